Context: an optimization exercise on an open-source flow, tuned for small area and a short achievable clock period. The choices shown serve that exercise and are no tape-out recipe.
Where RTL was checked, it was by simulation tests only, not by an equivalence proof against the original.
The runs stand in the order in which they began. Some may have run side by side, so a run need not build on the results above it, and the first need not be the original design.
Some runs may be left out. An edit can pass the tests and still lose a function that they never use.
For runs 3 to 9, 11, 12, 17, 23 and 24, only the layout was checked, not whether the RTL still works.
No activity file was given, so power comes from the tool's default toggle rates.

## flow/constraint.sdc

```tcl
create_clock -name core_clock -period 5.5 [get_ports {clock}]
set_input_delay 1.1000 -clock core_clock [delete_from_list [all_inputs] [get_ports {clock}]]
set_output_delay 1.1000 -clock core_clock [all_outputs]
set_load 0.01 [all_outputs]
```

## flow/design.v

```verilog
package rob_pkg;
   localparam int rob_depth = 32;
   localparam int rob_idx_width = 5;
   localparam int rob_count_width = rob_idx_width + 1;
   localparam int phys_tag_width = 6;
   localparam int opcode_width = 5;
   typedef logic [rob_idx_width-1:0]   rob_idx_t;
   typedef logic [rob_count_width-1:0] rob_count_t;
   typedef logic [phys_tag_width-1:0]  phys_tag_t;
   typedef logic [opcode_width-1:0]    opcode_t;
   localparam opcode_t opcode_store = opcode_t'(0);
endpackage
`timescale 1ns/100ps
module rob_dispatch
(
   input  logic       clock,
   input  logic       reset,
   input  logic       dispatch_valid_a,
   input  logic       dispatch_valid_b,
   input  logic [1:0] retire_count,
   output logic       dispatch_ready,
   output logic       alloc_en_a,
   output logic       alloc_en_b,
   output logic       rob_full,
   output logic       rob_almost_full,
   output logic       rob_empty,
   output rob_pkg::rob_idx_t   rob_idx_a,
   output rob_pkg::rob_idx_t   rob_idx_b,
   output rob_pkg::rob_idx_t   rob_tail,
   output rob_pkg::rob_count_t rob_count
);
   rob_pkg::rob_idx_t   tail;
   rob_pkg::rob_count_t count;
   rob_pkg::rob_count_t count_next;
   logic [1:0] accept_count;
   assign dispatch_ready = (count <= rob_pkg::rob_count_t'(rob_pkg::rob_depth - 2));
   assign alloc_en_a = dispatch_valid_a & dispatch_ready;
   assign alloc_en_b = dispatch_valid_b & dispatch_ready;
   assign accept_count = {1'b0, alloc_en_a} + {1'b0, alloc_en_b};
   assign rob_idx_a = tail;
   assign rob_idx_b = tail + rob_pkg::rob_idx_t'(1);
   assign count_next = count + rob_pkg::rob_count_t'(accept_count) - rob_pkg::rob_count_t'(retire_count);
   always_ff @(posedge clock)
   begin
      if (reset)
      begin
         tail  <= '0;
         count <= '0;
      end
      else
      begin
         tail  <= tail + rob_pkg::rob_idx_t'(accept_count);
         count <= count_next;
      end
   end
   assign rob_full        = (count == rob_pkg::rob_count_t'(rob_pkg::rob_depth));
   assign rob_almost_full = (count >= rob_pkg::rob_count_t'(rob_pkg::rob_depth - 2));
   assign rob_empty       = (count == '0);
   assign rob_tail  = tail;
   assign rob_count = count;
endmodule
`timescale 1ns/100ps
module rob_entry_table
(
   input  logic       clock,
   input  logic       reset,
   input  logic       alloc_en_a,
   input  logic       alloc_en_b,
   input  rob_pkg::rob_idx_t   rob_idx_a,
   input  rob_pkg::rob_idx_t   rob_idx_b,
   input  rob_pkg::rob_idx_t   rob_head,
   input  rob_pkg::opcode_t    opcode_a,
   input  rob_pkg::opcode_t    opcode_b,
   input  rob_pkg::phys_tag_t  told_a,
   input  rob_pkg::phys_tag_t  told_b,
   input  logic       cdb_valid_a,
   input  logic       cdb_valid_b,
   input  logic       cdb_valid_c,
   input  logic       cdb_valid_d,
   input  rob_pkg::rob_idx_t   cdb_idx_a,
   input  rob_pkg::rob_idx_t   cdb_idx_b,
   input  rob_pkg::rob_idx_t   cdb_idx_c,
   input  rob_pkg::rob_idx_t   cdb_idx_d,
   input  logic [1:0] retire_count,
   output logic       head_complete,
   output logic       next_complete,
   output logic       head_store,
   output logic       next_store,
   output rob_pkg::phys_tag_t  head_told,
   output rob_pkg::phys_tag_t  next_told
);
   logic [rob_pkg::rob_depth-1:0] entry_valid;
   logic [rob_pkg::rob_depth-1:0] entry_complete;
   logic [rob_pkg::rob_depth-1:0] entry_store;
   rob_pkg::phys_tag_t            entry_told [rob_pkg::rob_depth];
   rob_pkg::rob_idx_t next_idx;
   logic [3:0] cdb_valid;
   rob_pkg::rob_idx_t   cdb_idx [4];
   assign next_idx = rob_head + rob_pkg::rob_idx_t'(1);
   assign cdb_valid  = {cdb_valid_d, cdb_valid_c, cdb_valid_b, cdb_valid_a};
   assign cdb_idx[0] = cdb_idx_a;
   assign cdb_idx[1] = cdb_idx_b;
   assign cdb_idx[2] = cdb_idx_c;
   assign cdb_idx[3] = cdb_idx_d;
   always_ff @(posedge clock)
   begin
      if (reset)
      begin
         entry_valid    <= '0;
         entry_complete <= '0;
      end
      else
      begin
         if (retire_count != 2'd0)
         begin
            entry_valid[rob_head]    <= 1'b0;
            entry_complete[rob_head] <= 1'b0;
         end
         if (retire_count == 2'd2)
         begin
            entry_valid[next_idx]    <= 1'b0;
            entry_complete[next_idx] <= 1'b0;
         end
         if (alloc_en_a)
         begin
            entry_valid[rob_idx_a]    <= 1'b1;
            entry_complete[rob_idx_a] <= 1'b0;
         end
         if (alloc_en_b)
         begin
            entry_valid[rob_idx_b]    <= 1'b1;
            entry_complete[rob_idx_b] <= 1'b0;
         end
         for (int p = 0; p < 4; p++)
         begin
            if (cdb_valid[p])
               entry_complete[cdb_idx[p]] <= 1'b1;
         end
      end
   end
   always_ff @(posedge clock)
   begin
      if (alloc_en_a)
      begin
         entry_store[rob_idx_a] <= (opcode_a == rob_pkg::opcode_store);
         entry_told[rob_idx_a]  <= told_a;
      end
      if (alloc_en_b)
      begin
         entry_store[rob_idx_b] <= (opcode_b == rob_pkg::opcode_store);
         entry_told[rob_idx_b]  <= told_b;
      end
   end
   assign head_complete = entry_valid[rob_head] & entry_complete[rob_head];
   assign next_complete = entry_valid[next_idx] & entry_complete[next_idx];
   assign head_store    = entry_store[rob_head];
   assign next_store    = entry_store[next_idx];
   assign head_told     = entry_told[rob_head];
   assign next_told     = entry_told[next_idx];
endmodule
`timescale 1ns/100ps
module rob_retire
(
   input  logic       clock,
   input  logic       reset,
   input  logic       head_complete,
   input  logic       next_complete,
   input  logic       head_store,
   input  logic       next_store,
   input  rob_pkg::phys_tag_t  head_told,
   input  rob_pkg::phys_tag_t  next_told,
   input  rob_pkg::rob_count_t rob_count,
   output rob_pkg::rob_idx_t   rob_head,
   output logic [1:0] retire_count,
   output logic       retire_en_a,
   output logic       retire_en_b,
   output rob_pkg::phys_tag_t  retire_told_a,
   output rob_pkg::phys_tag_t  retire_told_b
);
   rob_pkg::rob_idx_t head;
   logic retire_head;
   logic retire_next;
   assign retire_head = head_complete;
   assign retire_next = head_complete & next_complete & (rob_count >= rob_pkg::rob_count_t'(2));
   always_comb
   begin
      retire_count = 2'd0;
      if (retire_next)
         retire_count = 2'd2;
      else if (retire_head)
         retire_count = 2'd1;
   end
   assign retire_en_a = retire_head & ~head_store;
   assign retire_en_b = retire_next & ~next_store;
   assign retire_told_a = head_told;
   assign retire_told_b = next_told;
   always_ff @(posedge clock)
   begin
      if (reset)
         head <= '0;
      else
         head <= head + rob_pkg::rob_idx_t'(retire_count);
   end
   assign rob_head = head;
endmodule
`timescale 1ns/100ps
module rob_top
(
   input  logic       clock,
   input  logic       reset,
   input  logic       dispatch_valid_a,
   input  logic       dispatch_valid_b,
   input  rob_pkg::opcode_t    opcode_a,
   input  rob_pkg::opcode_t    opcode_b,
   input  rob_pkg::phys_tag_t  told_a,
   input  rob_pkg::phys_tag_t  told_b,
   output logic       dispatch_ready,
   output rob_pkg::rob_idx_t   rob_idx_a,
   output rob_pkg::rob_idx_t   rob_idx_b,
   input  logic       cdb_valid_a,
   input  logic       cdb_valid_b,
   input  logic       cdb_valid_c,
   input  logic       cdb_valid_d,
   input  rob_pkg::rob_idx_t   cdb_idx_a,
   input  rob_pkg::rob_idx_t   cdb_idx_b,
   input  rob_pkg::rob_idx_t   cdb_idx_c,
   input  rob_pkg::rob_idx_t   cdb_idx_d,
   output logic       retire_en_a,
   output logic       retire_en_b,
   output rob_pkg::phys_tag_t  retire_told_a,
   output rob_pkg::phys_tag_t  retire_told_b,
   output logic [1:0] retire_count,
   output logic       rob_full,
   output logic       rob_almost_full,
   output logic       rob_empty,
   output rob_pkg::rob_idx_t   rob_head,
   output rob_pkg::rob_idx_t   rob_tail,
   output rob_pkg::rob_count_t rob_count
);
   logic alloc_en_a;
   logic alloc_en_b;
   logic      head_complete;
   logic      next_complete;
   logic      head_store;
   logic      next_store;
   rob_pkg::phys_tag_t head_told;
   rob_pkg::phys_tag_t next_told;
   rob_dispatch u_dispatch (
      .clock            (clock),
      .reset            (reset),
      .dispatch_valid_a (dispatch_valid_a),
      .dispatch_valid_b (dispatch_valid_b),
      .retire_count     (retire_count),
      .dispatch_ready   (dispatch_ready),
      .alloc_en_a       (alloc_en_a),
      .alloc_en_b       (alloc_en_b),
      .rob_full         (rob_full),
      .rob_almost_full  (rob_almost_full),
      .rob_empty        (rob_empty),
      .rob_idx_a        (rob_idx_a),
      .rob_idx_b        (rob_idx_b),
      .rob_tail         (rob_tail),
      .rob_count        (rob_count)
   );
   rob_entry_table u_entry_table (
      .clock         (clock),
      .reset         (reset),
      .alloc_en_a    (alloc_en_a),
      .alloc_en_b    (alloc_en_b),
      .rob_idx_a     (rob_idx_a),
      .rob_idx_b     (rob_idx_b),
      .rob_head      (rob_head),
      .opcode_a      (opcode_a),
      .opcode_b      (opcode_b),
      .told_a        (told_a),
      .told_b        (told_b),
      .cdb_valid_a   (cdb_valid_a),
      .cdb_valid_b   (cdb_valid_b),
      .cdb_valid_c   (cdb_valid_c),
      .cdb_valid_d   (cdb_valid_d),
      .cdb_idx_a     (cdb_idx_a),
      .cdb_idx_b     (cdb_idx_b),
      .cdb_idx_c     (cdb_idx_c),
      .cdb_idx_d     (cdb_idx_d),
      .retire_count  (retire_count),
      .head_complete (head_complete),
      .next_complete (next_complete),
      .head_store    (head_store),
      .next_store    (next_store),
      .head_told     (head_told),
      .next_told     (next_told)
   );
   rob_retire u_retire (
      .clock         (clock),
      .reset         (reset),
      .head_complete (head_complete),
      .next_complete (next_complete),
      .head_store    (head_store),
      .next_store    (next_store),
      .head_told     (head_told),
      .next_told     (next_told),
      .rob_count     (rob_count),
      .rob_head      (rob_head),
      .retire_count  (retire_count),
      .retire_en_a   (retire_en_a),
      .retire_en_b   (retire_en_b),
      .retire_told_a (retire_told_a),
      .retire_told_b (retire_told_b)
   );
endmodule
```

## flow/run.sh

```bash
#!/bin/bash
# synth_recipe.tcl (not shown) runs the flow's synth.tcl, then flattens the netlist and writes it again
# the make line also repeats each setting of config.mk as NAME=value (left out here)
make -C /OpenROAD-flow-scripts/flow DESIGN_CONFIG=/design/flow/config.mk WORK_HOME=/design/flow/orfs CLKGATE_MAP_FILE= SYNTH_SCRIPT=/design/flow/synth_recipe.tcl finish
```

## flow/config.mk

```make
export PLATFORM = sky130hd
export DESIGN_NAME = rob_top
export DESIGN_NICKNAME = rob_top
export VERILOG_FILES = /design/flow/design.v
export SDC_FILE = /design/flow/constraint.sdc
export NUM_CORES = 4
export LEC_CHECK = 0
export CAP_MARGIN = 20
export CORE_MARGIN = 2
export CORE_UTILIZATION = 40
export SLEW_MARGIN = 20
```

==> results of run 1 <==
-- worst max-delay path, cell delays in order (launching register included) --
cell,delay [ns]
dfxtp_4,0.48
inv_2,0.17
ha_4,0.52
nand3_1,0.15
o2111ai_1,0.14
nand4_1,0.15
a32o_1,0.26
nand2b_1,0.25
nor2_1,0.60
and3_1,0.41
clkdlybuf4s50_1,0.59
-- worst max-delay path by stage --
stage                     depth (start not counted)  slack, ns                  end        startpoint
final                                            10       0.12          retire_en_b  u_retire.head[0]
after global routing                              8      0.004          retire_en_b  u_retire.head[0]
after CTS                                         9       0.13          retire_en_b  u_retire.head[0]
after detailed placement                          8       0.60          retire_en_b  u_retire.head[1]
after global placement                           17       0.61  u_dispatch.count[5]  u_retire.head[1]
after floorplan                                  20       1.12  u_dispatch.count[5]  u_retire.head[1]
-- cell usage in the layout, fill, tap and decap left out, types with 21 or more instances in the layout --
cell / n
xnor2_1: 28
edfxtp_1: 192
nor2_1: 170
ha_1: 45
clkdlybuf4s50_1: 89
nand2_1: 212
a21o_1: 35
nand3_1: 67
and3_1: 21
inv_1: 42
nor3_1: 50
dfxtp_1: 108
o22ai_1: 57
a22oi_1: 24
a21oi_1: 31
o21ai_0: 37
mux4_2: 144
mux2_2: 195
clkbuf_16: 38
buf_4: 43
-- per-layer routing --
layer / global-route usage / up-vias
met5: 0 / -
met4: 0.0865 / 0
met3: 0.0409 / 172
met2: 0.419 / 1112
met1: 0.366 / 9082
li1: - / 7729
-- cells by family (layout without fill, tap and decap cells) --
logic type | Yosys count | in the layout | share of synthesized area
buf+inv | 205 | 250 | 0.0401
other cells | 0 | 1 | 0
compound gates | 354 | 354 | 0.122
mux | 359 | 359 | 0.265
flops | 304 | 304 | 0.376
xor+xnor | 43 | 43 | 0.0186
simple gates | 666 | 666 | 0.148
fa+ha+maj | 50 | 50 | 0.0308
-- timing repair --
action	CTS	global route
setup endpoints to repair	1	1
pin swaps	1	0
resized for setup	0	1
setup buffers	2	0
hold endpoints to repair	0	0
cloned	0	0
hold buffers	0	0
-- per-stage QoR --
step / utilization / cells / hold WS (ns) / total power (µW) / instance area, µm²
2_1_floorplan: - / 1981 / 0.436 / 4050 / 21300
3_3_place_gp: 0.433 / 2648 / 0.443 / 4870 / 22800
3_5_place_dp: 0.433 / 2648 / 0.452 / 4900 / 22800
4_1_cts: 0.455 / 2714 / 0.460 / 7310 / 24000
5_1_grt: 0.455 / 2714 / 0.482 / 7580 / 24000
6_report: 0.455 / 2715 / 0.457 / 7330 / 24000
-- layout make-up --
type | count | area [µm²]
Inverter | 46 | 173
Clock inverter | 13 | 151
Sequential cell | 304 | 8020
Tap cell | 688 | 861
Antenna cell | 1 | 2.50
Clock buffer | 51 | 1020
Multi-Input combinational cell | 1472 | 12500
Timing Repair Buffer | 140 | 1270
Fill cell | 4841 | 28700
-- report_power, final --
group	internal [µW]	leakage, µW	switching, µW	total (µW)
logic	807	0.00448	1320	2120
registers	2610	0.00264	173	2780
clock network	1440	0.000565	994	2430
-- sequential cells by signal (all words and copies together), names as in the netlist --
name                          count
u_retire.head                     5
u_dispatch.tail                   5
u_dispatch.count                  6
u_entry_table.entry_complete     32
u_entry_table.entry_store        32
u_entry_table.entry_valid        32
u_entry_table.entry_told        192
==> flow_metrics.env, run 1 <==
export IMPL_synth_avg_cell_area_um2=10.8
export IMPL_root_buffer="clkbuf_16"
export IMPL_via_per_inst=6.66
export IMPL_grtUsageTotal=0.263
export IMPL_pwr_density_cell_nw_per_um2=306
export IMPL_synth_top_cells_by_count="nand2_1, mux2_2, edfxtp_1"
export IMPL_yosysMostFrequentCell="nand2_1"
export IMPL_seq_area_frac_synth=0.376
export IMPL_drt_total_wl_mm=74.3
export IMPL_syn_to_final_growth_pct=12.5
export IMPL_wl_met3_mm=7.03
export IMPL_synth_edf_count=192
export IMPL_endpoint_kind="primary output"
export IMPL_required_ns=4.40
export IMPL_dp_hpwl_mm=53.3
export IMPL_cp_max_fo=26
export IMPL_ys_ff_latch=304
export IMPL_highest_layer="met4"
export IMPL_synth_fp_nets=2081
export IMPL_hp_start="u_entry_table.entry_valid[25]"
export IMPL_slew_headroom=0.261
export IMPL_ys_types=86
export IMPL_timing_max_cap_violations=0
export IMPL_grt_pass1_vias=16952
export IMPL_drc_errors=0
export IMPL_cts_max_path_buffers=3
export IMPL_final_nets=2100
export IMPL_worst_slew_pin_slew_ns=1.10
export IMPL_syn_inst=1981
export IMPL_hold_end="u_entry_table.entry_valid[25]"
export IMPL_startpoint_type="flop"
export IMPL_setup_viol=0
export IMPL_vias=18095
export IMPL_yosys_area_top_type_share=0.271
export IMPL_routed_wl_met2_mm=34.5
export IMPL_crit_type="reg2out"
export IMPL_place_ws_ns=0.596
export IMPL_leakagePower_uw=0.00769
export IMPL_met1_length_mm=30.3
export IMPL_ir_worst_vdd_uv=200
export IMPL_grt_pass1_wl_mm=112
export IMPL_grt_ovfl_total=0
export IMPL_core_area_um2=52700
export IMPL_drtIter0Drc=2516
export IMPL_wl_per_cell_um=27.4
export IMPL_synth_area_top_cells="edfxtp_1, mux4_2, dfxtp_1, mux2_2, nand2_1"
export IMPL_outcome="timing/DRC/antenna clean"
export IMPL_layout_min_cycle_time_ns=5.38
export IMPL_die_x_um=235
export IMPL_die_h_um=235
export IMPL_yosys_warnings=4
export IMPL_synthesis_area_um2=21300
export IMPL_final_hold_violation_count=0
export IMPL_setup_ws_ns=0.124
export IMPL_rows=84
export IMPL_crit_reg2reg_launch="u_retire.head[0]"
export IMPL_yosys_area_top_type="edfxtp_1"
export IMPL_ios=96
export IMPL_hold_class="reg2reg"
export IMPL_fin_tns_setup_ns=0
export IMPL_grt_start_max_net_pins=86
export IMPL_fmax_mhz=186
export IMPL_place_gp_congestion=0.980
export IMPL_finalCritPeriodShare=0.978
export IMPL_hold_path_cell_count=2
export IMPL_ant_nets=0
export IMPL_drive_above_1_share=0.234
export IMPL_cts_tree="done"
export IMPL_rsz0062_at_grt="no"
export IMPL_r2r_end="u_dispatch.count[5]"
export IMPL_drt_first_pass_iters=6
export IMPL_htree_num_levels=2
export IMPL_ys_async_sr_fraction=0
export IMPL_port_buffers=95
export IMPL_worstPathArrival_ns=4.28
export IMPL_skew_ns=0.0141
export IMPL_clock_sinks=304
export IMPL_insertion_delay_ns=0.56
export IMPL_cts_clk_slew_worst_paths_ns=0.06
export IMPL_dieArea_um2=55100
export IMPL_r2r_slack_ns=0.70
export IMPL_worstRegToRegCells=19
export IMPL_initial_utilization=0.405
export IMPL_drv_slew=0
export IMPL_cts_buffers=36
export IMPL_antenna_found_initial=1
export IMPL_synth_ff_type="edfxtp_1"
==> inputs of run 2 (changes only) <==
==> flow/design.v (replaced) <==
`timescale 1ns/100ps
module rob_top
(
   input  logic       clock,
   input  logic       reset,
   input  logic       dispatch_valid_a,
   input  logic       dispatch_valid_b,
   input  logic [4:0] opcode_a,
   input  logic [4:0] opcode_b,
   input  logic [5:0] told_a,
   input  logic [5:0] told_b,
   output logic       dispatch_ready,
   output logic [4:0] rob_idx_a,
   output logic [4:0] rob_idx_b,
   input  logic       cdb_valid_a,
   input  logic       cdb_valid_b,
   input  logic       cdb_valid_c,
   input  logic       cdb_valid_d,
   input  logic [4:0] cdb_idx_a,
   input  logic [4:0] cdb_idx_b,
   input  logic [4:0] cdb_idx_c,
   input  logic [4:0] cdb_idx_d,
   output logic       retire_en_a,
   output logic       retire_en_b,
   output logic [5:0] retire_told_a,
   output logic [5:0] retire_told_b,
   output logic [1:0] retire_count,
   output logic       rob_full,
   output logic       rob_almost_full,
   output logic       rob_empty,
   output logic [4:0] rob_head,
   output logic [4:0] rob_tail,
   output logic [5:0] rob_count
);
   logic [4:0] head;
   logic [4:0] tail;
   logic [5:0] count;
   logic [15:0] cpl_e, cpl_o;
   logic [15:0] st_e,  st_o;
   logic [5:0]  told_e [16];
   logic [5:0]  told_o [16];
   logic       alloc_a, alloc_b;
   logic [1:0] accept;
   assign dispatch_ready = ~(count[5] | (&count[4:0]));
   assign alloc_a = dispatch_valid_a & dispatch_ready;
   assign alloc_b = dispatch_valid_b & dispatch_ready;
   assign accept  = {alloc_a & alloc_b, alloc_a ^ alloc_b};
   assign rob_idx_a = tail;
   assign rob_idx_b = tail + 5'd1;
   logic [3:0] widx_e, widx_o;
   logic       wen_e, wen_o;
   logic       wst_e, wst_o;
   logic [5:0] wtold_e, wtold_o;
   assign widx_o  = tail[4:1];
   assign widx_e  = tail[4:1] + {3'd0, tail[0]};
   assign wen_e   = tail[0] ? alloc_b : alloc_a;
   assign wen_o   = tail[0] ? alloc_a : alloc_b;
   assign wst_e   = tail[0] ? (opcode_b == 5'd0) : (opcode_a == 5'd0);
   assign wst_o   = tail[0] ? (opcode_a == 5'd0) : (opcode_b == 5'd0);
   assign wtold_e = tail[0] ? told_b : told_a;
   assign wtold_o = tail[0] ? told_a : told_b;
   logic [31:0] set;
   always_comb
   begin
      set = '0;
      if (cdb_valid_a) set[cdb_idx_a] = 1'b1;
      if (cdb_valid_b) set[cdb_idx_b] = 1'b1;
      if (cdb_valid_c) set[cdb_idx_c] = 1'b1;
      if (cdb_valid_d) set[cdb_idx_d] = 1'b1;
   end
   always_ff @(posedge clock)
   begin
      for (int j = 0; j < 16; j++)
      begin
         if (wen_e && widx_e == 4'(j))
         begin
            cpl_e[j]  <= 1'b0;
            st_e[j]   <= wst_e;
            told_e[j] <= wtold_e;
         end
         else if (set[2*j])
            cpl_e[j]  <= 1'b1;
         if (wen_o && widx_o == 4'(j))
         begin
            cpl_o[j]  <= 1'b0;
            st_o[j]   <= wst_o;
            told_o[j] <= wtold_o;
         end
         else if (set[2*j+1])
            cpl_o[j]  <= 1'b1;
      end
   end
   logic [3:0] ridx_e, ridx_o;
   logic       rc_e, rc_o, rs_e, rs_o;
   logic [5:0] rt_e, rt_o;
   logic       cpl_h, cpl_n, st_h, st_n;
   logic       ret1, ret2;
   assign ridx_o = head[4:1];
   assign ridx_e = head[4:1] + {3'd0, head[0]};
   assign rc_e = cpl_e[ridx_e];
   assign rc_o = cpl_o[ridx_o];
   assign rs_e = st_e[ridx_e];
   assign rs_o = st_o[ridx_o];
   assign rt_e = told_e[ridx_e];
   assign rt_o = told_o[ridx_o];
   assign cpl_h = head[0] ? rc_o : rc_e;
   assign cpl_n = head[0] ? rc_e : rc_o;
   assign st_h  = head[0] ? rs_o : rs_e;
   assign st_n  = head[0] ? rs_e : rs_o;
   assign retire_told_a = head[0] ? rt_o : rt_e;
   assign retire_told_b = head[0] ? rt_e : rt_o;
   assign ret1 = cpl_h & (count != 6'd0);
   assign ret2 = ret1 & cpl_n & (count[5:1] != 5'd0);
   assign retire_count = {ret2, ret1 & ~ret2};
   assign retire_en_a  = ret1 & ~st_h;
   assign retire_en_b  = ret2 & ~st_n;
   always_ff @(posedge clock)
   begin
      if (reset)
      begin
         head  <= '0;
         tail  <= '0;
         count <= '0;
      end
      else
      begin
         head  <= head + 5'(retire_count);
         tail  <= tail + 5'(accept);
         count <= count + 6'(accept) - 6'(retire_count);
      end
   end
   assign rob_full        = count[5];
   assign rob_almost_full = count[5] | (&count[4:1]);
   assign rob_empty       = (count == 6'd0);
   assign rob_head        = head;
   assign rob_tail        = tail;
   assign rob_count       = count;
endmodule
==> flow_metrics.env, run 2 <==
export IMPL_fin_area_um2=16200
export IMPL_wl_per_cell_um=24.6
export IMPL_drt_total_wl_mm=43.2
export IMPL_leakagePower_uw=0.00537
export IMPL_yosysMostFrequentCell="edfxtp_1"
export IMPL_outcome="timing/DRC/antenna clean"
export IMPL_htree_num_levels=1
export IMPL_synth_avg_cell_area_um2=11.5
export IMPL_synth_area_top_cells="edfxtp_1, dfxtp_1, ha_1, nor2_1, nand2_1"
export IMPL_syn_to_final_growth_pct=17.6
export IMPL_drive_above_1_share=0.113
export IMPL_highest_layer="met4"
export IMPL_crit_chain="ha_1 > ha_2 > buf_4 > nand2b_1 > a311oi_1 > nor3_1 > or2_2 > a21o_1 > clkdlybuf4s50_1"
export IMPL_cpPeakStageDelay_ns=0.66
export IMPL_ys_ff_latch=272
export IMPL_grt_start_max_net_pins=55
export IMPL_cts_tree="done"
export IMPL_drv_slew=0
export IMPL_drtIter0Drc=1163
export IMPL_final_hold_violation_count=0
export IMPL_cp_slowest_cell="ha_2"
export IMPL_yosys_area_top_type="edfxtp_1"
export IMPL_timing_max_cap_violations=0
export IMPL_startpoint_type="flop"
export IMPL_syn_inst=1190
export IMPL_startpoint="head[0]"
export IMPL_worst_slew_pin_slew_ns=1.18
export IMPL_layout_min_cycle_time_ns=5.30
export IMPL_pwr_density_cell_nw_per_um2=371
export IMPL_crit_type="reg2out"
export IMPL_antenna_found_initial=0
export IMPL_ant_nets=0
export IMPL_synthesis_area_um2=13700
export IMPL_diodes=0
export IMPL_dieArea_um2=35800
export IMPL_grt_pass1_wl_mm=63.8
export IMPL_place_gp_congestion=0.929
export IMPL_via_per_inst=6.05
export IMPL_grt_ovfl_total=0
export IMPL_cts_max_path_buffers=3
export IMPL_drt_first_pass_iters=6
export IMPL_ios=96
export IMPL_synth_edf_count=224
export IMPL_skew_ns=0.0145
export IMPL_setup_viol=0
export IMPL_ys_types=70
export IMPL_wl_met3_mm=2.92
export IMPL_core_area_um2=33700
export IMPL_largestRegisters="told_e (96), told_o (96)"
export IMPL_fmax_mhz=189
export IMPL_hp_start="cpl_e[10]"
export IMPL_seq_area_frac_synth=0.559
export IMPL_worstPathArrival_ns=4.20
export IMPL_synth_ff_type="edfxtp_1"
export IMPL_finalCritPeriodShare=0.963
export IMPL_vias=10630
export IMPL_fin_tns_setup_ns=0
export IMPL_synth_top_cells_by_count="edfxtp_1, nor2_1, nand2_1"
export IMPL_grt_pass1_vias=10198
export IMPL_setup_ws_ns=0.205
export IMPL_cp_max_fo=21
export IMPL_met1_length_mm=18.6
export IMPL_mostFrequentLayoutCells="edfxtp_1, nor2_1, clkdlybuf4s50_1"
export IMPL_rows=67
export IMPL_yosys_warnings=3
export IMPL_dp_hpwl_mm=30.1
export IMPL_die_x_um=189
export IMPL_synth_fp_nets=1277
export IMPL_placed_cell_area_um2=15200
export IMPL_rsz0062_at_grt="no"
export IMPL_die_h_um=189
export IMPL_required_ns=4.40
export IMPL_cts_resized=0
export IMPL_final_common_cell="edfxtp_1"
export IMPL_port_buffers=95
export IMPL_cts_buffers=30
export IMPL_slew_headroom=0.210
export IMPL_place_ws_ns=0.733
export IMPL_post_cts_setup_buffers=0
export IMPL_holdWs_ns=0.527
export IMPL_r2r_slack_ns=0.65
export IMPL_clock_sinks=272
export IMPL_drc_errors=0
export IMPL_cts_clk_slew_worst_paths_ns=0.06
export IMPL_crit_reg2reg_launch="head[0]"
export IMPL_fillers=3094
export IMPL_initial_utilization=0.408
export IMPL_final_nets=1372
export IMPL_ys_async_sr_fraction=0
export IMPL_root_buffer="clkbuf_16"
export IMPL_endpoint_kind="primary output"
export IMPL_insertion_delay_ns=0.56
export IMPL_hold_class="reg2reg"
export IMPL_yosys_area_top_type_share=0.490
export IMPL_grtUsageTotal=0.237
export IMPL_routed_wl_met2_mm=20.1
export IMPL_postCtsHoldBufs=0
export IMPL_ir_worst_vdd_uv=235
-- run 2: cell count changes after synthesis, sizes merged, moves of 35 or more --
cell	previous run	this run
nand2	212	93
mux2	195	30
nor2	170	108
o22ai	57	13
mux4	144	12
clkbuf	112	27
a21oi	31	66
dfxtp	112	48
-- run 2: report_power, final --
group | switching (µW) | internal, µW
sequential | 102 | 2520
clock | 809 | 1100
combinational | 859 | 603
-- run 2: cell families after synthesis --
family / Yosys count / share of synthesized area
mux: 71 / 0.0654
fa+ha+maj: 37 / 0.0359
flops: 272 / 0.559
compound gates: 304 / 0.158
simple gates: 384 / 0.135
buf+inv: 102 / 0.0331
xor+xnor: 20 / 0.0127
-- run 2: path summary, 6_finish.rpt --
path                     end  cells after the start
max          retire_count[0]                      9
min                cpl_e[10]                      2
max reg2reg         count[5]                     18
min reg2reg        cpl_e[10]                      2
-- run 2: cell type report --
cell class | instances | area, µm² | share of cell area
multi-input cells | 816 | 5630 | 0.349
well taps | 448 | 561 | 0.0347
clock inverters | 16 | 135 | 0.00836
clock buffers | 40 | 788 | 0.0488
flip-flops and latches | 272 | 7690 | 0.476
inverters | 34 | 128 | 0.00790
repair buffers | 131 | 1220 | 0.0756
-- run 2: layer usage --
metal / GRT usage / vias to the layer above
li1: - / 4797
met1: 0.331 / 5253
met2: 0.386 / 491
met3: 0.0284 / 89
met4: 0.0763 / 0
met5: 0 / -
-- run 2: critical path, delay by kind of cell (launching register included) --
| kind | cells | cell delay (ns) |
|---|---|---|
| AO/OA/AOI/OAI | 2 | 0.32 |
| buffers and inverters | 2 | 0.93 |
| adder cells (fa/ha/maj) | 2 | 0.94 |
| AND/OR/NAND/NOR | 3 | 1.12 |
| flip-flops | 1 | 0.32 |
-- run 2: metrics by stage --
step,utilization,instances,total power (µW)
finish,0.479,1757,5990
global route,0.479,1757,6240
CTS,0.479,1756,6000
detailed placement,0.451,1700,4120
global placement,0.451,1700,4100
floorplan,-,1190,3450
==> inputs of run 3 (changes only) <==
--- a/flow/design.v
+++ b/flow/design.v
@@ -35,5 +35,13 @@
    logic [4:0] head;
    logic [4:0] tail;
+   logic [4:0] tail_p1;     
    logic [5:0] count;
+   logic       ready;
+   logic       full;
+   logic       almost_full;
+   logic       empty;
+   logic [1:0] rc;
+   logic       en_a, en_b;
+   logic [5:0] rt_a, rt_b;
    logic [15:0] cpl_e, cpl_o;
    logic [15:0] st_e,  st_o;
@@ -42,16 +50,10 @@
    logic       alloc_a, alloc_b;
    logic [1:0] accept;
-   assign dispatch_ready = ~(count[5] | (&count[4:0]));
-   assign alloc_a = dispatch_valid_a & dispatch_ready;
-   assign alloc_b = dispatch_valid_b & dispatch_ready;
+   assign alloc_a = dispatch_valid_a & ready;
+   assign alloc_b = dispatch_valid_b & ready;
    assign accept  = {alloc_a & alloc_b, alloc_a ^ alloc_b};
-   assign rob_idx_a = tail;
-   assign rob_idx_b = tail + 5'd1;
-   logic [3:0] widx_e, widx_o;
    logic       wen_e, wen_o;
    logic       wst_e, wst_o;
    logic [5:0] wtold_e, wtold_o;
-   assign widx_o  = tail[4:1];
-   assign widx_e  = tail[4:1] + {3'd0, tail[0]};
    assign wen_e   = tail[0] ? alloc_b : alloc_a;
    assign wen_o   = tail[0] ? alloc_a : alloc_b;
@@ -73,5 +75,5 @@
       for (int j = 0; j < 16; j++)
       begin
-         if (wen_e && widx_e == 4'(j))
+         if (wen_e && tail_p1[4:1] == 4'(j))
          begin
             cpl_e[j]  <= 1'b0;
@@ -81,5 +83,5 @@
          else if (set[2*j])
             cpl_e[j]  <= 1'b1;
-         if (wen_o && widx_o == 4'(j))
+         if (wen_o && tail[4:1] == 4'(j))
          begin
             cpl_o[j]  <= 1'b0;
@@ -91,11 +93,16 @@
       end
    end
+   logic [4:0] nh, nh1;
    logic [3:0] ridx_e, ridx_o;
    logic       rc_e, rc_o, rs_e, rs_o;
    logic [5:0] rt_e, rt_o;
    logic       cpl_h, cpl_n, st_h, st_n;
+   logic       hit_h, hit_n;
+   logic [5:0] left;        
    logic       ret1, ret2;
-   assign ridx_o = head[4:1];
-   assign ridx_e = head[4:1] + {3'd0, head[0]};
+   assign nh  = head + 5'(rc);
+   assign nh1 = nh + 5'd1;
+   assign ridx_o = nh[4:1];
+   assign ridx_e = nh1[4:1];
    assign rc_e = cpl_e[ridx_e];
    assign rc_o = cpl_o[ridx_o];
@@ -104,33 +111,64 @@
    assign rt_e = told_e[ridx_e];
    assign rt_o = told_o[ridx_o];
-   assign cpl_h = head[0] ? rc_o : rc_e;
-   assign cpl_n = head[0] ? rc_e : rc_o;
-   assign st_h  = head[0] ? rs_o : rs_e;
-   assign st_n  = head[0] ? rs_e : rs_o;
-   assign retire_told_a = head[0] ? rt_o : rt_e;
-   assign retire_told_b = head[0] ? rt_e : rt_o;
-   assign ret1 = cpl_h & (count != 6'd0);
-   assign ret2 = ret1 & cpl_n & (count[5:1] != 5'd0);
-   assign retire_count = {ret2, ret1 & ~ret2};
-   assign retire_en_a  = ret1 & ~st_h;
-   assign retire_en_b  = ret2 & ~st_n;
+   assign cpl_h = nh[0] ? rc_o : rc_e;
+   assign cpl_n = nh[0] ? rc_e : rc_o;
+   assign st_h  = nh[0] ? rs_o : rs_e;
+   assign st_n  = nh[0] ? rs_e : rs_o;
+   assign hit_h = (cdb_valid_a & (cdb_idx_a == nh)) | (cdb_valid_b & (cdb_idx_b == nh)) |
+                  (cdb_valid_c & (cdb_idx_c == nh)) | (cdb_valid_d & (cdb_idx_d == nh));
+   assign hit_n = (cdb_valid_a & (cdb_idx_a == nh1)) | (cdb_valid_b & (cdb_idx_b == nh1)) |
+                  (cdb_valid_c & (cdb_idx_c == nh1)) | (cdb_valid_d & (cdb_idx_d == nh1));
+   assign left = count - 6'(rc);
+   assign ret1 = (left != 6'd0) & (cpl_h | hit_h);
+   assign ret2 = ret1 & (left[5:1] != 5'd0) & (cpl_n | hit_n);
+   logic [5:0] ncount;
+   assign ncount = left + 6'(accept);
    always_ff @(posedge clock)
    begin
       if (reset)
       begin
-         head  <= '0;
-         tail  <= '0;
-         count <= '0;
+         head        <= '0;
+         tail        <= '0;
+         tail_p1     <= 5'd1;
+         count       <= '0;
+         ready       <= 1'b1;
+         full        <= 1'b0;
+         almost_full <= 1'b0;
+         empty       <= 1'b1;
+         rc          <= '0;
+         en_a        <= 1'b0;
+         en_b        <= 1'b0;
       end
       else
       begin
-         head  <= head + 5'(retire_count);
-         tail  <= tail + 5'(accept);
-         count <= count + 6'(accept) - 6'(retire_count);
+         head        <= nh;
+         tail        <= tail + 5'(accept);
+         tail_p1     <= tail_p1 + 5'(accept);
+         count       <= ncount;
+         ready       <= ~(ncount[5] | (&ncount[4:0]));
+         full        <= ncount[5];
+         almost_full <= ncount[5] | (&ncount[4:1]);
+         empty       <= (ncount == 6'd0);
+         rc          <= {ret2, ret1 & ~ret2};
+         en_a        <= ret1 & ~st_h;
+         en_b        <= ret2 & ~st_n;
       end
    end
-   assign rob_full        = count[5];
-   assign rob_almost_full = count[5] | (&count[4:1]);
-   assign rob_empty       = (count == 6'd0);
+   always_ff @(posedge clock)
+   begin
+      rt_a <= nh[0] ? rt_o : rt_e;
+      rt_b <= nh[0] ? rt_e : rt_o;
+   end
+   assign dispatch_ready  = ready;
+   assign rob_idx_a       = tail;
+   assign rob_idx_b       = tail_p1;
+   assign retire_count    = rc;
+   assign retire_en_a     = en_a;
+   assign retire_en_b     = en_b;
+   assign retire_told_a   = rt_a;
+   assign retire_told_b   = rt_b;
+   assign rob_full        = full;
+   assign rob_almost_full = almost_full;
+   assign rob_empty       = empty;
    assign rob_head        = head;
    assign rob_tail        = tail;
--- a/flow/config.mk
+++ b/flow/config.mk
@@ -6,6 +6,8 @@
 export NUM_CORES = 4
 export LEC_CHECK = 0
+export ABC_CLOCK_PERIOD_IN_PS = 3000
 export CAP_MARGIN = 20
 export CORE_MARGIN = 2
 export CORE_UTILIZATION = 40
+export SETUP_SLACK_MARGIN = 2.5
 export SLEW_MARGIN = 20
==> flow_metrics.env, run 3 <==
export IMPL_via_per_inst=6.18
export IMPL_rows=71
export IMPL_grt_pass1_wl_mm=75.5
export IMPL_cp_endpoint="rt_a[0]"
export IMPL_pwr_density_cell_nw_per_um2=390
export IMPL_synth_ff_type="edfxtp_1"
export IMPL_crit_cells=13
export IMPL_clock_sinks=296
export IMPL_cts_clk_slew_worst_paths_ns=0.06
export IMPL_die_h_um=198
export IMPL_cpPeakStageDelay_ns=0.61
export IMPL_hold_path_cell_count=2
export IMPL_crit_chain="ha_4 > inv_2 > fa_2 > inv_8 > ha_4 > mux2_4 > o211a_4 > o211a_4 > o21ai_4 > o22ai_2 > nor4_2 > o21a_1 > a21oi_1"
export IMPL_outcome="timing/DRC/antenna clean"
export IMPL_drc_errors=0
export IMPL_ys_async_sr_fraction=0
export IMPL_crit_reg2reg_launch="rc[0]"
export IMPL_holdWs_ns=0.520
export IMPL_r2r_end="rt_a[0]"
export IMPL_port_buffers=95
export IMPL_cts_tree="done"
export IMPL_place_ws_ns=1.20
export IMPL_ant_nets=0
export IMPL_cts_max_path_buffers=3
export IMPL_ys_ff_latch=296
export IMPL_diodes=0
export IMPL_drtIter0Drc=1536
export IMPL_synth_area_top_cells="edfxtp_1, dfxtp_1, nor2_1, a21oi_1, mux2_2"
export IMPL_synth_top_cells_by_count="edfxtp_1, nor2_1, nand2_1"
export IMPL_required_ns=5.87
export IMPL_drive_above_1_share=0.217
export IMPL_yosys_area_top_type_share=0.447
export IMPL_mostFrequentLayoutCells="edfxtp_1, nor2_1, clkdlybuf4s50_1"
export IMPL_drt_first_pass_iters=6
export IMPL_synth_avg_cell_area_um2=11.5
export IMPL_skew_ns=0.00953
export IMPL_grt_pass1_vias=11748
export IMPL_syn_to_final_growth_pct=25.3
export IMPL_yosys_warnings=3
export IMPL_multi_input_area_um2=7010
export IMPL_crit_type="reg2reg"
export IMPL_synthesis_area_um2=15000
export IMPL_cp_max_fo=6
export IMPL_grtUsageTotal=0.261
export IMPL_grt_ovfl_total=0
export IMPL_core_area_um2=37300
export IMPL_post_route_util=0.505
export IMPL_rsz0062_at_grt="yes"
export IMPL_wl_per_cell_um=26.3
export IMPL_final_common_cell="edfxtp_1"
export IMPL_fin_area_um2=18800
export IMPL_worst_slew_pin_slew_ns=1.08
export IMPL_endpoint_kind="flop"
export IMPL_yosys_area_top_type="edfxtp_1"
export IMPL_initial_utilization=0.403
export IMPL_cp_slowest_cell="fa_2"
export IMPL_slew_headroom=0.275
export IMPL_root_buffer="clkbuf_16"
export IMPL_drv_slew=0
export IMPL_drt_total_wl_mm=51.2
export IMPL_antenna_found_initial=1
export IMPL_ir_worst_vdd_uv=257
export IMPL_worstPathArrival_ns=3.74
export IMPL_place_gp_congestion=0.966
export IMPL_placed_cell_area_um2=16500
export IMPL_layout_min_cycle_time_ns=3.36
export IMPL_seqCellArea_um2=8180
export IMPL_synth_edf_count=224
export IMPL_finalCritPeriodShare=0.612
export IMPL_fin_tns_setup_ns=0
export IMPL_fillers=3293
export IMPL_leakagePower_uw=0.00660
export IMPL_worst_path_buf_inv=2
export IMPL_ios=96
export IMPL_dieArea_um2=39200
export IMPL_startpoint_type="flop"
export IMPL_insertion_delay_ns=0.52
export IMPL_htree_num_levels=2
export IMPL_final_hold_violation_count=0
export IMPL_timing_max_cap_violations=0
export IMPL_seq_area_frac_synth=0.543
export IMPL_final_nets=1530
export IMPL_postCtsHoldBufs=0
export IMPL_dp_hpwl_mm=34.2
export IMPL_cts_buffers=34
export IMPL_largestRegisters="told_e (96), told_o (96)"
export IMPL_setup_viol=0
export IMPL_worstRegToRegCells=13
export IMPL_ys_types=96
export IMPL_hold_class="reg2reg"
export IMPL_syn_inst=1308
export IMPL_yosysMostFrequentCell="edfxtp_1"
export IMPL_startpoint="rc[0]"
export IMPL_grt_start_max_net_pins=41
export IMPL_setup_ws_ns=2.14
export IMPL_timing_critical_path_max_delay_family="compound AO/OA/AOI/OAI gates"
export IMPL_vias=12030
export IMPL_r2r_slack_ns=2.14
export IMPL_die_x_um=198
export IMPL_fmax_mhz=297
export IMPL_synth_fp_nets=1388
==> run 3: worst min path at each step <==
stage / end / startpoint
finish: cpl_o[2] / cpl_o[2]
global route: cpl_o[1] / cpl_o[1]
CTS: cpl_o[2] / cpl_o[2]
detailed placement: cpl_o[2] / cpl_o[2]
global placement: cpl_o[2] / cpl_o[2]
floorplan: cpl_o[6] / cpl_o[6]
==> run 3: layer usage <==
metal / GRT usage / routed length, µm / share of wire
met5: 0 / 0 / 0
met4: 0.103 / 1870 / 0.037
met3: 0.0501 / 4730 / 0.092
met2: 0.407 / 23300 / 0.45
met1: 0.359 / 21400 / 0.42
==> run 3: what timing repair did <==
item,CTS,global route
endpoints found under the setup margin,69,78
pin swaps,32,18
gates cloned,5,0
setup buffers,50,14
gates resized for setup,84,51
==> run 3: cell families (layout without fill, tap and decap cells) <==
| group | count (synthesis) | in the layout | synth area share |
|---|---|---|---|
| compound gates | 311 | 313 | 0.149 |
| xor+xnor | 61 | 62 | 0.0429 |
| fa+ha+maj | 30 | 30 | 0.0275 |
| buf+inv | 130 | 293 | 0.0409 |
| flops | 296 | 296 | 0.543 |
| mux | 71 | 71 | 0.0575 |
| simple gates | 409 | 409 | 0.139 |
==> run 3: worst register-to-register path, stage by stage (launching register included) <==
cell	delay, ns
dfxtp_4	0.36
ha_4	0.14
inv_2	0.04
fa_2	0.61
inv_8	0.05
ha_4	0.19
mux2_4	0.30
o211a_4	0.28
o211a_4	0.28
o21ai_4	0.23
o22ai_2	0.13
nor4_2	0.37
o21a_1	0.20
a21oi_1	0.07
==> run 3: layout make-up <==
type / count / area share
Sequential cell: 296 / 0.434
Multi-Input combinational cell: 885 / 0.372
Timing Repair Buffer: 185 / 0.0957
Clock buffer: 40 / 0.0480
Tap cell: 474 / 0.0315
Inverter: 47 / 0.00996
Clock inverter: 20 / 0.00830
Timing Repair inverter: 1 / 0.000332
==> run 3: per-stage QoR <==
stage | instances | power, µW
6_report | 1948 | 7360
5_1_grt | 1948 | 7650
2_1_floorplan | 1308 | 4210
3_3_place_gp | 1819 | 4900
4_1_cts | 1934 | 7290
3_5_place_dp | 1819 | 4920
==> run 3: power by group <==
part,switching [µW],internal (µW),leakage (µW)
clock network,917,1270,0.000515
registers,149,2760,0.00263
logic,1300,967,0.00346
==> inputs of run 4 (changes only) <==
--- a/flow/config.mk
+++ b/flow/config.mk
@@ -6,8 +6,8 @@
 export NUM_CORES = 4
 export LEC_CHECK = 0
-export ABC_CLOCK_PERIOD_IN_PS = 3000
+export ABC_CLOCK_PERIOD_IN_PS = 2500
 export CAP_MARGIN = 20
 export CORE_MARGIN = 2
 export CORE_UTILIZATION = 40
-export SETUP_SLACK_MARGIN = 2.5
+export SETUP_SLACK_MARGIN = 3.0
 export SLEW_MARGIN = 20
==> flow_metrics.env, run 4 <==
export IMPL_htree_num_levels=2
export IMPL_cpPeakStageDelay_ns=0.62
export IMPL_yosys_area_top_type_share=0.447
export IMPL_drt_total_wl_mm=51.6
export IMPL_vias=12138
export IMPL_fmax_mhz=289
export IMPL_wl_per_cell_um=26.3
export IMPL_ys_async_sr_fraction=0
export IMPL_worst_slew_pin_slew_ns=1.00
export IMPL_grt_pass1_vias=11549
export IMPL_seq_area_frac_synth=0.543
export IMPL_synth_edf_count=224
export IMPL_finalCritPeriodShare=0.629
export IMPL_required_ns=5.90
export IMPL_postCtsHoldBufs=0
export IMPL_cts_clk_slew_worst_paths_ns=0.06
export IMPL_synth_area_top_cells="edfxtp_1, dfxtp_1, nor2_1, a21oi_1, mux2_2"
export IMPL_power_uw=7560
export IMPL_cp_slowest_cell="fa_2"
export IMPL_dieArea_um2=39200
export IMPL_crit_reg2reg_launch="rc[0]"
export IMPL_place_gp_congestion=0.939
export IMPL_drt_first_pass_iters=5
export IMPL_layout_min_cycle_time_ns=3.46
export IMPL_grt_pass1_wl_mm=74.7
export IMPL_leakagePower_uw=0.00687
export IMPL_slew_headroom=0.331
export IMPL_rows=71
export IMPL_setup_viol=0
export IMPL_drv_slew=0
export IMPL_antenna_found_initial=1
export IMPL_ant_nets=0
export IMPL_synth_fp_nets=1388
export IMPL_met2_usage=0.411
export IMPL_outcome="timing/DRC/antenna clean"
export IMPL_startpoint="rc[0]"
export IMPL_final_nets=1541
export IMPL_die_h_um=198
export IMPL_final_hold_violation_count=0
export IMPL_die_x_um=198
export IMPL_crit_type="reg2reg"
export IMPL_endpoint_kind="flop"
export IMPL_grt_ovfl_total=0
export IMPL_grtUsageTotal=0.261
export IMPL_yosys_warnings=3
export IMPL_dp_hpwl_mm=34.3
export IMPL_busiest_layer="met2"
export IMPL_initial_utilization=0.403
export IMPL_drive_above_1_share=0.291
export IMPL_rsz0062_at_grt="yes"
export IMPL_diodes=0
export IMPL_mostFrequentLayoutCells="edfxtp_1, nor2_1, buf_4"
export IMPL_met1_usage=0.353
export IMPL_via_per_inst=6.19
export IMPL_root_buffer="clkbuf_16"
export IMPL_cts_buffers=35
export IMPL_clock_sinks=296
export IMPL_fin_tns_setup_ns=0
export IMPL_drtIter0Drc=1324
export IMPL_synth_ff_type="edfxtp_1"
export IMPL_ir_worst_vdd_uv=273
export IMPL_timing_max_cap_violations=0
export IMPL_grt_start_max_net_pins=41
export IMPL_insertion_delay_ns=0.53
export IMPL_synth_avg_cell_area_um2=11.5
export IMPL_pwr_density_cell_nw_per_um2=390
export IMPL_cp_max_fo=5
export IMPL_synthesis_area_um2=15000
export IMPL_yosys_area_top_type="edfxtp_1"
export IMPL_cts_max_path_buffers=3
export IMPL_final_common_cell="edfxtp_1"
export IMPL_synth_top_cells_by_count="edfxtp_1, nor2_1, nand2_1"
export IMPL_yosysMostFrequentCell="edfxtp_1"
export IMPL_syn_to_final_growth_pct=28.8
export IMPL_ys_ff_latch=296
export IMPL_crit_chain="ha_4 > inv_2 > fa_2 > inv_8 > ha_4 > mux2_4 > a211oi_4 > nor4_4 > buf_4 > buf_6 > o211ai_1 > o2111ai_2 > nor4_4 > o21a_1 > a21oi_1"
export IMPL_largestRegisters="told_e (96), told_o (96)"
export IMPL_port_buffers=95
export IMPL_ios=96
export IMPL_cts_tree="done"
export IMPL_ys_types=96
export IMPL_core_area_um2=37300
export IMPL_worstPathArrival_ns=3.86
export IMPL_syn_inst=1308
export IMPL_skew_ns=0.0149
export IMPL_hp_start="cpl_o[3]"
export IMPL_hold_class="reg2reg"
export IMPL_grt_met3_usage=0.0513
export IMPL_startpoint_type="flop"
export IMPL_drc_errors=0
==> run 4: cell counts after synthesis <==
No cell type changed its count.
==> run 4: per-layer routing <==
metal	share of wire	up-vias
met4	0.040	0
li1	-	5366
met2	0.46	620
met5	0	-
met1	0.42	6041
met3	0.086	111
==> run 4: timing repair <==
item	4_1_cts	5_1_grt
cloned	8	0
gates resized for setup	246	84
pin swaps	46	32
setup endpoints to repair	308	85
setup buffers	61	16
==> run 4: final timing paths <==
kind / end / slack [ns] / cells after the start
max: rt_b[0] / 2.04 / 15
min: cpl_o[3] / 0.52 / 2
max reg2reg: rt_b[0] / 2.04 / 15
min reg2reg: cpl_o[3] / 0.52 / 2
==> run 4: cells by family (layout without fill, tap and decap cells) <==
logic type	Yosys count	in the layout	synth area share
AND/OR/NAND/NOR	409	409	0.139
AO/OA/AOI/OAI	311	314	0.149
flip-flops	296	296	0.543
buffers and inverters	130	303	0.0409
multiplexers	71	71	0.0575
XOR/XNOR	61	63	0.0429
adder cells (fa/ha/maj)	30	30	0.0275
==> run 4: worst max-delay path: cells and delay by family, from the launching register on <==
family / cells / cell delay, ns
AND/OR/NAND/NOR: 2 / 0.40
multiplexers: 1 / 0.30
AO/OA/AOI/OAI: 5 / 0.97
adder cells (fa/ha/maj): 3 / 0.93
buffers and inverters: 4 / 0.36
flip-flops: 1 / 0.36
==> run 4: cell type report <==
cell class,count,area (µm²)
Clock buffer,44,930
Sequential cell,296,8210
Clock inverter,18,158
Tap cell,474,593
Inverter,47,188
Timing Repair Buffer,193,1820
Fill cell,3259,17900
Multi-Input combinational cell,887,7460
Timing Repair inverter,1,6.26
==> run 4: report_power, final <==
part           internal (µW)  total, µW  switching, µW
Sequential              2770       2930            167
Clock                   1300       2230            929
Combinational           1050       2400           1350
Total                   5110       7560           2450
==> run 4: through the flow <==
step,instance area [µm²],instances,setup WS (ns),utilization,hold WS (ns)
after detailed placement,16600,1813,1.31,0.446,0.496
after global routing,19400,1960,1.89,0.519,0.530
after global placement,16600,1811,1.36,0.445,0.483
after CTS,19000,1944,2.14,0.509,0.511
final,19400,1960,2.04,0.519,0.522
after floorplan,15400,1308,2.16,-,0.469
==> inputs of run 5 (changes only) <==
--- a/flow/design.v
+++ b/flow/design.v
@@ -34,4 +34,6 @@
 );
    logic [4:0] head;
+   logic [4:0] nh;          
+   logic [4:0] nh1;         
    logic [4:0] tail;
    logic [4:0] tail_p1;     
@@ -62,12 +64,26 @@
    assign wtold_e = tail[0] ? told_b : told_a;
    assign wtold_o = tail[0] ? told_a : told_b;
+   logic [3:0] lo [4];
+   logic [7:0] hi [4];
+   logic [3:0] cv;
+   logic [4:0] ci [4];
    logic [31:0] set;
+   assign cv = {cdb_valid_d, cdb_valid_c, cdb_valid_b, cdb_valid_a};
+   assign ci[0] = cdb_idx_a;
+   assign ci[1] = cdb_idx_b;
+   assign ci[2] = cdb_idx_c;
+   assign ci[3] = cdb_idx_d;
    always_comb
    begin
-      set = '0;
-      if (cdb_valid_a) set[cdb_idx_a] = 1'b1;
-      if (cdb_valid_b) set[cdb_idx_b] = 1'b1;
-      if (cdb_valid_c) set[cdb_idx_c] = 1'b1;
-      if (cdb_valid_d) set[cdb_idx_d] = 1'b1;
+      for (int p = 0; p < 4; p++)
+      begin
+         for (int k = 0; k < 4; k++)
+            lo[p][k] = cv[p] & (ci[p][1:0] == 2'(k));
+         for (int m = 0; m < 8; m++)
+            hi[p][m] = (ci[p][4:2] == 3'(m));
+      end
+      for (int i = 0; i < 32; i++)
+         set[i] = (lo[0][i%4] & hi[0][i/4]) | (lo[1][i%4] & hi[1][i/4]) |
+                  (lo[2][i%4] & hi[2][i/4]) | (lo[3][i%4] & hi[3][i/4]);
    end
    always_ff @(posedge clock)
@@ -93,5 +109,4 @@
       end
    end
-   logic [4:0] nh, nh1;
    logic [3:0] ridx_e, ridx_o;
    logic       rc_e, rc_o, rs_e, rs_o;
@@ -101,14 +116,22 @@
    logic [5:0] left;        
    logic       ret1, ret2;
-   assign nh  = head + 5'(rc);
-   assign nh1 = nh + 5'd1;
    assign ridx_o = nh[4:1];
    assign ridx_e = nh1[4:1];
-   assign rc_e = cpl_e[ridx_e];
-   assign rc_o = cpl_o[ridx_o];
-   assign rs_e = st_e[ridx_e];
-   assign rs_o = st_o[ridx_o];
-   assign rt_e = told_e[ridx_e];
-   assign rt_o = told_o[ridx_o];
+   logic [15:0] sel_e, sel_o;
+   always_comb
+   begin
+      rc_e = 1'b0; rc_o = 1'b0; rs_e = 1'b0; rs_o = 1'b0; rt_e = '0; rt_o = '0;
+      for (int j = 0; j < 16; j++)
+      begin
+         sel_e[j] = (ridx_e == 4'(j));
+         sel_o[j] = (ridx_o == 4'(j));
+         rc_e = rc_e | (sel_e[j] & cpl_e[j]);
+         rc_o = rc_o | (sel_o[j] & cpl_o[j]);
+         rs_e = rs_e | (sel_e[j] & st_e[j]);
+         rs_o = rs_o | (sel_o[j] & st_o[j]);
+         rt_e = rt_e | ({6{sel_e[j]}} & told_e[j]);
+         rt_o = rt_o | ({6{sel_o[j]}} & told_o[j]);
+      end
+   end
    assign cpl_h = nh[0] ? rc_o : rc_e;
    assign cpl_n = nh[0] ? rc_e : rc_o;
@@ -129,4 +152,6 @@
       begin
          head        <= '0;
+         nh          <= '0;
+         nh1         <= 5'd1;
          tail        <= '0;
          tail_p1     <= 5'd1;
@@ -143,4 +168,6 @@
       begin
          head        <= nh;
+         nh          <= ret2 ? nh1 + 5'd1 : ret1 ? nh1 : nh;
+         nh1         <= ret2 ? nh1 + 5'd2 : ret1 ? nh1 + 5'd1 : nh1;
          tail        <= tail + 5'(accept);
          tail_p1     <= tail_p1 + 5'(accept);
--- a/flow/config.mk
+++ b/flow/config.mk
@@ -6,8 +6,7 @@
 export NUM_CORES = 4
 export LEC_CHECK = 0
-export ABC_CLOCK_PERIOD_IN_PS = 2500
 export CAP_MARGIN = 20
 export CORE_MARGIN = 2
 export CORE_UTILIZATION = 40
-export SETUP_SLACK_MARGIN = 3.0
+export SETUP_SLACK_MARGIN = 2.5
 export SLEW_MARGIN = 20
==> flow_metrics.env, run 5 <==
export IMPL_crit_cells=10
export IMPL_cts_tree="done"
export IMPL_worst_slew_pin_slew_ns=1.18
export IMPL_ys_types=67
export IMPL_ant_nets=0
export IMPL_synth_ff_type="edfxtp_1"
export IMPL_port_buffers=95
export IMPL_largestRegisters="told_e (96), told_o (96)"
export IMPL_dp_hpwl_mm=27.0
export IMPL_initial_utilization=0.404
export IMPL_cpPeakStageDelay_ns=0.34
export IMPL_required_ns=5.94
export IMPL_yosysMostFrequentCell="edfxtp_1"
export IMPL_place_gp_congestion=0.970
export IMPL_power_uw=7780
export IMPL_ys_async_sr_fraction=0
export IMPL_insertion_delay_ns=0.55
export IMPL_skew_ns=0.0113
export IMPL_worstPathArrival_ns=3.40
export IMPL_grt_ovfl_total=0
export IMPL_die_h_um=190
export IMPL_worstRegToRegCells=10
export IMPL_grt_pass1_vias=9886
export IMPL_grt_pass1_wl_mm=61.7
export IMPL_rows=68
export IMPL_dieArea_um2=36200
export IMPL_hold_class="reg2reg"
export IMPL_diodes=0
export IMPL_endpoint_kind="flop"
export IMPL_drc_errors=0
export IMPL_antenna_found_initial=0
export IMPL_layout_min_cycle_time_ns=2.95
export IMPL_cp_max_fo=10
export IMPL_timing_max_cap_violations=0
export IMPL_outcome="timing/DRC/antenna clean"
export IMPL_synth_top_cells_by_count="edfxtp_1, nor2_1, dfxtp_1"
export IMPL_seq_area_frac_synth=0.603
export IMPL_drive_above_1_share=0.139
export IMPL_cts_max_path_buffers=3
export IMPL_ys_ff_latch=306
export IMPL_fmax_mhz=339
export IMPL_die_x_um=190
export IMPL_startpoint_type="input pin"
export IMPL_drtIter0Drc=1122
export IMPL_setup_viol=0
export IMPL_hold_path_cell_count=2
export IMPL_grtUsageTotal=0.227
export IMPL_yosys_warnings=6
export IMPL_dp_cells=1642
export IMPL_fillers=3139
export IMPL_cpMostUsedCell="a31oi_2"
export IMPL_fin_tns_setup_ns=0
export IMPL_synth_edf_count=224
export IMPL_rsz0062_at_grt="yes"
export IMPL_stdcell_count=1717
export IMPL_leakagePower_uw=0.00548
export IMPL_root_buffer="clkbuf_16"
export IMPL_cp_slowest_cell="dlygate4sd2_1"
export IMPL_cts_clk_slew_worst_paths_ns=0.06
export IMPL_timing_critical_path_max_delay_family="simple AND/OR/NAND/NOR gates"
export IMPL_syn_inst=1156
export IMPL_crit_type="in2reg"
export IMPL_slew_headroom=0.208
export IMPL_final_common_cell="edfxtp_1"
export IMPL_synth_avg_cell_area_um2=12.0
export IMPL_via_per_inst=5.88
export IMPL_pwr_density_cell_nw_per_um2=471
export IMPL_final_nets=1306
export IMPL_crit_chain="dlygate4sd2_1 > xor2_1 > nor4_1 > and3_1 > a31oi_2 > a31oi_2 > a32oi_4 > nor2_4 > mux2i_1 > mux2_1"
export IMPL_grt_start_max_net_pins=39
export IMPL_yosys_area_top_type_share=0.485
export IMPL_wl_per_cell_um=24.3
export IMPL_yosys_area_top_type="edfxtp_1"
export IMPL_drt_first_pass_iters=7
export IMPL_synth_area_top_cells="edfxtp_1, dfxtp_1, nor2_1, o22ai_1, xor2_1"
export IMPL_drt_total_wl_mm=41.8
export IMPL_cts_buffers=30
export IMPL_worst_path_buf_inv=1
export IMPL_ios=96
export IMPL_drv_slew=0
export IMPL_post_route_util=0.480
export IMPL_htree_num_levels=1
export IMPL_synth_fp_nets=1224
export IMPL_mostFrequentLayoutCells="edfxtp_1, nor2_1, dfxtp_1"
export IMPL_core_area_um2=34400
export IMPL_synthesis_area_um2=13900
export IMPL_vias=10098
export IMPL_final_hold_violation_count=0
export IMPL_syn_to_final_growth_pct=18.9
export IMPL_ir_worst_vdd_uv=294
export IMPL_holdWs_ns=0.478
export IMPL_finalCritPeriodShare=0.537
export IMPL_clock_sinks=306
==> run 5: cell count changes after synthesis, moves of 20 or more <==
cell / delta
xor2_1: +20
nand3_1: -35
nor2_1: +20
a21oi_1: -35
inv_1: -28
nand2_1: -20
o22ai_1: +53
==> run 5: timing repair <==
action,CTS,global route
pin swaps,14,11
endpoints found under the hold margin,0,0
endpoints found under the setup margin,50,14
setup buffers,15,2
resized for setup,41,34
hold buffers,0,0
gates cloned,0,1
==> run 5: stage by stage <==
stage	area, µm²	setup WS (ns)
floorplan	13900	2.45
global placement	15200	1.48
detailed placement	15200	1.42
CTS	16300	2.50
global route	16500	2.48
finish	16500	2.55
==> run 5: kinds of logic after synthesis <==
logic type / count (synthesis) / synth area share
compound gates: 251 / 0.129
xor+xnor: 56 / 0.0353
fa+ha+maj: 18 / 0.0184
buf+inv: 107 / 0.0353
flops: 306 / 0.603
mux: 58 / 0.0502
simple gates: 360 / 0.129
==> run 5: power breakdown <==
part | switching, µW | internal (µW) | leakage, µW
registers | 249 | 2870 | 0.00271
logic | 1540 | 1140 | 0.00231
clock network | 833 | 1150 | 0.000460
==> run 5: worst register-to-register path: stages, from the launching register on <==
cell and delay (ns):
dfxtp_4 0.56, buf_6 0.29, nor2_1 0.17, a211o_1 0.32, a21oi_1 0.18, o2bb2a_4 0.18, nand3_1 0.12, a32oi_4 0.39
nor2_4 0.09, mux2i_1 0.20, mux2_1 0.33
==> run 5: final timing paths <==
path / from / to / slack, ns
worst max-delay path: cdb_idx_a[4] / nh1[4] / 2.55
worst max register to register: nh[2] / nh1[4] / 2.58
worst min register to register: cpl_o[12] / cpl_o[12] / 0.48
worst min-delay path: cpl_o[12] / cpl_o[12] / 0.48
==> run 5: final cells by class <==
type	count	area (µm²)	area share
clock buffer	46	852	0.0516
clock inverter	10	97.6	0.00591
inverter	19	71.3	0.00432
multi-input combinational	743	5210	0.315
sequential	306	8400	0.508
tap	455	569	0.0345
timing repair buffer	138	1320	0.0799
==> run 5: layer usage <==
layer / track usage / wire (µm)
met5: 0 / 0
met4: 0.0572 / 1070
met3: 0.0475 / 3390
met2: 0.345 / 18400
met1: 0.331 / 19000
==> inputs of run 6 (changes only) <==
--- a/flow/config.mk
+++ b/flow/config.mk
@@ -9,4 +9,4 @@
 export CORE_MARGIN = 2
 export CORE_UTILIZATION = 40
-export SETUP_SLACK_MARGIN = 2.5
+export SETUP_SLACK_MARGIN = 3.0
 export SLEW_MARGIN = 20
==> flow_metrics.env, run 6 <==
export IMPL_seq_area_frac_synth=0.603
export IMPL_synth_comb_area_leader="compound AO/OA/AOI/OAI gates"
export IMPL_insertion_delay_ns=0.56
export IMPL_grt_ovfl_total=0
export IMPL_cp_max_fo=6
export IMPL_endpoint_kind="flop"
export IMPL_rows=68
export IMPL_r2r_slack_ns=2.81
export IMPL_required_ns=5.94
export IMPL_setup_viol=0
export IMPL_place_gp_congestion=0.936
export IMPL_yosys_area_top_type_share=0.485
export IMPL_power_uw=8010
export IMPL_die_h_um=190
export IMPL_via_per_inst=5.92
export IMPL_fillers=3003
export IMPL_grt_pass1_vias=10066
export IMPL_crit_reg2reg_launch="nh[0]"
export IMPL_yosysMostFrequentCell="edfxtp_1"
export IMPL_ios=96
export IMPL_synth_simple_area_share=0.129
export IMPL_die_x_um=190
export IMPL_skew_ns=0.00805
export IMPL_synth_avg_cell_area_um2=12.0
export IMPL_synthesis_area_um2=13900
export IMPL_final_common_cell="edfxtp_1"
export IMPL_finalCritPeriodShare=0.493
export IMPL_startpoint_type="input pin"
export IMPL_placed_cell_area_um2=15300
export IMPL_cts_clk_slew_worst_paths_ns=0.06
export IMPL_pwr_density_cell_nw_per_um2=470
export IMPL_htree_num_levels=1
export IMPL_yosys_area_top_type="edfxtp_1"
export IMPL_fmax_mhz=369
export IMPL_synth_area_top_cells="edfxtp_1, dfxtp_1, nor2_1, o22ai_1, xor2_1"
export IMPL_dieArea_um2=36200
export IMPL_r2r_end="nh1[4]"
export IMPL_stdcell_count=1740
export IMPL_initial_utilization=0.404
export IMPL_synth_ff_type="edfxtp_1"
export IMPL_cts_tree="done"
export IMPL_synthAdderAreaFrac=0.0184
export IMPL_grt_start_max_net_pins=39
export IMPL_synth_compound_gate_area_share=0.129
export IMPL_ys_ff_latch=306
export IMPL_final_nets=1328
export IMPL_worstPathArrival_ns=3.15
export IMPL_cp_endpoint="nh1[4]"
export IMPL_layout_min_cycle_time_ns=2.71
export IMPL_timing_max_cap_violations=0
export IMPL_clock_sinks=306
export IMPL_syn_to_final_growth_pct=22.7
export IMPL_drv_slew=0
export IMPL_cts_buffers=31
export IMPL_ir_worst_vdd_uv=324
export IMPL_place_ws_ns=1.65
export IMPL_worstRegToRegCells=7
export IMPL_cts_max_path_buffers=3
export IMPL_slew_headroom=0.310
export IMPL_dp_cells=1637
export IMPL_worst_slew_pin_slew_ns=1.03
export IMPL_yosys_warnings=6
export IMPL_synth_xor_area_frac=0.0353
export IMPL_grtUsageTotal=0.230
export IMPL_drt_first_pass_iters=6
export IMPL_synth_top_cells_by_count="edfxtp_1, nor2_1, dfxtp_1"
export IMPL_port_buffers=95
export IMPL_postCtsHoldBufs=0
export IMPL_syn_inst=1156
export IMPL_dp_hpwl_mm=27.4
export IMPL_root_buffer="clkbuf_16"
export IMPL_fin_area_um2=17000
export IMPL_setup_ws_ns=2.79
export IMPL_vias=10297
export IMPL_fin_tns_setup_ns=0
export IMPL_synth_fp_nets=1224
export IMPL_drtIter0Drc=887
export IMPL_core_area_um2=34400
export IMPL_mostFrequentLayoutCells="edfxtp_1, nor2_1, o22ai_1"
export IMPL_rsz0062_at_grt="yes"
export IMPL_wl_per_cell_um=24.3
export IMPL_largestRegisters="told_e (96), told_o (96)"
export IMPL_final_hold_violation_count=0
export IMPL_synth_edf_count=224
export IMPL_drc_errors=0
export IMPL_antenna_found_initial=1
export IMPL_outcome="timing/DRC/antenna clean"
export IMPL_ys_async_sr_fraction=0
export IMPL_leakagePower_uw=0.00579
export IMPL_seqCellArea_um2=8420
export IMPL_drt_total_wl_mm=42.3
export IMPL_startpoint="cdb_idx_c[0]"
export IMPL_grt_pass1_wl_mm=62.8
export IMPL_crit_type="in2reg"
export IMPL_drive_above_1_share=0.216
export IMPL_hold_class="reg2reg"
export IMPL_ys_types=67
export IMPL_synth_mux_area_frac=0.0502
export IMPL_multi_input_area_um2=5530
export IMPL_ant_nets=0
[run 6: cell counts after synthesis]
No cell type changed its count.
[run 6: what timing repair did]
action	4_1_cts	5_1_grt
endpoints found under the setup margin	307	69
pin swaps	32	17
gates resized for setup	224	29
setup buffers	39	5
cloned	1	0
[run 6: layer usage]
layer  vias up  GRT usage  wire length [µm]
met5         -          0                 0
met4         0     0.0766              1330
met3        80     0.0425              3240
met2       446      0.357             18900
met1      5149      0.327             18800
li1       4622          -                 -
[run 6: cell type report]
cell class / count / share of cell area
diodes: 1 / 0.000147
clock buffers: 44 / 0.0507
clock inverters: 13 / 0.00646
inverters: 19 / 0.00448
multi-input cells: 743 / 0.325
flip-flops and latches: 306 / 0.494
well taps: 455 / 0.0334
repair buffers: 159 / 0.0858
[run 6: worst min path at each step]
stage / startpoint / end / slack, ns / depth (start not counted)
final: cpl_o[1] / cpl_o[1] / 0.48 / 2
after global routing: cpl_o[11] / cpl_o[11] / 0.50 / 2
after CTS: cpl_o[14] / cpl_o[14] / 0.48 / 2
after detailed placement: cpl_o[14] / cpl_o[14] / 0.47 / 2
after global placement: cpl_o[14] / cpl_o[14] / 0.46 / 2
after floorplan: cpl_o[14] / cpl_o[14] / 0.44 / 2
[run 6: logic make-up (layout without fill, tap and decap cells)]
logic type,after synthesis,in the layout
buffers and inverters,107,235
AO/OA/AOI/OAI,251,251
adder cells (fa/ha/maj),18,18
multiplexers,58,58
AND/OR/NAND/NOR,360,360
other,0,1
flip-flops,306,306
XOR/XNOR,56,56
[run 6: report_power, final]
| group | internal (µW) | switching (µW) | leakage, µW | total [µW] |
|---|---|---|---|---|
| combinational | 1210 | 1710 | 0.00259 | 2910 |
| clock | 1180 | 851 | 0.000477 | 2030 |
| sequential | 2880 | 189 | 0.00271 | 3070 |
[run 6: metrics by stage]
step / hold WS, ns / util
floorplan: 0.440 / -
global placement: 0.457 / 0.445
detailed placement: 0.465 / 0.446
CTS: 0.480 / 0.491
global route: 0.497 / 0.496
finish: 0.477 / 0.496
[run 6: critical path: stages]
cell	delay, ns
clkdlybuf4s15_2	0.24
xor2_1	0.16
nor4_1	0.26
and3_1	0.27
a31oi_4	0.07
nand3_2	0.11
a32oi_4	0.15
nor2_4	0.23
mux2i_1	0.24
mux2_1	0.33
==> inputs of run 7 (changes only) <==
==> flow/flow/run.sh (new file) <==
#!/bin/bash
# Standard ORFS layout, but with plain buffers on the ports instead of the
# delay buffers buffer_ports picks by default.
set -euo pipefail
cd "$(dirname "$0")/.."
export BUFFER_PORTS_ARGS="-buffer_cell sky130_fd_sc_hd__buf_2"
bash standard.sh finish > orfs_make.log 2>&1
==> flow/standard.sh (new file) <==
#!/bin/bash
# synth_recipe.tcl (not shown) runs the flow's synth.tcl, then flattens the netlist and writes it again
# the make line also repeats each setting of config.mk as NAME=value (left out here)
make -C /OpenROAD-flow-scripts/flow DESIGN_CONFIG=/design/flow/config.mk WORK_HOME=/design/flow/orfs CLKGATE_MAP_FILE= SYNTH_SCRIPT=/design/flow/synth_recipe.tcl "${@:-finish}"
removed: flow/run.sh
==> flow_metrics.env, run 7 <==
export IMPL_grt_pass1_wl_mm=62.4
export IMPL_timing_max_cap_violations=0
export IMPL_rows=68
export IMPL_synth_ff_type="edfxtp_1"
export IMPL_final_common_cell="edfxtp_1"
export IMPL_cts_tree="done"
export IMPL_grtUsageTotal=0.229
export IMPL_outcome="timing/DRC/antenna clean"
export IMPL_seq_area_frac_synth=0.603
export IMPL_syn_inst=1156
export IMPL_ys_types=67
export IMPL_dieArea_um2=36200
export IMPL_syn_to_final_growth_pct=19.7
export IMPL_synth_edf_count=224
export IMPL_postCtsHoldBufs=0
export IMPL_drt_first_pass_iters=7
export IMPL_ios=96
export IMPL_hold_class="reg2reg"
export IMPL_ant_nets=0
export IMPL_cts_clk_slew_worst_paths_ns=0.06
export IMPL_synth_area_top_cells="edfxtp_1, dfxtp_1, nor2_1, o22ai_1, xor2_1"
export IMPL_fillers=3057
export IMPL_startpoint_type="input pin"
export IMPL_clock_sinks=306
export IMPL_skew_ns=0.0247
export IMPL_cp_max_fo=10
export IMPL_insertion_delay_ns=0.57
export IMPL_crit_type="in2reg"
export IMPL_synth_avg_cell_area_um2=12.0
export IMPL_drc_errors=0
export IMPL_drive_above_1_share=0.270
export IMPL_dp_hpwl_mm=26.5
export IMPL_port_buffers=95
export IMPL_worstPathArrival_ns=3.16
export IMPL_initial_utilization=0.404
export IMPL_endpoint_kind="flop"
export IMPL_drt_total_wl_mm=42.0
export IMPL_grt_ovfl_total=0
export IMPL_core_area_um2=34400
export IMPL_drtIter0Drc=1211
export IMPL_fmax_mhz=369
export IMPL_synth_fp_nets=1224
export IMPL_synthesis_area_um2=13900
export IMPL_place_gp_congestion=0.949
export IMPL_wl_per_cell_um=24.2
export IMPL_fin_tns_setup_ns=0
export IMPL_worst_slew_pin_slew_ns=1.09
export IMPL_yosys_area_top_type_share=0.485
export IMPL_cts_buffers=31
export IMPL_mostFrequentLayoutCells="edfxtp_1, nor2_1, buf_2"
export IMPL_cts_max_path_buffers=3
export IMPL_ys_async_sr_fraction=0
export IMPL_die_x_um=190
export IMPL_final_nets=1323
export IMPL_root_buffer="clkbuf_16"
export IMPL_vias=10341
export IMPL_leakagePower_uw=0.00568
export IMPL_yosys_area_top_type="edfxtp_1"
export IMPL_pwr_density_cell_nw_per_um2=484
export IMPL_rsz0062_at_grt="yes"
export IMPL_synth_top_cells_by_count="edfxtp_1, nor2_1, dfxtp_1"
export IMPL_via_per_inst=5.96
export IMPL_finalCritPeriodShare=0.492
export IMPL_grt_start_max_net_pins=39
export IMPL_htree_num_levels=1
export IMPL_die_h_um=190
export IMPL_yosys_warnings=6
export IMPL_required_ns=5.95
export IMPL_power_uw=8040
export IMPL_layout_min_cycle_time_ns=2.71
export IMPL_setup_viol=0
export IMPL_ys_ff_latch=306
export IMPL_grt_pass1_vias=10159
export IMPL_ir_worst_vdd_uv=368
export IMPL_final_hold_violation_count=0
export IMPL_largestRegisters="told_e (96), told_o (96)"
export IMPL_drv_slew=0
export IMPL_yosysMostFrequentCell="edfxtp_1"
export IMPL_antenna_found_initial=2
export IMPL_slew_headroom=0.269
[run 7: repair_timing]
item                       CTS  global route
pin swaps                   30            17
cloned                       3             0
gates resized for setup     70            21
setup buffers               32             8
setup endpoints to repair   73            66
[run 7: final cells by class]
class / count / area, µm² / area share
inverters: 19 / 85.1 / 0.00512
well taps: 455 / 569 / 0.0343
multi-input cells: 743 / 5430 / 0.327
clock buffers: 48 / 961 / 0.0579
flip-flops and latches: 306 / 8400 / 0.506
repair buffers: 154 / 1090 / 0.0655
diodes: 1 / 2.50 / 0.000151
clock inverters: 10 / 78.8 / 0.00475
[run 7: kinds of logic (layout without fill, tap and decap cells)]
family | Yosys count | count (layout) | synth area share
AO/OA/AOI/OAI | 251 | 251 | 0.129
XOR/XNOR | 56 | 56 | 0.0353
adder cells (fa/ha/maj) | 18 | 18 | 0.0184
buffers and inverters | 107 | 231 | 0.0353
flip-flops | 306 | 306 | 0.603
multiplexers | 58 | 58 | 0.0502
other | 0 | 1 | 0
AND/OR/NAND/NOR | 360 | 360 | 0.129
[run 7: path summary, 6_finish.rpt]
path | end | cells after the start | startpoint | slack, ns
max | nh1[4] | 9 | cdb_idx_b[3] | 2.79
min | cpl_e[2] | 2 | cpl_e[2] | 0.47
max reg2reg | nh1[4] | 12 | nh1[1] | 2.83
min reg2reg | cpl_e[2] | 2 | cpl_e[2] | 0.47
[run 7: layer usage]
layer | track usage | share of wire | wire length [µm] | up-vias
met1 | 0.327 | 0.43 | 18000 | 5128
met4 | 0.0635 | 0.024 | 1010 | 2
met2 | 0.359 | 0.45 | 19000 | 528
li1 | - | - | - | 4617
met3 | 0.0420 | 0.095 | 3980 | 66
met5 | 0 | 0.00031 | 13 | -
[run 7: worst max-delay path, stage by stage]
cell	delay, ns
buf_2	0.17
xor2_1	0.15
nor4_1	0.32
a31oi_1	0.22
a31oi_2	0.30
a32oi_4	0.11
nor2_4	0.24
mux2i_1	0.22
mux2_1	0.33
[run 7: power breakdown]
| group | internal [µW] | switching (µW) |
|---|---|---|
| Clock | 1240 | 878 |
| Sequential | 2880 | 221 |
| Combinational | 1170 | 1650 |
| Total | 5290 | 2750 |
[run 7: stage by stage]
step / cells / util / worst slack [ns] / instance area [µm²] / hold WS (ns)
after floorplan: 1156 / - / 2.45 / 14200 / 0.440
after global placement: 1633 / 0.431 / 2.10 / 14800 / 0.460
after detailed placement: 1633 / 0.431 / 1.97 / 14800 / 0.466
after CTS: 1726 / 0.479 / 2.83 / 16400 / 0.480
after global routing: 1735 / 0.483 / 2.63 / 16600 / 0.486
final: 1736 / 0.483 / 2.79 / 16600 / 0.473
==> inputs of run 8 (changes only) <==
--- a/flow/design.v
+++ b/flow/design.v
@@ -145,6 +145,48 @@
    assign ret1 = (left != 6'd0) & (cpl_h | hit_h);
    assign ret2 = ret1 & (left[5:1] != 5'd0) & (cpl_n | hit_n);
+   logic [5:0] left_p1, left_p2;
+   logic [4:0] tail_p2, tail_p3;
    logic [5:0] ncount;
-   assign ncount = left + 6'(accept);
+   logic [4:0] ntail, ntail_p1;
+   logic       nready, nfull, nalmost, nempty;
+   assign left_p1 = left + 6'd1;
+   assign left_p2 = left + 6'd2;
+   assign tail_p2 = tail_p1 + 5'd1;
+   assign tail_p3 = tail_p1 + 5'd2;
+   always_comb
+   begin
+      case (accept)
+         2'd1:
+         begin
+            ncount   = left_p1;
+            ntail    = tail_p1;
+            ntail_p1 = tail_p2;
+            nready   = (left <= 6'd29);
+            nfull    = (left == 6'd31);
+            nalmost  = (left >= 6'd29);
+            nempty   = 1'b0;
+         end
+         2'd2:
+         begin
+            ncount   = left_p2;
+            ntail    = tail_p2;
+            ntail_p1 = tail_p3;
+            nready   = (left <= 6'd28);
+            nfull    = (left == 6'd30);
+            nalmost  = (left >= 6'd28);
+            nempty   = 1'b0;
+         end
+         default:
+         begin
+            ncount   = left;
+            ntail    = tail;
+            ntail_p1 = tail_p1;
+            nready   = (left <= 6'd30);
+            nfull    = (left == 6'd32);
+            nalmost  = (left >= 6'd30);
+            nempty   = (left == 6'd0);
+         end
+      endcase
+   end
    always_ff @(posedge clock)
    begin
@@ -170,11 +212,11 @@
          nh          <= ret2 ? nh1 + 5'd1 : ret1 ? nh1 : nh;
          nh1         <= ret2 ? nh1 + 5'd2 : ret1 ? nh1 + 5'd1 : nh1;
-         tail        <= tail + 5'(accept);
-         tail_p1     <= tail_p1 + 5'(accept);
+         tail        <= ntail;
+         tail_p1     <= ntail_p1;
          count       <= ncount;
-         ready       <= ~(ncount[5] | (&ncount[4:0]));
-         full        <= ncount[5];
-         almost_full <= ncount[5] | (&ncount[4:1]);
-         empty       <= (ncount == 6'd0);
+         ready       <= nready;
+         full        <= nfull;
+         almost_full <= nalmost;
+         empty       <= nempty;
          rc          <= {ret2, ret1 & ~ret2};
          en_a        <= ret1 & ~st_h;
==> flow/run.sh (new file) <==
#!/bin/bash
# synth_recipe.tcl (not shown) runs the flow's synth.tcl, then flattens the netlist and writes it again
# the make line also repeats each setting of config.mk as NAME=value (left out here)
make -C /OpenROAD-flow-scripts/flow DESIGN_CONFIG=/design/flow/config.mk WORK_HOME=/design/flow/orfs CLKGATE_MAP_FILE= SYNTH_SCRIPT=/design/flow/synth_recipe.tcl finish
removed: flow/flow/run.sh
removed: flow/standard.sh
==> flow_metrics.env, run 8 <==
export IMPL_drt_first_pass_iters=6
export IMPL_mostFrequentLayoutCells="edfxtp_1, nor2_1, o22ai_1"
export IMPL_syn_to_final_growth_pct=26.4
export IMPL_drtIter0Drc=1194
export IMPL_die_h_um=193
export IMPL_synthAdderAreaFrac=0.0197
export IMPL_required_ns=5.94
export IMPL_leakagePower_uw=0.00631
export IMPL_setup_viol=0
export IMPL_yosys_area_top_type_share=0.470
export IMPL_grtUsageTotal=0.238
export IMPL_ir_worst_vdd_uv=251
export IMPL_dp_cells=1707
export IMPL_diodes=0
export IMPL_pwr_density_cell_nw_per_um2=448
export IMPL_startpoint_type="input pin"
export IMPL_dieArea_um2=37300
export IMPL_synth_ff_type="edfxtp_1"
export IMPL_drv_slew=0
export IMPL_place_gp_congestion=0.983
export IMPL_ys_ff_latch=307
export IMPL_ys_types=74
export IMPL_drt_total_wl_mm=46.4
export IMPL_fillers=3069
export IMPL_cts_clk_slew_worst_paths_ns=0.06
export IMPL_multi_input_area_um2=5930
export IMPL_grt_ovfl_total=0
export IMPL_via_per_inst=6.03
export IMPL_ant_nets=0
export IMPL_root_buffer="clkbuf_16"
export IMPL_cts_max_path_buffers=3
export IMPL_ios=96
export IMPL_r2r_slack_ns=2.86
export IMPL_crit_type="in2reg"
export IMPL_synth_avg_cell_area_um2=11.7
export IMPL_insertion_delay_ns=0.55
export IMPL_stdcell_count=1849
export IMPL_syn_inst=1229
export IMPL_vias=11152
export IMPL_grt_pass1_wl_mm=68.4
export IMPL_rows=69
export IMPL_fin_tns_setup_ns=0
export IMPL_final_nets=1436
export IMPL_post_route_util=0.512
export IMPL_port_buffers=95
export IMPL_htree_num_levels=1
export IMPL_holdWs_ns=0.479
export IMPL_antenna_found_initial=0
export IMPL_skew_ns=0.00846
export IMPL_cts_buffers=31
export IMPL_cts_tree="done"
export IMPL_drive_above_1_share=0.244
export IMPL_synth_fp_nets=1301
export IMPL_yosysMostFrequentCell="edfxtp_1"
export IMPL_worstPathArrival_ns=3.10
export IMPL_finalCritPeriodShare=0.485
export IMPL_hold_class="reg2reg"
export IMPL_fmax_mhz=375
export IMPL_layout_min_cycle_time_ns=2.67
export IMPL_yosys_area_top_type="edfxtp_1"
export IMPL_drc_errors=0
export IMPL_grt_pass1_vias=10872
export IMPL_core_area_um2=35400
export IMPL_largestRegisters="told_e (96), told_o (96)"
export IMPL_seqCellArea_um2=8450
export IMPL_ys_async_sr_fraction=0
export IMPL_grt_start_max_net_pins=40
export IMPL_final_hold_violation_count=0
export IMPL_seq_area_frac_synth=0.586
export IMPL_wl_per_cell_um=25.1
export IMPL_yosys_warnings=6
export IMPL_endpoint_kind="flop"
export IMPL_synth_comb_area_leader="compound AO/OA/AOI/OAI gates"
export IMPL_outcome="timing/DRC/antenna clean"
export IMPL_synth_top_cells_by_count="edfxtp_1, nor2_1, dfxtp_1"
export IMPL_timing_max_cap_violations=0
export IMPL_synth_edf_count=224
export IMPL_clock_sinks=307
export IMPL_worst_slew_pin_slew_ns=0.669
export IMPL_cp_max_fo=6
export IMPL_synth_mux_area_frac=0.0549
export IMPL_die_x_um=193
export IMPL_initial_utilization=0.405
export IMPL_synth_xor_area_frac=0.0312
export IMPL_final_common_cell="edfxtp_1"
export IMPL_dp_hpwl_mm=28.7
export IMPL_synth_simple_area_share=0.132
export IMPL_slew_headroom=0.553
export IMPL_synthesis_area_um2=14300
export IMPL_rsz0062_at_grt="yes"
export IMPL_synth_area_top_cells="edfxtp_1, dfxtp_1, o22ai_1, mux2_2, nor2_1"
export IMPL_synth_compound_gate_area_share=0.139
-- run 8: cell count changes in the layout (fill, tap and decap cells not counted), sizes merged, moves of 10 or more --
cell           previous run  this run
buf                     151       101
o21ai                    20        32
nor2                    137       105
a22oi                    15        40
and2                      3        18
dlygate4sd2               0        53
clkdlybuf4s15             0        10
clkdlybuf4s50             0        29
mux2                     23        36
-- run 8: stage by stage --
stage | cell area [µm²] | total power [µW] | worst slack [ns]
2_1_floorplan | 14500 | 4420 | 2.75
3_3_place_gp | 15600 | 5170 | 1.79
3_5_place_dp | 15700 | 5180 | 1.70
4_1_cts | 17600 | 7780 | 2.87
5_1_grt | 18100 | 8450 | 2.76
6_report | 18100 | 8110 | 2.83
-- run 8: routing by layer --
metal  vias up  track usage  share of wire
met5         -            0              0
met2       596        0.378           0.46
met4         0       0.0681          0.027
met1      5498        0.337           0.43
li1       4972            -              -
met3        86       0.0396          0.084
-- run 8: path summary, 6_finish.rpt --
path                     to          from  depth (start not counted)
setup / recovery     nh1[4]  cdb_idx_c[1]                          8
hold / removal    cpl_o[11]     cpl_o[11]                          2
setup reg to reg      nh[2]         rc[0]                         11
hold reg to reg   cpl_o[11]     cpl_o[11]                          2
-- run 8: repair_timing --
item                                    in CTS  in global routing
pin swaps                                   34                 35
hold buffers                                 0                  0
gates cloned                                 3                  1
endpoints found under the setup margin     321                191
setup buffers                               45                 36
resized for setup                          214                 61
-- run 8: kinds of logic after synthesis --
logic type	after synthesis
AOI/OAI and AO/OA	288
xor gates and xnor gates	51
adders and majority gates	22
buffers and inverters	124
DFF	307
muxes	69
and+or+nand+nor	368
-- run 8: critical path, cell delays in order --
cell	delay, ns
dlygate4sd2_1	0.32
xor2_1	0.16
nor4_1	0.07
and3_2	0.24
nor4_4	0.59
a2111o_1	0.24
mux2i_1	0.07
mux2_1	0.30
-- run 8: where the power goes --
group / leakage [µW] / internal [µW] / switching [µW]
sequential: 0.00271 / 2800 / 181
clock: 0.000496 / 1210 / 883
combinational: 0.00310 / 1370 / 1670
-- run 8: area by class of cell --
class / instances / area share
multi-input combinational: 799 / 0.328
sequential: 307 / 0.467
inverter: 25 / 0.00567
timing repair buffer: 200 / 0.112
clock inverter: 15 / 0.00739
clock buffer: 42 / 0.0484
tap: 461 / 0.0319
==> inputs of run 9 (changes only) <==
--- a/flow/design.v
+++ b/flow/design.v
@@ -145,48 +145,6 @@
    assign ret1 = (left != 6'd0) & (cpl_h | hit_h);
    assign ret2 = ret1 & (left[5:1] != 5'd0) & (cpl_n | hit_n);
-   logic [5:0] left_p1, left_p2;
-   logic [4:0] tail_p2, tail_p3;
    logic [5:0] ncount;
-   logic [4:0] ntail, ntail_p1;
-   logic       nready, nfull, nalmost, nempty;
-   assign left_p1 = left + 6'd1;
-   assign left_p2 = left + 6'd2;
-   assign tail_p2 = tail_p1 + 5'd1;
-   assign tail_p3 = tail_p1 + 5'd2;
-   always_comb
-   begin
-      case (accept)
-         2'd1:
-         begin
-            ncount   = left_p1;
-            ntail    = tail_p1;
-            ntail_p1 = tail_p2;
-            nready   = (left <= 6'd29);
-            nfull    = (left == 6'd31);
-            nalmost  = (left >= 6'd29);
-            nempty   = 1'b0;
-         end
-         2'd2:
-         begin
-            ncount   = left_p2;
-            ntail    = tail_p2;
-            ntail_p1 = tail_p3;
-            nready   = (left <= 6'd28);
-            nfull    = (left == 6'd30);
-            nalmost  = (left >= 6'd28);
-            nempty   = 1'b0;
-         end
-         default:
-         begin
-            ncount   = left;
-            ntail    = tail;
-            ntail_p1 = tail_p1;
-            nready   = (left <= 6'd30);
-            nfull    = (left == 6'd32);
-            nalmost  = (left >= 6'd30);
-            nempty   = (left == 6'd0);
-         end
-      endcase
-   end
+   assign ncount = left + 6'(accept);
    always_ff @(posedge clock)
    begin
@@ -212,11 +170,11 @@
          nh          <= ret2 ? nh1 + 5'd1 : ret1 ? nh1 : nh;
          nh1         <= ret2 ? nh1 + 5'd2 : ret1 ? nh1 + 5'd1 : nh1;
-         tail        <= ntail;
-         tail_p1     <= ntail_p1;
+         tail        <= tail + 5'(accept);
+         tail_p1     <= tail_p1 + 5'(accept);
          count       <= ncount;
-         ready       <= nready;
-         full        <= nfull;
-         almost_full <= nalmost;
-         empty       <= nempty;
+         ready       <= ~(ncount[5] | (&ncount[4:0]));
+         full        <= ncount[5];
+         almost_full <= ncount[5] | (&ncount[4:1]);
+         empty       <= (ncount == 6'd0);
          rc          <= {ret2, ret1 & ~ret2};
          en_a        <= ret1 & ~st_h;
==> flow/flow/run.sh (new file) <==
#!/bin/bash
# Standard ORFS layout, with plain buffers on the ports instead of the delay
# buffers buffer_ports picks by default, and sizing free to change a cell's
# footprint.
set -euo pipefail
cd "$(dirname "$0")/.."
export BUFFER_PORTS_ARGS="-buffer_cell sky130_fd_sc_hd__buf_2"
bash standard.sh MATCH_CELL_FOOTPRINT=0 finish > orfs_make.log 2>&1
==> flow/standard.sh (new file) <==
#!/bin/bash
# synth_recipe.tcl (not shown) runs the flow's synth.tcl, then flattens the netlist and writes it again
# the make line also repeats each setting of config.mk as NAME=value (left out here)
make -C /OpenROAD-flow-scripts/flow DESIGN_CONFIG=/design/flow/config.mk WORK_HOME=/design/flow/orfs CLKGATE_MAP_FILE= SYNTH_SCRIPT=/design/flow/synth_recipe.tcl "${@:-finish}"
--- a/flow/config.mk
+++ b/flow/config.mk
@@ -8,5 +8,5 @@
 export CAP_MARGIN = 20
 export CORE_MARGIN = 2
-export CORE_UTILIZATION = 40
+export CORE_UTILIZATION = 60
 export SETUP_SLACK_MARGIN = 3.0
 export SLEW_MARGIN = 20
removed: flow/run.sh
==> flow_metrics.env, run 9 <==
export IMPL_grt_ovfl_total=0
export IMPL_synth_top_cells_by_count="edfxtp_1, nor2_1, dfxtp_1"
export IMPL_ir_worst_vdd_uv=485
export IMPL_post_route_util=0.727
export IMPL_slew_headroom=0.299
export IMPL_cts_max_path_buffers=3
export IMPL_dp_hpwl_mm=25.9
export IMPL_drt_first_pass_iters=9
export IMPL_pwr_density_cell_nw_per_um2=497
export IMPL_mostFrequentLayoutCells="edfxtp_1, nor2_1, buf_2"
export IMPL_core_area_um2=22700
export IMPL_synth_area_top_cells="edfxtp_1, dfxtp_1, nor2_1, o22ai_1, xor2_1"
export IMPL_layout_min_cycle_time_ns=2.69
export IMPL_drc_errors=0
export IMPL_root_buffer="clkbuf_16"
export IMPL_clock_sinks=306
export IMPL_final_hold_violation_count=0
export IMPL_ys_async_sr_fraction=0
export IMPL_hold_class="reg2reg"
export IMPL_setup_viol=0
export IMPL_htree_num_levels=1
export IMPL_synthesis_area_um2=13900
export IMPL_die_h_um=156
export IMPL_cp_slowest_cell="or4b_4"
export IMPL_postCtsHoldBufs=0
export IMPL_worst_slew_pin_slew_ns=1.05
export IMPL_ant_nets=0
export IMPL_cts_clk_slew_worst_paths_ns=0.06
export IMPL_drtIter0Drc=1127
export IMPL_drt_total_wl_mm=40.9
export IMPL_antenna_found_initial=0
export IMPL_ys_types=67
export IMPL_stdcell_count=1564
export IMPL_drive_above_1_share=0.288
export IMPL_insertion_delay_ns=0.55
export IMPL_dieArea_um2=24400
export IMPL_largestRegisters="told_e (96), told_o (96)"
export IMPL_synth_avg_cell_area_um2=12.0
export IMPL_ys_ff_latch=306
export IMPL_rows=55
export IMPL_syn_to_final_growth_pct=19.0
export IMPL_outcome="timing/DRC/antenna clean"
export IMPL_synth_ff_type="edfxtp_1"
export IMPL_die_x_um=156
export IMPL_required_ns=5.94
export IMPL_fmax_mhz=372
export IMPL_yosys_warnings=6
export IMPL_fin_tns_setup_ns=0
export IMPL_rsz0062_at_grt="yes"
export IMPL_cts_tree="done"
export IMPL_yosys_area_top_type_share=0.485
export IMPL_crit_chain="buf_2 > nand2_2 > inv_2 > ha_4 > ha_4 > inv_2 > fa_2 > xnor2_2 > or4b_4 > nor3b_2 > nor2_1"
export IMPL_yosys_area_top_type="edfxtp_1"
export IMPL_initial_utilization=0.611
export IMPL_cp_max_fo=2
export IMPL_final_common_cell="edfxtp_1"
export IMPL_cpPeakStageDelay_ns=0.52
export IMPL_via_per_inst=6.60
export IMPL_syn_inst=1156
export IMPL_worst_path_buf_inv=3
export IMPL_cts_buffers=30
export IMPL_vias=10329
export IMPL_place_gp_congestion=0.973
export IMPL_leakagePower_uw=0.00568
export IMPL_drv_slew=0
export IMPL_dp_cells=1461
export IMPL_grt_pass1_wl_mm=60.2
export IMPL_grt_start_max_net_pins=39
export IMPL_synth_fp_nets=1224
export IMPL_grt_pass1_vias=10093
export IMPL_finalCritPeriodShare=0.488
export IMPL_startpoint_type="input pin"
export IMPL_setup_ws_ns=2.81
export IMPL_endpoint_kind="flop"
export IMPL_synth_edf_count=224
export IMPL_yosysMostFrequentCell="edfxtp_1"
export IMPL_seq_area_frac_synth=0.603
export IMPL_place_ws_ns=2.00
export IMPL_worstPathArrival_ns=3.12
export IMPL_diodes=0
export IMPL_skew_ns=0.0112
export IMPL_wl_per_cell_um=26.2
export IMPL_timing_critical_path_max_delay_family="simple AND/OR/NAND/NOR gates"
export IMPL_timing_max_cap_violations=0
export IMPL_ios=96
export IMPL_final_nets=1323
export IMPL_port_buffers=95
export IMPL_crit_type="in2reg"
export IMPL_grtUsageTotal=0.333
run 9: cell types whose count changed in the layout (fill, tap and decap cells not counted), moves of 10 or more:
cell / delta
nor2_2: +20
and2_2: -11
a22oi_1: -20
mux2_2: -14
buf_12: -14
clkdlybuf4s50_1: -29
dlygate4sd2_1: -53
buf_2: +88
nor2_1: +21
buf_4: -27
nand3_1: -10
run 9: area by class of cell:
cell class                      instances  area [µm²]
Tap cell                              285         357
Clock inverter                         18         194
Timing Repair Buffer                  155        1080
Fill cell                            1539        6190
Sequential cell                       306        8410
Multi-Input combinational cell        743        5550
Clock buffer                           38         832
Inverter                               19        87.6
run 9: logic make-up after synthesis:
logic type               count (synthesis)  share of synthesized area
AO/OA/AOI/OAI                          251                      0.129
XOR/XNOR                                56                     0.0353
adder cells (fa/ha/maj)                 18                     0.0184
buffers and inverters                  107                     0.0353
flip-flops                             306                      0.603
multiplexers                            58                     0.0502
AND/OR/NAND/NOR                        360                      0.129
run 9: report_power, final:
part	switching (µW)	internal (µW)
combinational	1750	1230
clock	840	1260
sequential	252	2880
run 9: worst register-to-register path, stage by stage, from the launching register on:
cell and delay [ns]:
dfxtp_2 0.36, inv_1 0.08, ha_1 0.28, nor2b_1 0.15, nor4_2 0.41, nor2_2 0.17, and3_4 0.28, a2bb2oi_4 0.22
nand4_1 0.11, mux2i_1 0.16, mux2_1 0.33
run 9: metal layers:
metal / up-vias / share of wire / GRT usage
met2: 569 / 0.47 / 0.526
met4: 0 / 0.037 / 0.131
met3: 103 / 0.094 / 0.0597
met1: 5053 / 0.40 / 0.463
li1: 4604 / - / -
met5: - / 0 / 0
run 9: repair_timing:
item                                    in CTS  in global routing
gates resized for setup                    101                 48
cloned                                       1                  0
pin swaps                                   29                 23
setup buffers                               38                  8
endpoints found under the setup margin     251                 92
run 9: final timing paths:
check / startpoint / endpoint / slack (ns) / depth (start not counted)
min reg2reg: cpl_o[12] / cpl_o[12] / 0.48 / 2
max reg2reg: rc[1] / nh1[4] / 2.82 / 10
max: dispatch_valid_a / ready / 2.81 / 11
min: cpl_o[12] / cpl_o[12] / 0.48 / 2
run 9: per-stage QoR:
| stage | power (µW) | cell area, µm² | hold WS (ns) |
|---|---|---|---|
| floorplan | 4760 | 14100 | 0.440 |
| global placement | 5420 | 14600 | 0.452 |
| detailed placement | 5460 | 14600 | 0.468 |
| CTS | 7930 | 16300 | 0.482 |
| global route | 8530 | 16500 | 0.510 |
| finish | 8210 | 16500 | 0.482 |
==> inputs of run 10 (changes only) <==
--- a/flow/design.v
+++ b/flow/design.v
@@ -115,4 +115,5 @@
    logic       hit_h, hit_n;
    logic [5:0] left;        
+   logic       l1, l2, ch, cn;
    logic       ret1, ret2;
    assign ridx_o = nh[4:1];
@@ -143,6 +144,21 @@
                   (cdb_valid_c & (cdb_idx_c == nh1)) | (cdb_valid_d & (cdb_idx_d == nh1));
    assign left = count - 6'(rc);
-   assign ret1 = (left != 6'd0) & (cpl_h | hit_h);
-   assign ret2 = ret1 & (left[5:1] != 5'd0) & (cpl_n | hit_n);
+   assign l1   = (left != 6'd0);
+   assign l2   = (left[5:1] != 5'd0);
+   assign ch   = cpl_h | hit_h;
+   assign cn   = cpl_n | hit_n;
+   assign ret1 = l1 & ch;
+   assign ret2 = ret1 & l2 & cn;
+   logic [4:0] nh2, nh3;
+   logic [4:0] x1, x2, y1, y2;
+   logic [4:0] nh_next, nh1_next;
+   assign nh2 = nh1 + 5'd1;
+   assign nh3 = nh1 + 5'd2;
+   assign x1  = l1 ? nh1 : nh;
+   assign x2  = l2 ? nh2 : x1;
+   assign y1  = l1 ? nh2 : nh1;
+   assign y2  = l2 ? nh3 : y1;
+   assign nh_next  = ch ? (cn ? x2 : x1) : nh;
+   assign nh1_next = ch ? (cn ? y2 : y1) : nh1;
    logic [5:0] ncount;
    assign ncount = left + 6'(accept);
@@ -168,6 +184,6 @@
       begin
          head        <= nh;
-         nh          <= ret2 ? nh1 + 5'd1 : ret1 ? nh1 : nh;
-         nh1         <= ret2 ? nh1 + 5'd2 : ret1 ? nh1 + 5'd1 : nh1;
+         nh          <= nh_next;
+         nh1         <= nh1_next;
          tail        <= tail + 5'(accept);
          tail_p1     <= tail_p1 + 5'(accept);
==> flow/flow/run.sh (replaced) <==
#!/bin/bash
# Standard ORFS layout, but with plain buffers on the ports instead of the
# delay buffers buffer_ports picks by default.
set -euo pipefail
cd "$(dirname "$0")/.."
export BUFFER_PORTS_ARGS="-buffer_cell sky130_fd_sc_hd__buf_2"
bash standard.sh finish > orfs_make.log 2>&1
--- a/flow/config.mk
+++ b/flow/config.mk
@@ -8,5 +8,5 @@
 export CAP_MARGIN = 20
 export CORE_MARGIN = 2
-export CORE_UTILIZATION = 60
+export CORE_UTILIZATION = 40
 export SETUP_SLACK_MARGIN = 3.0
 export SLEW_MARGIN = 20
==> flow_metrics.env, run 10 <==
export IMPL_drv_slew=0
export IMPL_skew_ns=0.0150
export IMPL_slew_headroom=0.347
export IMPL_leakagePower_uw=0.00591
export IMPL_crit_chain="mux2_2 > a32oi_2 > o2111ai_2 > or3_4 > a211oi_4 > o21ai_2 > a211oi_2 > mux2_4"
export IMPL_worstPathArrival_ns=3.02
export IMPL_initial_utilization=0.405
export IMPL_setup_viol=0
export IMPL_drive_above_1_share=0.296
export IMPL_ys_async_sr_fraction=0
export IMPL_htree_num_levels=2
export IMPL_yosys_area_top_type_share=0.484
export IMPL_fmax_mhz=381
export IMPL_fin_area_um2=17100
export IMPL_place_ws_ns=2.06
export IMPL_core_area_um2=34400
export IMPL_ys_ff_latch=306
export IMPL_fin_tns_setup_ns=0
export IMPL_grt_ovfl_total=0
export IMPL_synthesis_area_um2=13900
export IMPL_pwr_share_seq=0.373
export IMPL_grtUsageTotal=0.238
export IMPL_port_buffers=95
export IMPL_synth_ff_type="edfxtp_1"
export IMPL_busiest_layer="met2"
export IMPL_worst_slew_pin_slew_ns=0.969
export IMPL_stdcell_count=1765
export IMPL_dieArea_um2=36300
export IMPL_via_per_inst=5.90
export IMPL_endpoint_kind="flop"
export IMPL_grt_pass1_wl_mm=64.1
export IMPL_cp_slowest_cell="or3_4"
export IMPL_synth_edf_count=224
export IMPL_met1_usage=0.319
export IMPL_layout_min_cycle_time_ns=2.63
export IMPL_wl_per_cell_um=24.5
export IMPL_largestRegisters="told_e (96), told_o (96)"
export IMPL_cp_max_fo=8
export IMPL_grt_start_max_net_pins=37
export IMPL_startpoint="nh[2]"
export IMPL_crit_reg2reg_launch="nh[2]"
export IMPL_outcome="timing/DRC/antenna clean"
export IMPL_drc_errors=0
export IMPL_power_uw=8310
export IMPL_place_gp_congestion=0.917
export IMPL_cpPeakStageDelay_ns=0.45
export IMPL_setup_ws_ns=2.87
export IMPL_seqCellArea_um2=8400
export IMPL_required_ns=5.90
export IMPL_finalCritPeriodShare=0.478
export IMPL_antenna_found_initial=7
export IMPL_drt_total_wl_mm=43.3
export IMPL_vias=10416
export IMPL_cts_buffers=35
export IMPL_syn_to_final_growth_pct=22.7
export IMPL_crit_type="reg2reg"
export IMPL_dp_cells=1645
export IMPL_r2r_slack_ns=2.87
export IMPL_rows=68
export IMPL_p_int_uw=5430
export IMPL_grt_met3_usage=0.0375
export IMPL_cts_max_path_buffers=3
export IMPL_synth_fp_nets=1233
export IMPL_synth_area_top_cells="edfxtp_1, dfxtp_1, nor2_1, mux2_2, xor2_1"
export IMPL_clock_sinks=306
export IMPL_timing_max_cap_violations=0
export IMPL_ys_types=77
export IMPL_fillers=3082
export IMPL_synth_avg_cell_area_um2=11.9
export IMPL_p_comb_frac=0.357
export IMPL_swShare=0.346
export IMPL_yosysMostFrequentCell="edfxtp_1"
export IMPL_met2_usage=0.397
export IMPL_r2r_end="nh1[4]"
export IMPL_startpoint_type="flop"
export IMPL_clockPowerShare=0.270
export IMPL_dp_hpwl_mm=28.7
export IMPL_cts_clk_slew_worst_paths_ns=0.06
export IMPL_drtIter0Drc=1225
export IMPL_final_nets=1348
export IMPL_power_switching_uw=2880
export IMPL_synth_top_cells_by_count="edfxtp_1, nor2_1, dfxtp_1"
export IMPL_cts_tree="done"
export IMPL_ir_worst_vdd_uv=277
export IMPL_final_hold_violation_count=0
export IMPL_pwr_density_cell_nw_per_um2=487
export IMPL_insertion_delay_ns=0.51
export IMPL_worstRegToRegCells=8
export IMPL_syn_inst=1165
export IMPL_root_buffer="clkbuf_16"
export IMPL_grt_pass1_vias=10038
export IMPL_drt_first_pass_iters=6
export IMPL_placed_cell_area_um2=14900
export IMPL_die_x_um=190
export IMPL_rsz0062_at_grt="yes"
export IMPL_hold_class="reg2reg"
export IMPL_ios=96
export IMPL_final_common_cell="edfxtp_1"
export IMPL_yosys_area_top_type="edfxtp_1"
export IMPL_die_h_um=190
export IMPL_cp_endpoint="nh1[4]"
export IMPL_postCtsHoldBufs=0
export IMPL_yosys_warnings=6
export IMPL_mostFrequentLayoutCells="edfxtp_1, nor2_1, buf_2"
export IMPL_multi_input_area_um2=5660
export IMPL_seq_area_frac_synth=0.602
export IMPL_ant_nets=0
## run 10: changes by cell type in the layout (fill, tap and decap cells not counted), sizes merged, moves of 7 or more
cell,change
a211oi,-7
a21oi,-7
clkbuf,+15
clkinv,-7
inv,+12
mux2,+8
mux2i,-14
nand3,+16
nand3b,-7
o21ai,+15
o22ai,-24
## run 10: repair_timing
item                                    CTS  global route
pin swaps                                 8            36
endpoints found under the setup margin  244            75
endpoints found under the hold margin     0             0
setup buffers                            30            19
gates resized for setup                  73            63
gates cloned                              4             0
## run 10: cell families (layout without fill, tap and decap cells)
logic type / count (synthesis) / count (layout) / synth area share
buffers and inverters: 114 / 255 / 0.0338
other: 0 / 4 / 0
AOI/OAI and AO/OA: 246 / 246 / 0.129
and+or+nand+nor: 374 / 374 / 0.133
adders and majority gates: 18 / 18 / 0.0184
xor gates and xnor gates: 52 / 52 / 0.0328
DFF: 306 / 306 / 0.602
muxes: 55 / 55 / 0.0517
## run 10: worst max-delay path, delay by kind of cell, from the launching register on
family / cells / cell delay [ns]
simple gates: 1 / 0.45
compound gates: 5 / 0.97
flops: 1 / 0.42
mux: 2 / 0.68
## run 10: stage by stage
step	hold WS, ns	utilization
6_report	0.488	0.496
4_1_cts	0.483	0.484
3_5_place_dp	0.463	0.433
3_3_place_gp	0.452	0.433
2_1_floorplan	0.425	-
5_1_grt	0.516	0.496
## run 10: worst min-delay path by stage
| stage | from | endpoint | slack (ns) | cells after the start |
|---|---|---|---|---|
| floorplan | cpl_o[9] | cpl_o[9] | 0.43 | 2 |
| global placement | cpl_e[9] | cpl_e[9] | 0.45 | 2 |
| detailed placement | cpl_e[9] | cpl_e[9] | 0.46 | 2 |
| CTS | cpl_e[8] | cpl_e[8] | 0.48 | 2 |
| global route | cpl_e[0] | cpl_e[0] | 0.52 | 2 |
| finish | cpl_o[9] | cpl_o[9] | 0.49 | 2 |
## run 10: area by class of cell
class / count / share of cell area
Antenna cell: 4 / 0.000587
Clock buffer: 53 / 0.0602
Clock inverter: 10 / 0.00491
Inverter: 29 / 0.00726
Multi-Input combinational cell: 745 / 0.332
Sequential cell: 306 / 0.492
Tap cell: 455 / 0.0334
Timing Repair Buffer: 163 / 0.0694
## run 10: power groups by stage
stage          Sequential, µW  Clock (µW)  Combinational [µW]
6_report                 3100        2240                2970
5_1_grt                  3130        2360                3180
4_1_cts                  3090        2260                2620
3_5_place_dp             3150           0                2290
3_3_place_gp             3140           0                2280
2_1_floorplan            3080           0                1620
## run 10: metal layers
metal	vias to the layer above	routed length, µm
met2	461	21000
met1	5154	18200
met4	6	1260
met5	-	41
met3	95	2810
li1	4700	-
==> inputs of run 11 (changes only) <==
--- a/flow/design.v
+++ b/flow/design.v
@@ -115,5 +115,4 @@
    logic       hit_h, hit_n;
    logic [5:0] left;        
-   logic       l1, l2, ch, cn;
    logic       ret1, ret2;
    assign ridx_o = nh[4:1];
@@ -144,21 +143,6 @@
                   (cdb_valid_c & (cdb_idx_c == nh1)) | (cdb_valid_d & (cdb_idx_d == nh1));
    assign left = count - 6'(rc);
-   assign l1   = (left != 6'd0);
-   assign l2   = (left[5:1] != 5'd0);
-   assign ch   = cpl_h | hit_h;
-   assign cn   = cpl_n | hit_n;
-   assign ret1 = l1 & ch;
-   assign ret2 = ret1 & l2 & cn;
-   logic [4:0] nh2, nh3;
-   logic [4:0] x1, x2, y1, y2;
-   logic [4:0] nh_next, nh1_next;
-   assign nh2 = nh1 + 5'd1;
-   assign nh3 = nh1 + 5'd2;
-   assign x1  = l1 ? nh1 : nh;
-   assign x2  = l2 ? nh2 : x1;
-   assign y1  = l1 ? nh2 : nh1;
-   assign y2  = l2 ? nh3 : y1;
-   assign nh_next  = ch ? (cn ? x2 : x1) : nh;
-   assign nh1_next = ch ? (cn ? y2 : y1) : nh1;
+   assign ret1 = (left != 6'd0) & (cpl_h | hit_h);
+   assign ret2 = ret1 & (left[5:1] != 5'd0) & (cpl_n | hit_n);
    logic [5:0] ncount;
    assign ncount = left + 6'(accept);
@@ -184,6 +168,6 @@
       begin
          head        <= nh;
-         nh          <= nh_next;
-         nh1         <= nh1_next;
+         nh          <= ret2 ? nh1 + 5'd1 : ret1 ? nh1 : nh;
+         nh1         <= ret2 ? nh1 + 5'd2 : ret1 ? nh1 + 5'd1 : nh1;
          tail        <= tail + 5'(accept);
          tail_p1     <= tail_p1 + 5'(accept);
==> flow/flow/run.sh (replaced) <==
#!/bin/bash
# Standard ORFS layout, with plain buffers on the ports instead of the delay
# buffers buffer_ports picks by default, and sizing free to change a cell's
# footprint.
set -euo pipefail
cd "$(dirname "$0")/.."
export BUFFER_PORTS_ARGS="-buffer_cell sky130_fd_sc_hd__buf_2"
bash standard.sh MATCH_CELL_FOOTPRINT=0 finish > orfs_make.log 2>&1
--- a/flow/config.mk
+++ b/flow/config.mk
@@ -8,5 +8,7 @@
 export CAP_MARGIN = 20
 export CORE_MARGIN = 2
-export CORE_UTILIZATION = 40
+export CORE_UTILIZATION = 60
+export CTS_BUF_LIST = sky130_fd_sc_hd__clkbuf_8
+export CTS_CLUSTER_SIZE = 30
 export SETUP_SLACK_MARGIN = 3.0
 export SLEW_MARGIN = 20
==> flow_metrics.env, run 11 <==
export IMPL_initial_utilization=0.611
export IMPL_pwr_density_cell_nw_per_um2=487
export IMPL_final_nets=1334
export IMPL_syn_to_final_growth_pct=16.3
export IMPL_htree_num_levels=2
export IMPL_die_x_um=156
export IMPL_power_switching_uw=2810
export IMPL_ys_async_sr_fraction=0
export IMPL_ant_nets=0
export IMPL_synthesis_area_um2=13900
export IMPL_leakagePower_uw=0.00564
export IMPL_wl_per_cell_um=25.5
export IMPL_drc_errors=0
export IMPL_cts_buffers=48
export IMPL_swShare=0.357
export IMPL_ir_worst_vdd_uv=487
export IMPL_place_gp_congestion=0.973
export IMPL_mostFrequentLayoutCells="edfxtp_1, nor2_1, buf_2"
export IMPL_cts_clk_slew_worst_paths_ns=0.06
export IMPL_rows=55
export IMPL_p_int_uw=5060
export IMPL_synth_top_cells_by_count="edfxtp_1, nor2_1, dfxtp_1"
export IMPL_insertion_delay_ns=0.58
export IMPL_timing_max_cap_violations=0
export IMPL_grtUsageTotal=0.331
export IMPL_worst_slew_pin_slew_ns=1.17
export IMPL_slew_headroom=0.216
export IMPL_fin_tns_setup_ns=0
export IMPL_antenna_found_initial=0
export IMPL_yosys_warnings=6
export IMPL_syn_inst=1156
export IMPL_required_ns=5.92
export IMPL_endpoint_kind="flop"
export IMPL_grt_ovfl_total=0
export IMPL_synth_fp_nets=1224
export IMPL_finalCritPeriodShare=0.495
export IMPL_final_common_cell="edfxtp_1"
export IMPL_synth_area_top_cells="edfxtp_1, dfxtp_1, nor2_1, o22ai_1, xor2_1"
export IMPL_yosys_area_top_type="edfxtp_1"
export IMPL_fillers=1580
export IMPL_largestRegisters="told_e (96), told_o (96)"
export IMPL_yosys_area_top_type_share=0.485
export IMPL_crit_type="reg2reg"
export IMPL_worstPathArrival_ns=3.14
export IMPL_drt_total_wl_mm=40.5
export IMPL_clock_sinks=306
export IMPL_cts_max_path_buffers=3
export IMPL_setup_viol=0
export IMPL_vias=10363
export IMPL_grt_start_max_net_pins=39
export IMPL_clockPowerShare=0.234
export IMPL_grt_pass1_vias=9956
export IMPL_diodes=0
export IMPL_hold_class="reg2reg"
export IMPL_root_buffer="clkbuf_8"
export IMPL_skew_ns=0.0485
export IMPL_ys_types=67
export IMPL_dieArea_um2=24400
export IMPL_die_h_um=156
export IMPL_startpoint_type="flop"
export IMPL_ys_ff_latch=306
export IMPL_holdWs_ns=0.482
export IMPL_synth_ff_type="edfxtp_1"
export IMPL_drv_slew=0
export IMPL_layout_min_cycle_time_ns=2.72
export IMPL_ios=96
export IMPL_pwr_share_seq=0.397
export IMPL_fmax_mhz=367
export IMPL_via_per_inst=6.52
export IMPL_port_buffers=95
export IMPL_drtIter0Drc=1195
export IMPL_dp_hpwl_mm=25.9
export IMPL_core_area_um2=22700
export IMPL_seqCellArea_um2=8410
export IMPL_power_uw=7870
export IMPL_synth_avg_cell_area_um2=12.0
export IMPL_drive_above_1_share=0.269
export IMPL_synth_edf_count=224
export IMPL_outcome="timing/DRC/antenna clean"
export IMPL_multi_input_area_um2=5410
export IMPL_drt_first_pass_iters=5
export IMPL_p_comb_frac=0.369
export IMPL_final_hold_violation_count=0
export IMPL_yosysMostFrequentCell="edfxtp_1"
export IMPL_cp_max_fo=9
export IMPL_grt_pass1_wl_mm=59.5
export IMPL_seq_area_frac_synth=0.603
export IMPL_cts_tree="done"
export IMPL_rsz0062_at_grt="yes"
[run 11: power by group through the flow]
stage / logic (µW) / registers, µW / clock network [µW]
floorplan: 1690 / 3070 / 0
global placement: 2240 / 3170 / 0
detailed placement: 2290 / 3170 / 0
CTS: 2670 / 3120 / 1850
global route: 3110 / 3150 / 1950
finish: 2900 / 3120 / 1840
[run 11: layout make-up]
| type | count | area share |
|---|---|---|
| tap | 285 | 0.0221 |
| timing repair buffer | 148 | 0.0594 |
| inverter | 19 | 0.00535 |
| clock inverter | 37 | 0.0139 |
| sequential | 306 | 0.521 |
| multi-input combinational | 743 | 0.335 |
| clock buffer | 51 | 0.0435 |
[run 11: routing by layer]
| metal | routed length, µm | GRT usage | up-vias | part of all wire |
|---|---|---|---|---|
| li1 | - | - | 4644 | - |
| met1 | 16500 | 0.461 | 5061 | 0.41 |
| met2 | 18700 | 0.517 | 565 | 0.46 |
| met3 | 3870 | 0.0678 | 93 | 0.096 |
| met4 | 1510 | 0.131 | 0 | 0.037 |
| met5 | 0 | 0 | - | 0 |
[run 11: timing repair]
| action | 4_1_cts | 5_1_grt |
|---|---|---|
| gates resized for setup | 71 | 21 |
| endpoints found under the hold margin | 0 | 0 |
| pin swaps | 27 | 10 |
| gates cloned | 1 | 0 |
| setup buffers | 30 | 9 |
| hold buffers | 0 | 0 |
| endpoints found under the setup margin | 255 | 88 |
[run 11: through the flow]
stage	cell area, µm²	util	setup slack, ns	cells
2_1_floorplan	14100	-	2.47	1156
3_3_place_gp	14600	0.641	2.10	1459
3_5_place_dp	14600	0.642	2.00	1461
4_1_cts	16000	0.704	2.82	1580
5_1_grt	16100	0.711	2.71	1589
6_report	16100	0.711	2.78	1589
[run 11: worst max-delay path: stages (launching register included)]
cell and delay, ns:
dfxtp_1 0.71, xor2_1 0.20, nor4_1 0.07, and3_1 0.16, a31oi_1 0.27, nand3_1 0.18
a32oi_4 0.36, buf_6 0.19, nor3b_2 0.06, xnor2_1 0.27, a211oi_1 0.12
[run 11: path summary, 6_finish.rpt]
| kind | startpoint | endpoint | slack [ns] | depth (start not counted) |
|---|---|---|---|---|
| setup / recovery | nh1[0] | nh[2] | 2.78 | 10 |
| hold / removal | cpl_o[14] | cpl_o[14] | 0.48 | 2 |
| setup reg to reg | nh1[0] | nh[2] | 2.78 | 10 |
| hold reg to reg | cpl_o[14] | cpl_o[14] | 0.48 | 2 |
[run 11: cell families (layout without fill, tap and decap cells)]
family / after synthesis / after routing / synth area share
flip-flops: 306 / 306 / 0.603
adder cells (fa/ha/maj): 18 / 18 / 0.0184
multiplexers: 58 / 58 / 0.0502
buffers and inverters: 107 / 255 / 0.0353
XOR/XNOR: 56 / 56 / 0.0353
AO/OA/AOI/OAI: 251 / 251 / 0.129
AND/OR/NAND/NOR: 360 / 360 / 0.129
==> inputs of run 12 (changes only) <==
--- a/flow/design.v
+++ b/flow/design.v
@@ -34,4 +34,5 @@
 );
    logic [4:0] head;
+   logic [4:0] h1, h2, h3;  
    logic [4:0] nh;          
    logic [4:0] nh1;         
@@ -116,4 +117,6 @@
    logic [5:0] left;        
    logic       ret1, ret2;
+   assign nh  = rc[1] ? h2 : rc[0] ? h1 : head;
+   assign nh1 = rc[1] ? h3 : rc[0] ? h2 : h1;
    assign ridx_o = nh[4:1];
    assign ridx_e = nh1[4:1];
@@ -152,6 +155,7 @@
       begin
          head        <= '0;
-         nh          <= '0;
-         nh1         <= 5'd1;
+         h1          <= 5'd1;
+         h2          <= 5'd2;
+         h3          <= 5'd3;
          tail        <= '0;
          tail_p1     <= 5'd1;
@@ -168,6 +172,7 @@
       begin
          head        <= nh;
-         nh          <= ret2 ? nh1 + 5'd1 : ret1 ? nh1 : nh;
-         nh1         <= ret2 ? nh1 + 5'd2 : ret1 ? nh1 + 5'd1 : nh1;
+         h1          <= nh1;
+         h2          <= nh1 + 5'd1;
+         h3          <= nh1 + 5'd2;
          tail        <= tail + 5'(accept);
          tail_p1     <= tail_p1 + 5'(accept);
==> flow/flow/run.sh (replaced) <==
#!/bin/bash
# Standard ORFS layout, but with plain buffers on the ports instead of the
# delay buffers buffer_ports picks by default.
set -euo pipefail
cd "$(dirname "$0")/.."
export BUFFER_PORTS_ARGS="-buffer_cell sky130_fd_sc_hd__buf_2"
bash standard.sh finish > orfs_make.log 2>&1
--- a/flow/config.mk
+++ b/flow/config.mk
@@ -8,7 +8,5 @@
 export CAP_MARGIN = 20
 export CORE_MARGIN = 2
-export CORE_UTILIZATION = 60
-export CTS_BUF_LIST = sky130_fd_sc_hd__clkbuf_8
-export CTS_CLUSTER_SIZE = 30
+export CORE_UTILIZATION = 40
 export SETUP_SLACK_MARGIN = 3.0
 export SLEW_MARGIN = 20
==> flow_metrics.env, run 12 <==
export IMPL_drc_errors=0
export IMPL_worstPathArrival_ns=3.39
export IMPL_synth_avg_cell_area_um2=11.9
export IMPL_core_area_um2=34700
export IMPL_required_ns=5.95
export IMPL_fmax_mhz=340
export IMPL_leakagePower_uw=0.00605
export IMPL_grt_pass1_wl_mm=69.7
export IMPL_hold_class="reg2reg"
export IMPL_insertion_delay_ns=0.54
export IMPL_finalCritPeriodShare=0.535
export IMPL_pwr_density_cell_nw_per_um2=555
export IMPL_worst_slew_pin_slew_ns=1.18
export IMPL_dp_hpwl_mm=30.6
export IMPL_crit_type="reg2reg"
export IMPL_final_common_cell="edfxtp_1"
export IMPL_seq_area_frac_synth=0.596
export IMPL_via_per_inst=6.08
export IMPL_layout_min_cycle_time_ns=2.94
export IMPL_htree_num_levels=2
export IMPL_worstRegToRegCells=12
export IMPL_timing_max_cap_violations=0
export IMPL_root_buffer="clkbuf_16"
export IMPL_die_h_um=192
export IMPL_vias=11026
export IMPL_grt_ovfl_total=0
export IMPL_grt_pass1_vias=10602
export IMPL_syn_to_final_growth_pct=24.5
export IMPL_outcome="timing/DRC/antenna clean"
export IMPL_skew_ns=0.0183
export IMPL_clock_sinks=310
export IMPL_ios=96
export IMPL_final_hold_violation_count=0
export IMPL_drt_first_pass_iters=5
export IMPL_ys_async_sr_fraction=0
export IMPL_setup_viol=0
export IMPL_drtIter0Drc=1255
export IMPL_endpoint_kind="flop"
export IMPL_yosys_area_top_type="edfxtp_1"
export IMPL_mostFrequentLayoutCells="edfxtp_1, nor2_1, buf_2"
export IMPL_ys_types=72
export IMPL_cts_tree="done"
export IMPL_initial_utilization=0.408
export IMPL_synth_edf_count=224
export IMPL_ys_ff_latch=310
export IMPL_postCtsHoldBufs=0
export IMPL_dieArea_um2=36900
export IMPL_synth_fp_nets=1254
export IMPL_hold_path_cell_count=2
export IMPL_cts_max_path_buffers=3
export IMPL_place_gp_congestion=0.895
export IMPL_wl_per_cell_um=26.5
export IMPL_grt_start_max_net_pins=41
export IMPL_grtUsageTotal=0.259
export IMPL_cp_max_fo=6
export IMPL_yosys_warnings=6
export IMPL_drt_total_wl_mm=48.1
export IMPL_synth_ff_type="edfxtp_1"
export IMPL_yosysMostFrequentCell="edfxtp_1"
export IMPL_drive_above_1_share=0.307
export IMPL_rows=68
export IMPL_port_buffers=95
export IMPL_antenna_found_initial=2
export IMPL_ir_worst_vdd_uv=294
export IMPL_slew_headroom=0.209
export IMPL_startpoint_type="flop"
export IMPL_die_x_um=192
export IMPL_syn_inst=1186
export IMPL_synth_top_cells_by_count="edfxtp_1, nor2_1, dfxtp_1"
export IMPL_post_route_util=0.508
export IMPL_yosys_area_top_type_share=0.475
export IMPL_ant_nets=0
export IMPL_rsz0062_at_grt="yes"
export IMPL_synth_area_top_cells="edfxtp_1, dfxtp_1, nor2_1, o22ai_1, xnor2_1"
export IMPL_drv_slew=0
export IMPL_cts_buffers=35
export IMPL_largestRegisters="told_e (96), told_o (96)"
export IMPL_synthesis_area_um2=14200
export IMPL_cts_clk_slew_worst_paths_ns=0.06
export IMPL_fin_tns_setup_ns=0
export IMPL_final_nets=1397
==> run 12: through the flow <==
| step | instance area, µm² | worst slack [ns] | hold WS [ns] | total power (µW) | instances |
|---|---|---|---|---|---|
| after CTS | 17400 | 2.63 | 0.486 | 9540 | 1798 |
| after detailed placement | 15100 | 1.22 | 0.472 | 6320 | 1667 |
| after global placement | 15100 | 1.35 | 0.461 | 6280 | 1667 |
| final | 17600 | 2.56 | 0.490 | 9790 | 1812 |
| after global routing | 17600 | 2.43 | 0.521 | 10200 | 1811 |
| after floorplan | 14400 | 2.43 | 0.448 | 5320 | 1186 |
==> run 12: what timing repair did <==
| action | in CTS | in global routing |
|---|---|---|
| setup endpoints to repair | 126 | 86 |
| pin swaps | 47 | 22 |
| setup buffers | 61 | 12 |
| resized for setup | 98 | 42 |
| cloned | 6 | 0 |
==> run 12: cells by family after synthesis <==
logic type	Yosys count	synth area share
AND/OR/NAND/NOR	380	0.129
AO/OA/AOI/OAI	251	0.127
buffers and inverters	98	0.0328
adder cells (fa/ha/maj)	18	0.0180
XOR/XNOR	55	0.0340
multiplexers	74	0.0629
flip-flops	310	0.596
==> run 12: critical path, cell delays in order, from the launching register on <==
cell and delay, ns:
dfxtp_4 0.40, mux2_4 0.33, mux2i_4 0.22, inv_2 0.11, ha_4 0.19, a222oi_1 0.32
o211ai_1 0.15, a21o_1 0.19, o22a_1 0.21, nor2_1 0.12, a41oi_1 0.07, or3_1 0.37
a211oi_2 0.17
==> run 12: power breakdown <==
group	switching, µW	leakage [µW]	total [µW]	internal (µW)
combinational	2400	0.00272	4210	1810
sequential	214	0.00274	3110	2900
clock	963	0.000598	2480	1510
total	3570	0.00605	9790	6220
==> run 12: worst paths after layout <==
path,start,endpoint,slack (ns)
setup / recovery,rc[0],rc[0],2.56
hold / removal,cpl_e[12],cpl_e[12],0.49
setup reg to reg,rc[0],rc[0],2.56
hold reg to reg,cpl_e[12],cpl_e[12],0.49
==> run 12: routing by layer <==
layer,track usage,up-vias,wire length [µm]
li1,-,4843,-
met1,0.359,5518,19900
met2,0.412,576,22200
met3,0.0524,87,4600
met4,0.0749,2,1320
met5,0,-,14
==> run 12: layout make-up <==
class	instances	area [µm²]
antenna	1	2.50
clock buffer	46	990
clock inverter	18	235
fill	3022	17100
inverter	17	71.3
multi-input combinational	783	5930
sequential	310	8460
tap	455	569
timing repair buffer	182	1390
==> inputs of run 13 (changes only) <==
--- a/flow/design.v
+++ b/flow/design.v
@@ -34,5 +34,4 @@
 );
    logic [4:0] head;
-   logic [4:0] h1, h2, h3;  
    logic [4:0] nh;          
    logic [4:0] nh1;         
@@ -116,7 +115,6 @@
    logic       hit_h, hit_n;
    logic [5:0] left;        
+   logic       l1, l2, ch, cn;
    logic       ret1, ret2;
-   assign nh  = rc[1] ? h2 : rc[0] ? h1 : head;
-   assign nh1 = rc[1] ? h3 : rc[0] ? h2 : h1;
    assign ridx_o = nh[4:1];
    assign ridx_e = nh1[4:1];
@@ -146,6 +144,21 @@
                   (cdb_valid_c & (cdb_idx_c == nh1)) | (cdb_valid_d & (cdb_idx_d == nh1));
    assign left = count - 6'(rc);
-   assign ret1 = (left != 6'd0) & (cpl_h | hit_h);
-   assign ret2 = ret1 & (left[5:1] != 5'd0) & (cpl_n | hit_n);
+   assign l1   = (left != 6'd0);
+   assign l2   = (left[5:1] != 5'd0);
+   assign ch   = cpl_h | hit_h;
+   assign cn   = cpl_n | hit_n;
+   assign ret1 = l1 & ch;
+   assign ret2 = ret1 & l2 & cn;
+   logic [4:0] nh2, nh3;
+   logic [4:0] x1, x2, y1, y2;
+   logic [4:0] nh_next, nh1_next;
+   assign nh2 = nh1 + 5'd1;
+   assign nh3 = nh1 + 5'd2;
+   assign x1  = l1 ? nh1 : nh;
+   assign x2  = l2 ? nh2 : x1;
+   assign y1  = l1 ? nh2 : nh1;
+   assign y2  = l2 ? nh3 : y1;
+   assign nh_next  = ch ? (cn ? x2 : x1) : nh;
+   assign nh1_next = ch ? (cn ? y2 : y1) : nh1;
    logic [5:0] ncount;
    assign ncount = left + 6'(accept);
@@ -155,7 +168,6 @@
       begin
          head        <= '0;
-         h1          <= 5'd1;
-         h2          <= 5'd2;
-         h3          <= 5'd3;
+         nh          <= '0;
+         nh1         <= 5'd1;
          tail        <= '0;
          tail_p1     <= 5'd1;
@@ -172,7 +184,6 @@
       begin
          head        <= nh;
-         h1          <= nh1;
-         h2          <= nh1 + 5'd1;
-         h3          <= nh1 + 5'd2;
+         nh          <= nh_next;
+         nh1         <= nh1_next;
          tail        <= tail + 5'(accept);
          tail_p1     <= tail_p1 + 5'(accept);
==> flow/flow/run.sh (replaced) <==
#!/bin/bash
# Standard ORFS layout, with plain buffers on the ports instead of the delay
# buffers buffer_ports picks by default, and sizing free to change a cell's
# footprint.
set -euo pipefail
cd "$(dirname "$0")/.."
export BUFFER_PORTS_ARGS="-buffer_cell sky130_fd_sc_hd__buf_2"
bash standard.sh MATCH_CELL_FOOTPRINT=0 finish > orfs_make.log 2>&1
--- a/flow/config.mk
+++ b/flow/config.mk
@@ -8,5 +8,5 @@
 export CAP_MARGIN = 20
 export CORE_MARGIN = 2
-export CORE_UTILIZATION = 40
-export SETUP_SLACK_MARGIN = 3.0
+export CORE_UTILIZATION = 60
+export SETUP_SLACK_MARGIN = 3.5
 export SLEW_MARGIN = 20
==> flow_metrics.env, run 13 <==
export IMPL_fin_tns_setup_ns=0
export IMPL_grt_pass1_vias=10856
export IMPL_syn_inst=1165
export IMPL_pwr_share_seq=0.333
export IMPL_ys_ff_latch=306
export IMPL_rows=55
export IMPL_final_common_cell="edfxtp_1"
export IMPL_cts_clk_slew_worst_paths_ns=0.06
export IMPL_root_buffer="clkbuf_16"
export IMPL_drtIter0Drc=1769
export IMPL_dieArea_um2=24400
export IMPL_final_nets=1404
export IMPL_yosysMostFrequentCell="edfxtp_1"
export IMPL_power_uw=9330
export IMPL_startpoint="count[0]"
export IMPL_dp_hpwl_mm=26.8
export IMPL_ys_types=77
export IMPL_place_gp_congestion=0.979
export IMPL_clockPowerShare=0.231
export IMPL_outcome="timing/DRC/antenna clean"
export IMPL_postCtsHoldBufs=0
export IMPL_synth_avg_cell_area_um2=11.9
export IMPL_insertion_delay_ns=0.59
export IMPL_required_ns=5.97
export IMPL_antenna_found_initial=0
export IMPL_leakagePower_uw=0.00636
export IMPL_rsz0062_at_grt="yes"
export IMPL_synthesis_area_um2=13900
export IMPL_syn_to_final_growth_pct=31.5
export IMPL_synth_ff_type="edfxtp_1"
export IMPL_pwr_density_cell_nw_per_um2=510
export IMPL_skew_ns=0.0179
export IMPL_crit_type="reg2reg"
export IMPL_swShare=0.365
export IMPL_die_x_um=156
export IMPL_seqCellArea_um2=8480
export IMPL_busiest_layer="met2"
export IMPL_mostFrequentLayoutCells="edfxtp_1, nor2_1, buf_4"
export IMPL_setup_viol=0
export IMPL_yosys_area_top_type="edfxtp_1"
export IMPL_yosys_area_top_type_share=0.484
export IMPL_drv_slew=0
export IMPL_slew_headroom=0.436
export IMPL_yosys_warnings=6
export IMPL_worst_slew_pin_slew_ns=0.845
export IMPL_endpoint_kind="flop"
export IMPL_wl_per_cell_um=29.2
export IMPL_synth_area_top_cells="edfxtp_1, dfxtp_1, nor2_1, mux2_2, xor2_1"
export IMPL_initial_utilization=0.612
export IMPL_cts_max_path_buffers=3
export IMPL_drive_above_1_share=0.382
export IMPL_worstPathArrival_ns=3.24
export IMPL_r2r_slack_ns=2.73
export IMPL_met2_usage=0.591
export IMPL_met1_usage=0.506
export IMPL_synth_edf_count=224
export IMPL_layout_min_cycle_time_ns=2.77
export IMPL_fmax_mhz=361
export IMPL_fin_area_um2=18300
export IMPL_placed_cell_area_um2=14900
export IMPL_cts_tree="done"
export IMPL_diodes=0
export IMPL_startpoint_type="flop"
export IMPL_ios=96
export IMPL_p_int_uw=5930
export IMPL_finalCritPeriodShare=0.504
export IMPL_cp_max_fo=3
export IMPL_grt_met3_usage=0.0698
export IMPL_drt_total_wl_mm=48.1
export IMPL_synth_fp_nets=1233
export IMPL_timing_max_cap_violations=0
export IMPL_cts_buffers=31
export IMPL_via_per_inst=6.97
export IMPL_grt_pass1_wl_mm=66.3
export IMPL_crit_reg2reg_launch="count[0]"
export IMPL_die_h_um=156
export IMPL_largestRegisters="told_e (96), told_o (96)"
export IMPL_clock_sinks=306
export IMPL_multi_input_area_um2=6090
export IMPL_port_buffers=95
export IMPL_ir_worst_vdd_uv=516
export IMPL_htree_num_levels=1
export IMPL_grtUsageTotal=0.366
export IMPL_fillers=1207
export IMPL_ant_nets=0
export IMPL_p_comb_frac=0.437
export IMPL_hold_class="reg2reg"
export IMPL_vias=11472
export IMPL_final_hold_violation_count=0
export IMPL_grt_ovfl_total=0
export IMPL_grt_start_max_net_pins=34
export IMPL_hp_start="cpl_e[9]"
export IMPL_synth_top_cells_by_count="edfxtp_1, nor2_1, dfxtp_1"
export IMPL_core_area_um2=22700
export IMPL_seq_area_frac_synth=0.602
export IMPL_power_switching_uw=3410
export IMPL_ys_async_sr_fraction=0
export IMPL_drt_first_pass_iters=5
export IMPL_drc_errors=0
==> run 13: changes by cell type after synthesis, moves of 10 or more <==
cell      change
xnor2_1      -31
xor2_1       +28
nand2_1      -21
o22ai_1      -17
clkbuf_1     +12
inv_1        +12
nor3_1       -11
o21ai_0      +11
mux2i_1      -10
==> run 13: layer usage <==
metal	part of all wire	routed length (µm)
met5	0	0
met4	0.041	1990
met1	0.37	17800
met2	0.47	22700
met3	0.12	5610
==> run 13: repair_timing <==
action / 4_1_cts / 5_1_grt
endpoints found under the setup margin: 342 / 219
gates cloned: 5 / 1
gates resized for setup: 198 / 65
pin swaps: 46 / 48
endpoints found under the hold margin: 0 / 0
setup buffers: 78 / 35
==> run 13: critical path, cell delays in order (launching register included) <==
cell	delay, ns
dfxtp_2	0.36
inv_2	0.05
ha_4	0.16
inv_4	0.05
fa_2	0.50
ha_4	0.31
a21oi_4	0.05
or2_4	0.28
mux2i_2	0.22
a31oi_2	0.15
xnor2_1	0.26
and2_4	0.22
nor3_2	0.04
==> run 13: power by group through the flow <==
stage | combinational (µW) | sequential, µW | clock (µW)
2_1_floorplan | 1750 | 3090 | 0
4_1_cts | 3330 | 3070 | 2130
5_1_grt | 4240 | 3120 | 2240
6_report | 4080 | 3100 | 2150
3_5_place_dp | 2390 | 3140 | 0
3_3_place_gp | 2370 | 3140 | 0
==> run 13: cell families after synthesis <==
kind of cell | count (synthesis) | share of synthesized area
and+or+nand+nor | 374 | 0.133
DFF | 306 | 0.602
AOI/OAI and AO/OA | 246 | 0.129
buffers and inverters | 114 | 0.0338
muxes | 55 | 0.0517
xor gates and xnor gates | 52 | 0.0328
adders and majority gates | 18 | 0.0184
==> run 13: cell type report <==
cell class | instances | area share
multi-input combinational | 745 | 0.333
inverter | 29 | 0.00691
tap | 285 | 0.0195
sequential | 306 | 0.464
timing repair buffer | 223 | 0.120
clock buffer | 32 | 0.0426
clock inverter | 26 | 0.0137
==> run 13: final timing paths <==
path / depth (start not counted) / to
setup / recovery: 12 / empty
hold / removal: 2 / cpl_e[9]
setup reg to reg: 12 / empty
hold reg to reg: 2 / cpl_e[9]
==> run 13: per-stage QoR <==
stage                     hold WS, ns  worst slack (ns)  instances   util
after floorplan                 0.425              2.76       1165      -
after global placement          0.438              2.26       1469  0.658
after detailed placement        0.471              2.27       1469  0.658
after CTS                       0.482              2.82       1610  0.773
after global routing            0.486              2.65       1646  0.805
final                           0.486              2.73       1646  0.805
==> inputs of run 14 (changes only) <==
--- a/flow/config.mk
+++ b/flow/config.mk
@@ -9,4 +9,6 @@
 export CORE_MARGIN = 2
 export CORE_UTILIZATION = 60
-export SETUP_SLACK_MARGIN = 3.5
+export CTS_CLUSTER_DIAMETER = 80
+export CTS_CLUSTER_SIZE = 30
+export SETUP_SLACK_MARGIN = 3.0
 export SLEW_MARGIN = 20
==> flow_metrics.env, run 14 <==
export IMPL_syn_inst=1165
export IMPL_cts_max_path_buffers=3
export IMPL_wl_per_cell_um=26.4
export IMPL_clock_sinks=306
export IMPL_via_per_inst=6.79
export IMPL_fmax_mhz=366
export IMPL_drtIter0Drc=1183
export IMPL_setup_viol=0
export IMPL_core_area_um2=22700
export IMPL_yosys_area_top_type_share=0.484
export IMPL_worstRegToRegCells=8
export IMPL_worstPathArrival_ns=3.12
export IMPL_worst_slew_pin_slew_ns=1.01
export IMPL_synth_fp_nets=1233
export IMPL_rsz0062_at_grt="yes"
export IMPL_grt_start_max_net_pins=34
export IMPL_root_buffer="clkbuf_16"
export IMPL_drv_slew=0
export IMPL_final_nets=1333
export IMPL_port_buffers=95
export IMPL_ys_async_sr_fraction=0
export IMPL_synth_avg_cell_area_um2=11.9
export IMPL_mostFrequentLayoutCells="edfxtp_1, nor2_1, buf_2"
export IMPL_insertion_delay_ns=0.51
export IMPL_syn_to_final_growth_pct=16.7
export IMPL_startpoint="nh[3]"
export IMPL_ys_ff_latch=306
export IMPL_rows=55
export IMPL_place_gp_congestion=0.969
export IMPL_cts_tree="done"
export IMPL_skew_ns=0.0232
export IMPL_vias=10580
export IMPL_required_ns=5.89
export IMPL_endpoint_kind="flop"
export IMPL_dp_hpwl_mm=26.7
export IMPL_grtUsageTotal=0.332
export IMPL_yosys_warnings=6
export IMPL_initial_utilization=0.612
export IMPL_cts_clk_slew_worst_paths_ns=0.11
export IMPL_outcome="timing/DRC/antenna clean"
export IMPL_ys_types=77
export IMPL_pwr_density_cell_nw_per_um2=457
export IMPL_fin_tns_setup_ns=0
export IMPL_crit_reg2reg_launch="nh[3]"
export IMPL_crit_chain="mux2_2 > a32oi_2 > o2111ai_2 > or3_4 > a211oi_4 > o21ai_2 > a211oi_2 > mux2_1"
export IMPL_startpoint_type="flop"
export IMPL_layout_min_cycle_time_ns=2.73
export IMPL_synth_top_cells_by_count="edfxtp_1, nor2_1, dfxtp_1"
export IMPL_dieArea_um2=24400
export IMPL_grt_pass1_wl_mm=60.4
export IMPL_cp_slowest_cell="dfxtp_4"
export IMPL_largestRegisters="told_e (96), told_o (96)"
export IMPL_yosys_area_top_type="edfxtp_1"
export IMPL_drc_errors=0
export IMPL_hold_class="reg2reg"
export IMPL_synth_ff_type="edfxtp_1"
export IMPL_diodes=0
export IMPL_drive_above_1_share=0.290
export IMPL_crit_type="reg2reg"
export IMPL_cpPeakStageDelay_ns=0.43
export IMPL_synth_edf_count=224
export IMPL_final_hold_violation_count=0
export IMPL_final_common_cell="edfxtp_1"
export IMPL_ir_worst_vdd_uv=430
export IMPL_drt_first_pass_iters=6
export IMPL_grt_pass1_vias=9860
export IMPL_synth_area_top_cells="edfxtp_1, dfxtp_1, nor2_1, mux2_2, xor2_1"
export IMPL_hold_path_cell_count=2
export IMPL_slew_headroom=0.326
export IMPL_die_x_um=156
export IMPL_leakagePower_uw=0.00558
export IMPL_timing_max_cap_violations=0
export IMPL_finalCritPeriodShare=0.497
export IMPL_cp_max_fo=7
export IMPL_die_h_um=156
export IMPL_antenna_found_initial=1
export IMPL_yosysMostFrequentCell="edfxtp_1"
export IMPL_drt_total_wl_mm=41.1
export IMPL_ant_nets=0
export IMPL_post_route_util=0.715
export IMPL_hp_start="cpl_e[1]"
export IMPL_ios=96
export IMPL_seq_area_frac_synth=0.602
export IMPL_synthesis_area_um2=13900
export IMPL_cts_buffers=14
export IMPL_htree_num_levels=1
export IMPL_grt_ovfl_total=0
==> run 14: cell counts after synthesis <==
No cell type changed its count.
==> run 14: per-layer routing <==
metal / part of all wire / global-route usage / up-vias / wire, µm
met2: 0.46 / 0.519 / 624 / 18900
met3: 0.095 / 0.0352 / 80 / 3890
li1: - / - / 4636 / -
met1: 0.42 / 0.504 / 5238 / 17200
met5: 0.00019 / 0 / - / 8
met4: 0.028 / 0.0878 / 2 / 1140
==> run 14: what timing repair did <==
| item | CTS | global route |
|---|---|---|
| hold endpoints to repair | 0 | 0 |
| hold buffers | 0 | 0 |
| resized for setup | 75 | 78 |
| pin swaps | 18 | 32 |
| setup buffers | 23 | 31 |
| endpoints found under the setup margin | 271 | 89 |
| gates cloned | 3 | 1 |
==> run 14: area by class of cell <==
type	instances	area (µm²)
clock buffer	21	398
clock inverter	3	32.5
fill	1575	6480
inverter	29	121
multi-input combinational	745	5720
sequential	306	8410
tap	285	357
timing repair buffer	169	1190
==> run 14: path summary, 6_finish.rpt <==
kind / to / slack [ns]
worst max-delay path: nh1[4] / 2.77
worst min-delay path: cpl_e[1] / 0.49
worst max register to register: nh1[4] / 2.77
worst min register to register: cpl_e[1] / 0.49
==> run 14: logic make-up after synthesis <==
group	Yosys count	share of synthesized area
AND/OR/NAND/NOR	374	0.133
flip-flops	306	0.602
AO/OA/AOI/OAI	246	0.129
buffers and inverters	114	0.0338
multiplexers	55	0.0517
XOR/XNOR	52	0.0328
adder cells (fa/ha/maj)	18	0.0184
==> run 14: per-stage QoR <==
stage / setup WS, ns / instances / hold slack, ns / instance area, µm² / total power [µW]
detailed placement: 2.03 / 1475 / 0.453 / 14600 / 5410
global route: 2.73 / 1558 / 0.516 / 16200 / 7740
CTS: 2.86 / 1525 / 0.467 / 15600 / 6840
global placement: 2.07 / 1475 / 0.455 / 14600 / 5380
finish: 2.77 / 1558 / 0.495 / 16200 / 7420
floorplan: 2.76 / 1165 / 0.425 / 14200 / 4690
==> run 14: report_power, final <==
part | switching, µW | leakage [µW] | internal [µW]
sequential | 242 | 0.00271 | 2870
clock | 700 | 0.000204 | 522
combinational | 1810 | 0.00267 | 1270
==> run 14: critical path: cells and delay by family (launching register included) <==
kind               cells  cell delay (ns)
AOI/OAI and AO/OA      5             1.05
DFF                    1             0.43
muxes                  2             0.73
and+or+nand+nor        1             0.40
==> inputs of run 15 (changes only) <==
--- a/flow/config.mk
+++ b/flow/config.mk
@@ -10,5 +10,5 @@
 export CORE_UTILIZATION = 60
 export CTS_CLUSTER_DIAMETER = 80
-export CTS_CLUSTER_SIZE = 30
+export CTS_CLUSTER_SIZE = 24
 export SETUP_SLACK_MARGIN = 3.0
 export SLEW_MARGIN = 20
==> flow_metrics.env, run 15 <==
export IMPL_crit_reg2reg_launch="nh[2]"
export IMPL_worstPathArrival_ns=3.13
export IMPL_ir_worst_vdd_uv=392
export IMPL_r2r_slack_ns=2.82
export IMPL_clock_sinks=306
export IMPL_fin_area_um2=16200
export IMPL_drtIter0Drc=1261
export IMPL_synth_edf_count=224
export IMPL_cp_endpoint="nh1[0]"
export IMPL_drt_first_pass_iters=6
export IMPL_synth_ff_type="edfxtp_1"
export IMPL_synthesis_area_um2=13900
export IMPL_root_buffer="clkbuf_16"
export IMPL_dieArea_um2=24400
export IMPL_synth_xor_area_frac=0.0328
export IMPL_met1_length_mm=17.3
export IMPL_synth_comb_area_leader="simple AND/OR/NAND/NOR gates"
export IMPL_yosysMostFrequentCell="edfxtp_1"
export IMPL_synthAdderAreaFrac=0.0184
export IMPL_ant_nets=0
export IMPL_cts_clk_slew_worst_paths_ns=0.10
export IMPL_cts_tree="done"
export IMPL_insertion_delay_ns=0.51
export IMPL_cp_slowest_cell="dfxtp_4"
export IMPL_grt_start_max_net_pins=34
export IMPL_grtUsageTotal=0.336
export IMPL_ys_types=77
export IMPL_drive_above_1_share=0.282
export IMPL_highest_layer="met4"
export IMPL_placed_cell_area_um2=14600
export IMPL_crit_type="reg2reg"
export IMPL_worstRegToRegCells=11
export IMPL_yosys_area_top_type_share=0.484
export IMPL_die_h_um=156
export IMPL_ios=96
export IMPL_setup_viol=0
export IMPL_drc_errors=0
export IMPL_ys_async_sr_fraction=0
export IMPL_place_gp_congestion=0.969
export IMPL_worst_slew_pin_slew_ns=1.00
export IMPL_synth_simple_area_share=0.133
export IMPL_startpoint="nh[2]"
export IMPL_drv_slew=0
export IMPL_mostFrequentLayoutCells="edfxtp_1, nor2_1, buf_2"
export IMPL_leakagePower_uw=0.00558
export IMPL_dp_hpwl_mm=26.7
export IMPL_synth_fp_nets=1233
export IMPL_grt_ovfl_total=0
export IMPL_seq_area_frac_synth=0.602
export IMPL_final_nets=1328
export IMPL_core_area_um2=22700
export IMPL_antenna_found_initial=0
export IMPL_hold_class="reg2reg"
export IMPL_pwr_density_cell_nw_per_um2=458
export IMPL_die_x_um=156
export IMPL_skew_ns=0.0152
export IMPL_wl_per_cell_um=26.5
export IMPL_r2r_end="nh1[0]"
export IMPL_drt_total_wl_mm=41.2
export IMPL_syn_inst=1165
export IMPL_routed_wl_met2_mm=18.8
export IMPL_rsz0062_at_grt="yes"
export IMPL_final_common_cell="edfxtp_1"
export IMPL_final_hold_violation_count=0
export IMPL_diodes=0
export IMPL_synth_compound_gate_area_share=0.129
export IMPL_cp_max_fo=5
export IMPL_fmax_mhz=373
export IMPL_cpPeakStageDelay_ns=0.40
export IMPL_synth_top_cells_by_count="edfxtp_1, nor2_1, dfxtp_1"
export IMPL_vias=10598
export IMPL_finalCritPeriodShare=0.488
export IMPL_cts_max_path_buffers=3
export IMPL_yosys_warnings=6
export IMPL_syn_to_final_growth_pct=16.5
export IMPL_layout_min_cycle_time_ns=2.68
export IMPL_crit_chain="buf_12 > mux2_4 > a32oi_2 > o2111ai_2 > or3_4 > buf_4 > buf_6 > a21oi_4 > nor2_4 > or3_1 > nand3_1"
export IMPL_synth_avg_cell_area_um2=11.9
export IMPL_startpoint_type="flop"
export IMPL_yosys_area_top_type="edfxtp_1"
export IMPL_required_ns=5.95
export IMPL_via_per_inst=6.82
export IMPL_htree_num_levels=1
export IMPL_outcome="timing/DRC/antenna clean"
export IMPL_port_buffers=95
export IMPL_cts_buffers=16
export IMPL_ys_ff_latch=306
export IMPL_grt_pass1_wl_mm=60.9
export IMPL_synth_mux_area_frac=0.0517
export IMPL_largestRegisters="told_e (96), told_o (96)"
export IMPL_initial_utilization=0.612
export IMPL_timing_max_cap_violations=0
export IMPL_synth_area_top_cells="edfxtp_1, dfxtp_1, nor2_1, mux2_2, xor2_1"
export IMPL_fin_tns_setup_ns=0
export IMPL_grt_pass1_vias=9901
export IMPL_slew_headroom=0.330
export IMPL_wl_met3_mm=4.03
export IMPL_endpoint_kind="flop"
export IMPL_rows=55
run 15: layout make-up:
| type | count | area, µm² |
|---|---|---|
| Sequential cell | 306 | 8410 |
| Multi-Input combinational cell | 745 | 5690 |
| Tap cell | 285 | 357 |
| Clock inverter | 1 | 8.76 |
| Inverter | 29 | 123 |
| Clock buffer | 27 | 463 |
| Timing Repair Buffer | 162 | 1150 |
| Fill cell | 1575 | 6510 |
run 15: worst min-delay path by stage:
stage / from / to / slack [ns] / cells after the start
2_1_floorplan: cpl_o[9] / cpl_o[9] / 0.43 / 2
6_report: cpl_o[9] / cpl_o[9] / 0.47 / 2
3_3_place_gp: cpl_o[9] / cpl_o[9] / 0.45 / 2
5_1_grt: cpl_o[9] / cpl_o[9] / 0.49 / 2
4_1_cts: cpl_o[9] / cpl_o[9] / 0.47 / 2
3_5_place_dp: cpl_o[9] / cpl_o[9] / 0.45 / 2
run 15: critical path: cells and delay by family, from the launching register on:
family                 cells  cell delay, ns
buffers and inverters      3            0.39
AOI/OAI and AO/OA          3            0.63
DFF                        1            0.40
and+or+nand+nor            4            0.88
muxes                      1            0.30
run 15: per-stage QoR:
step / power (µW) / util / setup WS [ns] / hold slack [ns] / cells
2_1_floorplan: 4690 / - / 2.76 / 0.425 / 1165
3_3_place_gp: 5380 / 0.645 / 2.07 / 0.455 / 1475
3_5_place_dp: 5410 / 0.645 / 2.03 / 0.453 / 1475
4_1_cts: 7000 / 0.694 / 2.87 / 0.467 / 1539
5_1_grt: 7760 / 0.713 / 2.76 / 0.491 / 1555
6_report: 7420 / 0.713 / 2.82 / 0.471 / 1555
run 15: power by group:
group	internal [µW]	total [µW]	switching [µW]	leakage, µW
logic	1240	3030	1790	0.00264
registers	2870	3110	237	0.00271
clock network	585	1280	700	0.000225
run 15: cells by family (layout without fill, tap and decap cells):
logic type | count (synthesis) | in the layout
AO/OA/AOI/OAI | 246 | 246
XOR/XNOR | 52 | 52
adder cells (fa/ha/maj) | 18 | 18
buffers and inverters | 114 | 219
flip-flops | 306 | 306
multiplexers | 55 | 55
AND/OR/NAND/NOR | 374 | 374
run 15: timing repair:
action,4_1_cts,5_1_grt
pin swaps,20,27
gates resized for setup,89,57
hold buffers,0,0
gates cloned,3,2
setup endpoints to repair,271,89
setup buffers,33,13
run 15: routing by layer:
metal  global-route usage  up-vias
met3               0.0407       75
li1                     -     4637
met1                0.512     5270
met4               0.0882        0
met5                    0        -
met2                0.517      616
==> inputs of run 16 (changes only) <==
--- a/flow/config.mk
+++ b/flow/config.mk
@@ -13,2 +13,3 @@
 export SETUP_SLACK_MARGIN = 3.0
 export SLEW_MARGIN = 20
+export TNS_END_PERCENT = 10
==> flow_metrics.env, run 16 <==
export IMPL_multi_input_area_um2=5360
export IMPL_hold_class="reg2reg"
export IMPL_grt_ovfl_total=0
export IMPL_synth_area_top_cells="edfxtp_1, dfxtp_1, nor2_1, mux2_2, xor2_1"
export IMPL_endpoint_kind="flop"
export IMPL_grt_pass1_vias=10103
export IMPL_dieArea_um2=24400
export IMPL_ios=96
export IMPL_timing_critical_path_max_delay_family="compound AO/OA/AOI/OAI gates"
export IMPL_yosys_area_top_type="edfxtp_1"
export IMPL_via_per_inst=6.77
export IMPL_ys_types=77
export IMPL_met2_usage=0.522
export IMPL_post_route_util=0.697
export IMPL_seq_area_frac_synth=0.602
export IMPL_cts_max_path_buffers=3
export IMPL_drt_total_wl_mm=41.0
export IMPL_synth_edf_count=224
export IMPL_outcome="timing/DRC/antenna clean"
export IMPL_pwr_density_cell_nw_per_um2=449
export IMPL_crit_type="reg2reg"
export IMPL_ys_ff_latch=306
export IMPL_final_hold_violation_count=0
export IMPL_fillers=1634
export IMPL_grt_start_max_net_pins=34
export IMPL_cp_max_fo=8
export IMPL_die_x_um=156
export IMPL_diodes=0
export IMPL_htree_num_levels=1
export IMPL_core_area_um2=22700
export IMPL_fmax_mhz=375
export IMPL_dp_cells=1480
export IMPL_synthesis_area_um2=13900
export IMPL_drive_above_1_share=0.240
export IMPL_crit_chain="buf_12 > mux2_4 > a32oi_2 > o2111ai_2 > or3_4 > a211oi_4 > o21ai_2 > a211oi_2 > mux2_1"
export IMPL_yosys_area_top_type_share=0.484
export IMPL_die_h_um=156
export IMPL_grtUsageTotal=0.337
export IMPL_mostFrequentLayoutCells="edfxtp_1, nor2_1, buf_2"
export IMPL_ys_async_sr_fraction=0
export IMPL_antenna_found_initial=0
export IMPL_largestRegisters="told_e (96), told_o (96)"
export IMPL_final_common_cell="edfxtp_1"
export IMPL_fin_tns_setup_ns=0
export IMPL_busiest_layer="met2"
export IMPL_synth_avg_cell_area_um2=11.9
export IMPL_seqCellArea_um2=8410
export IMPL_port_buffers=95
export IMPL_slew_headroom=0.233
export IMPL_cts_tree="done"
export IMPL_rows=55
export IMPL_root_buffer="clkbuf_16"
export IMPL_rsz0062_at_grt="yes"
export IMPL_syn_inst=1165
export IMPL_stdcell_count=1542
export IMPL_worst_path_buf_inv=1
export IMPL_timing_max_cap_violations=0
export IMPL_finalCritPeriodShare=0.485
export IMPL_drc_errors=0
export IMPL_cts_buffers=17
export IMPL_cpPeakStageDelay_ns=0.46
export IMPL_initial_utilization=0.612
export IMPL_yosys_warnings=6
export IMPL_cp_slowest_cell="or3_4"
export IMPL_vias=10442
export IMPL_leakagePower_uw=0.00546
export IMPL_place_gp_congestion=0.954
export IMPL_wl_per_cell_um=26.6
export IMPL_layout_min_cycle_time_ns=2.67
export IMPL_ir_worst_vdd_uv=424
export IMPL_grt_met3_usage=0.0828
export IMPL_drtIter0Drc=1326
export IMPL_worstPathArrival_ns=3.08
export IMPL_insertion_delay_ns=0.52
export IMPL_syn_to_final_growth_pct=13.8
export IMPL_ant_nets=0
export IMPL_postCtsHoldBufs=0
export IMPL_drt_first_pass_iters=8
export IMPL_skew_ns=0.0205
export IMPL_setup_viol=0
export IMPL_yosysMostFrequentCell="edfxtp_1"
export IMPL_synth_ff_type="edfxtp_1"
export IMPL_required_ns=5.91
export IMPL_met1_usage=0.472
export IMPL_synth_fp_nets=1233
export IMPL_cts_clk_slew_worst_paths_ns=0.10
export IMPL_grt_pass1_wl_mm=60.8
export IMPL_final_nets=1314
export IMPL_clock_sinks=306
export IMPL_synth_top_cells_by_count="edfxtp_1, nor2_1, dfxtp_1"
export IMPL_worst_slew_pin_slew_ns=1.15
export IMPL_dp_hpwl_mm=27.0
export IMPL_startpoint_type="flop"
export IMPL_drv_slew=0
==> run 16: cell type report <==
cell class	instances	share of cell area
clock buffers	26	0.0303
clock inverters	4	0.00269
inverters	29	0.00743
multi-input cells	745	0.339
flip-flops and latches	306	0.531
well taps	285	0.0225
repair buffers	147	0.0671
==> run 16: worst register-to-register path, cell delays in order (launching register included) <==
cell and delay (ns):
dfxtp_4 0.39, buf_12 0.14, mux2_4 0.31, a32oi_2 0.18
o2111ai_2 0.16, or3_4 0.46, a211oi_4 0.28, o21ai_2 0.11
a211oi_2 0.19, mux2_1 0.33
==> run 16: what timing repair did <==
item / 4_1_cts / 5_1_grt
setup endpoints to repair: 158 / 174
gates resized for setup: 73 / 19
cloned: 6 / 0
setup buffers: 24 / 1
pin swaps: 14 / 1
==> run 16: worst paths after layout <==
kind / cells past startpoint / start / end / slack [ns]
setup reg to reg: 9 / nh[2] / nh1[4] / 2.83
setup / recovery: 9 / nh[2] / nh1[4] / 2.83
hold / removal: 2 / cpl_o[9] / cpl_o[9] / 0.48
hold reg to reg: 2 / cpl_o[9] / cpl_o[9] / 0.48
==> run 16: logic make-up (layout without fill, tap and decap cells) <==
family,after synthesis,count (layout),synth area share
AO/OA/AOI/OAI,246,246,0.129
XOR/XNOR,52,52,0.0328
adder cells (fa/ha/maj),18,18,0.0184
buffers and inverters,114,206,0.0338
flip-flops,306,306,0.602
multiplexers,55,55,0.0517
AND/OR/NAND/NOR,374,374,0.133
==> run 16: power by group <==
part	internal (µW)	switching, µW	leakage, µW
clock network	622	748	0.000252
registers	2870	199	0.00271
logic	1060	1600	0.00249
total	4550	2550	0.00546
==> run 16: stage by stage <==
stage	setup WS [ns]	hold WS (ns)	power, µW	instance area (µm²)
after detailed placement	2.14	0.464	5380	14600
after floorplan	2.76	0.425	4640	14100
after global placement	2.20	0.451	5350	14600
after CTS	2.79	0.478	7010	15700
after global routing	2.76	0.481	7430	15800
final	2.83	0.481	7100	15800
==> run 16: layer usage <==
metal / up-vias / routed length (µm)
met3: 81 / 4720
met4: 0 / 1350
li1: 4615 / -
met5: - / 0
met2: 654 / 18600
met1: 5092 / 16300
==> inputs of run 17 (changes only) <==
--- a/flow/design.v
+++ b/flow/design.v
@@ -110,5 +110,5 @@
    end
    logic [3:0] ridx_e, ridx_o;
-   logic       rc_e, rc_o, rs_e, rs_o;
+   logic       rs_e, rs_o;
    logic [5:0] rt_e, rt_o;
    logic       cpl_h, cpl_n, st_h, st_n;
@@ -122,11 +122,9 @@
    always_comb
    begin
-      rc_e = 1'b0; rc_o = 1'b0; rs_e = 1'b0; rs_o = 1'b0; rt_e = '0; rt_o = '0;
+      rs_e = 1'b0; rs_o = 1'b0; rt_e = '0; rt_o = '0;
       for (int j = 0; j < 16; j++)
       begin
          sel_e[j] = (ridx_e == 4'(j));
          sel_o[j] = (ridx_o == 4'(j));
-         rc_e = rc_e | (sel_e[j] & cpl_e[j]);
-         rc_o = rc_o | (sel_o[j] & cpl_o[j]);
          rs_e = rs_e | (sel_e[j] & st_e[j]);
          rs_o = rs_o | (sel_o[j] & st_o[j]);
@@ -135,6 +133,16 @@
       end
    end
-   assign cpl_h = nh[0] ? rc_o : rc_e;
-   assign cpl_n = nh[0] ? rc_e : rc_o;
+   logic [31:0] cpl_all;
+   always_comb
+   begin
+      cpl_h = 1'b0;
+      cpl_n = 1'b0;
+      for (int i = 0; i < 32; i++)
+      begin
+         cpl_all[i] = (i % 2 == 0) ? cpl_e[i/2] : cpl_o[i/2];
+         cpl_h = cpl_h | ((nh  == 5'(i)) & cpl_all[i]);
+         cpl_n = cpl_n | ((nh1 == 5'(i)) & cpl_all[i]);
+      end
+   end
    assign st_h  = nh[0] ? rs_o : rs_e;
    assign st_n  = nh[0] ? rs_e : rs_o;
==> flow_metrics.env, run 17 <==
export IMPL_crit_reg2reg_launch="tail[0]"
export IMPL_drtIter0Drc=1459
export IMPL_crit_type="in2reg"
export IMPL_place_ws_ns=2.14
export IMPL_r2r_slack_ns=2.86
export IMPL_fillers=1795
export IMPL_cp_endpoint="ready"
export IMPL_drive_above_1_share=0.222
export IMPL_ys_types=83
export IMPL_dp_hpwl_mm=28.9
export IMPL_final_common_cell="edfxtp_1"
export IMPL_core_area_um2=23500
export IMPL_yosysMostFrequentCell="edfxtp_1"
export IMPL_crit_cells=9
export IMPL_synth_area_top_cells="edfxtp_1, dfxtp_1, nor2_1, o22ai_1, mux2_2"
export IMPL_cts_buffers=17
export IMPL_rsz0062_at_grt="yes"
export IMPL_place_gp_congestion=0.966
export IMPL_ir_worst_vdd_uv=422
export IMPL_layout_min_cycle_time_ns=2.65
export IMPL_synth_ff_type="edfxtp_1"
export IMPL_clockPowerShare=0.173
export IMPL_synth_edf_count=224
export IMPL_worst_slew_pin_slew_ns=1.17
export IMPL_syn_to_final_growth_pct=11.6
export IMPL_cts_clk_slew_worst_paths_ns=0.08
export IMPL_grt_start_max_net_pins=40
export IMPL_clock_sinks=306
export IMPL_rows=56
export IMPL_grtUsageTotal=0.337
export IMPL_dp_cells=1564
export IMPL_worst_path_buf_inv=2
export IMPL_r2r_end="told_o[10][3]"
export IMPL_ant_nets=0
export IMPL_cpPeakStageDelay_ns=0.56
export IMPL_p_int_uw=4790
export IMPL_skew_ns=0.0212
export IMPL_startpoint="dispatch_valid_a"
export IMPL_synthesis_area_um2=14500
export IMPL_synth_fp_nets=1296
export IMPL_multi_input_area_um2=5860
export IMPL_final_nets=1362
export IMPL_grt_pass1_wl_mm=64.9
export IMPL_die_h_um=159
export IMPL_seqCellArea_um2=8400
export IMPL_via_per_inst=6.75
export IMPL_startpoint_type="input pin"
export IMPL_largestRegisters="told_e (96), told_o (96)"
export IMPL_die_x_um=159
export IMPL_swShare=0.384
export IMPL_wl_per_cell_um=26.9
export IMPL_finalCritPeriodShare=0.482
export IMPL_pwr_share_seq=0.407
export IMPL_worstRegToRegCells=3
export IMPL_diodes=0
export IMPL_antenna_found_initial=0
export IMPL_initial_utilization=0.615
export IMPL_endpoint_kind="flop"
export IMPL_slew_headroom=0.214
export IMPL_ys_async_sr_fraction=0
export IMPL_final_hold_violation_count=0
export IMPL_crit_chain="buf_2 > and2_4 > ha_4 > ha_4 > inv_2 > fa_2 > or4_4 > nor2b_1 > nor2_1"
export IMPL_cp_slowest_cell="or4_4"
export IMPL_p_comb_frac=0.421
export IMPL_stdcell_count=1619
export IMPL_hold_class="reg2reg"
export IMPL_setup_viol=0
export IMPL_timing_max_cap_violations=0
export IMPL_syn_inst=1223
export IMPL_post_route_util=0.686
export IMPL_fin_tns_setup_ns=0
export IMPL_dieArea_um2=25400
export IMPL_synth_avg_cell_area_um2=11.8
export IMPL_grt_ovfl_total=0
export IMPL_power_uw=7780
export IMPL_root_buffer="clkbuf_16"
export IMPL_yosys_area_top_type_share=0.465
export IMPL_ios=96
export IMPL_postCtsHoldBufs=0
export IMPL_outcome="timing/DRC/antenna clean"
export IMPL_drv_slew=0
export IMPL_setup_ws_ns=2.85
export IMPL_port_buffers=95
export IMPL_drt_total_wl_mm=43.6
export IMPL_fmax_mhz=377
export IMPL_cpMostUsedCell="ha_4"
export IMPL_synth_top_cells_by_count="edfxtp_1, nor2_1, dfxtp_1"
export IMPL_yosys_warnings=6
export IMPL_mostFrequentLayoutCells="edfxtp_1, nor2_1, buf_2"
export IMPL_cts_tree="done"
export IMPL_power_switching_uw=2990
export IMPL_worstPathArrival_ns=3.06
export IMPL_cts_max_path_buffers=3
export IMPL_drt_first_pass_iters=6
export IMPL_timing_critical_path_max_delay_family="simple AND/OR/NAND/NOR gates"
export IMPL_yosys_area_top_type="edfxtp_1"
export IMPL_htree_num_levels=1
export IMPL_drc_errors=0
export IMPL_grt_pass1_vias=10369
export IMPL_seq_area_frac_synth=0.578
export IMPL_vias=10926
export IMPL_pwr_density_cell_nw_per_um2=482
export IMPL_insertion_delay_ns=0.52
export IMPL_ys_ff_latch=306
export IMPL_cp_max_fo=3
export IMPL_required_ns=5.90
export IMPL_leakagePower_uw=0.00550
run 17: cell count changes in the layout (fill, tap and decap cells not counted), moves of 6 or more:
cell	delta
nor2_1	-9
inv_1	-6
mux2i_1	+13
a22oi_1	+12
nor2_2	-6
o22ai_1	+11
nand2_1	+8
clkbuf_16	-7
a222oi_1	-7
nand3b_1	+12
run 17: worst min path at each step:
| stage | start | end | slack, ns | depth (start not counted) |
|---|---|---|---|---|
| finish | cpl_e[1] | cpl_e[1] | 0.53 | 2 |
| global route | cpl_e[14] | cpl_e[14] | 0.56 | 2 |
| CTS | cpl_e[1] | cpl_e[1] | 0.53 | 2 |
| detailed placement | cpl_e[14] | cpl_e[14] | 0.51 | 2 |
| global placement | cpl_e[3] | cpl_e[3] | 0.50 | 2 |
| floorplan | cpl_e[15] | cpl_e[15] | 0.46 | 2 |
run 17: routing by layer:
metal	GRT usage	vias to the layer above	wire length, µm
li1	-	4803	-
met1	0.483	5333	17600
met2	0.534	679	20200
met3	0.0404	111	3860
met4	0.132	0	1980
met5	0	-	0
run 17: power groups by stage:
stage	clock [µW]	combinational, µW	sequential, µW
6_report	1340	3270	3160
5_1_grt	1440	3520	3190
4_1_cts	1350	3130	3150
3_5_place_dp	0	2760	3220
3_3_place_gp	0	2720	3220
2_1_floorplan	0	2060	3050
run 17: kinds of logic after synthesis:
logic type / synth area share
muxes: 0.0617
xor gates and xnor gates: 0.0315
and+or+nand+nor: 0.136
AOI/OAI and AO/OA: 0.133
DFF: 0.578
buffers and inverters: 0.0375
adders and majority gates: 0.0220
run 17: per-stage QoR:
step	cell area (µm²)	hold slack, ns
finish	16100	0.532
global route	16100	0.562
CTS	16100	0.533
detailed placement	15100	0.514
global placement	15100	0.497
floorplan	14600	0.458
run 17: cell type report:
| cell class | instances | share of cell area |
|---|---|---|
| well taps | 319 | 0.0247 |
| multi-input cells | 799 | 0.363 |
| clock buffers | 26 | 0.0284 |
| repair buffers | 140 | 0.0539 |
| inverters | 25 | 0.00628 |
| flip-flops and latches | 306 | 0.521 |
| clock inverters | 4 | 0.00294 |
run 17: repair_timing:
item,CTS,global route
setup endpoints to repair,228,140
endpoints found under the hold margin,0,0
pin swaps,9,10
gates resized for setup,60,17
setup buffers,22,3
gates cloned,0,0
run 17: worst reg2reg max path, cell delays in order (launching register included):
cell and delay (ns):
dfxtp_2 0.67, a21oi_1 0.36, or3b_2 0.61, nor2_1 0.63
==> inputs of run 18 (changes only) <==
--- a/flow/design.v
+++ b/flow/design.v
@@ -110,5 +110,5 @@
    end
    logic [3:0] ridx_e, ridx_o;
-   logic       rs_e, rs_o;
+   logic       rc_e, rc_o, rs_e, rs_o;
    logic [5:0] rt_e, rt_o;
    logic       cpl_h, cpl_n, st_h, st_n;
@@ -122,9 +122,11 @@
    always_comb
    begin
-      rs_e = 1'b0; rs_o = 1'b0; rt_e = '0; rt_o = '0;
+      rc_e = 1'b0; rc_o = 1'b0; rs_e = 1'b0; rs_o = 1'b0; rt_e = '0; rt_o = '0;
       for (int j = 0; j < 16; j++)
       begin
          sel_e[j] = (ridx_e == 4'(j));
          sel_o[j] = (ridx_o == 4'(j));
+         rc_e = rc_e | (sel_e[j] & cpl_e[j]);
+         rc_o = rc_o | (sel_o[j] & cpl_o[j]);
          rs_e = rs_e | (sel_e[j] & st_e[j]);
          rs_o = rs_o | (sel_o[j] & st_o[j]);
@@ -133,16 +135,6 @@
       end
    end
-   logic [31:0] cpl_all;
-   always_comb
-   begin
-      cpl_h = 1'b0;
-      cpl_n = 1'b0;
-      for (int i = 0; i < 32; i++)
-      begin
-         cpl_all[i] = (i % 2 == 0) ? cpl_e[i/2] : cpl_o[i/2];
-         cpl_h = cpl_h | ((nh  == 5'(i)) & cpl_all[i]);
-         cpl_n = cpl_n | ((nh1 == 5'(i)) & cpl_all[i]);
-      end
-   end
+   assign cpl_h = nh[0] ? rc_o : rc_e;
+   assign cpl_n = nh[0] ? rc_e : rc_o;
    assign st_h  = nh[0] ? rs_o : rs_e;
    assign st_n  = nh[0] ? rs_e : rs_o;
--- a/flow/flow/run.sh
+++ b/flow/flow/run.sh
@@ -5,4 +5,4 @@
 set -euo pipefail
 cd "$(dirname "$0")/.."
-export BUFFER_PORTS_ARGS="-buffer_cell sky130_fd_sc_hd__buf_2"
+export BUFFER_PORTS_ARGS="-buffer_cell sky130_fd_sc_hd__buf_1"
 bash standard.sh MATCH_CELL_FOOTPRINT=0 finish > orfs_make.log 2>&1
--- a/flow/config.mk
+++ b/flow/config.mk
@@ -13,3 +13,3 @@
 export SETUP_SLACK_MARGIN = 3.0
 export SLEW_MARGIN = 20
-export TNS_END_PERCENT = 10
+export TNS_END_PERCENT = 0
==> flow_metrics.env, run 18 <==
export IMPL_ant_nets=0
export IMPL_cpPeakStageDelay_ns=0.41
export IMPL_cp_slowest_cell="or3_4"
export IMPL_layout_min_cycle_time_ns=2.77
export IMPL_slew_headroom=0.218
export IMPL_ys_async_sr_fraction=0
export IMPL_ys_ff_latch=306
export IMPL_holdWs_ns=0.461
export IMPL_endpoint_kind="flop"
export IMPL_syn_to_final_growth_pct=12.5
export IMPL_root_buffer="clkbuf_16"
export IMPL_hold_class="reg2reg"
export IMPL_diodes=0
export IMPL_drc_errors=0
export IMPL_outcome="timing/DRC/antenna clean"
export IMPL_cts_clk_slew_worst_paths_ns=0.10
export IMPL_power_switching_uw=2530
export IMPL_finalCritPeriodShare=0.503
export IMPL_grtUsageTotal=0.327
export IMPL_drtIter0Drc=1188
export IMPL_grt_pass1_wl_mm=58.9
export IMPL_drt_total_wl_mm=40.1
export IMPL_port_buffers=95
export IMPL_synth_avg_cell_area_um2=11.9
export IMPL_dp_cells=1483
export IMPL_setup_viol=0
export IMPL_die_x_um=156
export IMPL_synth_top_cells_by_count="edfxtp_1, nor2_1, dfxtp_1"
export IMPL_rsz0062_at_grt="yes"
export IMPL_swShare=0.364
export IMPL_seq_area_frac_synth=0.602
export IMPL_synth_area_top_cells="edfxtp_1, dfxtp_1, nor2_1, mux2_2, xor2_1"
export IMPL_cts_tree="done"
export IMPL_grt_pass1_vias=9619
export IMPL_seqCellArea_um2=8400
export IMPL_postCtsHoldBufs=0
export IMPL_post_route_util=0.689
export IMPL_synth_mux_area_frac=0.0517
export IMPL_synth_edf_count=224
export IMPL_yosysMostFrequentCell="edfxtp_1"
export IMPL_clock_sinks=306
export IMPL_htree_num_levels=1
export IMPL_drt_first_pass_iters=5
export IMPL_initial_utilization=0.612
export IMPL_yosys_area_top_type_share=0.484
export IMPL_worstPathArrival_ns=3.18
export IMPL_final_common_cell="edfxtp_1"
export IMPL_synthAdderAreaFrac=0.0184
export IMPL_antenna_found_initial=0
export IMPL_dp_hpwl_mm=26.8
export IMPL_yosys_warnings=6
export IMPL_cts_max_path_buffers=3
export IMPL_dieArea_um2=24400
export IMPL_core_area_um2=22700
export IMPL_worst_slew_pin_slew_ns=1.17
export IMPL_ir_worst_vdd_uv=482
export IMPL_skew_ns=0.0372
export IMPL_synth_fp_nets=1233
export IMPL_cp_max_fo=5
export IMPL_insertion_delay_ns=0.53
export IMPL_grt_start_max_net_pins=34
export IMPL_crit_chain="buf_12 > buf_4 > and4b_1 > a311oi_2 > o2111ai_2 > or3_4 > a211oi_4 > o21ai_2 > a211oi_2 > mux2_1"
export IMPL_startpoint_type="flop"
export IMPL_wl_per_cell_um=25.9
export IMPL_final_hold_violation_count=0
export IMPL_place_gp_congestion=1.02
export IMPL_syn_inst=1165
export IMPL_crit_type="reg2reg"
export IMPL_final_nets=1321
export IMPL_pwr_share_seq=0.442
export IMPL_synthesis_area_um2=13900
export IMPL_vias=10361
export IMPL_required_ns=5.91
export IMPL_fillers=1655
export IMPL_clockPowerShare=0.193
export IMPL_timing_max_cap_violations=0
export IMPL_grt_ovfl_total=0
export IMPL_die_h_um=156
export IMPL_rows=55
export IMPL_ys_types=77
export IMPL_yosys_area_top_type="edfxtp_1"
export IMPL_pwr_density_cell_nw_per_um2=444
export IMPL_via_per_inst=6.69
export IMPL_synth_comb_area_leader="simple AND/OR/NAND/NOR gates"
export IMPL_fmax_mhz=361
export IMPL_drv_slew=0
export IMPL_p_int_uw=4420
export IMPL_synth_ff_type="edfxtp_1"
export IMPL_ios=96
export IMPL_synth_xor_area_frac=0.0328
export IMPL_mostFrequentLayoutCells="edfxtp_1, nor2_1, buf_1"
export IMPL_multi_input_area_um2=5310
export IMPL_largestRegisters="told_e (96), told_o (96)"
export IMPL_cts_buffers=17
export IMPL_synth_simple_area_share=0.133
export IMPL_fin_tns_setup_ns=0
export IMPL_synth_compound_gate_area_share=0.129
export IMPL_stdcell_count=1549
export IMPL_p_comb_frac=0.366
export IMPL_drive_above_1_share=0.169
export IMPL_leakagePower_uw=0.00521
==> run 18: kinds of logic (layout without fill, tap and decap cells) <==
kind of cell	count (synthesis)	in the layout
buf+inv	114	213
mux	55	55
compound gates	246	246
simple gates	374	374
xor+xnor	52	52
fa+ha+maj	18	18
flops	306	306
==> run 18: final timing paths <==
path              startpoint        to  depth (start not counted)  slack, ns
setup / recovery       nh[2]    nh1[4]                         10       2.73
hold / removal      cpl_o[9]  cpl_o[9]                          2       0.46
setup reg to reg       nh[2]    nh1[4]                         10       2.73
hold reg to reg     cpl_o[9]  cpl_o[9]                          2       0.46
==> run 18: per-stage QoR <==
step | total power [µW] | instance area, µm² | worst slack [ns]
detailed placement | 5300 | 14500 | 2.07
global placement | 5270 | 14500 | 2.08
global route | 7260 | 15600 | 2.69
floorplan | 4590 | 14000 | 2.76
CTS | 6770 | 15300 | 2.73
finish | 6940 | 15600 | 2.73
==> run 18: power groups by stage <==
stage	Clock, µW	Sequential [µW]	Combinational, µW
after global routing	1430	3100	2730
after CTS	1350	3060	2350
after detailed placement	0	3130	2170
after global placement	0	3120	2140
final	1340	3070	2540
after floorplan	0	3070	1520
==> run 18: timing repair <==
| item | in CTS | in global routing |
|---|---|---|
| resized for setup | 41 | 50 |
| setup endpoints to repair | 158 | 186 |
| setup buffers | 16 | 16 |
| pin swaps | 3 | 13 |
| gates cloned | 2 | 1 |
==> run 18: worst max-delay path: cells and delay by family, from the launching register on <==
kind | cells | cell delay, ns
AO/OA/AOI/OAI | 5 | 1.08
buffers and inverters | 2 | 0.26
flip-flops | 1 | 0.38
multiplexers | 1 | 0.35
AND/OR/NAND/NOR | 2 | 0.60
==> run 18: layout make-up <==
type                       count  share of cell area
clock buffer                  25              0.0291
clock inverter                 5             0.00280
inverter                      29             0.00720
multi-input combinational    745               0.339
sequential                   306               0.537
tap                          285              0.0228
timing repair buffer         154              0.0613
==> run 18: routing by layer <==
layer	routed length, µm	part of all wire	track usage	vias up
met3	3630	0.091	0.0393	64
met2	18600	0.46	0.523	557
met4	964	0.024	0.0817	0
li1	-	-	-	4631
met1	16900	0.42	0.483	5109
met5	0	0	0	-
==> inputs of run 19 (changes only) <==
--- a/flow/flow/run.sh
+++ b/flow/flow/run.sh
@@ -5,4 +5,4 @@
 set -euo pipefail
 cd "$(dirname "$0")/.."
-export BUFFER_PORTS_ARGS="-buffer_cell sky130_fd_sc_hd__buf_1"
+export BUFFER_PORTS_ARGS="-buffer_cell sky130_fd_sc_hd__buf_2"
 bash standard.sh MATCH_CELL_FOOTPRINT=0 finish > orfs_make.log 2>&1
--- a/flow/config.mk
+++ b/flow/config.mk
@@ -9,4 +9,5 @@
 export CORE_MARGIN = 2
 export CORE_UTILIZATION = 60
+export CTS_BUF_LIST = sky130_fd_sc_hd__clkbuf_8 sky130_fd_sc_hd__clkbuf_16
 export CTS_CLUSTER_DIAMETER = 80
 export CTS_CLUSTER_SIZE = 24
==> flow_metrics.env, run 19 <==
export IMPL_outcome="timing/DRC/antenna clean"
export IMPL_timing_critical_path_max_delay_family="compound AO/OA/AOI/OAI gates"
export IMPL_setup_viol=0
export IMPL_met1_usage=0.502
export IMPL_cts_buffers=17
export IMPL_place_gp_congestion=0.954
export IMPL_layout_min_cycle_time_ns=2.66
export IMPL_ios=96
export IMPL_rows=55
export IMPL_synth_top_cells_by_count="edfxtp_1, nor2_1, dfxtp_1"
export IMPL_synth_fp_nets=1233
export IMPL_insertion_delay_ns=0.52
export IMPL_fin_area_um2=15700
export IMPL_postCtsHoldBufs=0
export IMPL_synth_edf_count=224
export IMPL_grt_pass1_vias=9804
export IMPL_die_h_um=156
export IMPL_vias=10548
export IMPL_cp_slowest_cell="or3_4"
export IMPL_clockPowerShare=0.190
export IMPL_dp_hpwl_mm=28.2
export IMPL_stdcell_count=1541
export IMPL_yosys_warnings=6
export IMPL_required_ns=5.91
export IMPL_ant_nets=0
export IMPL_ys_ff_latch=306
export IMPL_yosysMostFrequentCell="edfxtp_1"
export IMPL_worstPathArrival_ns=3.07
export IMPL_placed_cell_area_um2=14600
export IMPL_wl_per_cell_um=27.6
export IMPL_htree_num_levels=1
export IMPL_ys_types=77
export IMPL_largestRegisters="told_e (96), told_o (96)"
export IMPL_core_area_um2=22700
export IMPL_port_buffers=95
export IMPL_endpoint_kind="flop"
export IMPL_syn_to_final_growth_pct=12.6
export IMPL_power_uw=7030
export IMPL_via_per_inst=6.84
export IMPL_holdWs_ns=0.484
export IMPL_synth_ff_type="edfxtp_1"
export IMPL_root_buffer="clkbuf_16"
export IMPL_p_comb_frac=0.373
export IMPL_pwr_share_seq=0.437
export IMPL_rsz0062_at_grt="yes"
export IMPL_crit_type="reg2reg"
export IMPL_cts_clk_slew_worst_paths_ns=0.10
export IMPL_initial_utilization=0.612
export IMPL_dp_cells=1481
export IMPL_diodes=0
export IMPL_leakagePower_uw=0.00547
export IMPL_pwr_density_cell_nw_per_um2=449
export IMPL_p_int_uw=4470
export IMPL_grt_start_max_net_pins=40
export IMPL_drt_first_pass_iters=6
export IMPL_finalCritPeriodShare=0.483
export IMPL_drtIter0Drc=1460
export IMPL_slew_headroom=0.248
export IMPL_synthesis_area_um2=13900
export IMPL_final_hold_violation_count=0
export IMPL_drv_slew=0
export IMPL_grtUsageTotal=0.341
export IMPL_clock_sinks=306
export IMPL_final_nets=1313
export IMPL_crit_chain="buf_12 > buf_8 > nor4bb_1 > a311oi_2 > o2111ai_2 > or3_4 > a211oi_4 > o21ai_2 > a211oi_2 > mux2_1"
export IMPL_synth_area_top_cells="edfxtp_1, dfxtp_1, nor2_1, mux2_2, xor2_1"
export IMPL_syn_inst=1165
export IMPL_startpoint_type="flop"
export IMPL_dieArea_um2=24400
export IMPL_yosys_area_top_type_share=0.484
export IMPL_synth_avg_cell_area_um2=11.9
export IMPL_skew_ns=0.0254
export IMPL_fin_tns_setup_ns=0
export IMPL_r2r_slack_ns=2.84
export IMPL_drt_total_wl_mm=42.6
export IMPL_busiest_layer="met2"
export IMPL_timing_max_cap_violations=0
export IMPL_die_x_um=156
export IMPL_grt_ovfl_total=0
export IMPL_drc_errors=0
export IMPL_cts_max_path_buffers=3
export IMPL_antenna_found_initial=0
export IMPL_ys_async_sr_fraction=0
export IMPL_yosys_area_top_type="edfxtp_1"
export IMPL_cpPeakStageDelay_ns=0.43
export IMPL_worst_path_buf_inv=2
export IMPL_drive_above_1_share=0.233
export IMPL_swShare=0.365
export IMPL_grt_met3_usage=0.0579
export IMPL_final_common_cell="edfxtp_1"
export IMPL_ir_worst_vdd_uv=433
export IMPL_seq_area_frac_synth=0.602
export IMPL_cp_max_fo=6
export IMPL_met2_usage=0.536
export IMPL_grt_pass1_wl_mm=61.5
export IMPL_cts_tree="done"
export IMPL_power_switching_uw=2570
export IMPL_mostFrequentLayoutCells="edfxtp_1, nor2_1, buf_2"
export IMPL_fmax_mhz=376
export IMPL_worst_slew_pin_slew_ns=1.11
export IMPL_hold_class="reg2reg"
## run 19: cell types whose count changed in the layout (fill, tap and decap cells not counted), sizes merged
cell / before / now
clkinv: 1 / 0
clkbuf: 39 / 20
buf: 140 / 143
inv: 32 / 41
## run 19: final timing paths
| check | startpoint | to | cells after the start |
|---|---|---|---|
| setup / recovery | nh[2] | nh1[4] | 10 |
| hold / removal | cpl_o[9] | cpl_o[9] | 2 |
| setup reg to reg | nh[2] | nh1[4] | 10 |
| hold reg to reg | cpl_o[9] | cpl_o[9] | 2 |
## run 19: power by group through the flow
stage                     registers [µW]  clock network (µW)  logic [µW]
after floorplan                     3070                   0        1520
after CTS                           3060                1350        2370
final                               3070                1340        2620
after global routing                3100                1420        2810
after detailed placement            3120                   0        2240
after global placement              3110                   0        2220
## run 19: per-layer routing
metal / part of all wire / vias to the layer above
met5: 0 / -
met1: 0.41 / 5189
li1: - / 4597
met2: 0.46 / 677
met3: 0.11 / 85
met4: 0.027 / 0
## run 19: final cells by class
class	count	area (µm²)
Sequential cell	306	8400
Timing Repair Buffer	146	983
Tap cell	285	357
Clock buffer	17	425
Multi-Input combinational cell	745	5300
Fill cell	1704	7050
Clock inverter	13	77.6
Inverter	29	115
## run 19: worst min-delay path: cells and delay by family, from the launching register on
kind / cells / cell delay, ns
DFF: 1 / 0.34
buffers and inverters: 1 / 0.06
AOI/OAI and AO/OA: 1 / 0.05
## run 19: logic make-up after synthesis
logic type / synth area share
compound gates: 0.129
xor+xnor: 0.0328
fa+ha+maj: 0.0184
buf+inv: 0.0338
flops: 0.602
mux: 0.0517
simple gates: 0.133
## run 19: through the flow
| step | setup WS, ns | utilization |
|---|---|---|
| 6_report | 2.84 | 0.690 |
| 5_1_grt | 2.76 | 0.690 |
| 4_1_cts | 2.77 | 0.673 |
| 3_5_place_dp | 2.23 | 0.641 |
| 3_3_place_gp | 2.28 | 0.641 |
| 2_1_floorplan | 2.76 | - |
## run 19: what timing repair did
action	4_1_cts	5_1_grt
gates resized for setup	33	57
setup buffers	10	16
pin swaps	1	16
endpoints found under the setup margin	165	188
cloned	1	2
==> inputs of run 20 (changes only) <==
--- a/flow/config.mk
+++ b/flow/config.mk
@@ -9,5 +9,4 @@
 export CORE_MARGIN = 2
 export CORE_UTILIZATION = 60
-export CTS_BUF_LIST = sky130_fd_sc_hd__clkbuf_8 sky130_fd_sc_hd__clkbuf_16
 export CTS_CLUSTER_DIAMETER = 80
 export CTS_CLUSTER_SIZE = 24
==> flow_metrics.env, run 20 <==
export IMPL_largestRegisters="told_e (96), told_o (96)"
export IMPL_worstPathArrival_ns=3.06
export IMPL_final_common_cell="edfxtp_1"
export IMPL_htree_num_levels=1
export IMPL_grt_start_max_net_pins=40
export IMPL_synth_avg_cell_area_um2=11.9
export IMPL_required_ns=5.91
export IMPL_die_x_um=156
export IMPL_setup_viol=0
export IMPL_vias=10581
export IMPL_grt_pass1_vias=9792
export IMPL_yosys_warnings=6
export IMPL_ys_async_sr_fraction=0
export IMPL_syn_to_final_growth_pct=12.6
export IMPL_cts_clk_slew_worst_paths_ns=0.10
export IMPL_fin_tns_setup_ns=0
export IMPL_drv_slew=0
export IMPL_leakagePower_uw=0.00542
export IMPL_drt_total_wl_mm=42.4
export IMPL_synthAdderAreaFrac=0.0184
export IMPL_ant_nets=0
export IMPL_yosys_area_top_type="edfxtp_1"
export IMPL_final_hold_violation_count=0
export IMPL_synth_simple_area_share=0.133
export IMPL_drt_first_pass_iters=8
export IMPL_power_switching_uw=2560
export IMPL_yosysMostFrequentCell="edfxtp_1"
export IMPL_ios=96
export IMPL_initial_utilization=0.612
export IMPL_grtUsageTotal=0.341
export IMPL_crit_type="reg2reg"
export IMPL_stdcell_count=1542
export IMPL_yosys_area_top_type_share=0.484
export IMPL_cts_max_path_buffers=3
export IMPL_worst_slew_pin_slew_ns=1.13
export IMPL_skew_ns=0.0258
export IMPL_drc_errors=0
export IMPL_synth_ff_type="edfxtp_1"
export IMPL_pwr_share_seq=0.436
export IMPL_insertion_delay_ns=0.52
export IMPL_final_nets=1313
export IMPL_fillers=1706
export IMPL_clockPowerShare=0.192
export IMPL_rsz0062_at_grt="yes"
export IMPL_via_per_inst=6.86
export IMPL_layout_min_cycle_time_ns=2.65
export IMPL_slew_headroom=0.246
export IMPL_place_gp_congestion=0.954
export IMPL_die_h_um=156
export IMPL_dp_hpwl_mm=28.2
export IMPL_synth_xor_area_frac=0.0328
export IMPL_synth_edf_count=224
export IMPL_seq_area_frac_synth=0.602
export IMPL_cts_buffers=17
export IMPL_cp_max_fo=6
export IMPL_root_buffer="clkbuf_16"
export IMPL_wl_per_cell_um=27.5
export IMPL_ir_worst_vdd_uv=432
export IMPL_timing_max_cap_violations=0
export IMPL_dieArea_um2=24400
export IMPL_core_area_um2=22700
export IMPL_ys_types=77
export IMPL_fmax_mhz=377
export IMPL_pwr_density_cell_nw_per_um2=450
export IMPL_holdWs_ns=0.482
export IMPL_synth_fp_nets=1233
export IMPL_hold_class="reg2reg"
export IMPL_drive_above_1_share=0.233
export IMPL_place_ws_ns=2.23
export IMPL_endpoint_kind="flop"
export IMPL_grt_ovfl_total=0
export IMPL_synth_mux_area_frac=0.0517
export IMPL_p_int_uw=4470
export IMPL_ys_ff_latch=306
export IMPL_rows=55
export IMPL_synth_area_top_cells="edfxtp_1, dfxtp_1, nor2_1, mux2_2, xor2_1"
export IMPL_synthesis_area_um2=13900
export IMPL_synth_top_cells_by_count="edfxtp_1, nor2_1, dfxtp_1"
export IMPL_cts_tree="done"
export IMPL_swShare=0.364
export IMPL_outcome="timing/DRC/antenna clean"
export IMPL_syn_inst=1165
export IMPL_synth_comb_area_leader="simple AND/OR/NAND/NOR gates"
export IMPL_antenna_found_initial=0
export IMPL_port_buffers=95
export IMPL_drtIter0Drc=1358
export IMPL_startpoint_type="flop"
export IMPL_p_comb_frac=0.371
export IMPL_finalCritPeriodShare=0.482
export IMPL_clock_sinks=306
export IMPL_dp_cells=1481
export IMPL_setup_ws_ns=2.85
export IMPL_mostFrequentLayoutCells="edfxtp_1, nor2_1, buf_2"
export IMPL_synth_compound_gate_area_share=0.129
export IMPL_grt_pass1_wl_mm=61.6
-- run 20: changes by cell type in the layout (fill, tap and decap cells not counted), sizes merged --
cell | before | now
clkbuf | 20 | 30
diode | 0 | 1
inv | 41 | 31
-- run 20: path summary, 6_finish.rpt --
kind	start	cells past startpoint	slack [ns]	to
worst min-delay path	cpl_o[9]	2	0.48	cpl_o[9]
worst max register to register	nh[2]	10	2.85	nh1[4]
worst max-delay path	nh[2]	10	2.85	nh1[4]
worst min register to register	cpl_o[9]	2	0.48	cpl_o[9]
-- run 20: power by group through the flow --
stage                     Sequential (µW)  Combinational (µW)  Clock [µW]
after floorplan                      3070                1520           0
after global placement               3110                2220           0
after detailed placement             3120                2240           0
after CTS                            3060                2370        1360
after global routing                 3100                2800        1440
final                                3070                2610        1350
-- run 20: repair_timing --
action,4_1_cts,5_1_grt
gates cloned,1,2
setup buffers,10,16
hold buffers,0,0
pin swaps,1,16
gates resized for setup,33,56
endpoints found under the setup margin,166,188
-- run 20: per-stage QoR --
stage	instance area (µm²)	power [µW]	utilization
detailed placement	14600	5360	0.641
global route	15700	7340	0.689
CTS	15300	6790	0.673
finish	15700	7040	0.689
global placement	14600	5330	0.641
floorplan	14000	4590	-
-- run 20: cell type report --
| class | count | area (µm²) | share of cell area |
|---|---|---|---|
| inverter | 29 | 115 | 0.00735 |
| tap | 285 | 357 | 0.0228 |
| clock inverter | 3 | 40.0 | 0.00256 |
| multi-input combinational | 745 | 5290 | 0.338 |
| sequential | 306 | 8400 | 0.537 |
| antenna | 1 | 2.50 | 0.000160 |
| timing repair buffer | 146 | 983 | 0.0628 |
| clock buffer | 27 | 463 | 0.0296 |
-- run 20: layer usage --
metal / vias up / GRT usage / part of all wire
met4: 0 / 0.0821 / 0.028
met3: 88 / 0.0573 / 0.12
met2: 721 / 0.536 / 0.46
met5: - / 0 / 0
met1: 5173 / 0.502 / 0.40
li1: 4599 / - / -
-- run 20: logic make-up (layout without fill, tap and decap cells) --
family,count (synthesis),in the layout
AND/OR/NAND/NOR,374,374
flip-flops,306,306
AO/OA/AOI/OAI,246,246
buffers and inverters,114,205
multiplexers,55,55
XOR/XNOR,52,52
adder cells (fa/ha/maj),18,18
other,0,1
-- run 20: worst max-delay path: stages, from the launching register on --
cell	delay, ns
dfxtp_4	0.37
buf_12	0.14
buf_8	0.12
nor4bb_1	0.14
a311oi_2	0.23
o2111ai_2	0.18
or3_4	0.44
a211oi_4	0.28
o21ai_2	0.11
a211oi_2	0.20
mux2_1	0.33
==> inputs of run 21 (changes only) <==
--- a/flow/config.mk
+++ b/flow/config.mk
@@ -11,5 +11,5 @@
 export CTS_CLUSTER_DIAMETER = 80
 export CTS_CLUSTER_SIZE = 24
-export SETUP_SLACK_MARGIN = 3.0
+export SETUP_SLACK_MARGIN = 3.6
 export SLEW_MARGIN = 20
 export TNS_END_PERCENT = 0
==> flow_metrics.env, run 21 <==
export IMPL_insertion_delay_ns=0.53
export IMPL_drive_above_1_share=0.223
export IMPL_die_h_um=156
export IMPL_cp_max_fo=3
export IMPL_dieArea_um2=24400
export IMPL_seq_area_frac_synth=0.602
export IMPL_via_per_inst=6.83
export IMPL_mostFrequentLayoutCells="edfxtp_1, nor2_1, buf_2"
export IMPL_placed_cell_area_um2=14600
export IMPL_required_ns=5.90
export IMPL_fillers=1715
export IMPL_hold_class="reg2reg"
export IMPL_drc_errors=0
export IMPL_timing_max_cap_violations=0
export IMPL_yosysMostFrequentCell="edfxtp_1"
export IMPL_layout_min_cycle_time_ns=2.63
export IMPL_met2_usage=0.539
export IMPL_drtIter0Drc=1276
export IMPL_grtUsageTotal=0.349
export IMPL_core_area_um2=22700
export IMPL_cts_tree="done"
export IMPL_synth_top_cells_by_count="edfxtp_1, nor2_1, dfxtp_1"
export IMPL_holdWs_ns=0.482
export IMPL_startpoint_type="flop"
export IMPL_outcome="timing/DRC/antenna clean"
export IMPL_initial_utilization=0.612
export IMPL_final_common_cell="edfxtp_1"
export IMPL_skew_ns=0.0372
export IMPL_rows=55
export IMPL_ys_types=77
export IMPL_drt_total_wl_mm=42.7
export IMPL_synth_ff_type="edfxtp_1"
export IMPL_final_hold_violation_count=0
export IMPL_fin_area_um2=15600
export IMPL_cts_buffers=17
export IMPL_ir_worst_vdd_uv=436
export IMPL_grt_pass1_wl_mm=62.9
export IMPL_leakagePower_uw=0.00539
export IMPL_ys_ff_latch=306
export IMPL_yosys_warnings=6
export IMPL_cts_max_path_buffers=3
export IMPL_htree_num_levels=1
export IMPL_die_x_um=156
export IMPL_root_buffer="clkbuf_16"
export IMPL_met1_usage=0.512
export IMPL_ios=96
export IMPL_synth_avg_cell_area_um2=11.9
export IMPL_drt_first_pass_iters=8
export IMPL_synthesis_area_um2=13900
export IMPL_finalCritPeriodShare=0.477
export IMPL_fmax_mhz=381
export IMPL_fin_tns_setup_ns=0
export IMPL_ys_async_sr_fraction=0
export IMPL_wl_per_cell_um=27.8
export IMPL_synth_fp_nets=1233
export IMPL_slew_headroom=0.264
export IMPL_pwr_density_cell_nw_per_um2=451
export IMPL_grt_ovfl_total=0
export IMPL_worst_slew_pin_slew_ns=1.10
export IMPL_drv_slew=0
export IMPL_vias=10508
export IMPL_setup_viol=0
export IMPL_postCtsHoldBufs=0
export IMPL_ant_nets=0
export IMPL_yosys_area_top_type_share=0.484
export IMPL_grt_start_max_net_pins=34
export IMPL_dp_hpwl_mm=28.2
export IMPL_clock_sinks=306
export IMPL_diodes=0
export IMPL_final_nets=1310
export IMPL_syn_to_final_growth_pct=12.1
export IMPL_largestRegisters="told_e (96), told_o (96)"
export IMPL_port_buffers=95
export IMPL_crit_type="reg2reg"
export IMPL_synth_area_top_cells="edfxtp_1, dfxtp_1, nor2_1, mux2_2, xor2_1"
export IMPL_busiest_layer="met2"
export IMPL_place_gp_congestion=0.954
export IMPL_post_route_util=0.687
export IMPL_cts_clk_slew_worst_paths_ns=0.09
export IMPL_antenna_found_initial=0
export IMPL_syn_inst=1165
export IMPL_worstPathArrival_ns=3.02
export IMPL_rsz0062_at_grt="yes"
export IMPL_endpoint_kind="flop"
export IMPL_yosys_area_top_type="edfxtp_1"
export IMPL_synth_edf_count=224
export IMPL_grt_met3_usage=0.0615
export IMPL_grt_pass1_vias=10011
## run 21: cell count changes in the layout (fill, tap and decap cells not counted), sizes merged
cell / before / now
diode: 1 / 0
clkbuf: 30 / 31
buf: 143 / 139
## run 21: critical path, stage by stage (launching register included)
cell	delay, ns
dfxtp_2	0.35
ha_1	0.20
inv_2	0.08
fa_2	0.49
ha_4	0.30
a21oi_2	0.05
or2_4	0.27
nor4_1	0.21
a31oi_1	0.10
xnor2_1	0.22
and2_4	0.19
a21oi_1	0.05
## run 21: power breakdown
group | switching (µW) | total (µW) | internal [µW] | leakage (µW)
Clock | 753 | 1360 | 603 | 0.000242
Sequential | 205 | 3070 | 2870 | 0.00271
Combinational | 1610 | 2600 | 997 | 0.00244
Total | 2560 | 7030 | 4470 | 0.00539
## run 21: path summary, 6_finish.rpt
kind                                from       end  slack (ns)  cells after the start
worst min-delay path            cpl_o[9]  cpl_o[9]        0.48                      2
worst max register to register     rc[0]     ready        2.87                     11
worst max-delay path               rc[0]     ready        2.87                     11
worst min register to register  cpl_o[9]  cpl_o[9]        0.48                      2
## run 21: per-layer routing
| layer | part of all wire | wire length, µm |
|---|---|---|
| met5 | 0 | 0 |
| met4 | 0.033 | 1430 |
| met3 | 0.11 | 4610 |
| met2 | 0.45 | 19200 |
| met1 | 0.41 | 17500 |
## run 21: metrics by stage
step,total power (µW),worst slack [ns],instances
6_report,7030,2.87,1538
5_1_grt,7330,2.76,1538
4_1_cts,6930,2.92,1537
3_5_place_dp,5360,2.23,1481
3_3_place_gp,5330,2.28,1481
2_1_floorplan,4590,2.76,1165
## run 21: what timing repair did
item,CTS,global route
resized for setup,59,10
gates cloned,4,0
pin swaps,10,8
setup endpoints to repair,359,376
setup buffers,22,1
## run 21: logic make-up (layout without fill, tap and decap cells)
| group | count (synthesis) | count (layout) | synth area share |
|---|---|---|---|
| AOI/OAI and AO/OA | 246 | 246 | 0.129 |
| xor gates and xnor gates | 52 | 52 | 0.0328 |
| adders and majority gates | 18 | 18 | 0.0184 |
| buffers and inverters | 114 | 202 | 0.0338 |
| DFF | 306 | 306 | 0.602 |
| muxes | 55 | 55 | 0.0517 |
| and+or+nand+nor | 374 | 374 | 0.133 |
## run 21: area by class of cell
class / instances / area [µm²] / area share
clock buffers: 27 / 463 / 0.0297
well taps: 285 / 357 / 0.0229
repair buffers: 143 / 967 / 0.0620
multi-input cells: 745 / 5250 / 0.337
inverters: 29 / 115 / 0.00738
flip-flops and latches: 306 / 8400 / 0.539
clock inverters: 3 / 40.0 / 0.00257
==> inputs of run 22 (changes only) <==
--- a/flow/config.mk
+++ b/flow/config.mk
@@ -8,8 +8,9 @@
 export CAP_MARGIN = 20
 export CORE_MARGIN = 2
-export CORE_UTILIZATION = 60
+export CORE_UTILIZATION = 70
 export CTS_CLUSTER_DIAMETER = 80
 export CTS_CLUSTER_SIZE = 24
-export SETUP_SLACK_MARGIN = 3.6
+export PLACE_DENSITY = 0.72
+export SETUP_SLACK_MARGIN = 3.25
 export SLEW_MARGIN = 20
 export TNS_END_PERCENT = 0
==> flow_metrics.env, run 22 <==
export IMPL_outcome="timing/DRC/antenna clean"
export IMPL_synth_avg_cell_area_um2=11.9
export IMPL_yosysMostFrequentCell="edfxtp_1"
export IMPL_final_hold_violation_count=0
export IMPL_port_buffers=95
export IMPL_dp_hpwl_mm=26.3
export IMPL_clock_sinks=306
export IMPL_synth_top_cells_by_count="edfxtp_1, nor2_1, dfxtp_1"
export IMPL_cts_max_path_buffers=3
export IMPL_insertion_delay_ns=0.51
export IMPL_synth_fp_nets=1233
export IMPL_via_per_inst=7.24
export IMPL_finalCritPeriodShare=0.502
export IMPL_startpoint_type="flop"
export IMPL_die_h_um=145
export IMPL_synth_area_top_cells="edfxtp_1, dfxtp_1, nor2_1, mux2_2, xor2_1"
export IMPL_slew_headroom=0.229
export IMPL_pwr_density_cell_nw_per_um2=450
export IMPL_htree_num_levels=1
export IMPL_diodes=0
export IMPL_timing_critical_path_max_delay_family="compound AO/OA/AOI/OAI gates"
export IMPL_grt_start_max_net_pins=34
export IMPL_ys_ff_latch=306
export IMPL_initial_utilization=0.714
export IMPL_rows=51
export IMPL_ios=96
export IMPL_drt_total_wl_mm=42.6
export IMPL_cts_buffers=16
export IMPL_yosys_area_top_type_share=0.484
export IMPL_required_ns=5.90
export IMPL_synth_edf_count=224
export IMPL_postCtsHoldBufs=0
export IMPL_endpoint_kind="flop"
export IMPL_yosys_area_top_type="edfxtp_1"
export IMPL_seq_area_frac_synth=0.602
export IMPL_worstPathArrival_ns=3.17
export IMPL_final_nets=1335
export IMPL_wl_per_cell_um=27.6
export IMPL_cpPeakStageDelay_ns=0.38
export IMPL_ir_worst_vdd_uv=505
export IMPL_worst_slew_pin_slew_ns=1.15
export IMPL_ys_async_sr_fraction=0
export IMPL_cts_tree="done"
export IMPL_synth_ff_type="edfxtp_1"
export IMPL_cp_max_fo=5
export IMPL_layout_min_cycle_time_ns=2.76
export IMPL_root_buffer="clkbuf_16"
export IMPL_grt_pass1_vias=10807
export IMPL_rsz0062_at_grt="yes"
export IMPL_antenna_found_initial=0
export IMPL_post_route_util=0.816
export IMPL_largestRegisters="told_e (96), told_o (96)"
export IMPL_cts_clk_slew_worst_paths_ns=0.10
export IMPL_synthesis_area_um2=13900
export IMPL_yosys_warnings=6
export IMPL_dp_cells=1458
export IMPL_syn_to_final_growth_pct=14.3
export IMPL_hold_class="reg2reg"
export IMPL_ys_types=77
export IMPL_fmax_mhz=362
export IMPL_drc_errors=0
export IMPL_place_gp_congestion=1.03
export IMPL_cp_slowest_cell="dfxtp_4"
export IMPL_fin_tns_setup_ns=0
export IMPL_final_common_cell="edfxtp_1"
export IMPL_grtUsageTotal=0.401
export IMPL_drtIter0Drc=1760
export IMPL_timing_max_cap_violations=0
export IMPL_drt_first_pass_iters=9
export IMPL_crit_type="reg2reg"
export IMPL_ant_nets=0
export IMPL_drive_above_1_share=0.244
export IMPL_core_area_um2=19500
export IMPL_drv_slew=0
export IMPL_die_x_um=145
export IMPL_dieArea_um2=21000
export IMPL_stdcell_count=1542
export IMPL_grt_ovfl_total=0
export IMPL_grt_pass1_wl_mm=63.9
export IMPL_vias=11165
export IMPL_crit_chain="clkinvlp_4 > ha_4 > buf_12 > a22o_1 > a211o_1 > a31oi_4 > nand2b_4 > a211oi_4 > o21ai_2 > a211oi_2 > mux2_1"
export IMPL_leakagePower_uw=0.00556
export IMPL_worst_path_buf_inv=2
export IMPL_mostFrequentLayoutCells="edfxtp_1, nor2_1, buf_2"
export IMPL_skew_ns=0.0176
export IMPL_setup_viol=0
export IMPL_syn_inst=1165
==> run 22: per-stage QoR <==
| step | setup WS (ns) | hold WS (ns) | instance area, µm² | total power [µW] |
|---|---|---|---|---|
| 6_report | 2.74 | 0.483 | 15900 | 7150 |
| 2_1_floorplan | 2.76 | 0.425 | 14000 | 4590 |
| 3_3_place_gp | 2.16 | 0.439 | 14500 | 5270 |
| 3_5_place_dp | 2.11 | 0.460 | 14500 | 5330 |
| 4_1_cts | 2.92 | 0.473 | 15900 | 6980 |
| 5_1_grt | 2.71 | 0.504 | 15900 | 7380 |
==> run 22: final timing paths <==
| kind | start | end | slack, ns | cells after the start |
|---|---|---|---|---|
| max | nh1[1] | nh1[4] | 2.74 | 11 |
| min | cpl_o[9] | cpl_o[9] | 0.48 | 2 |
| max reg2reg | nh1[1] | nh1[4] | 2.74 | 11 |
| min reg2reg | cpl_o[9] | cpl_o[9] | 0.48 | 2 |
==> run 22: cells by family (layout without fill, tap and decap cells) <==
family / after synthesis / in the layout / share of synthesized area
compound gates: 246 / 246 / 0.129
xor+xnor: 52 / 52 / 0.0328
fa+ha+maj: 18 / 18 / 0.0184
buf+inv: 114 / 226 / 0.0338
flops: 306 / 306 / 0.602
mux: 55 / 55 / 0.0517
simple gates: 374 / 374 / 0.133
==> run 22: layer usage <==
| layer | up-vias | share of wire | global-route usage | routed length (µm) |
|---|---|---|---|---|
| li1 | 4629 | - | - | - |
| met1 | 5312 | 0.36 | 0.543 | 15200 |
| met2 | 1044 | 0.46 | 0.626 | 19500 |
| met3 | 180 | 0.13 | 0.0906 | 5700 |
| met4 | 0 | 0.052 | 0.183 | 2230 |
| met5 | - | 0 | 0 | 0 |
==> run 22: final cells by class <==
cell class                 instances  area (µm²)
fill                            1101        3570
clock inverter                     2        33.8
multi-input combinational        745        5320
inverter                          29         116
tap                              265         332
clock buffer                      26         459
sequential                       306        8400
timing repair buffer             169        1220
==> run 22: power by group <==
part	internal, µW	total [µW]	switching, µW
logic	1060	2710	1650
clock network	628	1340	713
registers	2870	3100	228
==> run 22: timing repair <==
item,in CTS,in global routing
hold endpoints to repair,0,0
endpoints found under the setup margin,277,272
gates resized for setup,89,3
gates cloned,5,0
pin swaps,27,7
setup buffers,51,0
==> run 22: worst reg2reg max path, stage by stage (launching register included) <==
cell        delay, ns
dfxtp_4          0.38
clkinvlp_4       0.15
ha_4             0.21
buf_12           0.13
a22o_1           0.21
a211o_1          0.34
a31oi_4          0.20
nand2b_4         0.08
a211oi_4         0.27
o21ai_2          0.10
a211oi_2         0.25
mux2_1           0.34
==> inputs of run 23 (changes only) <==
--- a/flow/design.v
+++ b/flow/design.v
@@ -112,6 +112,5 @@
    logic       rc_e, rc_o, rs_e, rs_o;
    logic [5:0] rt_e, rt_o;
-   logic       cpl_h, cpl_n, st_h, st_n;
-   logic       hit_h, hit_n;
+   logic       st_h, st_n;
    logic [5:0] left;        
    logic       l1, l2, ch, cn;
@@ -135,17 +134,24 @@
       end
    end
-   assign cpl_h = nh[0] ? rc_o : rc_e;
-   assign cpl_n = nh[0] ? rc_e : rc_o;
+   logic [3:0] cdb_e, cdb_o;
+   logic       hit_e, hit_o;
+   logic       ce, co;
+   assign cdb_o = {cdb_valid_d &  cdb_idx_d[0], cdb_valid_c &  cdb_idx_c[0],
+                   cdb_valid_b &  cdb_idx_b[0], cdb_valid_a &  cdb_idx_a[0]};
+   assign cdb_e = {cdb_valid_d & ~cdb_idx_d[0], cdb_valid_c & ~cdb_idx_c[0],
+                   cdb_valid_b & ~cdb_idx_b[0], cdb_valid_a & ~cdb_idx_a[0]};
+   assign hit_o = (cdb_o[0] & (cdb_idx_a[4:1] == ridx_o)) | (cdb_o[1] & (cdb_idx_b[4:1] == ridx_o)) |
+                  (cdb_o[2] & (cdb_idx_c[4:1] == ridx_o)) | (cdb_o[3] & (cdb_idx_d[4:1] == ridx_o));
+   assign hit_e = (cdb_e[0] & (cdb_idx_a[4:1] == ridx_e)) | (cdb_e[1] & (cdb_idx_b[4:1] == ridx_e)) |
+                  (cdb_e[2] & (cdb_idx_c[4:1] == ridx_e)) | (cdb_e[3] & (cdb_idx_d[4:1] == ridx_e));
+   assign co = rc_o | hit_o;
+   assign ce = rc_e | hit_e;
    assign st_h  = nh[0] ? rs_o : rs_e;
    assign st_n  = nh[0] ? rs_e : rs_o;
-   assign hit_h = (cdb_valid_a & (cdb_idx_a == nh)) | (cdb_valid_b & (cdb_idx_b == nh)) |
-                  (cdb_valid_c & (cdb_idx_c == nh)) | (cdb_valid_d & (cdb_idx_d == nh));
-   assign hit_n = (cdb_valid_a & (cdb_idx_a == nh1)) | (cdb_valid_b & (cdb_idx_b == nh1)) |
-                  (cdb_valid_c & (cdb_idx_c == nh1)) | (cdb_valid_d & (cdb_idx_d == nh1));
    assign left = count - 6'(rc);
    assign l1   = (left != 6'd0);
    assign l2   = (left[5:1] != 5'd0);
-   assign ch   = cpl_h | hit_h;
-   assign cn   = cpl_n | hit_n;
+   assign ch   = nh[0] ? co : ce;
+   assign cn   = nh[0] ? ce : co;
    assign ret1 = l1 & ch;
    assign ret2 = ret1 & l2 & cn;
--- a/flow/config.mk
+++ b/flow/config.mk
@@ -8,8 +8,7 @@
 export CAP_MARGIN = 20
 export CORE_MARGIN = 2
-export CORE_UTILIZATION = 70
+export CORE_UTILIZATION = 60
 export CTS_CLUSTER_DIAMETER = 80
 export CTS_CLUSTER_SIZE = 24
-export PLACE_DENSITY = 0.72
 export SETUP_SLACK_MARGIN = 3.25
 export SLEW_MARGIN = 20
==> flow_metrics.env, run 23 <==
export IMPL_seq_area_frac_synth=0.599
export IMPL_outcome="timing/DRC/antenna clean"
export IMPL_grtUsageTotal=0.337
export IMPL_cts_buffers=17
export IMPL_skew_ns=0.0231
export IMPL_ys_types=73
export IMPL_synth_area_top_cells="edfxtp_1, dfxtp_1, nor2_1, mux2_2, o22ai_1"
export IMPL_yosysMostFrequentCell="edfxtp_1"
export IMPL_required_ns=5.91
export IMPL_holdWs_ns=0.492
export IMPL_endpoint_kind="flop"
export IMPL_slew_headroom=0.241
export IMPL_drc_errors=0
export IMPL_drtIter0Drc=1323
export IMPL_ys_ff_latch=306
export IMPL_cts_tree="done"
export IMPL_cp_max_fo=3
export IMPL_dieArea_um2=24500
export IMPL_insertion_delay_ns=0.52
export IMPL_power_switching_uw=2730
export IMPL_yosys_area_top_type_share=0.482
export IMPL_wl_per_cell_um=26.5
export IMPL_p_comb_frac=0.404
export IMPL_syn_to_final_growth_pct=13.8
export IMPL_largestRegisters="told_e (96), told_o (96)"
export IMPL_rows=55
export IMPL_die_x_um=157
export IMPL_ys_async_sr_fraction=0
export IMPL_diodes=0
export IMPL_pwr_density_cell_nw_per_um2=467
export IMPL_drv_slew=0
export IMPL_yosys_warnings=6
export IMPL_place_ws_ns=2.02
export IMPL_ant_nets=0
export IMPL_setup_viol=0
export IMPL_place_gp_congestion=0.942
export IMPL_dp_hpwl_mm=26.4
export IMPL_rsz0062_at_grt="yes"
export IMPL_p_int_uw=4690
export IMPL_core_area_um2=22700
export IMPL_worstPathArrival_ns=3.14
export IMPL_synth_ff_type="edfxtp_1"
export IMPL_worst_slew_pin_slew_ns=1.13
export IMPL_drt_first_pass_iters=8
export IMPL_crit_type="in2reg"
export IMPL_antenna_found_initial=0
export IMPL_synth_avg_cell_area_um2=11.9
export IMPL_htree_num_levels=1
export IMPL_cpPeakStageDelay_ns=0.50
export IMPL_leakagePower_uw=0.00539
export IMPL_postCtsHoldBufs=0
export IMPL_die_h_um=157
export IMPL_cts_max_path_buffers=3
export IMPL_hold_class="reg2reg"
export IMPL_ir_worst_vdd_uv=440
export IMPL_startpoint_type="input pin"
export IMPL_synth_top_cells_by_count="edfxtp_1, nor2_1, dfxtp_1"
export IMPL_drt_total_wl_mm=41.3
export IMPL_timing_critical_path_max_delay_family="simple AND/OR/NAND/NOR gates"
export IMPL_syn_inst=1173
export IMPL_finalCritPeriodShare=0.497
export IMPL_cpMostUsedCell="ha_4"
export IMPL_mostFrequentLayoutCells="edfxtp_1, nor2_1, buf_2"
export IMPL_pwr_share_seq=0.414
export IMPL_swShare=0.368
export IMPL_setup_ws_ns=2.77
export IMPL_yosys_area_top_type="edfxtp_1"
export IMPL_fillers=1654
export IMPL_final_nets=1330
export IMPL_root_buffer="clkbuf_16"
export IMPL_power_uw=7410
export IMPL_layout_min_cycle_time_ns=2.73
export IMPL_grt_ovfl_total=0
export IMPL_final_common_cell="edfxtp_1"
export IMPL_fin_tns_setup_ns=0
export IMPL_clock_sinks=306
export IMPL_drive_above_1_share=0.234
export IMPL_vias=10537
export IMPL_ios=96
export IMPL_port_buffers=95
export IMPL_crit_chain="buf_2 > and2_4 > ha_4 > ha_4 > inv_1 > fa_2 > xnor2_2 > or4b_4 > nor3b_2 > nor2_1"
export IMPL_timing_max_cap_violations=0
export IMPL_synth_fp_nets=1241
export IMPL_synth_edf_count=224
export IMPL_clockPowerShare=0.183
export IMPL_grt_pass1_vias=10062
export IMPL_final_hold_violation_count=0
export IMPL_fmax_mhz=366
export IMPL_cts_clk_slew_worst_paths_ns=0.09
export IMPL_grt_start_max_net_pins=44
export IMPL_grt_pass1_wl_mm=61.1
export IMPL_initial_utilization=0.615
export IMPL_synthesis_area_um2=14000
export IMPL_via_per_inst=6.76
export IMPL_cp_slowest_cell="or4b_4"
export IMPL_post_route_util=0.700
export IMPL_worst_path_buf_inv=2
-- run 23: cell count changes after synthesis, moves of 8 or more --
cell	before	now
nor3_1	46	61
a222oi_1	18	10
clkbuf_1	57	34
o22ai_1	49	64
nor2_1	131	117
buf_2	7	17
nor2b_1	13	26
xor2_1	37	20
-- run 23: final timing paths --
path                            slack (ns)  cells past startpoint        startpoint           end
worst max-delay path                  2.77                     10  dispatch_valid_a         ready
worst min-delay path                  0.49                      2          cpl_e[7]      cpl_e[7]
worst max register to register        2.81                      3           tail[0]  told_o[2][4]
worst min register to register        0.49                      2          cpl_e[7]      cpl_e[7]
-- run 23: repair_timing --
item | CTS | global route
pin swaps | 19 | 12
gates resized for setup | 103 | 24
endpoints found under the setup margin | 299 | 249
gates cloned | 3 | 1
setup buffers | 20 | 8
-- run 23: area by class of cell --
class                   count  area [µm²]  area share
inverters                  25        98.8     0.00622
clock buffers              26         459      0.0289
multi-input cells         762        5390       0.339
well taps                 285         357      0.0224
flip-flops and latches    306        8400       0.529
repair buffers            150        1130      0.0714
clock inverters             4        45.0     0.00284
-- run 23: worst register-to-register path, cell delays in order (launching register included) --
cell and delay [ns]:
dfxtp_2 0.70, a21oi_1 0.27, or3_1 0.44, nor2_1 0.89
-- run 23: cell families (layout without fill, tap and decap cells) --
| group | count (synthesis) | after routing | share of synthesized area |
|---|---|---|---|
| AND/OR/NAND/NOR | 382 | 382 | 0.135 |
| adder cells (fa/ha/maj) | 18 | 18 | 0.0183 |
| XOR/XNOR | 39 | 39 | 0.0245 |
| multiplexers | 66 | 66 | 0.0581 |
| flip-flops | 306 | 306 | 0.599 |
| buffers and inverters | 105 | 205 | 0.0334 |
| AO/OA/AOI/OAI | 257 | 257 | 0.131 |
-- run 23: through the flow --
step	std cells	instance area [µm²]
floorplan	1173	14000
global placement	1495	14600
detailed placement	1496	14600
CTS	1549	15700
global route	1558	15900
finish	1558	15900
-- run 23: power by group through the flow --
stage	Clock (µW)	Sequential [µW]	Combinational (µW)
after floorplan	0	3070	1700
after global routing	1440	3100	3210
after global placement	0	3110	2450
after detailed placement	0	3120	2480
final	1350	3070	2990
after CTS	1350	3070	2840
-- run 23: layer usage --
layer / track usage / part of all wire
met3: 0.0540 / 0.10
met1: 0.493 / 0.41
met2: 0.523 / 0.45
met5: 0 / 0
met4: 0.101 / 0.032
==> inputs of run 24 (changes only) <==
==> flow/design.v: back to that of run 5 <==
==> flow_metrics.env, run 24 <==
export IMPL_grt_start_max_net_pins=40
export IMPL_yosys_area_top_type="edfxtp_1"
export IMPL_drc_errors=0
export IMPL_drv_slew=0
export IMPL_yosys_area_top_type_share=0.485
export IMPL_grt_ovfl_total=0
export IMPL_syn_to_final_growth_pct=11.0
export IMPL_yosys_warnings=6
export IMPL_drive_above_1_share=0.199
export IMPL_place_gp_congestion=0.976
export IMPL_largestRegisters="told_e (96), told_o (96)"
export IMPL_ios=96
export IMPL_hold_class="reg2reg"
export IMPL_ys_ff_latch=306
export IMPL_ir_worst_vdd_uv=337
export IMPL_finalCritPeriodShare=0.502
export IMPL_diodes=0
export IMPL_fin_tns_setup_ns=0
export IMPL_endpoint_kind="flop"
export IMPL_place_ws_ns=1.93
export IMPL_initial_utilization=0.611
export IMPL_final_hold_violation_count=0
export IMPL_cp_max_fo=12
export IMPL_root_buffer="clkbuf_16"
export IMPL_grt_pass1_wl_mm=58.5
export IMPL_port_buffers=95
export IMPL_wl_per_cell_um=26.4
export IMPL_via_per_inst=6.74
export IMPL_synth_avg_cell_area_um2=12.0
export IMPL_vias=10219
export IMPL_rsz0062_at_grt="yes"
export IMPL_clock_sinks=306
export IMPL_crit_chain="clkinvlp_4 > nand2_1 > o22ai_1 > o2bb2a_4 > nand3_1 > a32oi_4 > nor2_4 > o211ai_2 > mux2_4"
export IMPL_drt_total_wl_mm=40.1
export IMPL_core_area_um2=22700
export IMPL_fmax_mhz=362
export IMPL_worst_slew_pin_slew_ns=1.15
export IMPL_cts_tree="done"
export IMPL_timing_critical_path_max_delay_family="compound AO/OA/AOI/OAI gates"
export IMPL_rows=55
export IMPL_synth_fp_nets=1224
export IMPL_cp_slowest_cell="dfxtp_1"
export IMPL_die_x_um=156
export IMPL_ant_nets=0
export IMPL_final_common_cell="edfxtp_1"
export IMPL_worst_path_buf_inv=1
export IMPL_skew_ns=0.0291
export IMPL_mostFrequentLayoutCells="edfxtp_1, nor2_1, buf_2"
export IMPL_synth_area_top_cells="edfxtp_1, dfxtp_1, nor2_1, o22ai_1, xor2_1"
export IMPL_placed_cell_area_um2=14500
export IMPL_syn_inst=1156
export IMPL_synth_top_cells_by_count="edfxtp_1, nor2_1, dfxtp_1"
export IMPL_die_h_um=156
export IMPL_synth_ff_type="edfxtp_1"
export IMPL_timing_max_cap_violations=0
export IMPL_cts_buffers=16
export IMPL_final_nets=1290
export IMPL_pwr_density_cell_nw_per_um2=455
export IMPL_synth_edf_count=224
export IMPL_startpoint_type="flop"
export IMPL_yosysMostFrequentCell="edfxtp_1"
export IMPL_leakagePower_uw=0.00525
export IMPL_drt_first_pass_iters=7
export IMPL_fin_area_um2=15400
export IMPL_cts_max_path_buffers=3
export IMPL_ys_async_sr_fraction=0
export IMPL_htree_num_levels=1
export IMPL_cpPeakStageDelay_ns=0.44
export IMPL_outcome="timing/DRC/antenna clean"
export IMPL_grtUsageTotal=0.324
export IMPL_setup_ws_ns=2.74
export IMPL_layout_min_cycle_time_ns=2.76
export IMPL_synthesis_area_um2=13900
export IMPL_seq_area_frac_synth=0.603
export IMPL_cts_clk_slew_worst_paths_ns=0.10
export IMPL_required_ns=5.90
export IMPL_dieArea_um2=24400
export IMPL_dp_hpwl_mm=25.9
export IMPL_drtIter0Drc=1421
export IMPL_antenna_found_initial=0
export IMPL_postCtsHoldBufs=0
export IMPL_setup_viol=0
export IMPL_slew_headroom=0.233
export IMPL_crit_type="reg2reg"
export IMPL_ys_types=67
export IMPL_grt_pass1_vias=9482
export IMPL_insertion_delay_ns=0.52
export IMPL_worstPathArrival_ns=3.16
run 24: changes by cell type in the layout (fill, tap and decap cells not counted), sizes merged, moves of 13 or more:
cell / before / now
nor2b: 26 / 12
o21ai: 34 / 20
nand3: 34 / 21
mux2: 37 / 23
nor2: 117 / 137
xor2: 20 / 39
run 24: per-layer routing:
| layer | up-vias | wire [µm] | track usage |
|---|---|---|---|
| met5 | - | 0 | 0 |
| met4 | 0 | 1570 | 0.105 |
| met3 | 105 | 4010 | 0.0442 |
| met2 | 630 | 18100 | 0.506 |
| met1 | 4958 | 16300 | 0.476 |
| li1 | 4526 | - | - |
run 24: layout make-up:
type | count | area [µm²]
tap | 285 | 357
multi-input combinational | 743 | 5230
sequential | 306 | 8390
fill | 1722 | 7300
clock buffer | 25 | 434
timing repair buffer | 136 | 865
clock inverter | 3 | 50.0
inverter | 19 | 78.8
run 24: cell families (layout without fill, tap and decap cells):
family                     count (synthesis)  count (layout)  synth area share
adders and majority gates                 18              18            0.0184
xor gates and xnor gates                  56              56            0.0353
muxes                                     58              58            0.0502
DFF                                      306             306             0.603
buffers and inverters                    107             183            0.0353
AOI/OAI and AO/OA                        251             251             0.129
and+or+nand+nor                          360             360             0.129
run 24: worst paths after layout:
check / startpoint / slack, ns / cells past startpoint / end
setup / recovery: nh[4] / 2.74 / 9 / nh1[3]
hold / removal: cpl_o[15] / 0.49 / 2 / cpl_o[15]
setup reg to reg: nh[4] / 2.74 / 9 / nh1[3]
hold reg to reg: cpl_o[15] / 0.49 / 2 / cpl_o[15]
run 24: timing repair:
| action | 4_1_cts | 5_1_grt |
|---|---|---|
| pin swaps | 9 | 15 |
| endpoints found under the setup margin | 260 | 241 |
| cloned | 0 | 1 |
| setup buffers | 14 | 5 |
| resized for setup | 42 | 18 |
run 24: power by group:
part / leakage [µW] / switching, µW / internal, µW / total, µW
Combinational: 0.00231 / 1580 / 1030 / 2600
Clock: 0.000230 / 715 / 604 / 1320
Sequential: 0.00271 / 226 / 2870 / 3090
Total: 0.00525 / 2520 / 4500 / 7020
run 24: worst register-to-register path: cells and delay by family (launching register included):
kind                   cells  cell delay (ns)
DFF                        1             0.44
muxes                      1             0.31
and+or+nand+nor            3             0.60
AOI/OAI and AO/OA          4             0.93
buffers and inverters      1             0.38
run 24: stage by stage:
| stage | hold slack, ns | utilization | power (µW) | std cells |
|---|---|---|---|---|
| 3_5_place_dp | 0.472 | 0.638 | 5420 | 1468 |
| 2_1_floorplan | 0.440 | - | 4670 | 1156 |
| 3_3_place_gp | 0.455 | 0.638 | 5390 | 1468 |
| 5_1_grt | 0.528 | 0.679 | 7330 | 1517 |
| 6_report | 0.491 | 0.679 | 7020 | 1517 |
| 4_1_cts | 0.497 | 0.671 | 6910 | 1510 |
==> inputs of run 25 (changes only) <==
--- a/flow/design.v
+++ b/flow/design.v
@@ -115,4 +115,5 @@
    logic       hit_h, hit_n;
    logic [5:0] left;        
+   logic       l1, l2, ch, cn;
    logic       ret1, ret2;
    assign ridx_o = nh[4:1];
@@ -143,6 +144,21 @@
                   (cdb_valid_c & (cdb_idx_c == nh1)) | (cdb_valid_d & (cdb_idx_d == nh1));
    assign left = count - 6'(rc);
-   assign ret1 = (left != 6'd0) & (cpl_h | hit_h);
-   assign ret2 = ret1 & (left[5:1] != 5'd0) & (cpl_n | hit_n);
+   assign l1   = (left != 6'd0);
+   assign l2   = (left[5:1] != 5'd0);
+   assign ch   = cpl_h | hit_h;
+   assign cn   = cpl_n | hit_n;
+   assign ret1 = l1 & ch;
+   assign ret2 = ret1 & l2 & cn;
+   logic [4:0] nh2, nh3;
+   logic [4:0] x1, x2, y1, y2;
+   logic [4:0] nh_next, nh1_next;
+   assign nh2 = nh1 + 5'd1;
+   assign nh3 = nh1 + 5'd2;
+   assign x1  = l1 ? nh1 : nh;
+   assign x2  = l2 ? nh2 : x1;
+   assign y1  = l1 ? nh2 : nh1;
+   assign y2  = l2 ? nh3 : y1;
+   assign nh_next  = ch ? (cn ? x2 : x1) : nh;
+   assign nh1_next = ch ? (cn ? y2 : y1) : nh1;
    logic [5:0] ncount;
    assign ncount = left + 6'(accept);
@@ -168,6 +184,6 @@
       begin
          head        <= nh;
-         nh          <= ret2 ? nh1 + 5'd1 : ret1 ? nh1 : nh;
-         nh1         <= ret2 ? nh1 + 5'd2 : ret1 ? nh1 + 5'd1 : nh1;
+         nh          <= nh_next;
+         nh1         <= nh1_next;
          tail        <= tail + 5'(accept);
          tail_p1     <= tail_p1 + 5'(accept);
--- a/flow/config.mk
+++ b/flow/config.mk
@@ -8,5 +8,5 @@
 export CAP_MARGIN = 20
 export CORE_MARGIN = 2
-export CORE_UTILIZATION = 60
+export CORE_UTILIZATION = 50
 export CTS_CLUSTER_DIAMETER = 80
 export CTS_CLUSTER_SIZE = 24
==> flow_metrics.env, run 25 <==
export IMPL_final_hold_violation_count=0
export IMPL_pwr_share_seq=0.436
export IMPL_yosys_area_top_type_share=0.484
export IMPL_grt_pass1_wl_mm=61.2
export IMPL_clockPowerShare=0.189
export IMPL_cts_tree="done"
export IMPL_rows=61
export IMPL_slew_headroom=0.199
export IMPL_cts_buffers=17
export IMPL_ant_nets=0
export IMPL_pwr_density_cell_nw_per_um2=443
export IMPL_vias=10235
export IMPL_initial_utilization=0.505
export IMPL_worst_path_buf_inv=2
export IMPL_cts_max_path_buffers=3
export IMPL_grt_pass1_vias=9671
export IMPL_synth_area_top_cells="edfxtp_1, dfxtp_1, nor2_1, mux2_2, xor2_1"
export IMPL_largestRegisters="told_e (96), told_o (96)"
export IMPL_ir_worst_vdd_uv=285
export IMPL_rsz0062_at_grt="yes"
export IMPL_p_int_uw=4500
export IMPL_diodes=0
export IMPL_hold_class="reg2reg"
export IMPL_core_area_um2=27600
export IMPL_cp_max_fo=8
export IMPL_place_gp_congestion=0.985
export IMPL_timing_max_cap_violations=0
export IMPL_synthesis_area_um2=13900
export IMPL_dp_hpwl_mm=28.0
export IMPL_hold_end="cpl_o[0]"
export IMPL_grt_ovfl_total=0
export IMPL_postCtsHoldBufs=0
export IMPL_outcome="timing/DRC/antenna clean"
export IMPL_crit_type="reg2reg"
export IMPL_ys_async_sr_fraction=0
export IMPL_yosysMostFrequentCell="edfxtp_1"
export IMPL_cpPeakStageDelay_ns=0.40
export IMPL_ios=96
export IMPL_crit_chain="buf_12 > buf_4 > and3b_1 > a32oi_2 > o2111ai_2 > or3_4 > a211oi_4 > o21ai_2 > a211oi_2 > mux2_1"
export IMPL_hold_path_cell_count=2
export IMPL_worstRegToRegCells=10
export IMPL_drive_above_1_share=0.240
export IMPL_seq_area_frac_synth=0.602
export IMPL_worstPathArrival_ns=3.00
export IMPL_startpoint_type="flop"
export IMPL_drv_slew=0
export IMPL_required_ns=5.90
export IMPL_port_buffers=95
export IMPL_leakagePower_uw=0.00547
export IMPL_syn_to_final_growth_pct=14.2
export IMPL_placed_cell_area_um2=14700
export IMPL_insertion_delay_ns=0.50
export IMPL_r2r_end="nh1[4]"
export IMPL_setup_viol=0
export IMPL_r2r_slack_ns=2.89
export IMPL_worst_slew_pin_slew_ns=1.20
export IMPL_root_buffer="clkbuf_16"
export IMPL_endpoint_kind="flop"
export IMPL_ys_types=77
export IMPL_drt_first_pass_iters=6
export IMPL_hp_start="cpl_o[0]"
export IMPL_dieArea_um2=29200
export IMPL_p_comb_frac=0.375
export IMPL_final_nets=1322
export IMPL_htree_num_levels=1
export IMPL_synth_fp_nets=1233
export IMPL_drc_errors=0
export IMPL_final_common_cell="edfxtp_1"
export IMPL_power_switching_uw=2540
export IMPL_grtUsageTotal=0.284
export IMPL_die_x_um=171
export IMPL_clock_sinks=306
export IMPL_synth_top_cells_by_count="edfxtp_1, nor2_1, dfxtp_1"
export IMPL_wl_per_cell_um=25.2
export IMPL_mostFrequentLayoutCells="edfxtp_1, nor2_1, buf_2"
export IMPL_swShare=0.361
export IMPL_yosys_area_top_type="edfxtp_1"
export IMPL_fin_tns_setup_ns=0
export IMPL_skew_ns=0.0154
export IMPL_ys_ff_latch=306
export IMPL_drt_total_wl_mm=41.4
export IMPL_die_h_um=171
export IMPL_fmax_mhz=383
export IMPL_yosys_warnings=6
export IMPL_finalCritPeriodShare=0.474
export IMPL_crit_reg2reg_launch="nh[3]"
export IMPL_cp_slowest_cell="dfxtp_4"
export IMPL_via_per_inst=6.23
export IMPL_fin_area_um2=15900
export IMPL_timing_critical_path_max_delay_family="compound AO/OA/AOI/OAI gates"
export IMPL_antenna_found_initial=0
export IMPL_syn_inst=1165
export IMPL_synth_avg_cell_area_um2=11.9
export IMPL_grt_start_max_net_pins=34
export IMPL_synth_ff_type="edfxtp_1"
export IMPL_synth_edf_count=224
export IMPL_cts_clk_slew_worst_paths_ns=0.09
export IMPL_drtIter0Drc=1065
export IMPL_layout_min_cycle_time_ns=2.61
==> run 25: cell types whose count changed after synthesis, moves of 9 or more <==
cell      change
o21ai_0      +14
nand3_1      +17
buf_2        -16
o22ai_1      -24
a211oi_1      -9
mux2i_1      -14
inv_1        +10
clkbuf_1     +20
==> run 25: area by class of cell <==
type | instances | area, µm²
Clock buffer | 25 | 455
Clock inverter | 4 | 37.5
Fill cell | 2335 | 11700
Inverter | 29 | 115
Multi-Input combinational cell | 745 | 5360
Sequential cell | 306 | 8400
Tap cell | 378 | 473
Timing Repair Buffer | 155 | 1040
==> run 25: worst reg2reg max path: stages, from the launching register on <==
cell,delay [ns]
dfxtp_4,0.40
buf_12,0.13
buf_4,0.11
and3b_1,0.18
a32oi_2,0.19
o2111ai_2,0.19
or3_4,0.40
a211oi_4,0.27
o21ai_2,0.11
a211oi_2,0.19
mux2_1,0.33
==> run 25: worst max path at each step <==
stage	start	endpoint	slack (ns)	depth (start not counted)
after floorplan	cdb_idx_c[0]	nh1[4]	2.76	9
after global placement	nh1[1]	nh1[4]	2.13	11
after detailed placement	nh[2]	nh1[4]	2.06	8
after CTS	nh[3]	nh1[4]	2.86	9
after global routing	cdb_idx_b[1]	nh1[1]	2.81	10
final	nh[3]	nh1[4]	2.89	10
==> run 25: logic make-up (layout without fill, tap and decap cells) <==
logic type,Yosys count,after routing,share of synthesized area
AOI/OAI and AO/OA,246,246,0.129
adders and majority gates,18,18,0.0184
muxes,55,55,0.0517
xor gates and xnor gates,52,52,0.0328
buffers and inverters,114,213,0.0338
and+or+nand+nor,374,374,0.133
DFF,306,306,0.602
==> run 25: metal layers <==
layer	track usage	vias up	routed length (µm)
met5	0	-	0
met4	0.0758	0	1130
met3	0.0340	60	2430
met2	0.468	407	19700
met1	0.401	5151	18100
li1	-	4617	-
==> run 25: timing repair <==
action / 4_1_cts / 5_1_grt
pin swaps: 12 / 14
cloned: 3 / 0
gates resized for setup: 68 / 27
setup endpoints to repair: 243 / 226
setup buffers: 26 / 6
==> run 25: through the flow <==
step                hold WS [ns]  utilization  power, µW  std cells  worst slack [ns]
finish                     0.484        0.577       7040       1642              2.89
global route               0.497        0.577       7390       1642              2.81
CTS                        0.490        0.570       6930       1636              2.86
detailed placement         0.468        0.534       5380       1578              2.06
global placement           0.455        0.534       5360       1578              2.13
floorplan                  0.425            -       4590       1165              2.76
==> run 25: power groups by stage <==
stage	Combinational, µW	Sequential, µW	Clock (µW)
floorplan	1520	3070	0
global placement	2230	3130	0
detailed placement	2240	3130	0
CTS	2500	3060	1360
global route	2860	3100	1430
finish	2640	3070	1330
==> inputs of run 26 (changes only) <==
--- a/flow/config.mk
+++ b/flow/config.mk
@@ -8,5 +8,5 @@
 export CAP_MARGIN = 20
 export CORE_MARGIN = 2
-export CORE_UTILIZATION = 50
+export CORE_UTILIZATION = 60
 export CTS_CLUSTER_DIAMETER = 80
 export CTS_CLUSTER_SIZE = 24
==> flow_metrics.env, run 26 <==
export IMPL_outcome="timing/DRC/antenna clean"
export IMPL_diodes=0
export IMPL_antenna_found_initial=0
export IMPL_synth_ff_type="edfxtp_1"
export IMPL_yosys_area_top_type="edfxtp_1"
export IMPL_ant_nets=0
export IMPL_p_int_uw=4470
export IMPL_place_gp_congestion=0.954
export IMPL_seq_area_frac_synth=0.602
export IMPL_worstPathArrival_ns=3.02
export IMPL_htree_num_levels=1
export IMPL_finalCritPeriodShare=0.477
export IMPL_endpoint_kind="flop"
export IMPL_drt_first_pass_iters=8
export IMPL_drv_slew=0
export IMPL_grtUsageTotal=0.349
export IMPL_grt_pass1_vias=10011
export IMPL_ios=96
export IMPL_cts_clk_slew_worst_paths_ns=0.09
export IMPL_postCtsHoldBufs=0
export IMPL_power_switching_uw=2560
export IMPL_final_nets=1310
export IMPL_syn_inst=1165
export IMPL_cts_buffers=17
export IMPL_ys_types=77
export IMPL_synth_top_cells_by_count="edfxtp_1, nor2_1, dfxtp_1"
export IMPL_syn_to_final_growth_pct=12.1
export IMPL_pwr_share_seq=0.437
export IMPL_timing_max_cap_violations=0
export IMPL_slew_headroom=0.264
export IMPL_yosys_warnings=6
export IMPL_grt_start_max_net_pins=34
export IMPL_clock_sinks=306
export IMPL_drc_errors=0
export IMPL_synth_edf_count=224
export IMPL_drive_above_1_share=0.223
export IMPL_p_comb_frac=0.370
export IMPL_fin_tns_setup_ns=0
export IMPL_worst_slew_pin_slew_ns=1.10
export IMPL_ys_ff_latch=306
export IMPL_vias=10508
export IMPL_place_ws_ns=2.23
export IMPL_dieArea_um2=24400
export IMPL_cp_max_fo=3
export IMPL_cts_tree="done"
export IMPL_rows=55
export IMPL_setup_ws_ns=2.87
export IMPL_pwr_density_cell_nw_per_um2=451
export IMPL_yosys_area_top_type_share=0.484
export IMPL_swShare=0.365
export IMPL_skew_ns=0.0372
export IMPL_die_h_um=156
export IMPL_largestRegisters="told_e (96), told_o (96)"
export IMPL_crit_type="reg2reg"
export IMPL_core_area_um2=22700
export IMPL_grt_pass1_wl_mm=62.9
export IMPL_leakagePower_uw=0.00539
export IMPL_startpoint_type="flop"
export IMPL_insertion_delay_ns=0.53
export IMPL_required_ns=5.90
export IMPL_clockPowerShare=0.193
export IMPL_die_x_um=156
export IMPL_rsz0062_at_grt="yes"
export IMPL_ys_async_sr_fraction=0
export IMPL_grt_ovfl_total=0
export IMPL_ir_worst_vdd_uv=436
export IMPL_synthesis_area_um2=13900
export IMPL_port_buffers=95
export IMPL_dp_hpwl_mm=28.2
export IMPL_fmax_mhz=381
export IMPL_setup_viol=0
export IMPL_via_per_inst=6.83
export IMPL_yosysMostFrequentCell="edfxtp_1"
export IMPL_final_common_cell="edfxtp_1"
export IMPL_root_buffer="clkbuf_16"
export IMPL_synth_fp_nets=1233
export IMPL_mostFrequentLayoutCells="edfxtp_1, nor2_1, buf_2"
export IMPL_initial_utilization=0.612
export IMPL_synth_avg_cell_area_um2=11.9
export IMPL_final_hold_violation_count=0
export IMPL_layout_min_cycle_time_ns=2.63
export IMPL_hold_class="reg2reg"
export IMPL_cts_max_path_buffers=3
export IMPL_drtIter0Drc=1276
export IMPL_drt_total_wl_mm=42.7
export IMPL_wl_per_cell_um=27.8
export IMPL_synth_area_top_cells="edfxtp_1, dfxtp_1, nor2_1, mux2_2, xor2_1"
-- run 26: cell counts after synthesis --
No cell type changed its count.
-- run 26: what timing repair did --
item	CTS	global route
cloned	4	0
setup buffers	22	1
resized for setup	59	10
pin swaps	10	8
setup endpoints to repair	233	223
-- run 26: cells by family (layout without fill, tap and decap cells) --
logic type,after synthesis,in the layout,share of synthesized area
XOR/XNOR,52,52,0.0328
multiplexers,55,55,0.0517
flip-flops,306,306,0.602
AND/OR/NAND/NOR,374,374,0.133
buffers and inverters,114,202,0.0338
AO/OA/AOI/OAI,246,246,0.129
adder cells (fa/ha/maj),18,18,0.0184
-- run 26: final timing paths --
kind	slack, ns	to	depth (start not counted)	from
max reg2reg	2.87	ready	11	rc[0]
max	2.87	ready	11	rc[0]
min	0.48	cpl_o[9]	2	cpl_o[9]
min reg2reg	0.48	cpl_o[9]	2	cpl_o[9]
-- run 26: critical path, stage by stage (launching register included) --
cell	delay, ns
dfxtp_2	0.35
ha_1	0.20
inv_2	0.08
fa_2	0.49
ha_4	0.30
a21oi_2	0.05
or2_4	0.27
nor4_1	0.21
a31oi_1	0.10
xnor2_1	0.22
and2_4	0.19
a21oi_1	0.05
-- run 26: layout make-up --
cell class / instances / area [µm²]
Multi-Input combinational cell: 745 / 5250
Clock inverter: 3 / 40.0
Inverter: 29 / 115
Tap cell: 285 / 357
Sequential cell: 306 / 8400
Fill cell: 1715 / 7120
Timing Repair Buffer: 143 / 967
Clock buffer: 27 / 463
-- run 26: metrics by stage --
| step | util | cell area, µm² | total power, µW | std cells | hold slack, ns |
|---|---|---|---|---|---|
| 2_1_floorplan | - | 14000 | 4590 | 1165 | 0.425 |
| 3_3_place_gp | 0.641 | 14600 | 5330 | 1481 | 0.449 |
| 3_5_place_dp | 0.641 | 14600 | 5360 | 1481 | 0.461 |
| 4_1_cts | 0.684 | 15500 | 6930 | 1537 | 0.482 |
| 5_1_grt | 0.687 | 15600 | 7330 | 1538 | 0.518 |
| 6_report | 0.687 | 15600 | 7030 | 1538 | 0.482 |
-- run 26: layer usage --
| metal | global-route usage | vias up | wire, µm |
|---|---|---|---|
| li1 | - | 4597 | - |
| met1 | 0.512 | 5127 | 17500 |
| met2 | 0.539 | 682 | 19200 |
| met3 | 0.0615 | 102 | 4610 |
| met4 | 0.104 | 0 | 1430 |
| met5 | 0 | - | 0 |
-- run 26: power by group through the flow --
stage	Clock, µW	Combinational (µW)	Sequential (µW)
CTS	1360	2510	3060
global placement	0	2220	3110
global route	1440	2800	3100
finish	1360	2600	3070
detailed placement	0	2240	3120
floorplan	0	1520	3070
==> inputs of run 27 (changes only) <==
--- a/flow/config.mk
+++ b/flow/config.mk
@@ -9,6 +9,6 @@
 export CORE_MARGIN = 2
 export CORE_UTILIZATION = 60
-export CTS_CLUSTER_DIAMETER = 80
-export CTS_CLUSTER_SIZE = 24
+export CTS_CLUSTER_DIAMETER = 60
+export CTS_CLUSTER_SIZE = 18
 export SETUP_SLACK_MARGIN = 3.25
 export SLEW_MARGIN = 20
==> flow_metrics.env, run 27 <==
export IMPL_rows=55
export IMPL_setup_viol=0
export IMPL_port_buffers=95
export IMPL_root_buffer="clkbuf_16"
export IMPL_largestRegisters="told_e (96), told_o (96)"
export IMPL_endpoint_kind="flop"
export IMPL_r2r_end="ready"
export IMPL_ys_ff_latch=306
export IMPL_drc_errors=0
export IMPL_drt_total_wl_mm=42.8
export IMPL_die_x_um=156
export IMPL_cts_max_path_buffers=3
export IMPL_dieArea_um2=24400
export IMPL_hp_start="cpl_e[9]"
export IMPL_fin_tns_setup_ns=0
export IMPL_yosys_area_top_type_share=0.484
export IMPL_syn_inst=1165
export IMPL_ios=96
export IMPL_yosys_warnings=6
export IMPL_hold_end="cpl_e[9]"
export IMPL_worst_path_buf_inv=1
export IMPL_met1_usage=0.502
export IMPL_power_uw=7570
export IMPL_wl_per_cell_um=27.5
export IMPL_met2_usage=0.555
export IMPL_timing_critical_path_max_delay_family="adder cells"
export IMPL_place_gp_congestion=0.954
export IMPL_cts_tree="done"
export IMPL_via_per_inst=6.79
export IMPL_hold_class="reg2reg"
export IMPL_rsz0062_at_grt="yes"
export IMPL_ir_worst_vdd_uv=472
export IMPL_ys_async_sr_fraction=0
export IMPL_synth_xor_area_frac=0.0328
export IMPL_cp_slowest_cell="fa_1"
export IMPL_grt_start_max_net_pins=34
export IMPL_synth_compound_gate_area_share=0.129
export IMPL_drv_slew=0
export IMPL_htree_num_levels=1
export IMPL_worstRegToRegCells=10
export IMPL_seq_area_frac_synth=0.602
export IMPL_grt_met3_usage=0.0717
export IMPL_skew_ns=0.0184
export IMPL_crit_reg2reg_launch="rc[1]"
export IMPL_synth_comb_area_leader="simple AND/OR/NAND/NOR gates"
export IMPL_synth_edf_count=224
export IMPL_cpMostUsedCell="a21oi_2"
export IMPL_leakagePower_uw=0.00558
export IMPL_drtIter0Drc=1413
export IMPL_crit_type="reg2reg"
export IMPL_synthesis_area_um2=13900
export IMPL_setup_ws_ns=2.86
export IMPL_r2r_slack_ns=2.86
export IMPL_drt_first_pass_iters=8
export IMPL_core_area_um2=22700
export IMPL_drive_above_1_share=0.239
export IMPL_hold_path_cell_count=2
export IMPL_final_common_cell="edfxtp_1"
export IMPL_synth_ff_type="edfxtp_1"
export IMPL_clock_sinks=306
export IMPL_die_h_um=156
export IMPL_pwr_density_cell_nw_per_um2=473
export IMPL_layout_min_cycle_time_ns=2.64
export IMPL_dp_hpwl_mm=28.2
export IMPL_crit_chain="inv_1 > fa_1 > ha_1 > a21oi_2 > or2_4 > nor4_1 > a31oi_2 > xnor2_1 > and2_4 > a21oi_2"
export IMPL_yosys_area_top_type="edfxtp_1"
export IMPL_slew_headroom=0.232
export IMPL_cts_clk_slew_worst_paths_ns=0.07
export IMPL_synth_avg_cell_area_um2=11.9
export IMPL_synth_area_top_cells="edfxtp_1, dfxtp_1, nor2_1, mux2_2, xor2_1"
export IMPL_synth_mux_area_frac=0.0517
export IMPL_fmax_mhz=379
export IMPL_final_nets=1319
export IMPL_synth_simple_area_share=0.133
export IMPL_initial_utilization=0.612
export IMPL_startpoint_type="flop"
export IMPL_synth_fp_nets=1233
export IMPL_ant_nets=0
export IMPL_worstPathArrival_ns=3.07
export IMPL_grtUsageTotal=0.353
export IMPL_grt_pass1_wl_mm=63.7
export IMPL_grt_ovfl_total=0
export IMPL_busiest_layer="met2"
export IMPL_worst_slew_pin_slew_ns=1.15
export IMPL_diodes=0
export IMPL_synthAdderAreaFrac=0.0184
export IMPL_yosysMostFrequentCell="edfxtp_1"
export IMPL_required_ns=5.93
export IMPL_cpPeakStageDelay_ns=0.53
export IMPL_syn_to_final_growth_pct=15.1
export IMPL_vias=10565
export IMPL_postCtsHoldBufs=0
export IMPL_synth_top_cells_by_count="edfxtp_1, nor2_1, dfxtp_1"
export IMPL_timing_max_cap_violations=0
export IMPL_outcome="timing/DRC/antenna clean"
export IMPL_cp_max_fo=3
export IMPL_cts_buffers=25
export IMPL_insertion_delay_ns=0.56
export IMPL_mostFrequentLayoutCells="edfxtp_1, nor2_1, buf_2"
export IMPL_final_hold_violation_count=0
export IMPL_antenna_found_initial=0
export IMPL_grt_pass1_vias=10154
export IMPL_place_ws_ns=2.23
export IMPL_finalCritPeriodShare=0.480
export IMPL_ys_types=77
## run 27: timing repair
item,4_1_cts,5_1_grt
gates cloned,4,0
setup endpoints to repair,240,217
resized for setup,65,13
setup buffers,22,0
pin swaps,15,11
## run 27: through the flow
stage | hold slack [ns] | utilization | instances | cell area [µm²]
finish | 0.482 | 0.705 | 1555 | 16000
global route | 0.513 | 0.705 | 1555 | 16000
CTS | 0.479 | 0.702 | 1553 | 15900
detailed placement | 0.461 | 0.641 | 1481 | 14600
global placement | 0.449 | 0.641 | 1481 | 14600
floorplan | 0.425 | - | 1165 | 14000
## run 27: cell families after synthesis
group | after synthesis
simple gates | 374
compound gates | 246
buf+inv | 114
mux | 55
flops | 306
fa+ha+maj | 18
xor+xnor | 52
## run 27: worst register-to-register path, cell delays in order, from the launching register on
cell	delay (ns)
dfxtp_1	0.40
inv_1	0.11
fa_1	0.53
ha_1	0.32
a21oi_2	0.06
or2_4	0.27
nor4_1	0.30
a31oi_2	0.08
xnor2_1	0.22
and2_4	0.20
a21oi_2	0.04
## run 27: layout make-up
class	count	area, µm²
Fill cell	1644	6710
Sequential cell	306	8400
Tap cell	285	357
Multi-Input combinational cell	745	5280
Clock buffer	35	747
Timing Repair Buffer	144	988
Clock inverter	11	119
Inverter	29	115
## run 27: where the power goes
| group | internal, µW | total, µW | switching (µW) |
|---|---|---|---|
| sequential | 2870 | 3080 | 206 |
| clock | 984 | 1870 | 881 |
| combinational | 1010 | 2630 | 1620 |
| total | 4860 | 7570 | 2710 |
## run 27: worst max path at each step
stage | startpoint | depth (start not counted) | to | slack [ns]
2_1_floorplan | cdb_idx_c[0] | 9 | nh1[4] | 2.76
6_report | rc[1] | 10 | ready | 2.86
3_3_place_gp | nh[2] | 9 | nh1[4] | 2.28
3_5_place_dp | nh[2] | 9 | nh1[4] | 2.23
5_1_grt | count[0] | 12 | empty | 2.69
4_1_cts | count[0] | 12 | empty | 2.93
## run 27: layer usage
metal  vias up  part of all wire
li1       4628                 -
met1      5132              0.40
met2       704              0.46
met3       101              0.11
met4         0             0.032
met5         -                 0
==> inputs of run 28 (changes only) <==
--- a/flow/config.mk
+++ b/flow/config.mk
@@ -9,6 +9,7 @@
 export CORE_MARGIN = 2
 export CORE_UTILIZATION = 60
+export CTS_BUF_LIST = sky130_fd_sc_hd__clkbuf_8
 export CTS_CLUSTER_DIAMETER = 60
-export CTS_CLUSTER_SIZE = 18
+export CTS_CLUSTER_SIZE = 14
 export SETUP_SLACK_MARGIN = 3.25
 export SLEW_MARGIN = 20
==> flow_metrics.env, run 28 <==
export IMPL_ir_worst_vdd_uv=421
export IMPL_die_x_um=156
export IMPL_cts_buffers=27
export IMPL_multi_input_area_um2=5280
export IMPL_ios=96
export IMPL_cts_tree="done"
export IMPL_rsz0062_at_grt="yes"
export IMPL_drt_total_wl_mm=42.5
export IMPL_seqCellArea_um2=8400
export IMPL_ys_types=77
export IMPL_finalCritPeriodShare=0.484
export IMPL_layout_min_cycle_time_ns=2.66
export IMPL_fmax_mhz=376
export IMPL_drtIter0Drc=1508
export IMPL_mostFrequentLayoutCells="edfxtp_1, nor2_1, buf_2"
export IMPL_syn_inst=1165
export IMPL_cpPeakStageDelay_ns=0.40
export IMPL_timing_critical_path_max_delay_family="compound AO/OA/AOI/OAI gates"
export IMPL_antenna_found_initial=0
export IMPL_synth_top_cells_by_count="edfxtp_1, nor2_1, dfxtp_1"
export IMPL_cp_max_fo=10
export IMPL_final_nets=1321
export IMPL_crit_reg2reg_launch="nh[2]"
export IMPL_hold_class="reg2reg"
export IMPL_syn_to_final_growth_pct=12.2
export IMPL_dp_hpwl_mm=28.2
export IMPL_htree_num_levels=1
export IMPL_setup_viol=0
export IMPL_synth_area_top_cells="edfxtp_1, dfxtp_1, nor2_1, mux2_2, xor2_1"
export IMPL_port_buffers=95
export IMPL_fin_tns_setup_ns=0
export IMPL_worstPathArrival_ns=3.14
export IMPL_worstRegToRegCells=9
export IMPL_core_area_um2=22700
export IMPL_startpoint="nh[2]"
export IMPL_holdWs_ns=0.480
export IMPL_yosys_area_top_type="edfxtp_1"
export IMPL_via_per_inst=6.82
export IMPL_place_gp_congestion=0.954
export IMPL_dieArea_um2=24400
export IMPL_ys_ff_latch=306
export IMPL_synth_avg_cell_area_um2=11.9
export IMPL_seq_area_frac_synth=0.602
export IMPL_worst_path_buf_inv=1
export IMPL_grt_pass1_vias=10061
export IMPL_wl_per_cell_um=27.3
export IMPL_grt_start_max_net_pins=34
export IMPL_crit_type="reg2reg"
export IMPL_grt_pass1_wl_mm=62.9
export IMPL_required_ns=5.98
export IMPL_diodes=0
export IMPL_drv_slew=0
export IMPL_die_h_um=156
export IMPL_yosys_warnings=6
export IMPL_root_buffer="clkbuf_8"
export IMPL_drc_errors=0
export IMPL_vias=10629
export IMPL_hold_path_cell_count=2
export IMPL_slew_headroom=0.201
export IMPL_skew_ns=0.0241
export IMPL_power_uw=6900
export IMPL_postCtsHoldBufs=0
export IMPL_endpoint_kind="flop"
export IMPL_ys_async_sr_fraction=0
export IMPL_yosysMostFrequentCell="edfxtp_1"
export IMPL_hp_start="cpl_o[9]"
export IMPL_yosys_area_top_type_share=0.484
export IMPL_synth_edf_count=224
export IMPL_synth_ff_type="edfxtp_1"
export IMPL_cts_max_path_buffers=3
export IMPL_cp_slowest_cell="or3_4"
export IMPL_synth_fp_nets=1233
export IMPL_crit_chain="buf_12 > mux2_2 > a32oi_2 > o2111ai_2 > or3_4 > a211oi_4 > o21ai_2 > a211oi_2 > mux2_1"
export IMPL_initial_utilization=0.612
export IMPL_fillers=1735
export IMPL_rows=55
export IMPL_final_hold_violation_count=0
export IMPL_drt_first_pass_iters=8
export IMPL_r2r_slack_ns=2.84
export IMPL_grt_ovfl_total=0
export IMPL_grtUsageTotal=0.348
export IMPL_ant_nets=0
export IMPL_final_common_cell="edfxtp_1"
export IMPL_pwr_density_cell_nw_per_um2=442
export IMPL_crit_cells=9
export IMPL_worst_slew_pin_slew_ns=1.19
export IMPL_timing_max_cap_violations=0
export IMPL_startpoint_type="flop"
export IMPL_clock_sinks=306
export IMPL_largestRegisters="told_e (96), told_o (96)"
export IMPL_leakagePower_uw=0.00547
export IMPL_insertion_delay_ns=0.59
export IMPL_outcome="timing/DRC/antenna clean"
export IMPL_cts_clk_slew_worst_paths_ns=0.09
export IMPL_drive_above_1_share=0.230
export IMPL_synthesis_area_um2=13900
[run 28: cell types whose count changed in the layout (fill, tap and decap cells not counted), sizes merged]
cell    change
buf         +1
clkinv      -2
clkbuf      -9
inv        +14
[run 28: logic make-up (layout without fill, tap and decap cells)]
kind of cell | Yosys count | in the layout | synth area share
mux | 55 | 55 | 0.0517
simple gates | 374 | 374 | 0.133
buf+inv | 114 | 223 | 0.0338
flops | 306 | 306 | 0.602
fa+ha+maj | 18 | 18 | 0.0184
xor+xnor | 52 | 52 | 0.0328
compound gates | 246 | 246 | 0.129
[run 28: what timing repair did]
item                       in CTS  in global routing
setup endpoints to repair     239                215
gates cloned                    2                  1
pin swaps                      14                  7
setup buffers                  24                  0
gates resized for setup        64                 11
[run 28: power breakdown]
part / internal [µW] / switching (µW) / total (µW)
logic: 996 / 1600 / 2600
clock network: 470 / 761 / 1230
registers: 2870 / 206 / 3070
[run 28: area by class of cell]
type / count / share of cell area
tap: 285 / 0.0229
multi-input combinational: 745 / 0.339
timing repair buffer: 144 / 0.0620
clock inverter: 23 / 0.00722
inverter: 29 / 0.00738
sequential: 306 / 0.538
clock buffer: 27 / 0.0238
[run 28: final timing paths]
check	endpoint
worst max-delay path	nh1[4]
worst min-delay path	cpl_o[9]
worst max register to register	nh1[4]
worst min register to register	cpl_o[9]
[run 28: stage by stage]
step | instance area [µm²] | instances | worst slack [ns] | util
floorplan | 14000 | 1165 | 2.76 | -
global placement | 14600 | 1481 | 2.28 | 0.641
detailed placement | 14600 | 1481 | 2.23 | 0.641
CTS | 15500 | 1557 | 2.92 | 0.683
global route | 15600 | 1559 | 2.76 | 0.687
finish | 15600 | 1559 | 2.84 | 0.687
[run 28: per-layer routing]
| layer | GRT usage | share of wire |
|---|---|---|
| met1 | 0.507 | 0.40 |
| met3 | 0.0604 | 0.11 |
| met5 | 0 | 0 |
| met2 | 0.531 | 0.44 |
| met4 | 0.128 | 0.038 |
[run 28: worst reg2reg max path, stage by stage, from the launching register on]
cell and delay [ns]:
dfxtp_4 0.39, buf_12 0.13, mux2_2 0.35, a32oi_2 0.18
o2111ai_2 0.14, or3_4 0.40, a211oi_4 0.28, o21ai_2 0.10
a211oi_2 0.25, mux2_1 0.35
==> inputs of run 29 (changes only) <==
--- a/flow/config.mk
+++ b/flow/config.mk
@@ -9,7 +9,7 @@
 export CORE_MARGIN = 2
 export CORE_UTILIZATION = 60
-export CTS_BUF_LIST = sky130_fd_sc_hd__clkbuf_8
-export CTS_CLUSTER_DIAMETER = 60
-export CTS_CLUSTER_SIZE = 14
+export CTS_CLUSTER_DIAMETER = 80
+export CTS_CLUSTER_SIZE = 24
+export GPL_TIMING_DRIVEN = 0
 export SETUP_SLACK_MARGIN = 3.25
 export SLEW_MARGIN = 20
==> flow_metrics.env, run 29 <==
export IMPL_outcome="timing/DRC/antenna clean"
export IMPL_htree_num_levels=1
export IMPL_seqCellArea_um2=8380
export IMPL_ys_ff_latch=306
export IMPL_leakagePower_uw=0.00553
export IMPL_syn_to_final_growth_pct=13.6
export IMPL_grt_pass1_wl_mm=61.4
export IMPL_skew_ns=0.0309
export IMPL_ir_worst_vdd_uv=424
export IMPL_r2r_slack_ns=2.79
export IMPL_vias=10536
export IMPL_yosys_area_top_type_share=0.484
export IMPL_fin_area_um2=15800
export IMPL_drive_above_1_share=0.232
export IMPL_ant_nets=0
export IMPL_rsz0062_at_grt="yes"
export IMPL_ios=96
export IMPL_crit_chain="buf_12 > clkinvlp_4 > ha_4 > clkbuf_4 > a22o_1 > a221oi_1 > mux4_2 > a21boi_1 > mux2i_1"
export IMPL_yosysMostFrequentCell="edfxtp_1"
export IMPL_drt_first_pass_iters=6
export IMPL_layout_min_cycle_time_ns=2.71
export IMPL_multi_input_area_um2=5350
export IMPL_clock_sinks=306
export IMPL_antenna_found_initial=1
export IMPL_crit_reg2reg_launch="nh1[1]"
export IMPL_insertion_delay_ns=0.52
export IMPL_final_nets=1350
export IMPL_cts_buffers=16
export IMPL_root_buffer="clkbuf_16"
export IMPL_worstPathArrival_ns=3.08
export IMPL_grt_ovfl_total=0
export IMPL_r2r_end="rt_a[4]"
export IMPL_syn_inst=1165
export IMPL_timing_max_cap_violations=0
export IMPL_hold_class="reg2reg"
export IMPL_dieArea_um2=24400
export IMPL_cts_tree="done"
export IMPL_diodes=0
export IMPL_yosys_warnings=6
export IMPL_finalCritPeriodShare=0.494
export IMPL_die_h_um=156
export IMPL_cp_slowest_cell="a21boi_1"
export IMPL_place_ws_ns=1.84
export IMPL_drv_slew=0
export IMPL_holdWs_ns=0.481
export IMPL_worstRegToRegCells=9
export IMPL_rows=55
export IMPL_hold_end="cpl_o[9]"
export IMPL_cp_max_fo=10
export IMPL_hp_start="cpl_o[9]"
export IMPL_final_common_cell="edfxtp_1"
export IMPL_synth_top_cells_by_count="edfxtp_1, nor2_1, dfxtp_1"
export IMPL_mostFrequentLayoutCells="edfxtp_1, nor2_1, buf_2"
export IMPL_synth_fp_nets=1233
export IMPL_crit_type="reg2reg"
export IMPL_post_route_util=0.696
export IMPL_ys_types=77
export IMPL_fin_tns_setup_ns=0
export IMPL_cts_clk_slew_worst_paths_ns=0.09
export IMPL_ys_async_sr_fraction=0
export IMPL_port_buffers=78
export IMPL_synth_edf_count=224
export IMPL_startpoint_type="flop"
export IMPL_drc_errors=0
export IMPL_synthesis_area_um2=13900
export IMPL_grt_start_max_net_pins=26
export IMPL_drt_total_wl_mm=41.9
export IMPL_place_gp_congestion=0.937
export IMPL_pwr_density_cell_nw_per_um2=446
export IMPL_grtUsageTotal=0.344
export IMPL_synth_avg_cell_area_um2=11.9
export IMPL_endpoint_kind="flop"
export IMPL_fmax_mhz=368
export IMPL_placed_cell_area_um2=14900
export IMPL_die_x_um=156
export IMPL_slew_headroom=0.217
export IMPL_cts_max_path_buffers=3
export IMPL_fillers=1680
export IMPL_initial_utilization=0.612
export IMPL_setup_ws_ns=2.79
export IMPL_grt_pass1_vias=9969
export IMPL_synth_area_top_cells="edfxtp_1, dfxtp_1, nor2_1, mux2_2, xor2_1"
export IMPL_synth_ff_type="edfxtp_1"
export IMPL_hold_path_cell_count=2
export IMPL_required_ns=5.87
export IMPL_setup_viol=0
export IMPL_drtIter0Drc=1456
export IMPL_yosys_area_top_type="edfxtp_1"
export IMPL_largestRegisters="told_e (96), told_o (96)"
export IMPL_core_area_um2=22700
export IMPL_dp_hpwl_mm=29.9
export IMPL_wl_per_cell_um=26.6
export IMPL_final_hold_violation_count=0
export IMPL_worst_slew_pin_slew_ns=1.17
export IMPL_seq_area_frac_synth=0.602
export IMPL_cpPeakStageDelay_ns=0.42
export IMPL_via_per_inst=6.68
==> run 29: cell types whose count changed in the layout (fill, tap and decap cells not counted), sizes merged <==
cell / change
buf: -3
bufinv: +1
clkbuf: +42
clkinv: -3
clkinvlp: -1
inv: -18
==> run 29: cells by family after synthesis <==
kind of cell | Yosys count | share of synthesized area
XOR/XNOR | 52 | 0.0328
adder cells (fa/ha/maj) | 18 | 0.0184
buffers and inverters | 114 | 0.0338
flip-flops | 306 | 0.602
multiplexers | 55 | 0.0517
AND/OR/NAND/NOR | 374 | 0.133
AO/OA/AOI/OAI | 246 | 0.129
==> run 29: how the worst max path moves through the flow <==
stage,end,slack (ns),cells after the start,from
finish,rt_a[4],2.79,9,nh1[1]
global route,nh1[4],2.71,11,nh1[1]
CTS,nh1[4],2.88,12,nh1[1]
detailed placement,rt_b[0],1.84,10,nh1[2]
global placement,told_e[4][4],1.84,6,dispatch_valid_b
floorplan,nh1[4],2.76,9,cdb_idx_c[0]
==> run 29: cell type report <==
type / count / area share
sequential: 306 / 0.531
multi-input combinational: 745 / 0.339
buffer: 85 / 0.0354
timing repair buffer: 99 / 0.0349
clock buffer: 26 / 0.0277
tap: 285 / 0.0226
inverter: 29 / 0.00713
clock inverter: 2 / 0.00293
==> run 29: per-stage QoR <==
step           power (µW)  std cells
6_report             7050       1577
5_1_grt              7340       1577
4_1_cts              6930       1574
3_5_place_dp         5430       1536
3_3_place_gp         5370       1528
2_1_floorplan        4590       1165
==> run 29: per-layer routing <==
metal,vias up,share of wire,track usage
met5,-,0,0
met1,5129,0.40,0.485
li1,4673,-,-
met4,0,0.037,0.117
met3,81,0.11,0.0684
met2,653,0.45,0.541
==> run 29: power by group <==
part	leakage (µW)	internal [µW]	switching (µW)
combinational	0.00260	1010	1690
sequential	0.00271	2870	148
clock	0.000230	606	726
total	0.00553	4480	2560
==> run 29: timing repair <==
item	in CTS	in global routing
pin swaps	19	12
setup buffers	10	2
gates resized for setup	130	24
endpoints found under the setup margin	228	254
hold buffers	0	0
==> run 29: worst max-delay path, delay by kind of cell (launching register included) <==
family,cells,cell delay (ns)
AO/OA/AOI/OAI,3,1.01
multiplexers,2,0.48
buffers and inverters,3,0.46
flip-flops,1,0.40
adder cells (fa/ha/maj),1,0.22
==> inputs of run 30 (changes only) <==
--- a/flow/config.mk
+++ b/flow/config.mk
@@ -11,5 +11,5 @@
 export CTS_CLUSTER_DIAMETER = 80
 export CTS_CLUSTER_SIZE = 24
-export GPL_TIMING_DRIVEN = 0
+export PLACE_DENSITY = 0.68
 export SETUP_SLACK_MARGIN = 3.25
 export SLEW_MARGIN = 20
==> flow_metrics.env, run 30 <==
export IMPL_drv_slew=0
export IMPL_syn_to_final_growth_pct=12.6
export IMPL_wl_met3_mm=4.38
export IMPL_startpoint="nh[2]"
export IMPL_via_per_inst=6.79
export IMPL_placed_cell_area_um2=14600
export IMPL_crit_chain="clkbuf_16 > nor4bb_1 > a311oi_1 > o2111ai_2 > or3_4 > buf_4 > a21oi_2 > nor2_2 > o21ai_0 > a221oi_1"
export IMPL_worstPathArrival_ns=3.00
export IMPL_hold_end="cpl_o[9]"
export IMPL_initial_utilization=0.612
export IMPL_grt_start_max_net_pins=34
export IMPL_yosys_warnings=6
export IMPL_die_x_um=156
export IMPL_hold_path_cell_count=2
export IMPL_finalCritPeriodShare=0.480
export IMPL_drt_total_wl_mm=41.0
export IMPL_insertion_delay_ns=0.51
export IMPL_leakagePower_uw=0.00543
export IMPL_yosys_area_top_type_share=0.484
export IMPL_place_gp_congestion=0.978
export IMPL_worstRegToRegCells=10
export IMPL_htree_num_levels=1
export IMPL_antenna_found_initial=0
export IMPL_fillers=1688
export IMPL_cts_tree="done"
export IMPL_grt_pass1_vias=9952
export IMPL_vias=10467
export IMPL_ir_worst_vdd_uv=387
export IMPL_postCtsHoldBufs=0
export IMPL_pwr_density_cell_nw_per_um2=447
export IMPL_yosysMostFrequentCell="edfxtp_1"
export IMPL_synth_edf_count=224
export IMPL_setup_viol=0
export IMPL_drive_above_1_share=0.229
export IMPL_cp_max_fo=5
export IMPL_final_nets=1314
export IMPL_core_area_um2=22700
export IMPL_outcome="timing/DRC/antenna clean"
export IMPL_final_common_cell="edfxtp_1"
export IMPL_drc_errors=0
export IMPL_r2r_end="nh1[1]"
export IMPL_rows=55
export IMPL_seq_area_frac_synth=0.602
export IMPL_ios=96
export IMPL_highest_layer="met4"
export IMPL_ys_async_sr_fraction=0
export IMPL_met1_length_mm=16.9
export IMPL_die_h_um=156
export IMPL_fin_tns_setup_ns=0
export IMPL_largestRegisters="told_e (96), told_o (96)"
export IMPL_synth_avg_cell_area_um2=11.9
export IMPL_cpPeakStageDelay_ns=0.39
export IMPL_synth_area_top_cells="edfxtp_1, dfxtp_1, nor2_1, mux2_2, xor2_1"
export IMPL_synth_fp_nets=1233
export IMPL_final_hold_violation_count=0
export IMPL_drt_first_pass_iters=6
export IMPL_crit_type="reg2reg"
export IMPL_synthesis_area_um2=13900
export IMPL_routed_wl_met2_mm=18.3
export IMPL_layout_min_cycle_time_ns=2.64
export IMPL_synth_top_cells_by_count="edfxtp_1, nor2_1, dfxtp_1"
export IMPL_yosys_area_top_type="edfxtp_1"
export IMPL_required_ns=5.86
export IMPL_r2r_slack_ns=2.86
export IMPL_drtIter0Drc=1372
export IMPL_grtUsageTotal=0.339
export IMPL_fmax_mhz=379
export IMPL_dieArea_um2=24400
export IMPL_fin_area_um2=15700
export IMPL_timing_max_cap_violations=0
export IMPL_cts_buffers=16
export IMPL_hp_start="cpl_o[9]"
export IMPL_dp_hpwl_mm=27.5
export IMPL_skew_ns=0.0106
export IMPL_ys_ff_latch=306
export IMPL_rsz0062_at_grt="yes"
export IMPL_synth_compound_gate_area_share=0.129
export IMPL_grt_pass1_wl_mm=61.5
export IMPL_ant_nets=0
export IMPL_slew_headroom=0.259
export IMPL_cp_slowest_cell="dfxtp_4"
export IMPL_wl_per_cell_um=26.6
export IMPL_synth_comb_area_leader="simple AND/OR/NAND/NOR gates"
export IMPL_hold_class="reg2reg"
export IMPL_endpoint_kind="flop"
export IMPL_port_buffers=95
export IMPL_mostFrequentLayoutCells="edfxtp_1, nor2_1, buf_2"
export IMPL_cts_clk_slew_worst_paths_ns=0.09
export IMPL_ys_types=77
export IMPL_synth_simple_area_share=0.133
export IMPL_root_buffer="clkbuf_16"
export IMPL_worst_slew_pin_slew_ns=1.11
export IMPL_synth_mux_area_frac=0.0517
export IMPL_synth_xor_area_frac=0.0328
export IMPL_synthAdderAreaFrac=0.0184
export IMPL_clock_sinks=306
export IMPL_synth_ff_type="edfxtp_1"
export IMPL_crit_reg2reg_launch="nh[2]"
export IMPL_diodes=0
export IMPL_syn_inst=1165
export IMPL_startpoint_type="flop"
export IMPL_grt_ovfl_total=0
export IMPL_cts_max_path_buffers=3
-- run 30: kinds of logic (layout without fill, tap and decap cells) --
kind of cell | after synthesis | after routing
AOI/OAI and AO/OA | 246 | 246
xor gates and xnor gates | 52 | 52
adders and majority gates | 18 | 18
buffers and inverters | 114 | 205
DFF | 306 | 306
muxes | 55 | 55
and+or+nand+nor | 374 | 374
-- run 30: what timing repair did --
item / in CTS / in global routing
gates cloned: 3 / 1
resized for setup: 57 / 21
endpoints found under the setup margin: 251 / 258
pin swaps: 14 / 13
setup buffers: 23 / 8
-- run 30: report_power, final --
part / leakage, µW / switching [µW] / internal, µW / total (µW)
Clock: 0.000240 / 699 / 624 / 1320
Sequential: 0.00271 / 194 / 2870 / 3060
Combinational: 0.00248 / 1600 / 1020 / 2610
-- run 30: per-layer routing --
metal,GRT usage,up-vias
met5,0,-
met4,0.107,0
met3,0.0576,95
met2,0.517,663
met1,0.504,5117
li1,-,4592
-- run 30: how the worst max path moves through the flow --
stage                  end  slack (ns)  depth (start not counted)
floorplan           nh1[4]        2.76                          9
detailed placement  nh1[4]        2.19                         10
CTS                 nh1[4]        2.85                          9
global placement    nh1[4]        2.29                         10
global route        nh1[4]        2.75                         10
finish              nh1[1]        2.86                         10
-- run 30: metrics by stage --
stage                     hold slack (ns)  worst slack [ns]  cells   util  total power [µW]
final                               0.453              2.86   1541  0.689              7000
after global routing                0.499              2.75   1541  0.689              7320
after CTS                           0.453              2.85   1532  0.682              6840
after detailed placement            0.439              2.19   1478  0.641              5340
after global placement              0.435              2.29   1478  0.641              5320
after floorplan                     0.425              2.76   1165      -              4590
-- run 30: cell type report --
type / count / area (µm²) / share of cell area
sequential: 306 / 8400 / 0.537
multi-input combinational: 745 / 5280 / 0.337
timing repair buffer: 148 / 1000 / 0.0642
clock buffer: 28 / 498 / 0.0318
tap: 285 / 357 / 0.0228
inverter: 29 / 115 / 0.00735
-- run 30: worst max-delay path, delay by kind of cell, from the launching register on --
| family | cells | cell delay [ns] |
|---|---|---|
| buffers and inverters | 2 | 0.31 |
| flip-flops | 1 | 0.39 |
| AO/OA/AOI/OAI | 5 | 1.15 |
| AND/OR/NAND/NOR | 3 | 0.64 |

[static timing again, ports no longer ideal]
In the flow no input, the clock included, has a driving cell. The finished layouts below were timed again as built, in two steps.
Step 1 (the two cells are an assumption about what drives the block):
set clk [get_ports {clock}]
set_driving_cell -lib_cell sky130_fd_sc_hd__clkbuf_16 $clk
set_driving_cell -lib_cell sky130_fd_sc_hd__buf_2 [delete_from_list [all_inputs] $clk]
Step 2 times the ports against the registers' clock, not the clock port: input delays grow and output delays shrink by t, the midpoint of the rising clock arrivals with the driver on.
Three values: no drivers, after step 1, after step 2; two values: the first two.
| run | t (ns) | slack for setup (ns) | worst setup path after step 2 | latest minus earliest clock arrival (ns) |
|---|---|---|---|---|
| run 1 | 0.611 | 0.124 / 0.066 / 0.677 | register to output | 0.016 / 0.017 |
| run 2 | 0.605 | 0.205 / 0.157 / 0.655 | register to register | 0.016 / 0.017 |
| run 3 | 0.569 | 2.137 / 2.137 / 1.983 | input to register | 0.009 / 0.010 |
| run 4 | 0.580 | 2.041 / 2.041 / 2.041 | register to register | 0.016 / 0.016 |
| run 5 | 0.603 | 2.547 / 2.555 / 1.959 | input to register | 0.011 / 0.011 |
| run 6 | 0.599 | 2.789 / 2.807 / 2.212 | input to register | 0.010 / 0.009 |
| run 7 | 0.608 | 2.792 / 2.824 / 2.216 | input to register | 0.028 / 0.028 |
| run 8 | 0.601 | 2.833 / 2.854 / 2.253 | input to register | 0.009 / 0.010 |
| run 9 | 0.589 | 2.813 / 2.825 / 2.255 | input to register | 0.014 / 0.014 |
| run 10 | 0.555 | 2.873 / 2.873 / 2.363 | input to register | 0.016 / 0.017 |
| run 11 | 0.605 | 2.778 / 2.778 / 2.217 | input to register | 0.049 / 0.048 |
| run 12 | 0.583 | 2.556 / 2.556 / 2.230 | input to register | 0.021 / 0.021 |
| run 13 | 0.631 | 2.727 / 2.727 / 2.257 | input to register | 0.022 / 0.022 |
| run 14 | 0.547 | 2.766 / 2.766 / 2.404 | input to register | 0.028 / 0.028 |
| run 15 | 0.550 | 2.816 / 2.816 / 2.414 | input to register | 0.016 / 0.016 |
| run 16 | 0.560 | 2.832 / 2.832 / 2.383 | input to register | 0.022 / 0.022 |
| run 17 | 0.554 | 2.847 / 2.857 / 2.322 | input to register | 0.022 / 0.022 |
| run 18 | 0.558 | 2.731 / 2.731 / 2.342 | input to register | 0.037 / 0.038 |
| run 19 | 0.559 | 2.842 / 2.842 / 2.414 | input to register | 0.027 / 0.027 |
| run 20 | 0.560 | 2.849 / 2.849 / 2.419 | input to register | 0.027 / 0.028 |
| run 21 | 0.560 | 2.875 / 2.875 / 2.407 | input to register | 0.038 / 0.037 |
| run 22 | 0.557 | 2.738 / 2.738 / 2.370 | input to register | 0.018 / 0.018 |
| run 23 | 0.553 | 2.768 / 2.798 / 2.245 | input to register | 0.024 / 0.024 |
| run 24 | 0.555 | 2.739 / 2.739 / 2.272 | input to register | 0.030 / 0.030 |
| run 25 | 0.549 | 2.891 / 2.891 / 2.377 | input to register | 0.016 / 0.016 |
| run 26 | 0.560 | 2.875 / 2.875 / 2.407 | input to register | 0.038 / 0.037 |
| run 27 | 0.599 | 2.861 / 2.861 / 2.381 | input to register | 0.022 / 0.022 |
| run 28 | 0.625 | 2.838 / 2.838 / 2.316 | input to register | 0.025 / 0.025 |
| run 29 | 0.557 | 2.785 / 2.785 / 2.318 | input to register | 0.032 / 0.033 |
| run 30 | 0.550 | 2.862 / 2.861 / 2.461 | input to register | 0.014 / 0.015 |
After both steps setup and hold are still met in every run listed. For run 5, which loses most, drivers alone change the setup slack by +0.008 ns; drivers and shift together by -0.588 ns.
